Context: an optimization exercise on an open-source flow, tuned for small area and a short achievable clock period. The choices shown serve that exercise and are no tape-out recipe.
Where RTL was checked, it was by simulation tests only, not by an equivalence proof against the original.
Runs are listed by start time; runs that overlapped did not see each other's results, and the first one shown may already differ from the original design.
Not every run is shown, and edits may drop behaviour that the tests do not exercise.
The RTL of runs 4, 5 and 18 was laid out without a check of its function.
Power and IR drop assume default switching activity.

`flow/constraint.sdc`:
```
create_clock -name core_clock -period 5.5 [get_ports {clk}]
set_input_delay 1.1000 -clock core_clock [delete_from_list [all_inputs] [get_ports {clk}]]
set_output_delay 1.1000 -clock core_clock [all_outputs]
set_load 0.01 [all_outputs]
```
`flow/run.sh`:
```
#!/bin/bash
# synth_recipe.tcl (not shown) runs the flow's synth.tcl, then flattens the netlist and writes it again
# the make line also repeats each setting of config.mk as NAME=value (left out here)
make -C /OpenROAD-flow-scripts/flow DESIGN_CONFIG=/design/flow/config.mk WORK_HOME=/design/flow/orfs CLKGATE_MAP_FILE= SYNTH_SCRIPT=/design/flow/synth_recipe.tcl finish
```
`flow/design.v`:
```
module fft_r2sdf_stage #(
  parameter int unsigned N_LOG2 = 8,
  parameter int unsigned STAGE  = 0,
  parameter int unsigned DW     = 16
) (
  input  logic          clk,
  input  logic          rst_n,
  input  logic          din_valid,
  input  logic          din_sop,
  input  logic [DW-1:0] din_re,
  input  logic [DW-1:0] din_im,
  output logic          dout_valid,
  output logic          dout_sop,
  output logic [DW-1:0] dout_re,
  output logic [DW-1:0] dout_im,
  output logic [15:0]   dout_theta
);
  localparam int unsigned D   = 2 ** (N_LOG2 - 1 - STAGE);
  localparam int unsigned CW  = N_LOG2 - STAGE;
  localparam int unsigned KW  = N_LOG2;
  localparam int unsigned DW1 = DW + 1;
  localparam int unsigned TW  = 16;
  localparam int unsigned AW  = (N_LOG2 + 10 > 18) ? N_LOG2 + 10 : 18;
  localparam logic signed [AW-1:0] NEG_QUARTER = AW'(-23040);
  logic [CW-1:0]  cnt, cnt_nxt, c_eff, m;
  logic           primed, primed_nxt;
  logic           fill, out_valid, out_sop, rot;
  logic [KW-1:0]  k;
  logic [AW-1:0]  prod;
  logic signed [AW-1:0]  raw, theta_w;
  logic signed [DW-1:0]  a_re, a_im, b_re, b_im;
  logic signed [DW-1:0]  sum_re, sum_im, dif_re, dif_im;
  logic signed [DW-1:0]  o_re, o_im, push_re, push_im;
  logic signed [DW1-1:0] sum_re_w, sum_im_w, dif_re_w, dif_im_w;
  logic signed [DW-1:0]  dl_re [D];
  logic signed [DW-1:0]  dl_im [D];
  always_comb begin
    c_eff      = din_sop ? '0 : cnt;
    fill       = ~c_eff[CW-1];
    m          = c_eff & CW'(D - 1);
    a_re       = dl_re[D-1];
    a_im       = dl_im[D-1];
    b_re       = din_re;
    b_im       = din_im;
    sum_re_w   = DW1'(a_re) + DW1'(b_re);
    sum_im_w   = DW1'(a_im) + DW1'(b_im);
    dif_re_w   = DW1'(a_re) - DW1'(b_re);
    dif_im_w   = DW1'(a_im) - DW1'(b_im);
    sum_re     = DW'(sum_re_w >>> 1);
    sum_im     = DW'(sum_im_w >>> 1);
    dif_re     = DW'(dif_re_w >>> 1);
    dif_im     = DW'(dif_im_w >>> 1);
    k          = fill ? (KW'(m) << STAGE) : '0;
    prod       = AW'(k) * AW'(360);
    raw        = -$signed(prod);
    rot        = fill && (raw < NEG_QUARTER);
    theta_w    = rot ? (raw - NEG_QUARTER) : raw;
    o_re       = fill ? a_re : sum_re;
    o_im       = fill ? a_im : sum_im;
    push_re    = fill ? b_re : dif_re;
    push_im    = fill ? b_im : dif_im;
    out_valid  = din_valid && (!fill || primed);
    out_sop    = out_valid && (c_eff == CW'(D));
    cnt_nxt    = cnt;
    primed_nxt = primed;
    if (rot) begin
      o_re = a_im;
      o_im = -a_re;
    end
    if (din_valid) begin
      cnt_nxt = c_eff + CW'(1);
      if (!fill) primed_nxt = 1'b1;
    end
  end
  always_ff @(posedge clk) begin
    if (din_valid) begin
      dl_re[0] <= push_re;
      dl_im[0] <= push_im;
      for (int unsigned i = 1; i < D; i++) begin
        dl_re[i] <= dl_re[i-1];
        dl_im[i] <= dl_im[i-1];
      end
    end
  end
  always_ff @(posedge clk or negedge rst_n) begin
    if (!rst_n) begin
      cnt        <= '0;
      primed     <= 1'b0;
      dout_valid <= 1'b0;
      dout_sop   <= 1'b0;
      dout_re    <= '0;
      dout_im    <= '0;
      dout_theta <= '0;
    end else begin
      cnt        <= cnt_nxt;
      primed     <= primed_nxt;
      dout_valid <= out_valid;
      dout_sop   <= out_sop;
      if (out_valid) begin
        dout_re    <= o_re;
        dout_im    <= o_im;
        dout_theta <= TW'(theta_w);
      end
    end
  end
endmodule
```
`flow/config.mk`:
```
export PLATFORM = sky130hd
export DESIGN_NAME = fft_r2sdf_stage
export DESIGN_NICKNAME = fft_r2sdf_stage
export VERILOG_FILES = /design/flow/design.v
export SDC_FILE = /design/flow/constraint.sdc
export NUM_CORES = 4
export LEC_CHECK = 0
export CAP_MARGIN = 20
export CORE_MARGIN = 2
export CORE_UTILIZATION = 40
export SLEW_MARGIN = 20
```
==> impl_metrics.tcl, run 1 <==
set metrics [dict create \
    final_nets 5752 \
    crit_chain "clkdlybuf4s50_1 -> nor2_1 -> nand2_1 -> inv_1 -> ha_1 -> ha_1 -> inv_1 -> fa_1 -> inv_1 -> buf_4 -> ha_1 -> a211oi_2 -> o21ai_0 -> a32oi_1 -> a31oi_4 -> o31ai_4 -> buf_4 -> buf_4 -> buf_12 -> mux2i_1 -> o221ai_1" \
    setup_viol 0 \
    pwr-share-seq 0.566 \
    clkPwrFrac 0.402 \
    gp_congestion 0.783 \
    synth_cell_types 83 \
    switching_share 0.200 \
    start_util 0.402 \
    sequential_cell_area_um2 124000 \
    whs_ns 0.155 \
    vias_per_cell 4.58 \
    post-place-cells 9546 \
    finalCritPeriodShare 0.934 \
    fillCellCount 26000 \
    fin_crit_ns 5.14 \
    post-route-worst-setup-slack_ns 0.361 \
    p_comb_frac 0.032 \
    root_buffer "clkbuf_16" \
    ios 86 \
    syn2layout_area_growth_pct 15.4 \
    hold_class "input pin to async pin" \
    portBuffers 82 \
    post-place-ws_ns -0.545 \
    cp_top_family "compound AO/OA/AOI/OAI gates" \
    yosys_warnings 3 \
    vias 47100 \
    grt_pass1_vias 46800 \
    grt_usage 0.108 \
    synthFlopType "edfxtp_1" \
    leakagePower_nw 50.7 \
    cts_setup_buffers 0 \
    die_x_um 575 \
    cts.path.max_buffers 4 \
    netlist_area_um2 131000 \
    coreArea_um2 325000 \
    yosys_register_bits 4152 \
    drc 0 \
    critPathBufInv 8 \
    syn_inst 5084 \
    syn_area_per_cell_um2 25.7 \
    cts_tree "built" \
    cts_max_level 5 \
    die_h_um 575 \
    antenna_found_initial 18 \
    finalPower_mw 66.3 \
    worstPathMaxFanout 17 \
    cp-start-kind "input pin" \
    drive_above_1_share 0.116 \
    p_sw_mw 13.3 \
    multiInputGateArea_um2 5550 \
    maxCapViolations 0 \
    tightestPinTransition_ns 1.13 \
    grt_max_degree 191 \
    power.density_nw_per_um2 440 \
    fin_area_um2 151000 \
    skew_ns 0.0901 \
    grt_overflow 0 \
    clk_pin_slew_ns 0.06 \
    max-vdd-ir-drop_uv 276 \
    synth_edf_count 4096 \
    cts.sinks 4152 \
    first_pass_iters 5 \
    dieArea_um2 331000 \
    async_reset_ff_frac 0.0135 \
    clk_latency_ns 0.94 \
    cpPeakStageDelay_ns 0.52 \
    fin_setup_tns_ns 0 \
    internal_power_mw 53.1 \
    cts_buffers 400 \
    max_clock_freq_mhz 195 \
    slowest_stage "fa_1" \
    finalWirelength_um 182000 \
    rsz0062_at_grt "false" \
    grt_pass1_wl_um 281000 \
    ctsResizeCount 0 \
    rrSetupSlack_ns 0.71 \
    ys_seq_area_frac 0.953 \
    cp.arrival_ns 5.85 \
    placed_area_um2 138000 \
    fin_cells 10300 \
    initialDrtViolationCount 4697 \
    rows 209 \
    finalHoldViolations 0 \
    maxSlewHeadroom 0.247 \
    critPathCaptureType "flop" \
    cts_hold_buf 0 \
    utilization 0.464 \
    critical_path_class "input pin to flop" \
    status "timing/DRC/antenna clean" \
    maxSlewViolCount 0 \
    detail_route.wl_per_cell_um 17.7 \
    critical_path_required_ns 6.21 \
    hpwl_um 93400 \
    antenna_left 0 \
]
==> state kept, by name, indices dropped and copies added, names as in the netlist <==
| signal | count |
|---|---|
| dl_im | 2048 |
| dl_re | 2048 |
| dout_im | 16 |
| dout_re | 16 |
| dout_theta | 13 |
| cnt | 8 |
| dout_sop | 1 |
| dout_valid | 1 |
| primed | 1 |
==> placed cells by master (no fill, tap or decap), types with 64 or more instances in the layout <==
| cell type | n |
|---|---|
| nand2_1 | 106 |
| clkinv_2 | 64 |
| ha_1 | 82 |
| o21ai_0 | 72 |
| buf_4 | 86 |
| nor2_1 | 85 |
| inv_1 | 91 |
| clkbuf_16 | 405 |
| clkinv_1 | 106 |
| edfxtp_1 | 4096 |
| a21oi_1 | 71 |
| clkdlybuf4s50_1 | 80 |
| clkbuf_1 | 82 |
==> cell usage after synthesis, types with 9 or more instances <==
master	number	share of area
nor2b_1	10	0.00048
nand2_1	106	0.0030
ha_1	82	0.0079
o211ai_1	14	0.00081
edfxtp_1	4096	0.94
a211oi_1	10	0.00058
xnor2_1	56	0.0038
a31oi_1	14	0.00067
nand2b_1	13	0.00062
clkbuf_1	43	0.0012
nor3_1	30	0.0012
inv_1	91	0.0026
mux2i_1	15	0.0012
nand3_1	14	0.00054
fa_1	11	0.0017
nor2_1	86	0.0025
a21oi_1	71	0.0027
xor2_1	24	0.0016
or3_1	9	0.00043
o21ai_0	72	0.0028
dfrtp_1	56	0.011
o31ai_1	10	0.00058
==> worst register-to-register path: stages (launching register included) <==
cell and delay, ns:
dfrtp_1 0.65, xnor2_1 0.13, nor3_1 0.36, xnor2_1 0.17
fa_1 0.54, inv_1 0.04, ha_1 0.22, fa_1 0.40
a211oi_1 0.30, o21ai_0 0.16, a21oi_1 0.33, a31oi_4 0.11
o31ai_4 0.27, buf_4 0.18, buf_4 0.21, buf_12 0.18
mux2i_1 0.22, o221ai_1 0.15
==> path summary, 6_finish.rpt <==
| kind | cells past startpoint | to | startpoint |
|---|---|---|---|
| setup / recovery | 21 | dout_re[12]$_DFFE_PN0P_ | din_sop |
| hold / removal | 1 | dout_theta[9]$_DFFE_PN0P_ | rst_n |
| setup reg to reg | 17 | dout_re[12]$_DFFE_PN0P_ | cnt[2]$_DFFE_PN0P_ |
| hold reg to reg | 0 | dl_re[90][3]$_DFFE_PP_ | dl_re[89][3]$_DFFE_PP_ |
| max in group asynchronous | 2 | dout_re[5]$_DFFE_PN0P_ | rst_n |
| min in group core_clock | 0 | dl_re[90][3]$_DFFE_PP_ | dl_re[89][3]$_DFFE_PP_ |
==> cells by family after synthesis <==
group | Yosys count | share of synthesized area
simple gates | 309 | 0.0111
compound gates | 283 | 0.0146
mux | 19 | 0.00150
buf+inv | 147 | 0.00461
other cells | 1 | 0.0000287
xor+xnor | 80 | 0.00537
fa+ha+maj | 93 | 0.00955
flops | 4152 | 0.953
==> area by class of cell <==
type                    instances  share of cell area
clock inverters               251              0.0168
clock buffers                 487              0.0693
multi-input cells             787              0.0368
diodes                          5           0.0000831
flip-flops and latches       4152               0.826
inverters                      91             0.00227
well taps                    4325              0.0359
repair buffers                191              0.0129
==> metal layers <==
metal,share of wire,up-vias,global-route usage
met5,0.00013,-,0
met4,0.037,4,0.0455
met3,0.041,455,0.0207
met2,0.43,893,0.151
met1,0.49,24300,0.165
li1,-,21400,-
==> power by group through the flow <==
| stage | clock [mW] | sequential (mW) | combinational (mW) |
|---|---|---|---|
| 4_1_cts | 27.7 | 37.6 | 2.17 |
| 3_5_place_dp | 0 | 38.2 | 2.16 |
| 6_report | 26.7 | 37.6 | 2.12 |
| 3_3_place_gp | 0 | 38.2 | 2.13 |
| 5_1_grt | 28.9 | 37.7 | 2.36 |
| 2_1_floorplan | 0 | 37.9 | 0.826 |
==> inputs of run 2 (changes only) <==
==> flow/design.v (replaced) <==
module fft_r2sdf_stage #(
  parameter int unsigned N_LOG2 = 8,
  parameter int unsigned STAGE  = 0,
  parameter int unsigned DW     = 16
) (
  input  logic          clk,
  input  logic          rst_n,
  input  logic          din_valid,
  input  logic          din_sop,
  input  logic [DW-1:0] din_re,
  input  logic [DW-1:0] din_im,
  output logic          dout_valid,
  output logic          dout_sop,
  output logic [DW-1:0] dout_re,
  output logic [DW-1:0] dout_im,
  output logic [15:0]   dout_theta
);
  localparam int unsigned D   = 2 ** (N_LOG2 - 1 - STAGE);
  localparam int unsigned CW  = N_LOG2 - STAGE;
  localparam int unsigned DW1 = DW + 1;
  logic [CW-1:0]         cnt;
  logic                  primed;
  logic                  bfly, rot0;
  logic [CW-2:0]         mq;
  logic [15:0]           th_cnt;
  logic signed [DW-1:0]  a_re, a_im, pre_re, pre_im, fil_re, fil_im;
  logic signed [DW-1:0]  sum_re, sum_im, dif_re, dif_im;
  logic signed [DW-1:0]  o_re, o_im, push_re, push_im;
  logic signed [DW1-1:0] sum_re_w, sum_im_w, dif_re_w, dif_im_w;
  logic signed [DW-1:0]  dl_re [D];
  logic signed [DW-1:0]  dl_im [D];
  always_comb begin
    a_re   = dl_re[D-1];
    a_im   = dl_im[D-1];
    rot0   = ~cnt[CW-1] && (cnt[CW-2:0] > (CW-1)'(D/2));
    pre_re = rot0 ? a_im : a_re;
    pre_im = rot0 ? -a_re : a_im;
    mq     = rot0 ? cnt[CW-2:0] - (CW-1)'(D/2) : cnt[CW-2:0];
    th_cnt = cnt[CW-1] ? 16'd0 : 16'(-(32'(mq) * 32'd360));
  end
  always_comb begin
    bfly     = cnt[CW-1] & ~din_sop;
    sum_re_w = DW1'(a_re) + DW1'($signed(din_re));
    sum_im_w = DW1'(a_im) + DW1'($signed(din_im));
    dif_re_w = DW1'(a_re) - DW1'($signed(din_re));
    dif_im_w = DW1'(a_im) - DW1'($signed(din_im));
    sum_re   = DW'(sum_re_w >>> 1);
    sum_im   = DW'(sum_im_w >>> 1);
    dif_re   = DW'(dif_re_w >>> 1);
    dif_im   = DW'(dif_im_w >>> 1);
    fil_re   = din_sop ? a_re : pre_re;
    fil_im   = din_sop ? a_im : pre_im;
    o_re     = bfly ? sum_re : fil_re;
    o_im     = bfly ? sum_im : fil_im;
    push_re  = bfly ? dif_re : din_re;
    push_im  = bfly ? dif_im : din_im;
  end
  always_ff @(posedge clk) begin
    if (din_valid) begin
      dl_re[0] <= push_re;
      dl_im[0] <= push_im;
      for (int unsigned i = 1; i < D; i++) begin
        dl_re[i] <= dl_re[i-1];
        dl_im[i] <= dl_im[i-1];
      end
    end
  end
  always_ff @(posedge clk) begin
    dout_re          <= o_re;
    dout_im          <= o_im;
    dout_theta[15:3] <= din_sop ? 13'd0 : th_cnt[15:3];
  end
  assign dout_theta[2:0] = 3'd0;   
  always_ff @(posedge clk or negedge rst_n) begin
    if (!rst_n) begin
      cnt        <= '0;
      primed     <= 1'b0;
      dout_valid <= 1'b0;
      dout_sop   <= 1'b0;
    end else begin
      dout_valid <= din_valid & (bfly | primed);
      dout_sop   <= din_valid & ~din_sop & (cnt == CW'(D));
      if (din_valid) begin
        cnt <= din_sop ? CW'(1) : cnt + CW'(1);
        if (bfly) primed <= 1'b1;
      end
    end
  end
endmodule
==> run 2 against run 1 <==
  * Still clean on timing, DRC and antenna
  * Critical path depth fell by 4
  * Core utilization fell by 0.31 points
  * Sequential power barely moved
  * Worst setup slack improved by 0.088 ns
  * Final cell count fell by 1.4%
  * Total power fell by 2.9%
  * Clock skew fell by 0.025 ns
  * Global-route usage fell by 0.40 points
  * Critical path type is now flop to flop
  * Critical endpoint is now dout_theta[15]$_SDFF_PP0_
  * Largest power group unchanged
  * Highest routed layer is now met4
==> impl_metrics.tcl, run 2 <==
set metrics [dict create \
    yosysMostFrequentCell "edfxtp_1" \
    syn_area_per_cell_um2 26.0 \
    syn_inst 4980 \
    cts_max_level 5 \
    setup_viol 0 \
    grt_overflow 0 \
    synth_area_leaders "edfxtp_1 95%, ha_1 0.83%, dfxtp_1 0.69%" \
    max-vdd-ir-drop_uv 384 \
    clk_pin_slew_ns 0.06 \
    root_buffer "clkbuf_16" \
    yosysTopAreaCell "edfxtp_1" \
    initialDrtViolationCount 4182 \
    critPathCaptureType "flop" \
    die_x_um 573 \
    fin_setup_tns_ns 0 \
    hpwl_um 90500 \
    netlist_area_um2 130000 \
    rows 209 \
    rr_startpoint "cnt[0]$_DFFE_PN0P_" \
    ctsResizeCount 0 \
    finalWirelength_um 177000 \
    max_clock_freq_mhz 198 \
    fin_crit_ns 5.05 \
    worstPathMaxFanout 8 \
    rsz0062_at_grt "false" \
    maxCapViolations 0 \
    drc 0 \
    grt_pass1_vias 44700 \
    multiInputGateArea_um2 4990 \
    coreArea_um2 323000 \
    wl_met3_um 6470 \
    synth_edf_count 4096 \
    cts_buffers 390 \
    wl_met1_um 86700 \
    antenna_left 0 \
    cts.sinks 4152 \
    dieArea_um2 329000 \
    clk_latency_ns 0.87 \
    leakagePower_nw 50.1 \
    post-place-cells 9422 \
    grt_usage 0.104 \
    cp-start-kind "flop" \
    antenna_found_initial 30 \
    start_util 0.401 \
    critical_path_required_ns 6.28 \
    sequential_cell_area_um2 124000 \
    skew_ns 0.0656 \
    yosys_warnings 4 \
    top_regs "dl_im x2048, dl_re x2048" \
    fin_cells 10100 \
    first_pass_iters 5 \
    syn2layout_area_growth_pct 15.0 \
    fillCellCount 26100 \
    cts.path.max_buffers 4 \
    final_nets 5623 \
    power.density_nw_per_um2 432 \
    critical_path_class "flop to flop" \
    detail_route.wl_per_cell_um 17.4 \
    cp.arrival_ns 5.83 \
    grt_pass1_wl_um 269000 \
    maxSlewViolCount 0 \
    portBuffers 82 \
    gp_congestion 0.792 \
    synthFlopType "edfxtp_1" \
    final_common_cell "edfxtp_1" \
    cts_setup_buffers 0 \
    synthTopCellsByCount "4096 x edfxtp_1, 86 x ha_1, 81 x inv_1, 78 x o21ai_0, 76 x nor2_1" \
    async_reset_ff_frac 0.00265 \
    finalHoldViolations 0 \
    vias 45800 \
    post-route-worst-setup-slack_ns 0.449 \
    cts_tree "built" \
    hp-start "dl_im[73][6]$_DFFE_PP_" \
    synth_top_area_frac 0.949 \
    post-place-ws_ns 0.505 \
    die_h_um 573 \
    layout_common_cells "4096 x edfxtp_1, 396 x clkbuf_16, 93 x clkbuf_1, 86 x ha_1" \
    tightestPinTransition_ns 1.01 \
    status "timing/DRC/antenna clean" \
    wl_met2_um 77200 \
    finalCritPeriodShare 0.918 \
    vias_per_cell 4.52 \
    drive_above_1_share 0.112 \
    ios 86 \
    yosys_register_bits 4152 \
    top_layer "met4" \
    synth_cell_types 70 \
    grt_max_degree 171 \
    maxSlewHeadroom 0.327 \
    cts_hold_buf 0 \
    finalPower_mw 64.4 \
    hold_class "flop to flop" \
    ys_seq_area_frac 0.958 \
    startpoint "cnt[0]$_DFFE_PN0P_" \
]
[run 2: cell types whose count changed in the layout (fill, tap and decap cells not counted), sizes merged, moves of 10 or more]
cell and change:
nor2 -10, buf -26, dfrtp -45, dfxtp +45, o211ai -11, o21ai +11
nand2 -35, clkinv -27, nor3 -10, xnor2 -14
[run 2: critical path, cell delays in order, from the launching register on]
cell	delay (ns)
dfrtp_1	0.47
inv_1	0.11
ha_1	0.17
inv_1	0.06
nor4b_1	0.49
o21a_1	0.26
ha_1	0.28
inv_1	0.09
fa_1	0.43
fa_1	0.52
inv_1	0.04
ha_1	0.34
xor2_1	0.18
or4_4	0.43
or3_1	0.49
nor4_4	0.32
nand3_1	0.13
a21oi_2	0.15
[run 2: cell families after synthesis]
| kind of cell | synth area share |
|---|---|
| adder cells (fa/ha/maj) | 0.0102 |
| AO/OA/AOI/OAI | 0.0120 |
| multiplexers | 0.00145 |
| buffers and inverters | 0.00410 |
| XOR/XNOR | 0.00493 |
| other | 0.0000289 |
| flip-flops | 0.958 |
| AND/OR/NAND/NOR | 0.00972 |
[run 2: per-stage QoR]
stage	instance area [um^2]	hold slack, ns	utilization
6_report	149000	0.365	0.461
4_1_cts	149000	0.355	0.461
3_5_place_dp	137000	0.405	0.423
5_1_grt	149000	0.368	0.461
3_3_place_gp	137000	0.400	0.423
2_1_floorplan	130000	0.400	-
[run 2: power by group]
part	switching [mW]	leakage [nW]	internal (mW)
registers	0.551	40.6	36.8
clock network	10.9	6.05	14.9
logic	0.962	3.47	0.357
total	12.4	50.1	52.0
[run 2: final timing paths]
path / to / depth (start not counted) / slack [ns]
max reg2reg: dout_theta[15]$_SDFF_PP0_ / 17 / 0.45
max in group asynchronous: cnt[5]$_DFFE_PN0P_ / 1 / 4.49
max: dout_theta[15]$_SDFF_PP0_ / 17 / 0.45
min: dl_im[74][6]$_DFFE_PP_ / 0 / 0.37
min reg2reg: dl_im[74][6]$_DFFE_PP_ / 0 / 0.37
min in group asynchronous: dout_valid$_DFF_PN0_ / 1 / 0.60
[run 2: metal layers]
metal  vias up  global-route usage
met4         0              0.0429
met3       397              0.0178
met2       745               0.148
li1      20900                   -
met5         -                   0
met1     23700               0.159
[run 2: layout make-up]
| class | instances | share of cell area |
|---|---|---|
| Clock buffer | 493 | 0.0692 |
| Multi-Input combinational cell | 698 | 0.0334 |
| Timing Repair Buffer | 166 | 0.0126 |
| Antenna cell | 9 | 0.000151 |
| Inverter | 81 | 0.00204 |
| Clock inverter | 216 | 0.0137 |
| Tap cell | 4325 | 0.0363 |
| Sequential cell | 4152 | 0.833 |
==> inputs of run 3 (changes only) <==
--- a/flow/design.v
+++ b/flow/design.v
@@ -21,7 +21,6 @@
   logic [CW-1:0]         cnt;
   logic                  primed;
   logic                  bfly, rot0;
-  logic [CW-2:0]         mq;
   logic [15:0]           th_cnt;
   logic signed [DW-1:0]  a_re, a_im, pre_re, pre_im, fil_re, fil_im;
   logic signed [DW-1:0]  sum_re, sum_im, dif_re, dif_im;
@@ -35,8 +34,11 @@
     rot0   = ~cnt[CW-1] && (cnt[CW-2:0] > (CW-1)'(D/2));
     pre_re = rot0 ? a_im : a_re;
     pre_im = rot0 ? -a_re : a_im;
-    mq     = rot0 ? cnt[CW-2:0] - (CW-1)'(D/2) : cnt[CW-2:0];
-    th_cnt = cnt[CW-1] ? 16'd0 : 16'(-(32'(mq) * 32'd360));
+    th_cnt = '0;
+    for (int i = 0; i < D; i++)
+      if (cnt[CW-2:0] == (CW-1)'(i))
+        th_cnt = 16'(-360 * ((i > D/2) ? i - D/2 : i));
+    if (cnt[CW-1]) th_cnt = '0;
   end
   always_comb begin
     bfly     = cnt[CW-1] & ~din_sop;
--- a/flow/config.mk
+++ b/flow/config.mk
@@ -5,7 +5,9 @@
 export SDC_FILE = /design/flow/constraint.sdc
 export NUM_CORES = 4
 export LEC_CHECK = 0
+export ABC_CLOCK_PERIOD_IN_PS = 2000
 export CAP_MARGIN = 20
 export CORE_MARGIN = 2
 export CORE_UTILIZATION = 40
+export SETUP_SLACK_MARGIN = 3.0
 export SLEW_MARGIN = 20
==> run 3 against run 2 <==
  * Global-route usage is 1.6 points higher
  * Synthesized cell count is 9.9% higher
  * Clock-buffer cell count fell by 24
  * Clock power about the same
==> impl_metrics.tcl, run 3 <==
set metrics [dict create \
    root_buffer "clkbuf_16" \
    synth_top_area_frac 0.932 \
    cp.arrival_ns 3.41 \
    cts_buffers 390 \
    max_clock_freq_mhz 372 \
    initialDrtViolationCount 5232 \
    first_pass_iters 6 \
    rr_worst_depth 8 \
    yosysMostFrequentCell "edfxtp_1" \
    fin_cells 10800 \
    antenna_found_initial 32 \
    die_x_um 578 \
    maxCapViolations 0 \
    coreArea_um2 328000 \
    synthFlopType "edfxtp_1" \
    portBuffers 82 \
    critical_path_required_ns 6.23 \
    cts.sinks 4152 \
    post-place-ws_ns 1.42 \
    worstPathMaxFanout 2 \
    yosysTopAreaCell "edfxtp_1" \
    fillCellCount 26300 \
    fin_area_um2 155000 \
    hpwl_um 106000 \
    grt_max_degree 166 \
    worst_hold_path.num_cells 0 \
    clk_latency_ns 0.89 \
    die_h_um 578 \
    drive_above_1_share 0.179 \
    cp-start-kind "flop" \
    cts_tree "built" \
    layout_common_cells "4096 x edfxtp_1, 404 x clkbuf_16, 175 x buf_4, 121 x nor2_1, 120 x nand2_1" \
    synth_area_leaders "edfxtp_1 93%, dfxtp_1 0.68%, ha_1 0.62%" \
    synth_edf_count 4096 \
    cts_max_level 5 \
    sequential_cell_area_um2 124000 \
    cts.path.max_buffers 4 \
    netlist_area_um2 132000 \
    grt_usage 0.120 \
    post-place-cells 9895 \
    grt_pass1_vias 50000 \
    finalPower_mw 65.9 \
    skew_ns 0.0482 \
    cts_hold_buf 0 \
    tightestPinTransition_ns 1.17 \
    vias_per_cell 4.74 \
    syn2layout_area_growth_pct 17.2 \
    top_regs "dl_im x2048, dl_re x2048" \
    fin_setup_tns_ns 0 \
    vias 51000 \
    setup_viol 0 \
    yosys_warnings 4 \
    finalHoldViolations 0 \
    finalWirelength_um 208000 \
    syn_inst 5474 \
    rows 210 \
    start_util 0.402 \
    power.density_nw_per_um2 426 \
    finalCritPeriodShare 0.489 \
    async_reset_ff_frac 0.00265 \
    max-vdd-ir-drop_uv 276 \
    final_common_cell "edfxtp_1" \
    grt_pass1_wl_um 312000 \
    fin_crit_ns 2.69 \
    final_nets 6197 \
    ios 86 \
    status "timing/DRC/antenna clean" \
    syn_area_per_cell_um2 24.1 \
    antenna_left 0 \
    maxSlewViolCount 0 \
    post-route-worst-setup-slack_ns 2.81 \
    critical_path_class "flop to flop" \
    detail_route.wl_per_cell_um 19.3 \
    hold_class "flop to flop" \
    placed_area_um2 139000 \
    clk_pin_slew_ns 0.06 \
    yosys_register_bits 4152 \
    drc 0 \
    maxSlewHeadroom 0.220 \
    critPathCaptureType "flop" \
    synthTopCellsByCount "4096 x edfxtp_1, 151 x nor2_1, 142 x o21ai_0, 134 x a21oi_1, 133 x nand2_1" \
    dieArea_um2 335000 \
    multiInputGateArea_um2 8580 \
    gp_congestion 0.838 \
    ys_seq_area_frac 0.941 \
    rsz0062_at_grt "true" \
    leakagePower_nw 52.0 \
    synth_cell_types 80 \
    whs_ns 0.380 \
    utilization 0.472 \
    grt_overflow 0 \
]
[run 3: changes by cell type after synthesis, moves of 18 or more]
cell / change
o21ai_0: +64
ha_1: -21
nor2b_1: +19
a21oi_1: +61
nand3_1: +20
clkbuf_1: +55
nor2_1: +75
o22ai_1: +18
nand2_1: +61
[run 3: critical path, stage by stage, from the launching register on]
cell      delay [ns]
edfxtp_1        0.54
or4_4           0.55
or3_4           0.41
or3b_4          0.42
nor3_4          0.12
xor2_1          0.16
nor2_1          0.06
a211oi_2        0.17
o22ai_1         0.09
[run 3: worst paths after layout]
kind                                               from                 endpoint  slack (ns)
worst max-delay path            dl_re[127][3]$_DFFE_PP_      dout_im[15]$_DFF_P_        2.81
min in group asynchronous                         rst_n       cnt[5]$_DFFE_PN0P_        0.62
worst min-delay path            dl_re[70][11]$_DFFE_PP_  dl_re[71][11]$_DFFE_PP_        0.38
worst max register to register  dl_re[127][3]$_DFFE_PP_      dout_im[15]$_DFF_P_        2.81
worst min register to register  dl_re[70][11]$_DFFE_PP_  dl_re[71][11]$_DFFE_PP_        0.38
max in group asynchronous                         rst_n       cnt[2]$_DFFE_PN0P_        4.36
[run 3: final cells by class]
class | instances | share of cell area
diodes | 8 | 0.000129
multi-input cells | 1133 | 0.0554
flip-flops and latches | 4152 | 0.803
repair buffers | 345 | 0.0242
inverters | 70 | 0.00205
clock buffers | 469 | 0.0662
clock inverters | 237 | 0.0135
well taps | 4346 | 0.0352
[run 3: power by group]
group | internal (mW) | switching [mW] | total [mW]
clock | 14.7 | 11.0 | 25.7
sequential | 36.8 | 0.612 | 37.4
combinational | 0.970 | 1.80 | 2.77
total | 52.5 | 13.4 | 65.9
[run 3: cell families after synthesis]
group | count (synthesis) | share of synthesized area
flip-flops | 4152 | 0.941
AO/OA/AOI/OAI | 527 | 0.0253
AND/OR/NAND/NOR | 458 | 0.0162
buffers and inverters | 191 | 0.00562
adder cells (fa/ha/maj) | 69 | 0.00677
XOR/XNOR | 57 | 0.00378
multiplexers | 19 | 0.00152
other | 1 | 0.0000284
[run 3: what timing repair did]
| item | 4_1_cts | 5_1_grt |
|---|---|---|
| resized for setup | 555 | 114 |
| pin swaps | 81 | 94 |
| setup buffers | 101 | 42 |
| gates cloned | 2 | 6 |
| setup endpoints to repair | 108 | 93 |
| endpoints found under the hold margin | 0 | 0 |
[run 3: layer usage]
| metal | vias to the layer above | share of wire | GRT usage |
|---|---|---|---|
| met5 | - | 0.00012 | 0 |
| met4 | 4 | 0.037 | 0.0451 |
| met3 | 527 | 0.041 | 0.0207 |
| met2 | 1140 | 0.44 | 0.177 |
| met1 | 26200 | 0.48 | 0.180 |
| li1 | 23100 | - | - |
==> inputs of run 4 (changes only) <==
--- a/flow/design.v
+++ b/flow/design.v
@@ -22,7 +22,7 @@
   logic                  primed;
   logic                  bfly, rot0;
   logic [15:0]           th_cnt;
-  logic signed [DW-1:0]  a_re, a_im, pre_re, pre_im, fil_re, fil_im;
+  logic signed [DW-1:0]  a_re, a_im, neg_re, pre_re, pre_im, fil_re, fil_im;
   logic signed [DW-1:0]  sum_re, sum_im, dif_re, dif_im;
   logic signed [DW-1:0]  o_re, o_im, push_re, push_im;
   logic signed [DW1-1:0] sum_re_w, sum_im_w, dif_re_w, dif_im_w;
@@ -33,7 +33,9 @@
     a_im   = dl_im[D-1];
     rot0   = ~cnt[CW-1] && (cnt[CW-2:0] > (CW-1)'(D/2));
     pre_re = rot0 ? a_im : a_re;
-    pre_im = rot0 ? -a_re : a_im;
+    for (int i = 0; i < DW; i++)
+      neg_re[i] = a_re[i] ^ (|(a_re & DW'((1 << i) - 1)));
+    pre_im = rot0 ? neg_re : a_im;
     th_cnt = '0;
     for (int i = 0; i < D; i++)
       if (cnt[CW-2:0] == (CW-1)'(i))
--- a/flow/config.mk
+++ b/flow/config.mk
@@ -5,9 +5,11 @@
 export SDC_FILE = /design/flow/constraint.sdc
 export NUM_CORES = 4
 export LEC_CHECK = 0
-export ABC_CLOCK_PERIOD_IN_PS = 2000
+export ABC_CLOCK_PERIOD_IN_PS = 1000
 export CAP_MARGIN = 20
 export CORE_MARGIN = 2
-export CORE_UTILIZATION = 40
+export CORE_UTILIZATION = 65
+export CTS_CLUSTER_DIAMETER = 80
+export CTS_CLUSTER_SIZE = 30
 export SETUP_SLACK_MARGIN = 3.0
 export SLEW_MARGIN = 20
==> run 4 against run 3 <==
  * Still clean
  * Worst setup slack got worse by 0.21 ns
  * Clock power fell by 44%
  * Clock-buffer cell count fell by 284
  * Critical path type unchanged
  * Critical endpoint is now dout_theta[3]$_SDFF_PP0_
==> impl_metrics.tcl, run 4 <==
set metrics [dict create \
    status "timing/DRC/antenna clean" \
    power.density_nw_per_um2 373 \
    drc 0 \
    syn_area_per_cell_um2 24.1 \
    clk_latency_ns 0.85 \
    grt_overflow 0 \
    grt_max_degree 174 \
    initialDrtViolationCount 5103 \
    antenna_left 0 \
    cp.arrival_ns 3.61 \
    portBuffers 82 \
    ios 86 \
    cts_hold_buf 0 \
    skew_ns 0.0404 \
    max_clock_freq_mhz 345 \
    fin_area_um2 146000 \
    grt_pass1_vias 46900 \
    maxSlewViolCount 0 \
    final_nets 6024 \
    leakagePower_nw 48.5 \
    synth_top_area_frac 0.931 \
    synth_mux_area_frac 0.000464 \
    maxSlewHeadroom 0.298 \
    synth_fa_ha_area_frac 0.00705 \
    rrSetupSlack_ns 2.60 \
    critical_path_required_ns 6.21 \
    vias_per_cell 5.75 \
    post-place-ws_ns 1.37 \
    r2r_end "dout_theta[3]$_SDFF_PP0_" \
    rows 165 \
    worst_hold_path.num_cells 0 \
    tightestPinTransition_ns 1.05 \
    syn2layout_area_growth_pct 10.4 \
    synth_area_leaders "edfxtp_1 93%, dfxtp_1 0.68%, ha_1 0.64%" \
    die_h_um 455 \
    cts_buffers 162 \
    detail_route.wl_per_cell_um 23.9 \
    cp-start-kind "flop" \
    grt_pass1_wl_um 298000 \
    fin_setup_tns_ns 0 \
    async_reset_ff_frac 0.00265 \
    dieArea_um2 207000 \
    vias 49700 \
    synthSimpleGateAreaFrac 0.0171 \
    rsz0062_at_grt "true" \
    whs_ns 0.399 \
    finalHoldViolations 0 \
    synthTopCellsByCount "4096 x edfxtp_1, 130 x nor2_1, 129 x nand2_1, 128 x a21oi_1, 102 x clkbuf_1" \
    rr_worst_depth 10 \
    placed_area_um2 137000 \
    clk_pin_slew_ns 0.11 \
    finalCritPeriodShare 0.528 \
    cts_max_level 4 \
    yosysMostFrequentCell "edfxtp_1" \
    synth_edf_count 4096 \
    coreArea_um2 202000 \
    netlist_area_um2 132000 \
    synth_compound_area_frac 0.0264 \
    finalWirelength_um 206000 \
    critical_path_class "flop to flop" \
    start_util 0.654 \
    hold_class "flop to flop" \
    hpwl_um 110000 \
    cts.sinks 4152 \
    cts_tree "built" \
    syn_inst 5482 \
    worstPathMaxFanout 7 \
    final_common_cell "edfxtp_1" \
    max-vdd-ir-drop_uv 387 \
    yosys_register_bits 4152 \
    drive_above_1_share 0.147 \
    fillCellCount 11300 \
    synth_comb_area_leader "compound AO/OA/AOI/OAI gates" \
    grt_usage 0.196 \
    synthFlopType "edfxtp_1" \
    min_to "dl_im[77][8]$_DFFE_PP_" \
    gp_congestion 0.905 \
    die_x_um 455 \
    synth_cell_types 85 \
    yosys_warnings 4 \
    layout_common_cells "4096 x edfxtp_1, 195 x buf_4, 169 x clkbuf_16, 115 x nand2_1, 109 x nor2_1" \
    setup_viol 0 \
    multiInputGateArea_um2 8780 \
    yosysTopAreaCell "edfxtp_1" \
    first_pass_iters 8 \
    hp-start "dl_im[76][8]$_DFFE_PP_" \
    maxCapViolations 0 \
    synthXorXnorAreaFrac 0.00317 \
    cts.path.max_buffers 3 \
    fin_crit_ns 2.90 \
    post-route-worst-setup-slack_ns 2.60 \
    root_buffer "clkbuf_16" \
    rr_startpoint "cnt[2]$_DFFE_PN0P_" \
    ys_seq_area_frac 0.940 \
    sequential_cell_area_um2 124000 \
    antenna_found_initial 19 \
    critPathCaptureType "flop" \
    top_regs "dl_im x2048, dl_re x2048" \
]
run 4: changes by cell type in the layout (fill, tap and decap cells not counted), sizes merged, moves of 8 or more:
cell	before	now
nor3	25	37
a311oi	2	11
nor2	151	130
a31oi	21	29
clkbuf	478	192
clkinv	187	17
and3	6	17
buf	306	352
a211oi	29	14
bufinv	30	3
a22oi	12	24
xnor2	40	31
run 4: layout make-up:
cell class                      instances  share of cell area
Sequential cell                      4152               0.852
Multi-Input combinational cell       1139              0.0602
Timing Repair Buffer                  394              0.0297
Clock buffer                          185              0.0288
Tap cell                             2672              0.0229
Clock inverter                         30             0.00380
Inverter                               67             0.00210
Antenna cell                            8            0.000137
run 4: stage by stage:
stage          utilization  power [mW]  std cells
2_1_floorplan            -        38.6       5484
3_3_place_gp         0.680        40.1       8231
3_5_place_dp         0.680        40.1       8231
4_1_cts              0.714        54.8       8572
5_1_grt              0.721        56.3       8647
6_report             0.721        54.5       8647
run 4: logic make-up after synthesis:
group | Yosys count
XOR/XNOR | 47
flip-flops | 4152
buffers and inverters | 194
AO/OA/AOI/OAI | 543
multiplexers | 6
AND/OR/NAND/NOR | 467
other | 1
adder cells (fa/ha/maj) | 72
run 4: critical path, cell delays in order (launching register included):
cell      delay [ns]
dfrtp_4         0.58
buf_4           0.22
nor2b_1         0.36
buf_4           0.29
o21ai_1         0.16
a21oi_1         0.16
a211o_1         0.21
o311ai_1        0.14
o21ai_1         0.17
o41ai_2         0.10
a41oi_2         0.36
run 4: power breakdown:
part / internal (mW) / leakage (nW) / switching, mW
Sequential: 36.8 / 40.6 / 0.651
Clock: 5.78 / 2.30 / 8.55
Combinational: 0.967 / 5.63 / 1.74
run 4: worst max path at each step:
stage                             from                       end  slack, ns  cells after the start
4_1_cts        dl_re[127][1]$_DFFE_PP_       dout_im[14]$_DFF_P_       2.65                     11
6_report            cnt[2]$_DFFE_PN0P_  dout_theta[3]$_SDFF_PP0_       2.60                     10
2_1_floorplan                din_im[2]    dl_im[0][14]$_DFFE_PP_       2.34                     11
5_1_grt        dl_re[127][1]$_DFFE_PP_       dout_im[14]$_DFF_P_       2.58                     11
3_5_place_dp                 din_re[0]    dl_re[0][15]$_DFFE_PP_       1.37                     12
3_3_place_gp                 din_re[0]    dl_re[0][15]$_DFFE_PP_       1.42                     12
run 4: timing repair:
item / CTS / global route
hold endpoints to repair: 0 / 0
resized for setup: 484 / 192
gates cloned: 8 / 5
pin swaps: 62 / 129
setup buffers: 118 / 62
setup endpoints to repair: 119 / 79
run 4: metal layers:
metal,track usage,share of wire
met1,0.313,0.47
met2,0.278,0.44
met3,0.0278,0.044
met4,0.0845,0.043
met5,0,0.000063
==> inputs of run 5 (changes only) <==
==> flow/flow/run.sh (new file) <==
#!/bin/bash
# Standard ORFS layout, with the port buffers made from plain buffers instead of the
# delay-cell buffers buffer_ports picks by default.
set -euo pipefail
export BUFFER_PORTS_ARGS="-buffer_cell sky130_fd_sc_hd__buf_4"
bash standard.sh > standard.log 2>&1
==> flow/standard.sh (new file) <==
#!/bin/bash
# synth_recipe.tcl (not shown) runs the flow's synth.tcl, then flattens the netlist and writes it again
# the make line also repeats each setting of config.mk as NAME=value (left out here)
make -C /OpenROAD-flow-scripts/flow DESIGN_CONFIG=/design/flow/config.mk WORK_HOME=/design/flow/orfs CLKGATE_MAP_FILE= SYNTH_SCRIPT=/design/flow/synth_recipe.tcl "${@:-finish}"
--- a/flow/config.mk
+++ b/flow/config.mk
@@ -5,7 +5,7 @@
 export SDC_FILE = /design/flow/constraint.sdc
 export NUM_CORES = 4
 export LEC_CHECK = 0
-export ABC_CLOCK_PERIOD_IN_PS = 1000
+export ABC_CLOCK_PERIOD_IN_PS = 2000
 export CAP_MARGIN = 20
 export CORE_MARGIN = 2
 export CORE_UTILIZATION = 65
removed: flow/run.sh
==> run 5 against run 4 <==
  * Still clean on timing, DRC and antenna
  * Clock-buffer cell count rose by 5
  * Clock power is essentially flat
  * Via count is 0.58% lower
  * Global-route usage is 0.67 points lower
  * Worst hold slack worse by 0.29 ns
  * Core utilization shrank 0.23 points
  * Worst setup slack improved by 0.13 ns
  * Wire length decreased by 3.2%
  * Largest power group unchanged
==> impl_metrics.tcl, run 5 <==
set metrics [dict create \
    multiInputGateArea_um2 8570 \
    finalCritPeriodShare 0.505 \
    startpoint "dl_im[127][1]$_DFFE_PP_" \
    cts.path.max_buffers 3 \
    synthFlopType "edfxtp_1" \
    worstPathMaxFanout 3 \
    fillCellCount 11400 \
    yosysMostFrequentCell "edfxtp_1" \
    post-place-ws_ns 1.80 \
    dieArea_um2 207000 \
    start_util 0.654 \
    cp.arrival_ns 3.49 \
    cts_max_level 4 \
    coreArea_um2 202000 \
    p_sw_mw 10.9 \
    switching_share 0.201 \
    grt_overflow 0 \
    max_clock_freq_mhz 360 \
    portBuffers 82 \
    p_comb_frac 0.048 \
    clkPwrFrac 0.264 \
    drive_above_1_share 0.148 \
    finalHoldViolations 0 \
    crit_end "dout_im[14]$_DFF_P_" \
    drc 0 \
    layout_common_cells "4096 x edfxtp_1, 227 x buf_4, 168 x clkbuf_16, 109 x nor2_1, 108 x nand2_1" \
    maxCapViolations 0 \
    gp_congestion 0.892 \
    pwr-share-seq 0.688 \
    syn2layout_area_growth_pct 10.0 \
    synth_top_area_frac 0.931 \
    hpwl_um 110000 \
    detail_route.wl_per_cell_um 23.1 \
    die_h_um 455 \
    grt_usage 0.189 \
    finalPower_mw 54.4 \
    internal_power_mw 43.4 \
    vias 49400 \
    grt_pass1_wl_um 290000 \
    root_buffer "clkbuf_16" \
    rr_startpoint "dl_im[127][1]$_DFFE_PP_" \
    setup_viol 0 \
    syn_area_per_cell_um2 24.1 \
    hold_class "input pin to async pin" \
    synth_area_leaders "edfxtp_1 93%, dfxtp_1 0.68%, ha_1 0.64%" \
    final_common_cell "edfxtp_1" \
    fin_cells 8646 \
    antenna_found_initial 11 \
    ios 86 \
    yosys_register_bits 4152 \
    async_reset_ff_frac 0.00265 \
    first_pass_iters 6 \
    rr_worst_depth 9 \
    power.density_nw_per_um2 374 \
    yosys_warnings 4 \
    r2r_end "dout_im[14]$_DFF_P_" \
    grt_pass1_vias 46400 \
    critical_path_required_ns 6.22 \
    cts_buffers 164 \
    initialDrtViolationCount 4956 \
    syn_inst 5482 \
    netlist_area_um2 132000 \
    rows 165 \
    grt_max_degree 184 \
    maxSlewHeadroom 0.299 \
    fin_setup_tns_ns 0 \
    cp-start-kind "flop" \
    final_nets 6011 \
    post-route-worst-setup-slack_ns 2.72 \
    post-place-cells 8226 \
    sequential_cell_area_um2 124000 \
    critical_path_class "flop to flop" \
    finalWirelength_um 200000 \
    top_regs "dl_im x2048, dl_re x2048" \
    antenna_left 0 \
    rrSetupSlack_ns 2.72 \
    fin_crit_ns 2.78 \
    status "timing/DRC/antenna clean" \
    synthTopCellsByCount "4096 x edfxtp_1, 130 x nor2_1, 129 x nand2_1, 128 x a21oi_1, 102 x clkbuf_1" \
    yosysTopAreaCell "edfxtp_1" \
    synth_cell_types 85 \
    cts.sinks 4152 \
    ys_seq_area_frac 0.940 \
    leakagePower_nw 48.4 \
    max-vdd-ir-drop_uv 412 \
    critPathCaptureType "flop" \
    clk_pin_slew_ns 0.11 \
    die_x_um 455 \
    synth_edf_count 4096 \
    cts_tree "built" \
    tightestPinTransition_ns 1.05 \
    rsz0062_at_grt "true" \
    maxSlewViolCount 0 \
    skew_ns 0.0487 \
    vias_per_cell 5.72 \
    clk_latency_ns 0.86 \
]
[run 5: repair_timing]
item	4_1_cts	5_1_grt
hold buffers	0	0
gates cloned	2	5
setup endpoints to repair	112	83
pin swaps	50	87
gates resized for setup	279	174
setup buffers	105	71
[run 5: worst max-delay path, cell delays in order (launching register included)]
cell       delay (ns)
edfxtp_1         0.51
ha_1             0.36
nand4bb_4        0.26
a31oi_4          0.16
o211a_1          0.19
o211ai_1         0.14
a2111o_1         0.45
nand3_1          0.11
a2111oi_0        0.09
or3b_1           0.37
[run 5: worst min path at each step]
stage	startpoint	end	slack (ns)	cells past startpoint
floorplan	dl_im[99][0]$_DFFE_PP_	dl_im[100][0]$_DFFE_PP_	0.40	0
global placement	dl_im[51][9]$_DFFE_PP_	dl_im[52][9]$_DFFE_PP_	0.40	0
detailed placement	dl_im[99][14]$_DFFE_PP_	dl_im[100][14]$_DFFE_PP_	0.40	0
CTS	rst_n	dout_sop$_DFF_PN0_	0.03	1
global route	rst_n	primed$_DFFE_PN0P_	0.06	1
finish	rst_n	dout_sop$_DFF_PN0_	0.11	1
[run 5: power by group through the flow]
stage	clock, mW	combinational (mW)	sequential [mW]
2_1_floorplan	0	0.819	37.8
3_3_place_gp	0	1.98	38.1
3_5_place_dp	0	1.98	38.1
4_1_cts	15.0	2.32	37.5
5_1_grt	15.9	2.77	37.6
6_report	14.4	2.61	37.4
[run 5: area by class of cell]
cell class | count | share of cell area
Multi-Input combinational cell | 1140 | 0.0590
Inverter | 67 | 0.00209
Tap cell | 2672 | 0.0230
Clock inverter | 35 | 0.00401
Antenna cell | 12 | 0.000207
Timing Repair Buffer | 378 | 0.0275
Sequential cell | 4152 | 0.855
Clock buffer | 190 | 0.0291
[run 5: per-stage QoR]
step	hold WS, ns	util	area (um^2)
after CTS	0.0270	0.712	144000
after detailed placement	0.405	0.679	137000
final	0.113	0.719	145000
after global routing	0.0557	0.719	145000
after global placement	0.401	0.679	137000
after floorplan	0.400	-	132000
[run 5: kinds of logic after synthesis]
| group | Yosys count | synth area share |
|---|---|---|
| flip-flops | 4152 | 0.940 |
| AO/OA/AOI/OAI | 543 | 0.0264 |
| AND/OR/NAND/NOR | 467 | 0.0171 |
| buffers and inverters | 194 | 0.00574 |
| adder cells (fa/ha/maj) | 72 | 0.00705 |
| XOR/XNOR | 47 | 0.00317 |
| multiplexers | 6 | 0.000464 |
| other | 1 | 0.0000284 |
[run 5: layer usage]
layer	global-route usage	vias to the layer above	part of all wire
met5	0	-	0
met4	0.0881	0	0.050
met3	0.0272	384	0.042
met2	0.263	1127	0.43
met1	0.305	25400	0.48
li1	-	22500	-
==> inputs of run 6 (changes only) <==
--- a/flow/design.v
+++ b/flow/design.v
@@ -25,9 +25,29 @@
   logic signed [DW-1:0]  a_re, a_im, neg_re, pre_re, pre_im, fil_re, fil_im;
   logic signed [DW-1:0]  sum_re, sum_im, dif_re, dif_im;
   logic signed [DW-1:0]  o_re, o_im, push_re, push_im;
-  logic signed [DW1-1:0] sum_re_w, sum_im_w, dif_re_w, dif_im_w;
   logic signed [DW-1:0]  dl_re [D];
   logic signed [DW-1:0]  dl_im [D];
+  function automatic logic [DW-1:0] add_half(input logic [DW-1:0] x, input logic [DW-1:0] y,
+                                             input logic ci);
+    logic [DW-1:0] p, g, gg, pp, gn, pn, c;
+    p  = x ^ y;
+    g  = x & y;
+    gg = g;
+    pp = p;
+    gg[0] = g[0] | (p[0] & ci);
+    for (int d = 1; d < DW; d = d * 2) begin
+      gn = gg;
+      pn = pp;
+      for (int i = d; i < DW; i++) begin
+        gn[i] = gg[i] | (pp[i] & gg[i-d]);
+        pn[i] = pp[i] & pp[i-d];
+      end
+      gg = gn;
+      pp = pn;
+    end
+    c = {gg[DW-2:0], ci};
+    add_half = {p[DW-1] ^ gg[DW-1], p[DW-1:1] ^ c[DW-1:1]};
+  endfunction
   always_comb begin
     a_re   = dl_re[D-1];
     a_im   = dl_im[D-1];
@@ -44,14 +64,10 @@
   end
   always_comb begin
     bfly     = cnt[CW-1] & ~din_sop;
-    sum_re_w = DW1'(a_re) + DW1'($signed(din_re));
-    sum_im_w = DW1'(a_im) + DW1'($signed(din_im));
-    dif_re_w = DW1'(a_re) - DW1'($signed(din_re));
-    dif_im_w = DW1'(a_im) - DW1'($signed(din_im));
-    sum_re   = DW'(sum_re_w >>> 1);
-    sum_im   = DW'(sum_im_w >>> 1);
-    dif_re   = DW'(dif_re_w >>> 1);
-    dif_im   = DW'(dif_im_w >>> 1);
+    sum_re   = add_half(a_re, din_re, 1'b0);
+    sum_im   = add_half(a_im, din_im, 1'b0);
+    dif_re   = add_half(a_re, ~din_re, 1'b1);
+    dif_im   = add_half(a_im, ~din_im, 1'b1);
     fil_re   = din_sop ? a_re : pre_re;
     fil_im   = din_sop ? a_im : pre_im;
     o_re     = bfly ? sum_re : fil_re;
==> flow/flow/run.sh (replaced) <==
#!/bin/bash
# Standard ORFS layout without the full-adder cell mapping, with the port buffers made from plain buffers instead of the
# delay-cell buffers buffer_ports picks by default.
set -euo pipefail
export BUFFER_PORTS_ARGS="-buffer_cell sky130_fd_sc_hd__buf_4"
bash standard.sh ADDER_MAP_FILE= finish > standard.log 2>&1
==> run 6 against run 5 <==
  * Register-to-register slack worse by 0.35 ns
  * Final cell count down 3.0%
  * Worst setup slack worse by 0.35 ns
  * Synthesized area down 1.2%
  * Combinational power down 16%
  * First-iteration DRC count up 3.7%
  * Synthesized cell count down 3.9%
  * Clock-buffer cell count up 6
  * Die area down 1.2%
  * Flip-flop and latch count unchanged
  * Non-clock buffer count down 37
  * Wire length down 7.2%
  * Critical path type unchanged
  * Largest cell class unchanged
  * Largest power group unchanged
==> impl_metrics.tcl, run 6 <==
set metrics [dict create \
    ios 86 \
    placed_area_um2 135000 \
    detail_route.wl_per_cell_um 22.1 \
    cts_buffers 163 \
    maxCapViolations 0 \
    maxSlewViolCount 0 \
    post-route-worst-setup-slack_ns 2.38 \
    status "timing/DRC/antenna clean" \
    drc 0 \
    grt_overflow 0 \
    finalWirelength_um 185000 \
    dieArea_um2 204000 \
    vias 47200 \
    post-place-cells 8008 \
    multiInputGateArea_um2 7190 \
    skew_ns 0.0337 \
    critPathCaptureType "flop" \
    fillCellCount 11400 \
    cts_tree "built" \
    yosysMostFrequentCell "edfxtp_1" \
    initialDrtViolationCount 5137 \
    max-vdd-ir-drop_uv 372 \
    layout_common_cells "4096 x edfxtp_1, 233 x buf_4, 170 x clkbuf_16, 121 x nand2_1, 106 x nor2_1" \
    grt_max_degree 177 \
    rsz0062_at_grt "true" \
    synth_edf_count 4096 \
    syn_inst 5269 \
    synth_top_area_frac 0.942 \
    yosys_warnings 4 \
    cts_hold_buf 0 \
    clk_latency_ns 0.85 \
    fin_crit_ns 3.12 \
    synth_cell_types 86 \
    fin_setup_tns_ns 0 \
    die_h_um 452 \
    critical_path_required_ns 6.27 \
    finalHoldViolations 0 \
    setup_viol 0 \
    grt_pass1_wl_um 276000 \
    drive_above_1_share 0.139 \
    synth_area_leaders "edfxtp_1 94%, dfxtp_1 0.69%, o21ai_0 0.47%" \
    cp-start-kind "flop" \
    portBuffers 82 \
    grt_usage 0.180 \
    root_buffer "clkbuf_16" \
    worstPathMaxFanout 5 \
    top_regs "dl_im x2048, dl_re x2048" \
    max_clock_freq_mhz 320 \
    hold_class "input pin to async pin" \
    tightestPinTransition_ns 1.00 \
    sequential_cell_area_um2 124000 \
    finalCritPeriodShare 0.568 \
    fin_cells 8388 \
    netlist_area_um2 131000 \
    synthTopCellsByCount "4096 x edfxtp_1, 151 x nand2_1, 132 x nor2_1, 123 x o21ai_0, 97 x a21oi_1" \
    cts.path.max_buffers 3 \
    fin_area_um2 143000 \
    yosysTopAreaCell "edfxtp_1" \
    power.density_nw_per_um2 376 \
    async_reset_ff_frac 0.00265 \
    ys_seq_area_frac 0.951 \
    antenna_left 0 \
    clk_pin_slew_ns 0.11 \
    leakagePower_nw 47.3 \
    maxSlewHeadroom 0.332 \
    first_pass_iters 5 \
    rows 164 \
    yosys_register_bits 4152 \
    hpwl_um 95600 \
    final_common_cell "edfxtp_1" \
    final_nets 5705 \
    syn2layout_area_growth_pct 9.52 \
    syn_area_per_cell_um2 24.8 \
    cts.sinks 4152 \
    critical_path_class "flop to flop" \
    start_util 0.654 \
    antenna_found_initial 17 \
    synthFlopType "edfxtp_1" \
    die_x_um 452 \
    post-place-ws_ns 1.15 \
    grt_pass1_vias 44400 \
    vias_per_cell 5.62 \
    gp_congestion 0.830 \
    cts_max_level 4 \
    coreArea_um2 200000 \
    cp.arrival_ns 3.89 \
]
[run 6: repair_timing]
| action | in CTS | in global routing |
|---|---|---|
| resized for setup | 227 | 175 |
| gates cloned | 2 | 4 |
| endpoints found under the hold margin | 0 | 0 |
| pin swaps | 56 | 74 |
| setup buffers | 81 | 65 |
| setup endpoints to repair | 95 | 67 |
[run 6: worst paths after layout]
path,slack (ns),from,cells after the start,endpoint
worst min register to register,0.40,dl_re[31][3]$_DFFE_PP_,0,dl_re[32][3]$_DFFE_PP_
worst min-delay path,0.09,rst_n,1,cnt[5]$_DFFE_PN0P_
worst max-delay path,2.38,dl_im[127][1]$_DFFE_PP_,11,dout_im[14]$_DFF_P_
worst max register to register,2.38,dl_im[127][1]$_DFFE_PP_,11,dout_im[14]$_DFF_P_
min in group core_clock,0.40,dl_re[31][3]$_DFFE_PP_,0,dl_re[32][3]$_DFFE_PP_
max in group asynchronous,5.22,rst_n,1,cnt[0]$_DFFE_PN0P_
[run 6: critical path, cell delays in order, from the launching register on]
cell      delay [ns]
edfxtp_1        0.50
a21oi_1         0.22
o31a_1          0.23
maj3_4          0.30
a211oi_4        0.11
o31ai_4         0.25
a31oi_4         0.13
maj3_2          0.34
maj3_4          0.36
maj3_4          0.35
xnor2_2         0.13
a21oi_1         0.13
[run 6: stage by stage]
stage | util | hold WS (ns) | power [mW]
2_1_floorplan | - | 0.400 | 38.4
4_1_cts | 0.709 | 0.0170 | 54.3
5_1_grt | 0.716 | 0.0462 | 55.8
3_5_place_dp | 0.678 | 0.405 | 39.8
6_report | 0.716 | 0.0939 | 53.8
3_3_place_gp | 0.678 | 0.400 | 39.8
[run 6: kinds of logic after synthesis]
group,Yosys count,share of synthesized area
other,1,0.0000287
AND/OR/NAND/NOR,443,0.0154
adder cells (fa/ha/maj),17,0.00142
buffers and inverters,132,0.00415
flip-flops,4152,0.951
multiplexers,15,0.00119
XOR/XNOR,65,0.00436
AO/OA/AOI/OAI,444,0.0222
[run 6: layer usage]
metal	part of all wire	GRT usage
met5	0	0
met4	0.038	0.0712
met3	0.037	0.0242
met2	0.44	0.249
met1	0.49	0.298
[run 6: cell type report]
type,count,area share
antenna,10,0.000175
clock buffer,196,0.0300
clock inverter,22,0.00253
inverter,24,0.000831
multi-input combinational,987,0.0503
sequential,4152,0.869
tap,2656,0.0232
timing repair buffer,341,0.0240
[run 6: power by group]
group / total, mW / switching (mW) / internal (mW)
clock network: 14.3 / 8.50 / 5.77
registers: 37.4 / 0.606 / 36.8
logic: 2.19 / 1.48 / 0.713
==> inputs of run 7 (changes only) <==
==> flow/flow/run.sh (replaced) <==
#!/bin/bash
# Standard ORFS layout, with the port buffers made from plain buffers instead of the
# delay-cell buffers buffer_ports picks by default.
set -euo pipefail
export BUFFER_PORTS_ARGS="-buffer_cell sky130_fd_sc_hd__buf_4"
bash standard.sh > standard.log 2>&1
==> run 7 against run 6 <==
  * Still clean
  * Synthesized area grew 0.42%
  * Die area grew 0.41%
  * Wire length grew 3.2%
  * Flip-flop and latch count is the same
  * Clock skew grew 0.0099 ns
  * Clock-buffer cell count grew 14
  * Non-clock buffer count grew 25
  * Worst hold slack gained 0.022 ns
  * Largest power group unchanged
==> impl_metrics.tcl, run 7 <==
set metrics [dict create \
    power.density_nw_per_um2 376 \
    clk_pin_slew_ns 0.11 \
    yosysTopAreaCell "edfxtp_1" \
    yosys_warnings 4 \
    post-place-cells 8072 \
    r2r_end "dout_im[13]$_DFF_P_" \
    initialDrtViolationCount 5048 \
    die_h_um 453 \
    slowest_stage "edfxtp_1" \
    max-vdd-ir-drop_uv 356 \
    finalPower_mw 54.1 \
    async_reset_ff_frac 0.00265 \
    synthTopCellsByCount "4096 x edfxtp_1, 139 x o21ai_0, 126 x nand2_1, 124 x a21oi_1, 122 x nor2_1" \
    grt_pass1_vias 45100 \
    drc 0 \
    syn_inst 5321 \
    fin_crit_ns 2.97 \
    hpwl_um 106000 \
    final_nets 5862 \
    top_regs "dl_im x2048, dl_re x2048" \
    synth_cell_types 81 \
    cp_top_family "simple AND/OR/NAND/NOR gates" \
    grt_usage 0.185 \
    finalCritPeriodShare 0.540 \
    maxCapViolations 0 \
    post-place-ws_ns 1.80 \
    grt_overflow 0 \
    ys_seq_area_frac 0.947 \
    synth_edf_count 4096 \
    netlist_area_um2 131000 \
    rrSetupSlack_ns 2.53 \
    utilization 0.720 \
    yosysMostFrequentCell "edfxtp_1" \
    cts.sinks 4152 \
    clk_latency_ns 0.84 \
    rr_worst_depth 13 \
    first_pass_iters 5 \
    cp.arrival_ns 3.68 \
    critPathCaptureType "flop" \
    finalHoldViolations 0 \
    syn_area_per_cell_um2 24.6 \
    detail_route.wl_per_cell_um 22.5 \
    rr_startpoint "dl_re[127][1]$_DFFE_PP_" \
    path_common_cell "or2_4" \
    maxSlewHeadroom 0.202 \
    crit_chain "inv_2 -> ha_4 -> nor3b_4 -> nand2_1 -> or2_4 -> or4_4 -> or2_4 -> or3_4 -> buf_4 -> buf_6 -> xor2_1 -> a22oi_1 -> o21ai_1" \
    root_buffer "clkbuf_16" \
    antenna_left 0 \
    critPathBufInv 3 \
    critical_path_required_ns 6.21 \
    synth_area_leaders "edfxtp_1 94%, dfxtp_1 0.69%, ha_1 0.65%" \
    rows 164 \
    start_util 0.655 \
    setup_viol 0 \
    status "timing/DRC/antenna clean" \
    grt_pass1_wl_um 282000 \
    rsz0062_at_grt "true" \
    ios 86 \
    post-route-worst-setup-slack_ns 2.53 \
    synth_top_area_frac 0.938 \
    leakagePower_nw 47.9 \
    hold_class "input pin to async pin" \
    coreArea_um2 200000 \
    synthFlopType "edfxtp_1" \
    antenna_found_initial 27 \
    fin_setup_tns_ns 0 \
    maxSlewViolCount 0 \
    cp-start-kind "flop" \
    dieArea_um2 205000 \
    yosys_register_bits 4152 \
    crit_end "dout_im[13]$_DFF_P_" \
    drive_above_1_share 0.147 \
    gp_congestion 0.871 \
    syn2layout_area_growth_pct 9.83 \
    finalWirelength_um 191000 \
    cts_buffers 161 \
    cpPeakStageDelay_ns 0.44 \
    max_clock_freq_mhz 336 \
    grt_max_degree 195 \
    startpoint "dl_re[127][1]$_DFFE_PP_" \
    die_x_um 453 \
    cts_max_level 4 \
    vias_per_cell 5.63 \
    critical_path_class "flop to flop" \
    portBuffers 82 \
    cts.path.max_buffers 3 \
    skew_ns 0.0436 \
    fin_cells 8493 \
    final_common_cell "edfxtp_1" \
    path_depth 13 \
    cts_tree "built" \
    tightestPinTransition_ns 1.20 \
    worstPathMaxFanout 3 \
    vias 47800 \
    layout_common_cells "4096 x edfxtp_1, 254 x buf_4, 166 x clkbuf_16, 106 x nand2_1, 98 x nor2_1" \
]
run 7: changes by cell type in the layout (fill, tap and decap cells not counted), moves of 18 or more:
cell / delta
ha_4: +18
ha_1: +46
inv_1: +41
nor2b_1: -18
buf_4: +21
run 7: power breakdown:
part | internal (mW) | total, mW | switching (mW) | leakage, nW
logic | 0.886 | 2.58 | 1.69 | 5.08
registers | 36.8 | 37.4 | 0.628 | 40.6
clock network | 5.68 | 14.1 | 8.46 | 2.25
run 7: logic make-up (layout without fill, tap and decap cells):
kind of cell    Yosys count  after routing  share of synthesized area
compound gates          467            467                     0.0223
flops                  4152           4152                      0.947
simple gates            397            397                     0.0141
mux                       5              5                   0.000391
fa+ha+maj                72             72                    0.00710
xor+xnor                 54             54                    0.00367
other cells               1             12                  0.0000286
buf+inv                 173            678                    0.00513
run 7: final cells by class:
| type | instances | area [um^2] |
|---|---|---|
| multi-input cells | 998 | 7700 |
| inverters | 75 | 347 |
| repair buffers | 366 | 3620 |
| clock buffers | 210 | 4320 |
| well taps | 2656 | 3320 |
| clock inverters | 27 | 354 |
| flip-flops and latches | 4152 | 124000 |
| fillers | 11400 | 56100 |
| diodes | 9 | 22.5 |
run 7: worst min-delay path by stage:
stage / from / to / cells after the start
global route: rst_n / dout_sop$_DFF_PN0_ / 1
floorplan: dl_im[99][0]$_DFFE_PP_ / dl_im[100][0]$_DFFE_PP_ / 0
finish: rst_n / cnt[7]$_DFFE_PN0P_ / 1
detailed placement: dl_im[99][11]$_DFFE_PP_ / dl_im[100][11]$_DFFE_PP_ / 0
CTS: rst_n / dout_sop$_DFF_PN0_ / 1
global placement: dl_re[50][11]$_DFFE_PP_ / dl_re[51][11]$_DFFE_PP_ / 0
run 7: metal layers:
metal / track usage / up-vias / routed length [um]
met1: 0.297 / 24700 / 91000
met3: 0.0291 / 323 / 7620
met4: 0.0644 / 12 / 6730
met2: 0.267 / 906 / 85900
li1: - / 21900 / -
met5: 0 / - / 76
run 7: metrics by stage:
stage	area, um^2	hold slack (ns)
2_1_floorplan	131000	0.400
3_3_place_gp	136000	0.401
3_5_place_dp	136000	0.405
4_1_cts	143000	0.0321
5_1_grt	144000	0.0564
6_report	144000	0.116
run 7: worst reg2reg max path, stage by stage (launching register included):
cell      delay (ns)
edfxtp_1        0.44
inv_2           0.11
ha_4            0.13
nor3b_4         0.18
nand2_1         0.10
or2_4           0.24
or4_4           0.41
or2_4           0.24
or3_4           0.33
buf_4           0.15
buf_6           0.12
xor2_1          0.14
a22oi_1         0.17
o21ai_1         0.08
run 7: what timing repair did:
action,CTS,global route
resized for setup,316,161
setup endpoints to repair,94,85
pin swaps,46,94
hold buffers,0,0
setup buffers,101,71
cloned,3,0
==> inputs of run 8 (changes only) <==
--- a/flow/config.mk
+++ b/flow/config.mk
@@ -5,7 +5,7 @@
 export SDC_FILE = /design/flow/constraint.sdc
 export NUM_CORES = 4
 export LEC_CHECK = 0
-export ABC_CLOCK_PERIOD_IN_PS = 2000
+export ABC_CLOCK_PERIOD_IN_PS = 800
 export CAP_MARGIN = 20
 export CORE_MARGIN = 2
 export CORE_UTILIZATION = 65
==> run 8 against run 7 <==
  * Still clean
  * Sequential share of layout area unchanged
  * First-iteration DRC count unchanged
  * Combinational power about the same
  * Fmax unchanged
  * Highest routed layer unchanged
  * Worst hold slack unchanged
==> impl_metrics.tcl, run 8 <==
set metrics [dict create \
    status "timing/DRC/antenna clean" \
    grt_pass1_wl_um 282000 \
    critical_path_required_ns 6.21 \
    grt_max_degree 195 \
    rrSetupSlack_ns 2.53 \
    leakagePower_nw 47.9 \
    async_reset_ff_frac 0.00265 \
    switching_share 0.199 \
    finalHoldViolations 0 \
    critPathCaptureType "flop" \
    rr_startpoint "dl_re[127][1]$_DFFE_PP_" \
    gp_congestion 0.871 \
    netlist_area_um2 131000 \
    cp-start-kind "flop" \
    yosysMostFrequentCell "edfxtp_1" \
    antenna_left 0 \
    finalWirelength_um 191000 \
    vias_per_cell 5.63 \
    rows 164 \
    maxCapViolations 0 \
    fin_area_um2 144000 \
    synth_cell_types 81 \
    cts_max_level 4 \
    fin_crit_ns 2.97 \
    die_h_um 453 \
    grt_pass1_vias 45100 \
    clk_latency_ns 0.84 \
    vias 47800 \
    grt_overflow 0 \
    maxSlewViolCount 0 \
    hold_class "input pin to async pin" \
    yosysTopAreaCell "edfxtp_1" \
    placed_area_um2 136000 \
    synth_area_leaders "edfxtp_1 94%, dfxtp_1 0.69%, ha_1 0.65%" \
    worstPathMaxFanout 3 \
    tightestPinTransition_ns 1.20 \
    cts_hold_buf 0 \
    p_sw_mw 10.8 \
    cts_buffers 161 \
    die_x_um 453 \
    grt_usage 0.185 \
    internal_power_mw 43.3 \
    yosys_register_bits 4152 \
    antenna_found_initial 27 \
    drc 0 \
    cts.path.max_buffers 3 \
    initialDrtViolationCount 5048 \
    detail_route.wl_per_cell_um 22.5 \
    crit_end "dout_im[13]$_DFF_P_" \
    synthTopCellsByCount "4096 x edfxtp_1, 139 x o21ai_0, 126 x nand2_1, 124 x a21oi_1, 122 x nor2_1" \
    cp.arrival_ns 3.68 \
    post-place-cells 8072 \
    syn_area_per_cell_um2 24.6 \
    portBuffers 82 \
    drive_above_1_share 0.147 \
    rsz0062_at_grt "true" \
    fillCellCount 11400 \
    synth_top_area_frac 0.938 \
    finalPower_mw 54.1 \
    setup_viol 0 \
    yosys_warnings 4 \
    whs_ns 0.116 \
    skew_ns 0.0436 \
    synthFlopType "edfxtp_1" \
    hpwl_um 106000 \
    clkPwrFrac 0.261 \
    synth_edf_count 4096 \
    ys_seq_area_frac 0.947 \
    cts.sinks 4152 \
    finalCritPeriodShare 0.540 \
    layout_common_cells "4096 x edfxtp_1, 254 x buf_4, 166 x clkbuf_16, 106 x nand2_1, 98 x nor2_1" \
    r2r_end "dout_im[13]$_DFF_P_" \
    maxSlewHeadroom 0.202 \
    first_pass_iters 5 \
    rr_worst_depth 13 \
    fin_cells 8493 \
    startpoint "dl_re[127][1]$_DFFE_PP_" \
    fin_setup_tns_ns 0 \
    p_comb_frac 0.048 \
    coreArea_um2 200000 \
    pwr-share-seq 0.691 \
    clk_pin_slew_ns 0.11 \
    cts_tree "built" \
    start_util 0.655 \
    final_nets 5862 \
    dieArea_um2 205000 \
    syn2layout_area_growth_pct 9.83 \
    ios 86 \
    root_buffer "clkbuf_16" \
    syn_inst 5321 \
    power.density_nw_per_um2 376 \
    final_common_cell "edfxtp_1" \
    max_clock_freq_mhz 336 \
    critical_path_class "flop to flop" \
    max-vdd-ir-drop_uv 356 \
    top_regs "dl_im x2048, dl_re x2048" \
]
==> run 8: cell counts in the layout (fill, tap and decap cells not counted) <==
Identical to the previous run, type by type.
==> run 8: logic make-up (layout without fill, tap and decap cells) <==
| family | count (synthesis) | after routing | synth area share |
|---|---|---|---|
| buffers and inverters | 173 | 678 | 0.00513 |
| DFF | 4152 | 4152 | 0.947 |
| xor gates and xnor gates | 54 | 54 | 0.00367 |
| AOI/OAI and AO/OA | 467 | 467 | 0.0223 |
| muxes | 5 | 5 | 0.000391 |
| other | 1 | 12 | 0.0000286 |
| adders and majority gates | 72 | 72 | 0.00710 |
| and+or+nand+nor | 397 | 397 | 0.0141 |
==> run 8: how the worst min path moves through the flow <==
stage | from | to | slack, ns | depth (start not counted)
finish | rst_n | cnt[7]$_DFFE_PN0P_ | 0.12 | 1
global route | rst_n | dout_sop$_DFF_PN0_ | 0.06 | 1
CTS | rst_n | dout_sop$_DFF_PN0_ | 0.03 | 1
detailed placement | dl_im[99][11]$_DFFE_PP_ | dl_im[100][11]$_DFFE_PP_ | 0.40 | 0
floorplan | dl_im[99][0]$_DFFE_PP_ | dl_im[100][0]$_DFFE_PP_ | 0.40 | 0
global placement | dl_re[50][11]$_DFFE_PP_ | dl_re[51][11]$_DFFE_PP_ | 0.40 | 0
==> run 8: layer usage <==
layer / part of all wire / routed length, um / vias up / global-route usage
met1: 0.48 / 91000 / 24700 / 0.297
met3: 0.040 / 7620 / 323 / 0.0291
met4: 0.035 / 6730 / 12 / 0.0644
met2: 0.45 / 85900 / 906 / 0.267
met5: 0.00040 / 76 / - / 0
li1: - / - / 21900 / -
==> run 8: power groups by stage <==
stage                     logic, mW  clock network [mW]  registers, mW
after global placement         1.99                   0           38.1
after CTS                      2.34                14.8           37.5
final                          2.58                14.1           37.4
after floorplan               0.791                   0           37.8
after global routing           2.75                15.7           37.6
after detailed placement       1.99                   0           38.1
==> run 8: final cells by class <==
cell class / instances / area [um^2] / area share
Antenna cell: 9 / 22.5 / 0.000156
Clock buffer: 210 / 4320 / 0.0300
Clock inverter: 27 / 354 / 0.00246
Inverter: 75 / 347 / 0.00241
Multi-Input combinational cell: 998 / 7700 / 0.0535
Sequential cell: 4152 / 124000 / 0.863
Tap cell: 2656 / 3320 / 0.0231
Timing Repair Buffer: 366 / 3620 / 0.0251
==> run 8: worst max-delay path, stage by stage (launching register included) <==
cell and delay, ns:
edfxtp_1 0.44, inv_2 0.11, ha_4 0.13, nor3b_4 0.18
nand2_1 0.10, or2_4 0.24, or4_4 0.41, or2_4 0.24
or3_4 0.33, buf_4 0.15, buf_6 0.12, xor2_1 0.14
a22oi_1 0.17, o21ai_1 0.08
==> run 8: stage by stage <==
| step | setup slack [ns] | util |
|---|---|---|
| detailed placement | 1.80 | 0.680 |
| CTS | 2.56 | 0.714 |
| global route | 2.43 | 0.720 |
| finish | 2.53 | 0.720 |
| floorplan | 2.18 | - |
| global placement | 1.77 | 0.680 |
==> run 8: what timing repair did <==
action	CTS	global route
setup buffers	101	71
pin swaps	46	94
resized for setup	316	161
endpoints found under the setup margin	94	85
hold endpoints to repair	0	0
gates cloned	3	0
==> inputs of run 9 (changes only) <==
==> flow/flow/run.sh (replaced) <==
#!/bin/bash
# Standard ORFS layout without the full-adder cell mapping, with the port buffers made from plain buffers instead of the
# delay-cell buffers buffer_ports picks by default.
set -euo pipefail
export BUFFER_PORTS_ARGS="-buffer_cell sky130_fd_sc_hd__buf_4"
bash standard.sh ADDER_MAP_FILE= finish > standard.log 2>&1
==> run 9 against run 8 <==
  * Synthesized cell count down 0.98%
  * Register-to-register slack worse by 0.15 ns
  * First-iteration DRC count grew 1.8%
  * Core utilization fell by 0.35 points
  * Die area is 0.41% lower
  * Sequential power is essentially flat
  * Critical endpoint is now dout_im[14]$_DFF_P_
==> impl_metrics.tcl, run 9 <==
set metrics [dict create \
    status "timing/DRC/antenna clean" \
    critPathCaptureType "flop" \
    yosys_warnings 4 \
    p_sw_mw 10.6 \
    clk_pin_slew_ns 0.11 \
    critical_path_class "flop to flop" \
    ys_seq_area_frac 0.951 \
    detail_route.wl_per_cell_um 22.1 \
    die_h_um 452 \
    grt_max_degree 177 \
    yosysTopAreaCell "edfxtp_1" \
    maxSlewViolCount 0 \
    antenna_left 0 \
    first_pass_iters 5 \
    synth_area_leaders "edfxtp_1 94%, dfxtp_1 0.69%, o21ai_0 0.47%" \
    internal_power_mw 43.2 \
    synthTopCellsByCount "4096 x edfxtp_1, 151 x nand2_1, 132 x nor2_1, 123 x o21ai_0, 97 x a21oi_1" \
    cts_tree "built" \
    synth_top_area_frac 0.942 \
    grt_usage 0.180 \
    cp-start-kind "flop" \
    final_common_cell "edfxtp_1" \
    cts.sinks 4152 \
    pwr-share-seq 0.694 \
    netlist_area_um2 131000 \
    switching_share 0.197 \
    critical_path_required_ns 6.27 \
    setup_viol 0 \
    cts_hold_buf 0 \
    syn_area_per_cell_um2 24.8 \
    root_buffer "clkbuf_16" \
    fillCellCount 11400 \
    gp_congestion 0.830 \
    syn_inst 5269 \
    finalHoldViolations 0 \
    cp.arrival_ns 3.89 \
    vias_per_cell 5.62 \
    rr_worst_depth 11 \
    coreArea_um2 200000 \
    worstPathMaxFanout 5 \
    p_comb_frac 0.041 \
    grt_pass1_vias 44400 \
    synth_cell_types 86 \
    rows 164 \
    max_clock_freq_mhz 320 \
    dieArea_um2 204000 \
    tightestPinTransition_ns 1.00 \
    grt_pass1_wl_um 276000 \
    clkPwrFrac 0.265 \
    die_x_um 452 \
    finalWirelength_um 185000 \
    drc 0 \
    cts_max_level 4 \
    vias 47200 \
    rrSetupSlack_ns 2.38 \
    clk_latency_ns 0.85 \
    fin_setup_tns_ns 0 \
    antenna_found_initial 17 \
    cts_buffers 163 \
    initialDrtViolationCount 5137 \
    power.density_nw_per_um2 376 \
    final_nets 5705 \
    maxSlewHeadroom 0.332 \
    drive_above_1_share 0.139 \
    leakagePower_nw 47.3 \
    max-vdd-ir-drop_uv 372 \
    yosysMostFrequentCell "edfxtp_1" \
    layout_common_cells "4096 x edfxtp_1, 233 x buf_4, 170 x clkbuf_16, 121 x nand2_1, 106 x nor2_1" \
    top_regs "dl_im x2048, dl_re x2048" \
    hold_class "input pin to async pin" \
    fin_crit_ns 3.12 \
    finalCritPeriodShare 0.568 \
    synth_edf_count 4096 \
    yosys_register_bits 4152 \
    grt_overflow 0 \
    hpwl_um 95600 \
    start_util 0.654 \
    portBuffers 82 \
    ios 86 \
    r2r_end "dout_im[14]$_DFF_P_" \
    skew_ns 0.0337 \
    rsz0062_at_grt "true" \
    synthFlopType "edfxtp_1" \
    rr_startpoint "dl_im[127][1]$_DFFE_PP_" \
    syn2layout_area_growth_pct 9.52 \
    cts.path.max_buffers 3 \
    maxCapViolations 0 \
    async_reset_ff_frac 0.00265 \
    post-place-cells 8008 \
    fin_cells 8388 \
]
-- run 9: metal layers --
layer,vias to the layer above,GRT usage,wire length (um)
met5,-,0,0
met4,0,0.0712,7010
met3,290,0.0242,6930
met2,810,0.249,81100
met1,24400,0.298,90400
li1,21700,-,-
-- run 9: cell families (layout without fill, tap and decap cells) --
kind of cell               count (synthesis)  after routing  share of synthesized area
buffers and inverters                    132            583                    0.00415
AOI/OAI and AO/OA                        444            444                     0.0222
adders and majority gates                 17             17                    0.00142
muxes                                     15             15                    0.00119
other                                      1             13                  0.0000287
DFF                                     4152           4152                      0.951
xor gates and xnor gates                  65             65                    0.00436
and+or+nand+nor                          443            443                     0.0154
-- run 9: worst max-delay path by stage --
stage                                  startpoint                endpoint  slack [ns]  cells past startpoint
after floorplan                         din_im[5]     dout_im[14]$_DFF_P_        1.93                     12
after global placement                  din_im[0]  dl_im[0][14]$_DFFE_PP_        1.18                     12
after detailed placement                din_im[0]  dl_im[0][15]$_DFFE_PP_        1.15                     12
after CTS                 dl_im[127][1]$_DFFE_PP_     dout_im[14]$_DFF_P_        2.34                     11
after global routing      dl_im[127][1]$_DFFE_PP_     dout_im[14]$_DFF_P_        2.26                     11
final                     dl_im[127][1]$_DFFE_PP_     dout_im[14]$_DFF_P_        2.38                     11
-- run 9: what timing repair did --
action / 4_1_cts / 5_1_grt
setup endpoints to repair: 95 / 67
pin swaps: 56 / 74
gates cloned: 2 / 4
gates resized for setup: 227 / 175
setup buffers: 81 / 65
-- run 9: layout make-up --
type / instances / area [um^2] / share of cell area
Clock inverter: 22 / 362 / 0.00253
Sequential cell: 4152 / 124000 / 0.869
Multi-Input combinational cell: 987 / 7190 / 0.0503
Tap cell: 2656 / 3320 / 0.0232
Timing Repair Buffer: 341 / 3420 / 0.0240
Antenna cell: 10 / 25.0 / 0.000175
Inverter: 24 / 119 / 0.000831
Clock buffer: 196 / 4290 / 0.0300
-- run 9: power by group through the flow --
| stage | logic [mW] | clock network [mW] | registers [mW] |
|---|---|---|---|
| 6_report | 2.19 | 14.3 | 37.4 |
| 4_1_cts | 1.98 | 14.9 | 37.4 |
| 3_5_place_dp | 1.75 | 0 | 38.1 |
| 2_1_floorplan | 0.662 | 0 | 37.8 |
| 3_3_place_gp | 1.73 | 0 | 38.1 |
| 5_1_grt | 2.35 | 15.9 | 37.6 |
-- run 9: worst max-delay path, stage by stage (launching register included) --
cell	delay, ns
edfxtp_1	0.50
a21oi_1	0.22
o31a_1	0.23
maj3_4	0.30
a211oi_4	0.11
o31ai_4	0.25
a31oi_4	0.13
maj3_2	0.34
maj3_4	0.36
maj3_4	0.35
xnor2_2	0.13
a21oi_1	0.13
-- run 9: metrics by stage --
| stage | area [um^2] | power [mW] | util | hold WS, ns | setup slack (ns) |
|---|---|---|---|---|---|
| 2_1_floorplan | 131000 | 38.4 | - | 0.400 | 1.93 |
| 3_3_place_gp | 135000 | 39.8 | 0.678 | 0.400 | 1.18 |
| 3_5_place_dp | 135000 | 39.8 | 0.678 | 0.405 | 1.15 |
| 4_1_cts | 142000 | 54.3 | 0.709 | 0.0170 | 2.34 |
| 5_1_grt | 143000 | 55.8 | 0.716 | 0.0462 | 2.26 |
| 6_report | 143000 | 53.8 | 0.716 | 0.0939 | 2.38 |
==> inputs of run 10 (changes only) <==
--- a/flow/design.v
+++ b/flow/design.v
@@ -22,40 +22,18 @@
   logic                  primed;
   logic                  bfly, rot0;
   logic [15:0]           th_cnt;
-  logic signed [DW-1:0]  a_re, a_im, neg_re, pre_re, pre_im, fil_re, fil_im;
+  logic signed [DW-1:0]  a_re, a_im, pre_re, pre_im, fil_re, fil_im;
   logic signed [DW-1:0]  sum_re, sum_im, dif_re, dif_im;
   logic signed [DW-1:0]  o_re, o_im, push_re, push_im;
+  logic signed [DW1-1:0] sum_re_w, sum_im_w, dif_re_w, dif_im_w;
   logic signed [DW-1:0]  dl_re [D];
   logic signed [DW-1:0]  dl_im [D];
-  function automatic logic [DW-1:0] add_half(input logic [DW-1:0] x, input logic [DW-1:0] y,
-                                             input logic ci);
-    logic [DW-1:0] p, g, gg, pp, gn, pn, c;
-    p  = x ^ y;
-    g  = x & y;
-    gg = g;
-    pp = p;
-    gg[0] = g[0] | (p[0] & ci);
-    for (int d = 1; d < DW; d = d * 2) begin
-      gn = gg;
-      pn = pp;
-      for (int i = d; i < DW; i++) begin
-        gn[i] = gg[i] | (pp[i] & gg[i-d]);
-        pn[i] = pp[i] & pp[i-d];
-      end
-      gg = gn;
-      pp = pn;
-    end
-    c = {gg[DW-2:0], ci};
-    add_half = {p[DW-1] ^ gg[DW-1], p[DW-1:1] ^ c[DW-1:1]};
-  endfunction
   always_comb begin
     a_re   = dl_re[D-1];
     a_im   = dl_im[D-1];
     rot0   = ~cnt[CW-1] && (cnt[CW-2:0] > (CW-1)'(D/2));
     pre_re = rot0 ? a_im : a_re;
-    for (int i = 0; i < DW; i++)
-      neg_re[i] = a_re[i] ^ (|(a_re & DW'((1 << i) - 1)));
-    pre_im = rot0 ? neg_re : a_im;
+    pre_im = rot0 ? -a_re : a_im;
     th_cnt = '0;
     for (int i = 0; i < D; i++)
       if (cnt[CW-2:0] == (CW-1)'(i))
@@ -64,10 +42,14 @@
   end
   always_comb begin
     bfly     = cnt[CW-1] & ~din_sop;
-    sum_re   = add_half(a_re, din_re, 1'b0);
-    sum_im   = add_half(a_im, din_im, 1'b0);
-    dif_re   = add_half(a_re, ~din_re, 1'b1);
-    dif_im   = add_half(a_im, ~din_im, 1'b1);
+    sum_re_w = DW1'(a_re) + DW1'($signed(din_re));
+    sum_im_w = DW1'(a_im) + DW1'($signed(din_im));
+    dif_re_w = DW1'(a_re) - DW1'($signed(din_re));
+    dif_im_w = DW1'(a_im) - DW1'($signed(din_im));
+    sum_re   = DW'(sum_re_w >>> 1);
+    sum_im   = DW'(sum_im_w >>> 1);
+    dif_re   = DW'(dif_re_w >>> 1);
+    dif_im   = DW'(dif_im_w >>> 1);
     fil_re   = din_sop ? a_re : pre_re;
     fil_im   = din_sop ? a_im : pre_im;
     o_re     = bfly ? sum_re : fil_re;
==> flow/run.sh (new file) <==
#!/bin/bash
# synth_recipe.tcl (not shown) runs the flow's synth.tcl, then flattens the netlist and writes it again
# the make line also repeats each setting of config.mk as NAME=value (left out here)
make -C /OpenROAD-flow-scripts/flow DESIGN_CONFIG=/design/flow/config.mk WORK_HOME=/design/flow/orfs CLKGATE_MAP_FILE= SYNTH_SCRIPT=/design/flow/synth_recipe.tcl finish
--- a/flow/config.mk
+++ b/flow/config.mk
@@ -5,7 +5,7 @@
 export SDC_FILE = /design/flow/constraint.sdc
 export NUM_CORES = 4
 export LEC_CHECK = 0
-export ABC_CLOCK_PERIOD_IN_PS = 800
+export ABC_CLOCK_PERIOD_IN_PS = 2000
 export CAP_MARGIN = 20
 export CORE_MARGIN = 2
 export CORE_UTILIZATION = 65
removed: flow/flow/run.sh
removed: flow/standard.sh
==> run 10 against run 9 <==
  * Via count rose by 3.8%
  * Combinational power grew 27%
  * Sequential share of layout area down 1.2 points
  * Largest cell class unchanged
==> impl_metrics.tcl, run 10 <==
set metrics [dict create \
    status "timing/DRC/antenna clean" \
    maxSlewViolCount 0 \
    cp-start-kind "flop" \
    synth_area_leaders "edfxtp_1 93%, dfxtp_1 0.68%, ha_1 0.62%" \
    cts_max_level 4 \
    hold_class "flop to flop" \
    antenna_left 0 \
    synthXorXnorAreaFrac 0.00378 \
    antenna_found_initial 32 \
    ios 86 \
    die_x_um 455 \
    startpoint "dl_re[127][2]$_DFFE_PP_" \
    yosysTopAreaCell "edfxtp_1" \
    dieArea_um2 207000 \
    die_h_um 455 \
    drc 0 \
    rows 165 \
    setup_viol 0 \
    critical_path_required_ns 6.21 \
    grt_max_degree 199 \
    rsz0062_at_grt "true" \
    async_reset_ff_frac 0.00265 \
    critical_path_class "flop to flop" \
    tightestPinTransition_ns 1.02 \
    finalHoldViolations 0 \
    cts_buffers 163 \
    clkPwrFrac 0.263 \
    synth_fa_ha_area_frac 0.00677 \
    rr_worst_depth 9 \
    netlist_area_um2 132000 \
    start_util 0.654 \
    p_comb_frac 0.051 \
    switching_share 0.201 \
    hp-start "dl_im[3][13]$_DFFE_PP_" \
    max-vdd-ir-drop_uv 406 \
    grt_pass1_vias 46300 \
    synthSimpleGateAreaFrac 0.0162 \
    min_to "dl_im[4][13]$_DFFE_PP_" \
    grt_usage 0.188 \
    clk_pin_slew_ns 0.10 \
    final_common_cell "edfxtp_1" \
    internal_power_mw 43.6 \
    synth_cell_types 80 \
    cts_tree "built" \
    clk_latency_ns 0.84 \
    fin_setup_tns_ns 0 \
    syn_area_per_cell_um2 24.1 \
    rr_startpoint "dl_re[127][2]$_DFFE_PP_" \
    root_buffer "clkbuf_16" \
    syn_inst 5474 \
    grt_overflow 0 \
    yosysMostFrequentCell "edfxtp_1" \
    synth_comb_area_leader "compound AO/OA/AOI/OAI gates" \
    grt_pass1_wl_um 288000 \
    fin_crit_ns 2.73 \
    cts_hold_buf 0 \
    first_pass_iters 5 \
    synth_compound_area_frac 0.0253 \
    vias_per_cell 5.68 \
    initialDrtViolationCount 5305 \
    maxSlewHeadroom 0.320 \
    worst_hold_path.num_cells 0 \
    syn2layout_area_growth_pct 9.93 \
    coreArea_um2 202000 \
    synth_top_area_frac 0.932 \
    finalCritPeriodShare 0.497 \
    synthTopCellsByCount "4096 x edfxtp_1, 151 x nor2_1, 142 x o21ai_0, 134 x a21oi_1, 133 x nand2_1" \
    maxCapViolations 0 \
    ys_seq_area_frac 0.941 \
    hpwl_um 104000 \
    finalWirelength_um 196000 \
    skew_ns 0.0335 \
    top_regs "dl_im x2048, dl_re x2048" \
    post-place-ws_ns 1.50 \
    synth_mux_area_frac 0.00152 \
    critPathCaptureType "flop" \
    leakagePower_nw 48.3 \
    synthFlopType "edfxtp_1" \
    post-route-worst-setup-slack_ns 2.77 \
    portBuffers 82 \
    vias 49000 \
    cts.sinks 4152 \
    cp.arrival_ns 3.45 \
    layout_common_cells "4096 x edfxtp_1, 207 x buf_4, 173 x clkbuf_16, 122 x nor2_1, 117 x nand2_1" \
    drive_above_1_share 0.141 \
    gp_congestion 0.856 \
    yosys_warnings 4 \
    synth_edf_count 4096 \
    p_sw_mw 11.0 \
    worstPathMaxFanout 3 \
    power.density_nw_per_um2 376 \
    pwr-share-seq 0.686 \
    cts.path.max_buffers 3 \
    rrSetupSlack_ns 2.77 \
    detail_route.wl_per_cell_um 22.7 \
    yosys_register_bits 4152 \
    final_nets 6001 \
    max_clock_freq_mhz 366 \
    r2r_end "dout_im[15]$_DFF_P_" \
]
run 10: changes by cell type in the layout (fill, tap and decap cells not counted), moves of 13 or more:
cell	previous run	this run
inv_1	15	57
clkdlybuf4s50_1	0	18
buf_4	233	207
ha_1	0	40
xnor2_1	26	39
a21oi_2	10	23
buf_2	0	15
a21oi_1	86	105
ha_4	0	21
nor2_1	106	122
maj3_2	13	0
run 10: critical path: stages (launching register included):
cell	delay, ns
edfxtp_1	0.44
buf_12	0.17
or4_4	0.51
or3_4	0.39
or3b_4	0.44
nor3_4	0.13
xor2_1	0.16
nor2_1	0.07
a211oi_2	0.20
o22ai_1	0.11
run 10: cell families (layout without fill, tap and decap cells):
group / after synthesis / count (layout)
flip-flops: 4152 / 4152
AO/OA/AOI/OAI: 527 / 527
AND/OR/NAND/NOR: 458 / 458
buffers and inverters: 191 / 667
adder cells (fa/ha/maj): 69 / 69
XOR/XNOR: 57 / 57
multiplexers: 19 / 19
other: 1 / 8
run 10: power by group through the flow:
stage          Clock, mW  Sequential [mW]  Combinational [mW]
2_1_floorplan          0             37.8               0.936
3_3_place_gp           0             38.1                2.10
3_5_place_dp           0             38.1                2.11
4_1_cts             15.0             37.4                2.60
5_1_grt             15.9             37.6                2.97
6_report            14.3             37.4                2.78
run 10: worst max-delay path by stage:
stage                          endpoint  cells after the start
detailed placement  dout_im[15]$_DFF_P_                     11
global route        dout_im[15]$_DFF_P_                      9
floorplan           dout_im[15]$_DFF_P_                     10
CTS                 dout_im[15]$_DFF_P_                      9
finish              dout_im[15]$_DFF_P_                      9
global placement    dout_im[15]$_DFF_P_                     11
run 10: cell type report:
cell class                      count  area, um^2
Clock inverter                     25         403
Fill cell                       11600       56800
Multi-Input combinational cell   1133        8470
Inverter                           70         322
Tap cell                         2672        3340
Antenna cell                        5        12.5
Timing Repair Buffer              376        3930
Sequential cell                  4152      124000
Clock buffer                      196        4330
run 10: layer usage:
metal / share of wire / routed length [um] / track usage
met3: 0.039 / 7570 / 0.0262
met1: 0.48 / 93700 / 0.303
met4: 0.028 / 5390 / 0.0548
met5: 0 / 0 / 0
met2: 0.46 / 89400 / 0.276
run 10: repair_timing:
action / 4_1_cts / 5_1_grt
gates resized for setup: 506 / 129
setup endpoints to repair: 111 / 80
pin swaps: 82 / 97
hold endpoints to repair: 0 / 0
setup buffers: 138 / 37
gates cloned: 8 / 3
run 10: stage by stage:
step	utilization	power, mW	cells	hold slack (ns)	cell area (um^2)
2_1_floorplan	-	38.7	5476	0.400	133000
3_3_place_gp	0.680	40.2	8217	0.400	137000
3_5_place_dp	0.680	40.2	8217	0.405	137000
4_1_cts	0.714	55.0	8584	0.411	144000
6_report	0.719	54.5	8629	0.410	145000
5_1_grt	0.719	56.4	8628	0.414	145000
==> inputs of run 11 (changes only) <==
--- a/flow/design.v
+++ b/flow/design.v
@@ -22,18 +22,40 @@
   logic                  primed;
   logic                  bfly, rot0;
   logic [15:0]           th_cnt;
-  logic signed [DW-1:0]  a_re, a_im, pre_re, pre_im, fil_re, fil_im;
+  logic signed [DW-1:0]  a_re, a_im, neg_re, pre_re, pre_im, fil_re, fil_im;
   logic signed [DW-1:0]  sum_re, sum_im, dif_re, dif_im;
   logic signed [DW-1:0]  o_re, o_im, push_re, push_im;
-  logic signed [DW1-1:0] sum_re_w, sum_im_w, dif_re_w, dif_im_w;
   logic signed [DW-1:0]  dl_re [D];
   logic signed [DW-1:0]  dl_im [D];
+  function automatic logic [DW-1:0] add_half(input logic [DW-1:0] x, input logic [DW-1:0] y,
+                                             input logic ci);
+    logic [DW-1:0] p, g, gg, pp, gn, pn, c;
+    p  = x ^ y;
+    g  = x & y;
+    gg = g;
+    pp = p;
+    gg[0] = g[0] | (p[0] & ci);
+    for (int d = 1; d < DW; d = d * 2) begin
+      gn = gg;
+      pn = pp;
+      for (int i = d; i < DW; i++) begin
+        gn[i] = gg[i] | (pp[i] & gg[i-d]);
+        pn[i] = pp[i] & pp[i-d];
+      end
+      gg = gn;
+      pp = pn;
+    end
+    c = {gg[DW-2:0], ci};
+    add_half = {p[DW-1] ^ gg[DW-1], p[DW-1:1] ^ c[DW-1:1]};
+  endfunction
   always_comb begin
     a_re   = dl_re[D-1];
     a_im   = dl_im[D-1];
     rot0   = ~cnt[CW-1] && (cnt[CW-2:0] > (CW-1)'(D/2));
     pre_re = rot0 ? a_im : a_re;
-    pre_im = rot0 ? -a_re : a_im;
+    for (int i = 0; i < DW; i++)
+      neg_re[i] = a_re[i] ^ (|(a_re & DW'((1 << i) - 1)));
+    pre_im = rot0 ? neg_re : a_im;
     th_cnt = '0;
     for (int i = 0; i < D; i++)
       if (cnt[CW-2:0] == (CW-1)'(i))
@@ -42,14 +64,10 @@
   end
   always_comb begin
     bfly     = cnt[CW-1] & ~din_sop;
-    sum_re_w = DW1'(a_re) + DW1'($signed(din_re));
-    sum_im_w = DW1'(a_im) + DW1'($signed(din_im));
-    dif_re_w = DW1'(a_re) - DW1'($signed(din_re));
-    dif_im_w = DW1'(a_im) - DW1'($signed(din_im));
-    sum_re   = DW'(sum_re_w >>> 1);
-    sum_im   = DW'(sum_im_w >>> 1);
-    dif_re   = DW'(dif_re_w >>> 1);
-    dif_im   = DW'(dif_im_w >>> 1);
+    sum_re   = add_half(a_re, din_re, 1'b0);
+    sum_im   = add_half(a_im, din_im, 1'b0);
+    dif_re   = add_half(a_re, ~din_re, 1'b1);
+    dif_im   = add_half(a_im, ~din_im, 1'b1);
     fil_re   = din_sop ? a_re : pre_re;
     fil_im   = din_sop ? a_im : pre_im;
     o_re     = bfly ? sum_re : fil_re;
==> flow/flow/run.sh (new file) <==
#!/bin/bash
# Standard ORFS layout with three changes:
#  - synthesis maps adders as plain logic (no full-adder cells) and runs a delay-oriented
#    ABC script (flow/synth.tcl, flow/abc_speed.script); registers are the standard ones;
#  - the port buffers are plain buffers instead of the delay cells buffer_ports picks.
set -euo pipefail
here=$(pwd)
export FLOW_ABC_SCRIPT=$here/flow/abc_speed.script
export BUFFER_PORTS_ARGS="-buffer_cell sky130_fd_sc_hd__buf_4"
bash standard.sh SYNTH_SCRIPT=$here/flow/synth.tcl ADDER_MAP_FILE= finish > standard.log 2>&1
==> flow/flow/abc_speed.script (new file) <==
&get -n
&st
&syn2
&if -g -K 6
&synch2
&if -g -K 6
&synch2
&nf {D}
&put
buffer -c
upsize {D}
dnsize {D}
==> flow/flow/synth.tcl (new file) <==
# synth_recipe.tcl (the standard synthesis) with one change: ABC's logic mapping runs the
# delay-oriented script flow/abc_speed.script instead of ORFS's. Registers are untouched.
proc synth {args} { yosys synth -nofsm -noshare {*}$args }
proc abc {args} {
  set i [lsearch -exact $args -script]
  if {$i >= 0} { set args [lreplace $args [expr {$i + 1}] [expr {$i + 1}] $::env(FLOW_ABC_SCRIPT)] }
  yosys abc {*}$args
}
source $::env(SCRIPTS_DIR)/synth.tcl
# left out here: clear keep_hierarchy, flatten, clean up, hide names made inside functions, write 1_2_yosys.v
==> flow/standard.sh (new file) <==
#!/bin/bash
# synth_recipe.tcl (not shown) runs the flow's synth.tcl, then flattens the netlist and writes it again
# the make line also repeats each setting of config.mk as NAME=value (left out here)
make -C /OpenROAD-flow-scripts/flow DESIGN_CONFIG=/design/flow/config.mk WORK_HOME=/design/flow/orfs CLKGATE_MAP_FILE= SYNTH_SCRIPT=/design/flow/synth_recipe.tcl "${@:-finish}"
==> flow/config.mk (replaced) <==
export PLATFORM = sky130hd
export DESIGN_NAME = fft_r2sdf_stage
export DESIGN_NICKNAME = fft_r2sdf_stage
export VERILOG_FILES = /design/flow/design.v
export SDC_FILE = /design/flow/constraint.sdc
export NUM_CORES = 4
export LEC_CHECK = 0
export ABC_CLOCK_PERIOD_IN_PS = 1000
export CAP_MARGIN = 20
export CORE_MARGIN = 2
export CORE_UTILIZATION = 65
export CTS_CLUSTER_DIAMETER = 60
export CTS_CLUSTER_SIZE = 20
export SETUP_SLACK_MARGIN = 3.3
export SLEW_MARGIN = 20
removed: flow/run.sh
==> run 11 against run 10 <==
  * Worst hold slack got worse by 0.31 ns
  * Clock-buffer cell count increased by 90
  * Critical path depth unchanged
  * Via count decreased by 3.4%
  * Global-route usage increased by 0.27 points
==> impl_metrics.tcl, run 11 <==
set metrics [dict create \
    status "timing/DRC/antenna clean" \
    antenna_left 0 \
    switching_share 0.200 \
    p_sw_mw 11.4 \
    vias_per_cell 5.62 \
    maxSlewViolCount 0 \
    ios 86 \
    max_clock_freq_mhz 382 \
    fin_setup_tns_ns 0 \
    grt_pass1_wl_um 289000 \
    max-vdd-ir-drop_uv 337 \
    tightestPinTransition_ns 0.914 \
    p_comb_frac 0.038 \
    cts_tree "built" \
    drc 0 \
    final_nets 5702 \
    critPathCaptureType "flop" \
    yosys_warnings 4 \
    synth_cell_types 90 \
    rrSetupSlack_ns 2.89 \
    syn2layout_area_growth_pct 11.0 \
    drive_above_1_share 0.146 \
    first_pass_iters 6 \
    synth_top_area_frac 0.943 \
    gp_congestion 0.843 \
    post-route-worst-setup-slack_ns 2.89 \
    setup_viol 0 \
    initialDrtViolationCount 5061 \
    skew_ns 0.0489 \
    synthTopCellsByCount "4096 x edfxtp_1, 125 x nand2_1, 115 x nor2_1, 102 x a21oi_1, 95 x o21ai_0" \
    grt_max_degree 171 \
    dieArea_um2 204000 \
    pwr-share-seq 0.657 \
    final_common_cell "edfxtp_1" \
    coreArea_um2 199000 \
    root_buffer "clkbuf_16" \
    internal_power_mw 45.6 \
    cp.arrival_ns 3.21 \
    worstPathMaxFanout 3 \
    cts.path.max_buffers 3 \
    die_x_um 452 \
    async_reset_ff_frac 0.00265 \
    start_util 0.654 \
    syn_inst 5211 \
    synthFlopType "edfxtp_1" \
    grt_overflow 0 \
    syn_area_per_cell_um2 25.0 \
    synth_area_leaders "edfxtp_1 94%, dfxtp_1 0.69%, xnor2_1 0.42%" \
    layout_common_cells "4096 x edfxtp_1, 246 x clkbuf_16, 195 x buf_4, 118 x nand2_1, 94 x nor2_1" \
    die_h_um 452 \
    whs_ns 0.0963 \
    portBuffers 82 \
    detail_route.wl_per_cell_um 23.2 \
    critical_path_class "flop to flop" \
    synth_edf_count 4096 \
    fin_crit_ns 2.61 \
    post-place-ws_ns 2.04 \
    grtUsageMet3 0.0291 \
    yosys_register_bits 4152 \
    fin_area_um2 145000 \
    critical_path_required_ns 6.10 \
    cts.sinks 4152 \
    rsz0062_at_grt "true" \
    finalCritPeriodShare 0.475 \
    cts_max_level 4 \
    finalHoldViolations 0 \
    cts_buffers 238 \
    hold_class "input pin to async pin" \
    clk_pin_slew_ns 0.08 \
    hpwl_um 101000 \
    met2_usage 0.273 \
    clkPwrFrac 0.306 \
    antenna_found_initial 18 \
    rows 164 \
    grt.met1_usage 0.308 \
    finalWirelength_um 195000 \
    yosysTopAreaCell "edfxtp_1" \
    grt_pass1_vias 46000 \
    placed_area_um2 135000 \
    power.density_nw_per_um2 394 \
    yosysMostFrequentCell "edfxtp_1" \
    netlist_area_um2 130000 \
    maxCapViolations 0 \
    top_regs "dl_im x2048, dl_re x2048" \
    vias 47300 \
    ys_seq_area_frac 0.952 \
    grt.busiest_layer "met1" \
    utilization 0.725 \
    cp-start-kind "flop" \
    clk_latency_ns 0.88 \
    leakagePower_nw 48.1 \
    maxSlewHeadroom 0.390 \
    grt_usage 0.191 \
]
==> run 11: changes by cell type in the layout (fill, tap and decap cells not counted), moves of 14 or more <==
cell,before,now
a21oi_1,105,80
a31oi_1,19,34
buf_2,15,0
buf_8,16,2
clkbuf_1,27,42
clkbuf_16,173,246
clkdlybuf4s50_1,18,0
ha_1,40,0
ha_4,21,0
inv_1,57,27
maj3_2,0,14
nor2_1,122,94
o21ai_0,93,74
o21ai_1,40,24
==> run 11: logic make-up (layout without fill, tap and decap cells) <==
logic type                 Yosys count  in the layout  share of synthesized area
AOI/OAI and AO/OA                  383            383                     0.0192
and+or+nand+nor                    411            412                     0.0149
other                                1             11                  0.0000288
adders and majority gates           24             24                    0.00193
muxes                                5              5                   0.000384
xor gates and xnor gates           100            100                    0.00683
buffers and inverters              135            671                    0.00428
DFF                               4152           4152                      0.952
==> run 11: final timing paths <==
check,startpoint,endpoint,cells past startpoint
worst max-delay path,dl_re[127][0]$_DFFE_PP_,dl_re[0][12]$_DFFE_PP_,9
worst min-delay path,rst_n,dout_sop$_DFF_PN0_,1
worst max register to register,dl_re[127][0]$_DFFE_PP_,dl_re[0][12]$_DFFE_PP_,9
worst min register to register,dl_re[35][12]$_DFFE_PP_,dl_re[36][12]$_DFFE_PP_,0
max in group asynchronous,rst_n,cnt[2]$_DFFE_PN0P_,1
min in group core_clock,dl_re[35][12]$_DFFE_PP_,dl_re[36][12]$_DFFE_PP_,0
==> run 11: layout make-up <==
type / count / area (um^2)
well taps: 2656 / 3320
repair buffers: 317 / 3350
diodes: 8 / 20.0
flip-flops and latches: 4152 / 124000
inverters: 30 / 118
multi-input cells: 927 / 6820
clock inverters: 38 / 492
clock buffers: 286 / 6260
fillers: 11100 / 54800
==> run 11: what timing repair did <==
| item | in CTS | in global routing |
|---|---|---|
| hold buffers | 0 | 0 |
| pin swaps | 34 | 37 |
| gates cloned | 3 | 2 |
| resized for setup | 223 | 83 |
| setup buffers | 105 | 30 |
| setup endpoints to repair | 121 | 327 |
==> run 11: metal layers <==
metal	up-vias	part of all wire
met5	-	0.00036
met4	10	0.034
met3	341	0.039
met2	906	0.45
met1	24500	0.48
li1	21500	-
==> run 11: per-stage QoR <==
stage	instances	power (mW)
3_5_place_dp	7942	39.9
2_1_floorplan	5213	38.5
5_1_grt	8409	59.0
4_1_cts	8374	57.6
3_3_place_gp	7942	39.8
6_report	8414	57.0
==> run 11: power groups by stage <==
stage	Sequential (mW)	Clock [mW]	Combinational (mW)
finish	37.4	17.4	2.14
global route	37.6	19.1	2.31
CTS	37.5	18.1	2.03
detailed placement	38.1	0	1.73
global placement	38.1	0	1.71
floorplan	37.8	0	0.703
==> run 11: worst max-delay path, stage by stage (launching register included) <==
cell and delay, ns:
edfxtp_1 0.51, buf_6 0.15, and2b_2 0.22, maj3_2 0.33, o311a_4 0.35, buf_12 0.14
o31a_1 0.29, o21ai_1 0.17, or4_1 0.13, nand3_1 0.06
==> inputs of run 12 (changes only) <==
--- a/flow/config.mk
+++ b/flow/config.mk
@@ -8,8 +8,8 @@
 export ABC_CLOCK_PERIOD_IN_PS = 1000
 export CAP_MARGIN = 20
 export CORE_MARGIN = 2
-export CORE_UTILIZATION = 65
-export CTS_CLUSTER_DIAMETER = 60
-export CTS_CLUSTER_SIZE = 20
+export CORE_UTILIZATION = 75
+export CTS_CLUSTER_DIAMETER = 80
+export CTS_CLUSTER_SIZE = 30
 export SETUP_SLACK_MARGIN = 3.3
 export SLEW_MARGIN = 20
==> run 12 against run 11 <==
  * Synthesized cell count is the same
  * The run now fails in 4_1_cts
  * Synthesized area unchanged
==> impl_metrics.tcl, run 12 <==
set metrics [dict create \
    status "aborted with a tool error" \
    lastStage "4_1_cts" \
    error "[ERROR DPL-0033] detailed placement checks failed during check placement." \
    cts_buffers 160 \
    cts_hold_buf 0 \
    start_util 0.753 \
    synth_area_leaders "edfxtp_1 94%, dfxtp_1 0.69%, xnor2_1 0.42%" \
    yosys_register_bits 4152 \
    synthFlopType "edfxtp_1" \
    syn_area_per_cell_um2 25.0 \
    gp_congestion 0.830 \
    async_reset_ff_frac 0.00265 \
    post-place-ws_ns 2.17 \
    yosysMostFrequentCell "edfxtp_1" \
    synth_top_area_frac 0.943 \
    yosys_warnings 4 \
    root_buffer "clkbuf_16" \
    netlist_area_um2 130000 \
    post-place-cells 7625 \
    cts.sinks 4152 \
    synth_edf_count 4096 \
    portBuffers 82 \
    ios 86 \
    die_h_um 421 \
    synth_cell_types 90 \
    rows 153 \
    syn_inst 5211 \
    hpwl_um 124000 \
    cts.path.max_buffers 3 \
    die_x_um 421 \
    yosysTopAreaCell "edfxtp_1" \
    synthTopCellsByCount "4096 x edfxtp_1, 125 x nand2_1, 115 x nor2_1, 102 x a21oi_1, 95 x o21ai_0" \
    ctsResizeCount 291 \
    ys_seq_area_frac 0.952 \
    cts_max_level 4 \
    cts_setup_buffers 145 \
]
==> run 12: cell counts after synthesis <==
No cell type changed its count.
==> run 12: power groups by stage <==
stage          logic [mW]  clock network, mW  registers, mW
2_1_floorplan       0.703                  0           37.8
3_3_place_gp         1.71                  0           38.1
3_5_place_dp         1.77                  0           38.2
==> run 12: cell families after synthesis <==
group,Yosys count,share of synthesized area
AO/OA/AOI/OAI,383,0.0192
XOR/XNOR,100,0.00683
adder cells (fa/ha/maj),24,0.00193
buffers and inverters,135,0.00428
flip-flops,4152,0.952
multiplexers,5,0.000384
other,1,0.0000288
AND/OR/NAND/NOR,411,0.0149
==> run 12: worst max path at each step <==
| stage | startpoint | endpoint | slack [ns] | cells after the start |
|---|---|---|---|---|
| after detailed placement | cnt[2]$_DFFE_PN0P_ | dout_re[9]$_DFF_P_ | 2.17 | 6 |
| after global placement | cnt[2]$_DFFE_PN0P_ | dout_re[9]$_DFF_P_ | 2.22 | 6 |
| after floorplan | din_re[8] | dl_re[0][15]$_DFFE_PP_ | 2.60 | 8 |
==> run 12: per-stage QoR <==
step / hold WS, ns / cell area (um^2) / util / power (mW)
3_5_place_dp: 0.405 / 135000 / 0.781 / 40.0
3_3_place_gp: 0.400 / 135000 / 0.781 / 39.8
2_1_floorplan: 0.400 / 131000 / - / 38.5
==> inputs of run 13 (changes only) <==
--- a/flow/config.mk
+++ b/flow/config.mk
@@ -8,8 +8,8 @@
 export ABC_CLOCK_PERIOD_IN_PS = 1000
 export CAP_MARGIN = 20
 export CORE_MARGIN = 2
-export CORE_UTILIZATION = 75
+export CORE_UTILIZATION = 65
 export CTS_CLUSTER_DIAMETER = 80
 export CTS_CLUSTER_SIZE = 30
-export SETUP_SLACK_MARGIN = 3.3
+export SETUP_SLACK_MARGIN = 3.2
 export SLEW_MARGIN = 20
==> run 13 against run 12 <==
  * The run now finishes clean
  * Synthesized area unchanged
  * Synthesized cell count unchanged
==> impl_metrics.tcl, run 13 <==
set metrics [dict create \
    post-place-ws_ns 1.98 \
    slowest_stage "edfxtp_1" \
    cts.sinks 4152 \
    critical_path_required_ns 6.03 \
    critPathBufInv 0 \
    maxCapViolations 0 \
    grt_pass1_wl_um 279000 \
    die_h_um 452 \
    coreArea_um2 199000 \
    power.density_nw_per_um2 377 \
    fin_setup_tns_ns 0 \
    start_util 0.654 \
    finalWirelength_um 189000 \
    synthFlopType "edfxtp_1" \
    grt_usage 0.184 \
    ys_seq_area_frac 0.952 \
    cts_max_level 4 \
    yosysTopAreaCell "edfxtp_1" \
    yosys_warnings 4 \
    yosysMostFrequentCell "edfxtp_1" \
    detail_route.wl_per_cell_um 22.9 \
    synthTopCellsByCount "4096 x edfxtp_1, 125 x nand2_1, 115 x nor2_1, 102 x a21oi_1, 95 x o21ai_0" \
    rsz0062_at_grt "true" \
    syn_inst 5211 \
    netlist_area_um2 130000 \
    synth_area_leaders "edfxtp_1 94%, dfxtp_1 0.69%, xnor2_1 0.42%" \
    gp_congestion 0.869 \
    syn_area_per_cell_um2 25.0 \
    layout_common_cells "4096 x edfxtp_1, 165 x clkbuf_16, 161 x buf_4, 118 x nand2_1, 102 x nor2_1" \
    post-place-cells 7915 \
    critPathCaptureType "flop" \
    maxSlewViolCount 0 \
    top_regs "dl_im x2048, dl_re x2048" \
    rr_startpoint "dl_re[127][0]$_DFFE_PP_" \
    first_pass_iters 6 \
    synth_cell_types 90 \
    worstPathMaxFanout 5 \
    vias_per_cell 5.63 \
    max-vdd-ir-drop_uv 322 \
    grt_pass1_vias 44100 \
    setup_viol 0 \
    cpPeakStageDelay_ns 0.54 \
    cts.path.max_buffers 3 \
    finalHoldViolations 0 \
    grt_overflow 0 \
    hold_class "input pin to async pin" \
    vias 46600 \
    leakagePower_nw 46.8 \
    hpwl_um 101000 \
    ios 86 \
    post-route-worst-setup-slack_ns 2.99 \
    startpoint "dl_re[127][0]$_DFFE_PP_" \
    drive_above_1_share 0.124 \
    cts_buffers 163 \
    clk_pin_slew_ns 0.10 \
    drc 0 \
    status "timing/DRC/antenna clean" \
    antenna_left 0 \
    critical_path_class "flop to flop" \
    placed_area_um2 135000 \
    syn2layout_area_growth_pct 8.99 \
    max_clock_freq_mhz 398 \
    crit_chain "and2b_2 -> maj3_2 -> o311a_4 -> o31ai_4 -> a21oi_2 -> xnor2_1 -> o21ai_1" \
    die_x_um 452 \
    fin_cells 8266 \
    grt_max_degree 204 \
    utilization 0.712 \
    fin_crit_ns 2.51 \
    cts_tree "built" \
    synth_edf_count 4096 \
    portBuffers 82 \
    finalPower_mw 53.6 \
    cp.arrival_ns 3.04 \
    fillCellCount 11300 \
    yosys_register_bits 4152 \
    skew_ns 0.0332 \
    initialDrtViolationCount 5249 \
    cp-start-kind "flop" \
    maxSlewHeadroom 0.250 \
    dieArea_um2 204000 \
    rows 164 \
    final_nets 5585 \
    fin_area_um2 142000 \
    clk_latency_ns 0.81 \
    tightestPinTransition_ns 1.13 \
    final_common_cell "edfxtp_1" \
    async_reset_ff_frac 0.00265 \
    finalCritPeriodShare 0.457 \
    root_buffer "clkbuf_16" \
    whs_ns 0.128 \
    antenna_found_initial 17 \
    synth_top_area_frac 0.943 \
    cp_top_family "compound AO/OA/AOI/OAI gates" \
]
-- run 13: cell counts after synthesis --
No cell type changed its count.
-- run 13: what timing repair did --
action,in CTS,in global routing
setup buffers,81,41
pin swaps,30,50
hold buffers,0,0
cloned,2,1
setup endpoints to repair,118,117
resized for setup,219,87
-- run 13: worst paths after layout --
check / cells past startpoint / endpoint / slack [ns]
min: 1 / dout_sop$_DFF_PN0_ / 0.13
min in group core_clock: 0 / dl_im[3][2]$_DFFE_PP_ / 0.40
max reg2reg: 7 / dl_re[0][14]$_DFFE_PP_ / 2.99
max: 7 / dl_re[0][14]$_DFFE_PP_ / 2.99
min reg2reg: 0 / dl_im[3][2]$_DFFE_PP_ / 0.40
max in group asynchronous: 1 / cnt[3]$_DFFE_PN0P_ / 5.15
-- run 13: kinds of logic (layout without fill, tap and decap cells) --
logic type | after synthesis | count (layout) | share of synthesized area
AO/OA/AOI/OAI | 383 | 383 | 0.0192
XOR/XNOR | 100 | 100 | 0.00683
adder cells (fa/ha/maj) | 24 | 24 | 0.00193
buffers and inverters | 135 | 522 | 0.00428
flip-flops | 4152 | 4152 | 0.952
multiplexers | 5 | 5 | 0.000384
other | 1 | 11 | 0.0000288
AND/OR/NAND/NOR | 411 | 413 | 0.0149
-- run 13: area by class of cell --
type / instances / area (um^2) / area share
Multi-Input combinational cell: 928 / 6810 / 0.0479
Timing Repair Buffer: 274 / 2940 / 0.0207
Clock inverter: 22 / 339 / 0.00239
Inverter: 30 / 118 / 0.000828
Sequential cell: 4152 / 124000 / 0.875
Antenna cell: 8 / 20.0 / 0.000141
Tap cell: 2656 / 3320 / 0.0234
Clock buffer: 196 / 4220 / 0.0297
-- run 13: power by group --
group,switching (mW),internal (mW)
combinational,1.41,0.638
clock,8.52,5.61
sequential,0.657,36.8
-- run 13: metal layers --
metal,global-route usage,up-vias,share of wire
met5,0,-,0.00040
met4,0.0538,12,0.029
met3,0.0298,277,0.043
met2,0.265,856,0.45
met1,0.300,24200,0.48
li1,-,21200,-
==> inputs of run 14 (changes only) <==
--- a/flow/flow/run.sh
+++ b/flow/flow/run.sh
@@ -6,5 +6,6 @@
 set -euo pipefail
 here=$(pwd)
 export FLOW_ABC_SCRIPT=$here/flow/abc_speed.script
+export FLOW_ABC_DONT_USE=$here/flow/abc_dont_use.txt
 export BUFFER_PORTS_ARGS="-buffer_cell sky130_fd_sc_hd__buf_4"
 bash standard.sh SYNTH_SCRIPT=$here/flow/synth.tcl ADDER_MAP_FILE= finish > standard.log 2>&1
==> flow/flow/abc_dont_use.txt (new file) <==
sky130_fd_sc_hd__maj3_* sky130_fd_sc_hd__or4* sky130_fd_sc_hd__nor4* sky130_fd_sc_hd__and4* sky130_fd_sc_hd__nand4* sky130_fd_sc_hd__*2111* sky130_fd_sc_hd__*311*
==> flow/flow/synth.tcl (replaced) <==
# synth_recipe.tcl (the standard synthesis) with one change: ABC's logic mapping runs the
# delay-oriented script flow/abc_speed.script instead of ORFS's, and does not map to the
# slow complex cells listed in flow/abc_dont_use.txt. Registers are untouched.
proc synth {args} { yosys synth -nofsm -noshare {*}$args }
proc abc {args} {
  set i [lsearch -exact $args -script]
  if {$i >= 0} { set args [lreplace $args [expr {$i + 1}] [expr {$i + 1}] $::env(FLOW_ABC_SCRIPT)] }
  set f [open $::env(FLOW_ABC_DONT_USE)]
  foreach c [read $f] { lappend args -dont_use $c }
  close $f
  yosys abc {*}$args
}
source $::env(SCRIPTS_DIR)/synth.tcl
# left out here: clear keep_hierarchy, flatten, clean up, hide names made inside functions, write 1_2_yosys.v
==> run 14 against run 13 <==
  * Critical path depth decreased by 6
  * Global-route usage fell by 0.32 points
  * Synthesized cell count increased by 0.65%
  * Combinational power shrank 3%
  * Clock power is 3% higher
  * Critical endpoint is now dout_valid
==> impl_metrics.tcl, run 14 <==
set metrics [dict create \
    rrSetupSlack_ns 3.07 \
    initialDrtViolationCount 4742 \
    crit_chain "buf_6" \
    dieArea_um2 204000 \
    rr_worst_depth 8 \
    vias_per_cell 5.61 \
    rr_startpoint "cnt[1]$_DFFE_PN0P_" \
    critPathBufInv 1 \
    startpoint "dout_valid$_DFF_PN0_" \
    sequential_cell_area_um2 124000 \
    maxCapViolations 0 \
    drc 0 \
    detail_route.wl_per_cell_um 22.3 \
    grt_pass1_wl_um 275000 \
    maxSlewHeadroom 0.345 \
    critical_path_required_ns 4.40 \
    first_pass_iters 5 \
    setup_viol 0 \
    yosysMostFrequentCell "edfxtp_1" \
    vias 46600 \
    post-place-cells 7965 \
    syn_inst 5245 \
    grt_overflow 0 \
    cp-start-kind "flop" \
    cts_buffers 165 \
    power.density_nw_per_um2 379 \
    yosysTopAreaCell "edfxtp_1" \
    coreArea_um2 199000 \
    portBuffers 82 \
    antenna_found_initial 32 \
    synthTopCellsByCount "4096 x edfxtp_1, 151 x nor2_1, 136 x nand2_1, 103 x a21oi_1, 90 x o21ai_0" \
    fin_cells 8305 \
    cts.sinks 4152 \
    grt_max_degree 195 \
    cp_top_family "flip-flops" \
    clk_latency_ns 0.85 \
    ys_seq_area_frac 0.952 \
    die_h_um 452 \
    final_nets 5621 \
    slowest_stage "dfrtp_2" \
    top_regs "dl_im x2048, dl_re x2048" \
    r2r_end "dout_theta[9]$_SDFF_PP0_" \
    synth_cell_types 75 \
    worstPathMaxFanout 1 \
    finalWirelength_um 185000 \
    fin_crit_ns 2.53 \
    skew_ns 0.0317 \
    fillCellCount 11400 \
    rsz0062_at_grt "true" \
    hpwl_um 101000 \
    layout_common_cells "4096 x edfxtp_1, 171 x buf_4, 170 x clkbuf_16, 141 x nor2_1, 129 x nand2_1" \
    yosys_warnings 4 \
    finalHoldViolations 0 \
    multiInputGateArea_um2 6730 \
    ios 86 \
    synth_area_leaders "edfxtp_1 94%, dfxtp_1 0.69%, xnor2_1 0.46%" \
    gp_congestion 0.839 \
    syn_area_per_cell_um2 24.9 \
    leakagePower_nw 46.8 \
    fin_area_um2 142000 \
    cts_tree "built" \
    synthFlopType "edfxtp_1" \
    antenna_left 0 \
    finalCritPeriodShare 0.460 \
    final_common_cell "edfxtp_1" \
    cts_max_level 4 \
    fin_setup_tns_ns 0 \
    grt_pass1_vias 44400 \
    cp.arrival_ns 1.43 \
    syn2layout_area_growth_pct 8.94 \
    drive_above_1_share 0.119 \
    synth_top_area_frac 0.943 \
    netlist_area_um2 130000 \
    utilization 0.712 \
    cts.path.max_buffers 3 \
    max_clock_freq_mhz 395 \
    grt_usage 0.181 \
    yosys_register_bits 4152 \
    critPathCaptureType "primary output" \
    die_x_um 452 \
    start_util 0.654 \
    tightestPinTransition_ns 0.983 \
    critical_path_class "flop to primary output" \
    hold_class "input pin to async pin" \
    root_buffer "clkbuf_16" \
    rows 164 \
    clk_pin_slew_ns 0.11 \
    cpPeakStageDelay_ns 0.48 \
    cts_hold_buf 0 \
    maxSlewViolCount 0 \
    async_reset_ff_frac 0.00265 \
    placed_area_um2 135000 \
    synth_edf_count 4096 \
    max-vdd-ir-drop_uv 363 \
    status "timing/DRC/antenna clean" \
]
-- run 14: changes by cell type after synthesis, moves of 11 or more --
cell	change
a31oi_1	+11
nor2_1	+36
nand2_1	+11
maj3_1	-15
inv_1	-20
-- run 14: timing repair --
item,CTS,global route
setup buffers,82,24
setup endpoints to repair,113,84
cloned,3,0
hold endpoints to repair,0,0
resized for setup,187,59
pin swaps,13,19
-- run 14: how the worst max path moves through the flow --
stage                                           to  slack (ns)  cells after the start
after floorplan             dl_im[0][14]$_DFFE_PP_        2.73                      8
after global placement    dout_theta[9]$_SDFF_PP0_        1.80                      8
after detailed placement  dout_theta[9]$_SDFF_PP0_        1.93                      8
after CTS                               dout_valid        2.88                      1
after global routing                    dout_valid        2.90                      1
final                                   dout_valid        2.97                      1
-- run 14: area by class of cell --
type / count / share of cell area
Inverter: 10 / 0.000326
Clock buffer: 198 / 0.0307
Tap cell: 2656 / 0.0234
Multi-Input combinational cell: 987 / 0.0474
Antenna cell: 7 / 0.000123
Sequential cell: 4152 / 0.875
Timing Repair Buffer: 269 / 0.0195
Clock inverter: 26 / 0.00325
-- run 14: cell families (layout without fill, tap and decap cells) --
logic type	after synthesis	in the layout	synth area share
flops	4152	4152	0.952
simple gates	473	475	0.0167
compound gates	397	398	0.0195
buf+inv	111	503	0.00348
xor+xnor	98	98	0.00670
mux	13	13	0.00102
other cells	1	10	0.0000288
-- run 14: metrics by stage --
step	setup slack (ns)	hold slack, ns	power, mW
2_1_floorplan	2.73	0.400	38.5
3_3_place_gp	1.80	0.400	39.8
3_5_place_dp	1.93	0.405	39.9
4_1_cts	2.88	0.0629	54.5
5_1_grt	2.90	0.0567	55.8
6_report	2.97	0.120	53.9
-- run 14: power breakdown --
| group | switching, mW | internal [mW] |
|---|---|---|
| Combinational | 1.38 | 0.604 |
| Clock | 8.64 | 5.82 |
| Sequential | 0.640 | 36.8 |
-- run 14: routing by layer --
layer,GRT usage,share of wire,vias up
met5,0,0.00034,-
met4,0.0600,0.032,10
met3,0.0261,0.037,298
met2,0.266,0.46,792
met1,0.288,0.47,24100
li1,-,-,21400
==> inputs of run 15 (changes only) <==
==> flow/flow/run.sh (replaced) <==
#!/bin/bash
# Standard ORFS layout with three changes:
#  - synthesis maps adders as plain logic (no full-adder cells) and runs a delay-oriented
#    ABC script (flow/synth.tcl, flow/abc_speed.script); registers are the standard ones;
#  - the port buffers are plain buffers instead of the delay cells buffer_ports picks.
#  - all pins are placed on the middle of the left edge, so the datapath sits next to them.
set -euo pipefail
here=$(pwd)
export FLOW_ABC_SCRIPT=$here/flow/abc_speed.script
export FLOW_ABC_DONT_USE=$here/flow/abc_dont_use.txt
export BUFFER_PORTS_ARGS="-buffer_cell sky130_fd_sc_hd__buf_4"
export PLACE_PINS_ARGS="-exclude top:* -exclude bottom:* -exclude right:* -exclude left:0-170 -exclude left:280-452"
bash standard.sh SYNTH_SCRIPT=$here/flow/synth.tcl ADDER_MAP_FILE= finish > standard.log 2>&1
==> run 15 against run 14 <==
  * Synthesized area unchanged
  * The flow now stops in 3_2_place_iop
  * Synthesized cell count unchanged
==> impl_metrics.tcl, run 15 <==
set metrics [dict create \
    syn_inst 5245 \
    netlist_area_um2 130000 \
    synthTopCellsByCount "4096 x edfxtp_1, 151 x nor2_1, 136 x nand2_1, 103 x a21oi_1, 90 x o21ai_0" \
    lastStage "3_2_place_iop" \
    synth_cell_types 75 \
    synth_top_area_frac 0.943 \
    yosys_warnings 4 \
    die_h_um 452 \
    yosys_register_bits 4152 \
    synth_edf_count 4096 \
    error "[ERROR PPL-0024] Number of IO pins (86) exceeds maximum number of available positions (81). Increase the die perimeter from 1807.38um to 116.96um." \
    syn_area_per_cell_um2 24.9 \
    yosysTopAreaCell "edfxtp_1" \
    synthFlopType "edfxtp_1" \
    rows 164 \
    die_x_um 452 \
    start_util 0.654 \
    async_reset_ff_frac 0.00265 \
    status "aborted with a tool error" \
    ys_seq_area_frac 0.952 \
    synth_area_leaders "edfxtp_1 94%, dfxtp_1 0.69%, xnor2_1 0.46%" \
    yosysMostFrequentCell "edfxtp_1" \
]
==> run 15: cell counts after synthesis <==
No cell type changed its count.
==> run 15: kinds of logic after synthesis <==
family                 Yosys count  synth area share
flip-flops                    4152             0.952
AND/OR/NAND/NOR                473            0.0167
AO/OA/AOI/OAI                  397            0.0195
buffers and inverters          111           0.00348
XOR/XNOR                        98           0.00670
multiplexers                    13           0.00102
other                            1         0.0000288
==> inputs of run 16 (changes only) <==
--- a/flow/design.v
+++ b/flow/design.v
@@ -19,7 +19,7 @@
   localparam int unsigned CW  = N_LOG2 - STAGE;
   localparam int unsigned DW1 = DW + 1;
   logic [CW-1:0]         cnt;
-  logic                  primed;
+  logic                  primed, rot_q;
   logic                  bfly, rot0;
   logic [15:0]           th_cnt;
   logic signed [DW-1:0]  a_re, a_im, neg_re, pre_re, pre_im, fil_re, fil_im;
@@ -51,7 +51,7 @@
   always_comb begin
     a_re   = dl_re[D-1];
     a_im   = dl_im[D-1];
-    rot0   = ~cnt[CW-1] && (cnt[CW-2:0] > (CW-1)'(D/2));
+    rot0   = rot_q;
     pre_re = rot0 ? a_im : a_re;
     for (int i = 0; i < DW; i++)
       neg_re[i] = a_re[i] ^ (|(a_re & DW'((1 << i) - 1)));
@@ -95,6 +95,7 @@
     if (!rst_n) begin
       cnt        <= '0;
       primed     <= 1'b0;
+      rot_q      <= 1'b0;
       dout_valid <= 1'b0;
       dout_sop   <= 1'b0;
     end else begin
@@ -102,6 +103,7 @@
       dout_sop   <= din_valid & ~din_sop & (cnt == CW'(D));
       if (din_valid) begin
         cnt <= din_sop ? CW'(1) : cnt + CW'(1);
+        rot_q <= ~din_sop & ~cnt[CW-1] & (cnt[CW-2:0] >= (CW-1)'(D/2)) & (cnt[CW-2:0] != (CW-1)'(D-1));
         if (bfly) primed <= 1'b1;
       end
     end
==> flow/flow/run.sh (replaced) <==
#!/bin/bash
# Standard ORFS layout with three changes:
#  - synthesis maps adders as plain logic (no full-adder cells) and runs a delay-oriented
#    ABC script (flow/synth.tcl, flow/abc_speed.script); registers are the standard ones;
#  - the port buffers are plain buffers instead of the delay cells buffer_ports picks.
set -euo pipefail
here=$(pwd)
export FLOW_ABC_SCRIPT=$here/flow/abc_speed.script
export FLOW_ABC_DONT_USE=$here/flow/abc_dont_use.txt
export BUFFER_PORTS_ARGS="-buffer_cell sky130_fd_sc_hd__buf_4"
bash standard.sh SYNTH_SCRIPT=$here/flow/synth.tcl ADDER_MAP_FILE= finish > standard.log 2>&1
==> run 16 against run 15 <==
  * Synthesized area about the same
  * Synthesized cell count about the same
  * Now clean on timing, DRC and antenna
==> impl_metrics.tcl, run 16 <==
set metrics [dict create \
    yosys_warnings 4 \
    coreArea_um2 199000 \
    critPathBufInv 1 \
    grt_max_degree 154 \
    worstPathMaxFanout 1 \
    status "timing/DRC/antenna clean" \
    critPathCaptureType "primary output" \
    vias_per_cell 5.58 \
    clk_pin_slew_ns 0.12 \
    power.density_nw_per_um2 377 \
    fin_crit_ns 2.50 \
    slowest_stage "dfxtp_4" \
    hold_class "input pin to async pin" \
    finalHoldViolations 0 \
    rr_startpoint "dl_re[127][1]$_DFFE_PP_" \
    finalCritPeriodShare 0.455 \
    clk_latency_ns 0.83 \
    synthTopCellsByCount "4096 x edfxtp_1, 160 x nand2_1, 135 x nor2_1, 120 x a21oi_1, 80 x clkbuf_1" \
    start_util 0.654 \
    rrSetupSlack_ns 3.15 \
    detail_route.wl_per_cell_um 21.5 \
    portBuffers 82 \
    die_x_um 452 \
    synthFlopType "edfxtp_1" \
    cts_hold_buf 0 \
    hpwl_um 94300 \
    ios 86 \
    syn_inst 5246 \
    yosysTopAreaCell "edfxtp_1" \
    yosysMostFrequentCell "edfxtp_1" \
    maxSlewHeadroom 0.475 \
    antenna_left 0 \
    cpPeakStageDelay_ns 0.44 \
    cts.path.max_buffers 3 \
    netlist_area_um2 130000 \
    root_buffer "clkbuf_16" \
    max_clock_freq_mhz 400 \
    maxCapViolations 0 \
    crit_chain "buf_6" \
    synth_top_area_frac 0.943 \
    rr_worst_depth 8 \
    gp_congestion 0.858 \
    grt_pass1_vias 43400 \
    cts_tree "built" \
    setup_viol 0 \
    first_pass_iters 6 \
    initialDrtViolationCount 5094 \
    dieArea_um2 204000 \
    layout_common_cells "4096 x edfxtp_1, 178 x buf_4, 171 x clkbuf_16, 156 x nand2_1, 123 x nor2_1" \
    skew_ns 0.0311 \
    leakagePower_nw 46.6 \
    finalWirelength_um 178000 \
    critical_path_class "flop to primary output" \
    final_common_cell "edfxtp_1" \
    cp.arrival_ns 1.40 \
    synth_edf_count 4096 \
    grt_pass1_wl_um 265000 \
    grt_usage 0.172 \
    antenna_found_initial 27 \
    fin_setup_tns_ns 0 \
    finalPower_mw 53.3 \
    syn_area_per_cell_um2 24.9 \
    cts_max_level 4 \
    synth_cell_types 76 \
    async_reset_ff_frac 0.00289 \
    syn2layout_area_growth_pct 8.60 \
    die_h_um 452 \
    cp-start-kind "flop" \
    vias 46300 \
    maxSlewViolCount 0 \
    cts_buffers 162 \
    rsz0062_at_grt "true" \
    grt_overflow 0 \
    cp_top_family "flip-flops" \
    drive_above_1_share 0.114 \
    top_regs "dl_im x2048, dl_re x2048" \
    whs_ns 0.0913 \
    rows 164 \
    yosys_register_bits 4153 \
    critical_path_required_ns 4.40 \
    tightestPinTransition_ns 0.788 \
    synth_area_leaders "edfxtp_1 94%, dfxtp_1 0.69%, a21oi_1 0.46%" \
    max-vdd-ir-drop_uv 319 \
    cts.sinks 4153 \
    ys_seq_area_frac 0.953 \
    r2r_end "dl_re[0][10]$_DFFE_PP_" \
    drc 0 \
    final_nets 5609 \
]
[run 16: cell families (layout without fill, tap and decap cells)]
family | after synthesis | count (layout) | synth area share
DFF | 4153 | 4153 | 0.953
and+or+nand+nor | 483 | 484 | 0.0172
AOI/OAI and AO/OA | 395 | 395 | 0.0192
buffers and inverters | 113 | 491 | 0.00355
xor gates and xnor gates | 87 | 87 | 0.00625
muxes | 14 | 14 | 0.00109
other | 1 | 12 | 0.0000288
[run 16: how the worst max path moves through the flow]
| stage | to | cells past startpoint | startpoint | slack (ns) |
|---|---|---|---|---|
| 2_1_floorplan | dl_im[0][14]$_DFFE_PP_ | 7 | din_im[7] | 2.81 |
| 6_report | dout_im[10] | 1 | dout_im[10]$_DFF_P_ | 3.00 |
| 3_3_place_gp | dl_im[0][14]$_DFFE_PP_ | 8 | din_im[1] | 2.38 |
| 3_5_place_dp | cnt[6]$_DFFE_PN0P_ | 6 | din_valid | 2.32 |
| 4_1_cts | dout_re[1] | 1 | dout_re[1]$_DFF_P_ | 2.91 |
| 5_1_grt | dout_valid | 1 | dout_valid$_DFF_PN0_ | 2.94 |
[run 16: metal layers]
metal  part of all wire  GRT usage  vias up  routed length [um]
met5            0.00017          0        -                  30
met4              0.027     0.0501        4                4750
met3              0.035     0.0254      286                6210
met2               0.45      0.247      744               79400
met1               0.49      0.284    24000               88000
li1                   -          -    21300                   -
[run 16: layout make-up]
| class | instances | area, um^2 |
|---|---|---|
| Clock inverter | 20 | 298 |
| Inverter | 7 | 26.3 |
| Clock buffer | 198 | 4370 |
| Fill cell | 11600 | 57900 |
| Tap cell | 2656 | 3320 |
| Antenna cell | 9 | 22.5 |
| Multi-Input combinational cell | 983 | 6610 |
| Timing Repair Buffer | 266 | 2620 |
| Sequential cell | 4153 | 124000 |
[run 16: repair_timing]
action,CTS,global route
setup buffers,69,21
hold endpoints to repair,0,0
pin swaps,8,21
gates cloned,1,1
resized for setup,144,73
setup endpoints to repair,100,89
[run 16: metrics by stage]
step | util | worst slack, ns | cells | cell area (um^2)
2_1_floorplan | - | 2.81 | 5248 | 131000
3_3_place_gp | 0.679 | 2.38 | 7973 | 135000
6_report | 0.710 | 3.00 | 8292 | 142000
4_1_cts | 0.707 | 2.91 | 8261 | 141000
3_5_place_dp | 0.679 | 2.32 | 7973 | 135000
5_1_grt | 0.710 | 2.94 | 8288 | 142000
[run 16: where the power goes]
part / total, mW / switching, mW / internal, mW
Clock: 14.3 / 8.46 / 5.80
Sequential: 37.4 / 0.614 / 36.8
Combinational: 1.70 / 1.19 / 0.517
Total: 53.3 / 10.3 / 43.1
==> inputs of run 17 (changes only) <==
==> flow/flow/run.sh (replaced) <==
#!/bin/bash
# Standard ORFS layout with three changes:
#  - synthesis maps adders as plain logic (no full-adder cells) and runs a delay-oriented
#    ABC script (flow/synth.tcl, flow/abc_speed.script); registers are the standard ones;
#  - the port buffers are plain buffers instead of the delay cells buffer_ports picks.
#  - the clock tree is routed with non-default (wider-spaced) rules.
#  - all pins are placed on the middle of the left edge, so the datapath sits next to them.
set -euo pipefail
here=$(pwd)
export FLOW_ABC_SCRIPT=$here/flow/abc_speed.script
export FLOW_ABC_DONT_USE=$here/flow/abc_dont_use.txt
export BUFFER_PORTS_ARGS="-buffer_cell sky130_fd_sc_hd__buf_4"
export CTS_ARGS="-sink_clustering_enable -repair_clock_nets -sink_clustering_size 30 -sink_clustering_max_diameter 70 -apply_ndr full"
export PLACE_PINS_ARGS="-exclude top:* -exclude bottom:* -exclude right:* -exclude left:0-130 -exclude left:330-452"
bash standard.sh SYNTH_SCRIPT=$here/flow/synth.tcl ADDER_MAP_FILE= finish > standard.log 2>&1
--- a/flow/config.mk
+++ b/flow/config.mk
@@ -9,7 +9,7 @@
 export CAP_MARGIN = 20
 export CORE_MARGIN = 2
 export CORE_UTILIZATION = 65
-export CTS_CLUSTER_DIAMETER = 80
+export CTS_CLUSTER_DIAMETER = 70
 export CTS_CLUSTER_SIZE = 30
 export SETUP_SLACK_MARGIN = 3.2
 export SLEW_MARGIN = 20
==> run 17 against run 16 <==
  * Non-clock buffer count is 4 higher
  * Largest cell class unchanged
  * Final cell count rose by 0.42%
  * Sequential power about the same
==> impl_metrics.tcl, run 17 <==
set metrics [dict create \
    top_regs "dl_im x2048, dl_re x2048" \
    start_util 0.654 \
    cts_buffers 172 \
    synth_comb_area_leader "compound AO/OA/AOI/OAI gates" \
    synthSimpleGateAreaFrac 0.0172 \
    synth_edf_count 4096 \
    fin_crit_ns 2.42 \
    initialDrtViolationCount 5176 \
    r2r_end "dout_theta[10]$_SDFF_PP0_" \
    p_sw_mw 10.5 \
    setup_viol 0 \
    critical_path_required_ns 4.40 \
    portBuffers 82 \
    critPathCaptureType "primary output" \
    synthXorXnorAreaFrac 0.00625 \
    cts_hold_buf 0 \
    rrSetupSlack_ns 3.18 \
    rr_worst_depth 7 \
    synthTopCellsByCount "4096 x edfxtp_1, 160 x nand2_1, 135 x nor2_1, 120 x a21oi_1, 80 x clkbuf_1" \
    grt_max_degree 176 \
    coreArea_um2 199000 \
    p_comb_frac 0.030 \
    final_nets 5622 \
    drive_above_1_share 0.119 \
    dieArea_um2 204000 \
    yosys_warnings 4 \
    yosysMostFrequentCell "edfxtp_1" \
    antenna_left 0 \
    netlist_area_um2 130000 \
    finalHoldViolations 0 \
    detail_route.wl_per_cell_um 20.1 \
    clk_pin_slew_ns 0.09 \
    fin_setup_tns_ns 0 \
    critical_path_class "flop to primary output" \
    max-vdd-ir-drop_uv 357 \
    async_reset_ff_frac 0.00289 \
    placed_area_um2 136000 \
    root_buffer "clkbuf_16" \
    finalCritPeriodShare 0.440 \
    synth_area_leaders "edfxtp_1 94%, dfxtp_1 0.69%, a21oi_1 0.46%" \
    multiInputGateArea_um2 6490 \
    cts_max_level 4 \
    syn2layout_area_growth_pct 9.08 \
    clk_latency_ns 0.83 \
    tightestPinTransition_ns 0.991 \
    syn_inst 5246 \
    synth_mux_area_frac 0.00109 \
    fin_area_um2 142000 \
    maxSlewHeadroom 0.339 \
    fillCellCount 11500 \
    ys_seq_area_frac 0.953 \
    clkPwrFrac 0.281 \
    switching_share 0.194 \
    vias_per_cell 5.57 \
    final_common_cell "edfxtp_1" \
    first_pass_iters 5 \
    synth_fa_ha_area_frac 0 \
    yosysTopAreaCell "edfxtp_1" \
    slowest_stage "dfrtp_1" \
    crit_chain "buf_6" \
    hpwl_um 85100 \
    rr_startpoint "cnt[0]$_DFFE_PN0P_" \
    die_x_um 452 \
    rsz0062_at_grt "true" \
    grt_overflow 0 \
    gp_congestion 0.824 \
    path_depth 1 \
    power.density_nw_per_um2 382 \
    synth_cell_types 76 \
    die_h_um 452 \
    critPathBufInv 1 \
    worstPathMaxFanout 1 \
    hold_class "input pin to async pin" \
    synthFlopType "edfxtp_1" \
    syn_area_per_cell_um2 24.9 \
    cts.sinks 4153 \
    internal_power_mw 43.8 \
    yosys_register_bits 4153 \
    skew_ns 0.0258 \
    cts_tree "built" \
    rows 164 \
    antenna_found_initial 17 \
    ios 86 \
    grt_pass1_vias 43500 \
    synth_top_area_frac 0.943 \
    drc 0 \
    cts.path.max_buffers 3 \
    vias 46300 \
    finalWirelength_um 168000 \
    grt_pass1_wl_um 255000 \
    maxSlewViolCount 0 \
    max_clock_freq_mhz 413 \
    cpPeakStageDelay_ns 0.39 \
    cp_top_family "flip-flops" \
    layout_common_cells "4096 x edfxtp_1, 181 x clkbuf_16, 177 x buf_4, 156 x nand2_1, 127 x nor2_1" \
    leakagePower_nw 47.0 \
    pwr-share-seq 0.688 \
    grt_usage 0.162 \
    synth_compound_area_frac 0.0192 \
    cp.arrival_ns 1.32 \
    cp-start-kind "flop" \
    whs_ns 0.112 \
    status "timing/DRC/antenna clean" \
    maxCapViolations 0 \
    sequential_cell_area_um2 124000 \
]
## run 17: cell counts after synthesis
Identical to the previous run, type by type.
## run 17: power groups by stage
stage	Combinational, mW	Clock, mW	Sequential [mW]
2_1_floorplan	0.602	0	37.7
6_report	1.65	15.3	37.4
3_5_place_dp	1.49	0	38.1
5_1_grt	1.81	16.9	37.5
3_3_place_gp	1.46	0	38.1
4_1_cts	1.60	16.0	37.4
## run 17: timing repair
item / 4_1_cts / 5_1_grt
setup endpoints to repair: 85 / 480
pin swaps: 6 / 20
setup buffers: 52 / 27
gates cloned: 0 / 1
gates resized for setup: 121 / 55
## run 17: layout make-up
cell class	instances	area share
sequential	4153	0.874
multi-input combinational	982	0.0456
clock buffer	195	0.0321
tap	2656	0.0234
timing repair buffer	270	0.0191
clock inverter	61	0.00567
inverter	7	0.000185
antenna	3	0.0000528
## run 17: cells by family after synthesis
| kind of cell | Yosys count |
|---|---|
| flops | 4153 |
| other cells | 1 |
| compound gates | 395 |
| buf+inv | 113 |
| mux | 14 |
| simple gates | 483 |
| xor+xnor | 87 |
## run 17: how the worst max path moves through the flow
| stage | end | startpoint |
|---|---|---|
| floorplan | dl_im[0][14]$_DFFE_PP_ | din_im[7] |
| global placement | dl_re[0][15]$_DFFE_PP_ | din_sop |
| detailed placement | dl_re[71][12]$_DFFE_PP_ | din_valid |
| CTS | dout_valid | dout_valid$_DFF_PN0_ |
| global route | dout_valid | dout_valid$_DFF_PN0_ |
| finish | dout_sop | dout_sop$_DFF_PN0_ |
## run 17: through the flow
step                utilization  power (mW)  instances  worst slack, ns
floorplan                     -        38.4       5248             2.81
global placement          0.680        39.5       7988             2.34
detailed placement        0.680        39.5       7988             2.27
CTS                       0.711        55.0       8296             2.99
global route              0.713        56.3       8326             2.99
finish                    0.713        54.3       8327             3.08
## run 17: layer usage
layer	vias to the layer above	share of wire	wire length (um)	GRT usage
met2	812	0.40	67200	0.204
met1	23900	0.54	89700	0.294
met3	254	0.043	7160	0.0287
met4	18	0.021	3450	0.0380
li1	21300	-	-	-
met5	-	0.00069	115	0
==> inputs of run 18 (changes only) <==
--- a/flow/design.v
+++ b/flow/design.v
@@ -57,9 +57,10 @@
       neg_re[i] = a_re[i] ^ (|(a_re & DW'((1 << i) - 1)));
     pre_im = rot0 ? neg_re : a_im;
     th_cnt = '0;
-    for (int i = 0; i < D; i++)
-      if (cnt[CW-2:0] == (CW-1)'(i))
-        th_cnt = 16'(-360 * ((i > D/2) ? i - D/2 : i));
+    for (int i = 0; i < D/2; i++)
+      if (cnt[CW-3:0] == (CW-2)'(i))
+        th_cnt = 16'(-360 * i);
+    if (cnt[CW-2] && cnt[CW-3:0] == '0) th_cnt = 16'(-360 * (D/2));
     if (cnt[CW-1]) th_cnt = '0;
   end
   always_comb begin
==> flow/flow/run.sh (replaced) <==
#!/bin/bash
# Standard ORFS layout with three changes:
#  - synthesis maps adders as plain logic (no full-adder cells) and runs a delay-oriented
#    ABC script (flow/synth.tcl, flow/abc_speed.script); registers are the standard ones;
#  - the port buffers are plain buffers instead of the delay cells buffer_ports picks.
#  - all pins are placed on the middle of the left edge, so the datapath sits next to them.
set -euo pipefail
here=$(pwd)
export FLOW_ABC_SCRIPT=$here/flow/abc_speed.script
export FLOW_ABC_DONT_USE=$here/flow/abc_dont_use.txt
export BUFFER_PORTS_ARGS="-buffer_cell sky130_fd_sc_hd__buf_4"
export PLACE_PINS_ARGS="-exclude top:* -exclude bottom:* -exclude right:* -exclude left:0-130 -exclude left:330-452"
bash standard.sh SYNTH_SCRIPT=$here/flow/synth.tcl ADDER_MAP_FILE= finish > standard.log 2>&1
==> run 18 against run 17 <==
  * Still clean on timing, DRC and antenna
  * Critical path depth unchanged
  * Fmax down 1.6%
  * Wire length decreased by 6.7%
  * Synthesized cell count decreased by 3.1%
  * Sequential share of layout area rose by 0.78 points
  * Worst hold slack gained 0.30 ns
==> impl_metrics.tcl, run 18 <==
set metrics [dict create \
    critPathCaptureType "primary output" \
    final_nets 5443 \
    first_pass_iters 5 \
    slowest_stage "dfrtp_1" \
    cp_top_family "flip-flops" \
    rrSetupSlack_ns 3.05 \
    tightestPinTransition_ns 1.04 \
    antenna_found_initial 16 \
    finalWirelength_um 156000 \
    vias 44600 \
    cp.arrival_ns 1.36 \
    final_common_cell "edfxtp_1" \
    vias_per_cell 5.48 \
    cp-start-kind "flop" \
    synth_area_leaders "edfxtp_1 95%, dfxtp_1 0.70%, xnor2_1 0.43%" \
    clkPwrFrac 0.278 \
    fillCellCount 11300 \
    grt_usage 0.154 \
    syn_area_per_cell_um2 25.5 \
    top_regs "dl_im x2048, dl_re x2048" \
    maxSlewHeadroom 0.309 \
    portBuffers 82 \
    syn_inst 5082 \
    cts_tree "built" \
    yosysTopAreaCell "edfxtp_1" \
    fin_crit_ns 2.46 \
    die_x_um 450 \
    finalHoldViolations 0 \
    finalCritPeriodShare 0.447 \
    rsz0062_at_grt "true" \
    fin_setup_tns_ns 0 \
    maxSlewViolCount 0 \
    cts_max_level 4 \
    synth_cell_types 65 \
    ios 86 \
    grt.busiest_layer "met1" \
    drc 0 \
    grt_max_degree 181 \
    yosys_register_bits 4153 \
    hold_class "flop to flop" \
    cpPeakStageDelay_ns 0.41 \
    gp_congestion 0.805 \
    ys_seq_area_frac 0.959 \
    detail_route.wl_per_cell_um 19.2 \
    pwr-share-seq 0.691 \
    met2_usage 0.189 \
    critPathBufInv 1 \
    switching_share 0.197 \
    synth_top_area_frac 0.950 \
    coreArea_um2 198000 \
    root_buffer "clkbuf_16" \
    power.density_nw_per_um2 384 \
    crit_chain "buf_6" \
    async_reset_ff_frac 0.00289 \
    start_util 0.655 \
    rows 163 \
    synthTopCellsByCount "4096 x edfxtp_1, 137 x nand2_1, 118 x nor2_1, 81 x a21oi_1, 81 x o21ai_0" \
    placed_area_um2 134000 \
    netlist_area_um2 129000 \
    cts_buffers 173 \
    cts.path.max_buffers 3 \
    p_comb_frac 0.031 \
    layout_common_cells "4096 x edfxtp_1, 175 x clkbuf_16, 143 x buf_4, 131 x nand2_1, 109 x nor2_1" \
    synth_edf_count 4096 \
    internal_power_mw 43.5 \
    clk_pin_slew_ns 0.10 \
    synthFlopType "edfxtp_1" \
    grt.met1_usage 0.284 \
    worstPathMaxFanout 1 \
    dieArea_um2 203000 \
    fin_area_um2 141000 \
    sequential_cell_area_um2 124000 \
    status "timing/DRC/antenna clean" \
    max-vdd-ir-drop_uv 354 \
    grt_pass1_vias 41600 \
    yosys_warnings 4 \
    drive_above_1_share 0.117 \
    p_sw_mw 10.7 \
    grtUsageMet3 0.0272 \
    setup_viol 0 \
    syn2layout_area_growth_pct 8.86 \
    yosysMostFrequentCell "edfxtp_1" \
    cts.sinks 4153 \
    critical_path_required_ns 4.40 \
    clk_latency_ns 0.85 \
    initialDrtViolationCount 4454 \
    grt_overflow 0 \
    grt_pass1_wl_um 242000 \
    antenna_left 0 \
    die_h_um 450 \
    max_clock_freq_mhz 406 \
    maxCapViolations 0 \
    skew_ns 0.0454 \
    critical_path_class "flop to primary output" \
    leakagePower_nw 46.6 \
    hpwl_um 78700 \
    multiInputGateArea_um2 5580 \
]
[run 18: cell count changes in the layout (fill, tap and decap cells not counted), moves of 8 or more]
| cell | before | now |
|---|---|---|
| a21oi_1 | 108 | 75 |
| nor2_1 | 127 | 109 |
| o21ai_1 | 11 | 21 |
| a31oi_1 | 50 | 39 |
| nand3_1 | 30 | 22 |
| inv_6 | 11 | 22 |
| buf_4 | 177 | 143 |
| nand2b_1 | 25 | 8 |
| xor2_1 | 16 | 25 |
| nand2_1 | 156 | 131 |
| o21ai_0 | 70 | 61 |
| mux2i_1 | 12 | 3 |
| a211oi_1 | 11 | 3 |
[run 18: logic make-up (layout without fill, tap and decap cells)]
family | count (synthesis) | after routing | share of synthesized area
AND/OR/NAND/NOR | 392 | 392 | 0.0137
flip-flops | 4153 | 4153 | 0.959
other | 1 | 6 | 0.0000290
buffers and inverters | 102 | 514 | 0.00324
XOR/XNOR | 97 | 97 | 0.00674
AO/OA/AOI/OAI | 327 | 327 | 0.0162
multiplexers | 10 | 10 | 0.000841
[run 18: area by class of cell]
| cell class | count | area share |
|---|---|---|
| inverters | 15 | 0.000399 |
| diodes | 3 | 0.0000533 |
| repair buffers | 235 | 0.0172 |
| multi-input cells | 829 | 0.0396 |
| well taps | 2640 | 0.0234 |
| flip-flops and latches | 4153 | 0.882 |
| clock buffers | 183 | 0.0313 |
| clock inverters | 81 | 0.00624 |
[run 18: worst paths after layout]
path | startpoint | to | cells past startpoint
worst max-delay path | dout_valid$_DFF_PN0_ | dout_valid | 1
worst min register to register | dl_re[17][15]$_DFFE_PP_ | dl_re[18][15]$_DFFE_PP_ | 0
min in group asynchronous | rst_n | primed$_DFFE_PN0P_ | 2
worst max register to register | dl_re[127][0]$_DFFE_PP_ | dl_re[0][12]$_DFFE_PP_ | 7
max in group asynchronous | rst_n | cnt[3]$_DFFE_PN0P_ | 2
worst min-delay path | dl_re[17][15]$_DFFE_PP_ | dl_re[18][15]$_DFFE_PP_ | 0
[run 18: power by group through the flow]
stage               clock network, mW  logic, mW  registers (mW)
floorplan                           0      0.686            37.8
detailed placement                  0       1.55            38.1
finish                           15.0       1.70            37.4
global placement                    0       1.52            38.1
CTS                              15.8       1.67            37.5
global route                     16.8       1.88            37.6
[run 18: metal layers]
metal	part of all wire	routed length [um]
met3	0.042	6590
met5	0.00059	93
met4	0.019	3040
met1	0.54	85100
met2	0.39	61600
[run 18: metrics by stage]
| stage | power [mW] | utilization | hold slack (ns) | cells | setup slack (ns) |
|---|---|---|---|---|---|
| floorplan | 38.5 | - | 0.400 | 5084 | 2.54 |
| global placement | 39.7 | 0.680 | 0.400 | 7783 | 2.14 |
| detailed placement | 39.7 | 0.680 | 0.405 | 7783 | 2.17 |
| CTS | 54.9 | 0.711 | 0.401 | 8105 | 2.95 |
| global route | 56.3 | 0.713 | 0.410 | 8136 | 2.96 |
| finish | 54.2 | 0.713 | 0.411 | 8139 | 3.04 |
[run 18: repair_timing]
action,CTS,global route
pin swaps,10,25
hold buffers,1,0
endpoints found under the hold margin,1,0
setup endpoints to repair,88,90
gates resized for setup,117,45
setup buffers,57,31
==> inputs of run 19 (changes only) <==
--- a/flow/design.v
+++ b/flow/design.v
@@ -80,10 +80,19 @@
     if (din_valid) begin
       dl_re[0] <= push_re;
       dl_im[0] <= push_im;
-      for (int unsigned i = 1; i < D; i++) begin
+      for (int unsigned i = 1; i < D - 1; i++) begin
         dl_re[i] <= dl_re[i-1];
         dl_im[i] <= dl_im[i-1];
       end
+    end
+  end
+  always_ff @(posedge clk or negedge rst_n) begin
+    if (!rst_n) begin
+      dl_re[D-1] <= '0;
+      dl_im[D-1] <= '0;
+    end else if (din_valid) begin
+      dl_re[D-1] <= dl_re[D-2];
+      dl_im[D-1] <= dl_im[D-2];
     end
   end
   always_ff @(posedge clk) begin
==> run 19 against run 18 <==
  * Still clean
  * Final area increased by 0.31%
  * Clock skew is 0.022 ns lower
  * Core utilization up 0.15 points
  * Sequential power barely moved
  * Total power rose by 1.3%
  * Final cell count rose by 0.42%
  * Worst hold slack got worse by 0.097 ns
  * Die area grew 0.16%
  * Via count grew 0.52%
  * Flip-flop and latch count did not move
  * Sequential share of layout area decreased by 0.34 points
  * Combinational power up 18%
==> impl_metrics.tcl, run 19 <==
set metrics [dict create \
    synthFlopType "edfxtp_1" \
    top_layer "met5" \
    hpwl_um 80800 \
    path_depth 1 \
    cts_tree "built" \
    start_util 0.655 \
    critical_path_required_ns 4.40 \
    cp-start-kind "flop" \
    die_x_um 451 \
    syn_inst 5129 \
    coreArea_um2 198000 \
    wl_met1_um 85400 \
    p_comb_frac 0.037 \
    ios 86 \
    hold_class "input pin to async pin" \
    synthTopCellsByCount "4064 x edfxtp_1, 138 x nand2_1, 118 x nor2_1, 84 x clkbuf_1" \
    cts_buffers 173 \
    fin_setup_tns_ns 0 \
    grt_max_degree 160 \
    rsz0062_at_grt "true" \
    synth_area_leaders "edfxtp_1 94%, dfrtp_1 0.85%, dfxtp_1 0.69%" \
    clkPwrFrac 0.279 \
    async_reset_ff_frac 0.0106 \
    leakagePower_nw 46.8 \
    grt_usage 0.157 \
    switching_share 0.198 \
    final_nets 5467 \
    initialDrtViolationCount 4547 \
    antenna_left 0 \
    synth_compound_area_frac 0.0163 \
    grt_overflow 0 \
    finalPower_mw 54.9 \
    die_h_um 451 \
    yosys_register_bits 4153 \
    pwr-share-seq 0.684 \
    internal_power_mw 44.0 \
    antenna_found_initial 14 \
    cp_top_family "flip-flops" \
    yosysTopAreaCell "edfxtp_1" \
    cts.path.max_buffers 3 \
    synth_mux_area_frac 0.00336 \
    cpPeakStageDelay_ns 0.41 \
    rr_startpoint "dl_re[127][0]$_DFFE_PN0P_" \
    root_buffer "clkbuf_16" \
    clk_latency_ns 0.84 \
    yosys_warnings 4 \
    top_regs "dl_im x2048, dl_re x2048" \
    slowest_stage "dfxtp_4" \
    crit_end "dout_re[13]" \
    synthXorXnorAreaFrac 0.00668 \
    synth_fa_ha_area_frac 0 \
    post-place-cells 7850 \
    syn2layout_area_growth_pct 9.03 \
    startpoint "dout_re[13]$_DFF_P_" \
    max-vdd-ir-drop_uv 357 \
    netlist_area_um2 130000 \
    vias 44800 \
    first_pass_iters 5 \
    finalCritPeriodShare 0.447 \
    skew_ns 0.0234 \
    rrSetupSlack_ns 3.13 \
    max_clock_freq_mhz 406 \
    dieArea_um2 203000 \
    final_common_cell "edfxtp_1" \
    synthSimpleGateAreaFrac 0.0136 \
    synth_top_area_frac 0.941 \
    fin_crit_ns 2.46 \
    wl_met3_um 7380 \
    critPathBufInv 1 \
    finalHoldViolations 0 \
    maxSlewHeadroom 0.330 \
    cts_max_level 4 \
    yosysMostFrequentCell "edfxtp_1" \
    wl_met2_um 64600 \
    detail_route.wl_per_cell_um 19.6 \
    portBuffers 82 \
    r2r_end "dout_re[12]$_DFF_P_" \
    critPathCaptureType "primary output" \
    grt_pass1_vias 42200 \
    synth_cell_types 67 \
    tightestPinTransition_ns 1.00 \
    status "timing/DRC/antenna clean" \
    fin_cells 8173 \
    finalWirelength_um 160000 \
    cp.arrival_ns 1.36 \
    layout_common_cells "4064 x edfxtp_1, 176 x clkbuf_16, 134 x nand2_1, 128 x buf_4, 111 x nor2_1" \
    synth_edf_count 4064 \
    drc 0 \
    ys_seq_area_frac 0.957 \
    critical_path_class "flop to primary output" \
    synth_comb_area_leader "compound AO/OA/AOI/OAI gates" \
    maxCapViolations 0 \
    p_sw_mw 10.9 \
    fillCellCount 11400 \
    rr_worst_depth 8 \
    crit_chain "buf_6" \
    setup_viol 0 \
    power.density_nw_per_um2 388 \
    drive_above_1_share 0.124 \
    rows 163 \
    maxSlewViolCount 0 \
    vias_per_cell 5.48 \
    cts_hold_buf 0 \
    cts.sinks 4153 \
    grt_pass1_wl_um 247000 \
    post-route-worst-setup-slack_ns 3.04 \
    syn_area_per_cell_um2 25.3 \
    gp_congestion 0.814 \
    worstPathMaxFanout 1 \
    clk_pin_slew_ns 0.11 \
    post-place-ws_ns 2.17 \
]
## run 19: cell types whose count changed after synthesis, sizes merged, moves of 3 or more
cell	delta
dfrtp	+32
mux2	+29
clkbuf	+14
edfxtp	-32
buf	-3
a21oi	+3
o21ai	+4
## run 19: power groups by stage
stage / logic [mW] / clock network, mW / registers [mW]
floorplan: 0.896 / 0 / 37.8
global placement: 1.82 / 0 / 38.2
detailed placement: 1.85 / 0 / 38.2
CTS: 1.95 / 16.1 / 37.6
global route: 2.21 / 17.1 / 37.7
finish: 2.01 / 15.3 / 37.5
## run 19: timing repair
action,in CTS,in global routing
pin swaps,10,25
setup endpoints to repair,90,84
cloned,0,1
setup buffers,17,28
resized for setup,139,66
## run 19: per-stage QoR
step / util / instance area (um^2) / hold slack, ns
finish: 0.715 / 141000 / 0.314
global route: 0.715 / 141000 / 0.308
floorplan: - / 130000 / 0.400
global placement: 0.682 / 135000 / 0.400
detailed placement: 0.682 / 135000 / 0.405
CTS: 0.712 / 141000 / 0.268
## run 19: worst min-delay path by stage
stage	start	endpoint	slack, ns	depth (start not counted)
4_1_cts	rst_n	cnt[7]$_DFFE_PN0P_	0.27	1
3_3_place_gp	dl_im[14][3]$_DFFE_PP_	dl_im[15][3]$_DFFE_PP_	0.40	0
2_1_floorplan	dl_im[99][0]$_DFFE_PP_	dl_im[100][0]$_DFFE_PP_	0.40	0
5_1_grt	rst_n	cnt[7]$_DFFE_PN0P_	0.31	1
3_5_place_dp	dl_im[104][0]$_DFFE_PP_	dl_im[105][0]$_DFFE_PP_	0.40	0
6_report	rst_n	dout_valid$_DFF_PN0_	0.31	1
## run 19: routing by layer
metal  track usage  vias to the layer above
li1              -                    20900
met1         0.280                    23100
met2         0.200                      670
met3        0.0323                      221
met4        0.0350                       20
met5             0                        -
## run 19: area by class of cell
class	instances	area, um^2	share of cell area
Antenna cell	2	5.00	0.0000354
Clock buffer	199	4500	0.0318
Clock inverter	76	940	0.00665
Inverter	17	63.8	0.000451
Multi-Input combinational cell	863	5980	0.0423
Sequential cell	4153	124000	0.878
Tap cell	2640	3300	0.0234
Timing Repair Buffer	223	2410	0.0170
## run 19: logic make-up after synthesis
| group | after synthesis |
|---|---|
| compound gates | 333 |
| other cells | 1 |
| mux | 39 |
| buf+inv | 115 |
| flops | 4153 |
| xor+xnor | 98 |
| simple gates | 390 |
==> inputs of run 20 (changes only) <==
--- a/flow/design.v
+++ b/flow/design.v
@@ -57,10 +57,9 @@
       neg_re[i] = a_re[i] ^ (|(a_re & DW'((1 << i) - 1)));
     pre_im = rot0 ? neg_re : a_im;
     th_cnt = '0;
-    for (int i = 0; i < D/2; i++)
-      if (cnt[CW-3:0] == (CW-2)'(i))
-        th_cnt = 16'(-360 * i);
-    if (cnt[CW-2] && cnt[CW-3:0] == '0) th_cnt = 16'(-360 * (D/2));
+    for (int i = 0; i < D; i++)
+      if (cnt[CW-2:0] == (CW-1)'(i))
+        th_cnt = 16'(-360 * ((i > D/2) ? i - D/2 : i));
     if (cnt[CW-1]) th_cnt = '0;
   end
   always_comb begin
@@ -80,19 +79,10 @@
     if (din_valid) begin
       dl_re[0] <= push_re;
       dl_im[0] <= push_im;
-      for (int unsigned i = 1; i < D - 1; i++) begin
+      for (int unsigned i = 1; i < D; i++) begin
         dl_re[i] <= dl_re[i-1];
         dl_im[i] <= dl_im[i-1];
       end
-    end
-  end
-  always_ff @(posedge clk or negedge rst_n) begin
-    if (!rst_n) begin
-      dl_re[D-1] <= '0;
-      dl_im[D-1] <= '0;
-    end else if (din_valid) begin
-      dl_re[D-1] <= dl_re[D-2];
-      dl_im[D-1] <= dl_im[D-2];
     end
   end
   always_ff @(posedge clk) begin
==> run 20 against run 19 <==
  * Still clean
  * Synthesized area is 0.54% higher
  * Clock-buffer cell count is 4 lower
  * Critical path depth stayed put
  * Clock power hardly changed
  * Final cell count is 1.9% higher
  * Clock skew is 0.0024 ns higher
  * Sequential share of layout area is 0.44 points lower
  * Combinational power is 18% lower
  * Final area is 0.59% higher
  * Worst setup slack better by 0.039 ns
  * Largest cell class unchanged
  * Highest routed layer unchanged
==> impl_metrics.tcl, run 20 <==
set metrics [dict create \
    yosys_register_bits 4153 \
    async_reset_ff_frac 0.00289 \
    cts.path.max_buffers 3 \
    synth_area_leaders "edfxtp_1 94%, dfxtp_1 0.69%, a21oi_1 0.46%" \
    portBuffers 82 \
    fin_cells 8327 \
    grt_pass1_wl_um 255000 \
    status "timing/DRC/antenna clean" \
    grt_pass1_vias 43500 \
    leakagePower_nw 47.0 \
    cts_buffers 172 \
    synthFlopType "edfxtp_1" \
    drive_above_1_share 0.119 \
    post-route-worst-setup-slack_ns 3.08 \
    rr_startpoint "cnt[0]$_DFFE_PN0P_" \
    synth_cell_types 76 \
    multiInputGateArea_um2 6490 \
    post-place-ws_ns 2.27 \
    skew_ns 0.0258 \
    layout_common_cells "4096 x edfxtp_1, 181 x clkbuf_16, 177 x buf_4, 156 x nand2_1, 127 x nor2_1" \
    ys_seq_area_frac 0.953 \
    critical_path_required_ns 4.40 \
    maxSlewViolCount 0 \
    cp_top_family "flip-flops" \
    synth_edf_count 4096 \
    maxCapViolations 0 \
    maxSlewHeadroom 0.339 \
    rsz0062_at_grt "true" \
    dieArea_um2 204000 \
    coreArea_um2 199000 \
    setup_viol 0 \
    fillCellCount 11500 \
    antenna_left 0 \
    fin_crit_ns 2.42 \
    die_h_um 452 \
    final_common_cell "edfxtp_1" \
    cp.arrival_ns 1.32 \
    netlist_area_um2 130000 \
    root_buffer "clkbuf_16" \
    gp_congestion 0.824 \
    critical_path_class "flop to primary output" \
    rrSetupSlack_ns 3.18 \
    worstPathMaxFanout 1 \
    whs_ns 0.112 \
    detail_route.wl_per_cell_um 20.1 \
    cts_max_level 4 \
    power.density_nw_per_um2 382 \
    hpwl_um 85100 \
    r2r_end "dout_theta[10]$_SDFF_PP0_" \
    slowest_stage "dfrtp_1" \
    synthTopCellsByCount "4096 x edfxtp_1, 160 x nand2_1, 135 x nor2_1, 120 x a21oi_1, 80 x clkbuf_1" \
    syn_area_per_cell_um2 24.9 \
    top_regs "dl_im x2048, dl_re x2048" \
    yosysMostFrequentCell "edfxtp_1" \
    critPathCaptureType "primary output" \
    rr_worst_depth 7 \
    drc 0 \
    grt_max_degree 176 \
    cts_tree "built" \
    tightestPinTransition_ns 0.991 \
    hold_class "input pin to async pin" \
    finalWirelength_um 168000 \
    finalHoldViolations 0 \
    cts_hold_buf 0 \
    start_util 0.654 \
    clk_pin_slew_ns 0.09 \
    post-place-cells 7988 \
    antenna_found_initial 17 \
    syn_inst 5246 \
    initialDrtViolationCount 5176 \
    vias 46300 \
    yosys_warnings 4 \
    synth_top_area_frac 0.943 \
    final_nets 5622 \
    first_pass_iters 5 \
    vias_per_cell 5.57 \
    yosysTopAreaCell "edfxtp_1" \
    cpPeakStageDelay_ns 0.39 \
    finalCritPeriodShare 0.440 \
    syn2layout_area_growth_pct 9.08 \
    grt_overflow 0 \
    grt_usage 0.162 \
    crit_chain "buf_6" \
    rows 164 \
    sequential_cell_area_um2 124000 \
    max-vdd-ir-drop_uv 357 \
    clk_latency_ns 0.83 \
    critPathBufInv 1 \
    ios 86 \
    max_clock_freq_mhz 413 \
    cts.sinks 4153 \
    fin_setup_tns_ns 0 \
    cp-start-kind "flop" \
    die_x_um 452 \
]
## run 20: worst max-delay path by stage
stage                               from                      end  slack [ns]  depth (start not counted)
floorplan                      din_im[7]   dl_im[0][14]$_DFFE_PP_        2.81                          7
global placement                 din_sop   dl_re[0][15]$_DFFE_PP_        2.34                          7
detailed placement             din_valid  dl_re[71][12]$_DFFE_PP_        2.27                          3
CTS                 dout_valid$_DFF_PN0_               dout_valid        2.99                          1
global route        dout_valid$_DFF_PN0_               dout_valid        2.99                          1
finish                dout_sop$_DFF_PN0_                 dout_sop        3.08                          1
## run 20: kinds of logic after synthesis
family          Yosys count  share of synthesized area
simple gates            483                     0.0172
flops                  4153                      0.953
mux                      14                    0.00109
other cells               1                  0.0000288
xor+xnor                 87                    0.00625
buf+inv                 113                    0.00355
compound gates          395                     0.0192
## run 20: metal layers
layer | GRT usage | up-vias | share of wire
li1 | - | 21300 | -
met5 | 0 | - | 0.00069
met2 | 0.204 | 812 | 0.40
met3 | 0.0287 | 254 | 0.043
met1 | 0.294 | 23900 | 0.54
met4 | 0.0380 | 18 | 0.021
## run 20: final cells by class
type                       count  share of cell area
tap                         2656              0.0234
clock inverter                61             0.00567
timing repair buffer         270              0.0191
inverter                       7            0.000185
sequential                  4153               0.874
antenna                        3           0.0000528
multi-input combinational    982              0.0456
clock buffer                 195              0.0321
## run 20: where the power goes
part | switching [mW] | leakage (nW) | internal (mW)
Combinational | 1.13 | 3.78 | 0.514
Sequential | 0.590 | 40.6 | 36.8
Clock | 8.78 | 2.61 | 6.49
Total | 10.5 | 47.0 | 43.8
## run 20: per-stage QoR
stage          instance area, um^2  total power [mW]   util
2_1_floorplan               131000              38.4      -
3_3_place_gp                136000              39.5  0.680
3_5_place_dp                136000              39.5  0.680
4_1_cts                     142000              55.0  0.711
5_1_grt                     142000              56.3  0.713
6_report                    142000              54.3  0.713
## run 20: repair_timing
action / in CTS / in global routing
setup buffers: 52 / 27
pin swaps: 6 / 20
resized for setup: 121 / 55
cloned: 0 / 1
endpoints found under the setup margin: 85 / 480
==> inputs of run 21 (changes only) <==
--- a/flow/design.v
+++ b/flow/design.v
@@ -57,9 +57,10 @@
       neg_re[i] = a_re[i] ^ (|(a_re & DW'((1 << i) - 1)));
     pre_im = rot0 ? neg_re : a_im;
     th_cnt = '0;
-    for (int i = 0; i < D; i++)
-      if (cnt[CW-2:0] == (CW-1)'(i))
-        th_cnt = 16'(-360 * ((i > D/2) ? i - D/2 : i));
+    for (int i = 0; i < D/2; i++)
+      if (cnt[CW-3:0] == (CW-2)'(i))
+        th_cnt = 16'(-360 * i);
+    if (cnt[CW-2] && cnt[CW-3:0] == '0) th_cnt = 16'(-360 * (D/2));
     if (cnt[CW-1]) th_cnt = '0;
   end
   always_comb begin
@@ -79,10 +80,19 @@
     if (din_valid) begin
       dl_re[0] <= push_re;
       dl_im[0] <= push_im;
-      for (int unsigned i = 1; i < D; i++) begin
+      for (int unsigned i = 1; i < D - 1; i++) begin
         dl_re[i] <= dl_re[i-1];
         dl_im[i] <= dl_im[i-1];
       end
+    end
+  end
+  always_ff @(posedge clk or negedge rst_n) begin
+    if (!rst_n) begin
+      dl_re[D-1] <= '0;
+      dl_im[D-1] <= '0;
+    end else if (din_valid) begin
+      dl_re[D-1] <= dl_re[D-2];
+      dl_im[D-1] <= dl_im[D-2];
     end
   end
   always_ff @(posedge clk) begin
--- a/flow/config.mk
+++ b/flow/config.mk
@@ -11,5 +11,5 @@
 export CORE_UTILIZATION = 65
 export CTS_CLUSTER_DIAMETER = 70
 export CTS_CLUSTER_SIZE = 30
-export SETUP_SLACK_MARGIN = 3.2
+export SETUP_SLACK_MARGIN = 3.05
 export SLEW_MARGIN = 20
==> run 21 against run 20 <==
  * Via count decreased by 3.7%
  * Combinational power increased by 12%
  * Fmax is 0.26% higher
  * Synthesized cell count down 2.2%
  * First-iteration DRC count shrank 8.4%
  * Core utilization down 0.31 points
  * Critical path type unchanged
  * Largest power group unchanged
==> impl_metrics.tcl, run 21 <==
set metrics [dict create \
    status "timing/DRC/antenna clean" \
    dieArea_um2 203000 \
    yosys_register_bits 4153 \
    drc 0 \
    die_x_um 451 \
    critical_path_required_ns 4.40 \
    netlist_area_um2 130000 \
    fin_crit_ns 2.41 \
    ios 86 \
    synth_top_area_frac 0.941 \
    max_clock_freq_mhz 414 \
    cts_tree "built" \
    cp.arrival_ns 1.31 \
    synth_mux_area_frac 0.00336 \
    hpwl_um 80000 \
    finalCritPeriodShare 0.439 \
    final_common_cell "edfxtp_1" \
    yosysTopAreaCell "edfxtp_1" \
    drive_above_1_share 0.106 \
    leakagePower_nw 46.4 \
    path_depth 1 \
    tightestPinTransition_ns 1.05 \
    synthFlopType "edfxtp_1" \
    critPathCaptureType "primary output" \
    synthSimpleGateAreaFrac 0.0136 \
    rows 163 \
    rr_startpoint "dl_re[127][0]$_DFFE_PN0P_" \
    max-vdd-ir-drop_uv 359 \
    synth_edf_count 4064 \
    first_pass_iters 5 \
    cts.path.max_buffers 3 \
    finalHoldViolations 0 \
    grt_pass1_vias 41700 \
    syn_area_per_cell_um2 25.3 \
    critPathBufInv 1 \
    antenna_found_initial 6 \
    cpPeakStageDelay_ns 0.38 \
    vias_per_cell 5.51 \
    synthTopCellsByCount "4064 x edfxtp_1, 138 x nand2_1, 118 x nor2_1, 84 x clkbuf_1" \
    root_buffer "clkbuf_16" \
    die_h_um 451 \
    setup_viol 0 \
    synth_cell_types 67 \
    startpoint "dout_theta[3]$_SDFF_PP0_" \
    layout_common_cells "4064 x edfxtp_1, 182 x clkbuf_16, 135 x nand2_1, 112 x nor2_1, 103 x buf_4" \
    async_reset_ff_frac 0.0106 \
    top_regs "dl_im x2048, dl_re x2048" \
    synth_compound_area_frac 0.0163 \
    rsz0062_at_grt "true" \
    pwr-share-seq 0.684 \
    whs_ns 0.321 \
    gp_congestion 0.804 \
    r2r_end "dout_re[12]$_DFF_P_" \
    synth_area_leaders "edfxtp_1 94%, dfrtp_1 0.85%, dfxtp_1 0.69%" \
    yosysMostFrequentCell "edfxtp_1" \
    synthXorXnorAreaFrac 0.00668 \
    crit_chain "buf_6" \
    syn_inst 5129 \
    start_util 0.655 \
    grt_max_degree 178 \
    clkPwrFrac 0.283 \
    rr_worst_depth 8 \
    synth_fa_ha_area_frac 0 \
    portBuffers 82 \
    hold_class "input pin to async pin" \
    finalWirelength_um 159000 \
    cts_hold_buf 0 \
    slowest_stage "dfxtp_2" \
    cts_buffers 173 \
    maxSlewHeadroom 0.302 \
    final_nets 5406 \
    initialDrtViolationCount 4739 \
    grt_pass1_wl_um 242000 \
    cp_top_family "flip-flops" \
    cts_max_level 4 \
    switching_share 0.197 \
    clk_latency_ns 0.82 \
    skew_ns 0.0266 \
    clk_pin_slew_ns 0.10 \
    detail_route.wl_per_cell_um 19.6 \
    maxCapViolations 0 \
    maxSlewViolCount 0 \
    worstPathMaxFanout 1 \
    internal_power_mw 44.1 \
    p_comb_frac 0.033 \
    critical_path_class "flop to primary output" \
    synth_comb_area_leader "compound AO/OA/AOI/OAI gates" \
    grt_overflow 0 \
    yosys_warnings 4 \
    syn2layout_area_growth_pct 8.30 \
    cp-start-kind "flop" \
    coreArea_um2 198000 \
    fin_setup_tns_ns 0 \
    utilization 0.710 \
    p_sw_mw 10.8 \
    rrSetupSlack_ns 3.13 \
    power.density_nw_per_um2 391 \
    vias 44700 \
    antenna_left 0 \
    grt_usage 0.154 \
    cts.sinks 4153 \
    ys_seq_area_frac 0.957 \
]
==> run 21: per-layer routing <==
metal / track usage / share of wire / vias to the layer above
met5: 0 / 0.00040 / -
met3: 0.0273 / 0.039 / 216
met1: 0.280 / 0.54 / 23100
li1: - / - / 20700
met2: 0.194 / 0.40 / 639
met4: 0.0371 / 0.021 / 8
==> run 21: cell type report <==
type	count	area [um^2]
Multi-Input combinational cell	863	5710
Clock buffer	198	4610
Clock inverter	73	918
Sequential cell	4153	124000
Tap cell	2640	3300
Fill cell	11500	57400
Inverter	17	63.8
Timing Repair Buffer	162	1690
Antenna cell	3	7.51
==> run 21: power groups by stage <==
stage / Combinational, mW / Sequential (mW) / Clock, mW
finish: 1.84 / 37.5 / 15.5
CTS: 1.83 / 37.6 / 16.2
global route: 2.04 / 37.7 / 17.2
floorplan: 0.882 / 37.8 / 0
detailed placement: 1.79 / 38.2 / 0
global placement: 1.76 / 38.2 / 0
==> run 21: logic make-up (layout without fill, tap and decap cells) <==
group / count (synthesis) / after routing
compound gates: 333 / 333
xor+xnor: 98 / 98
buf+inv: 115 / 450
flops: 4153 / 4153
mux: 39 / 39
other cells: 1 / 6
simple gates: 390 / 390
==> run 21: worst max path at each step <==
stage | endpoint | slack (ns)
after floorplan | dl_re[0][12]$_DFFE_PP_ | 2.58
after CTS | dl_re[0][12]$_DFFE_PP_ | 2.97
after global placement | dl_re[0][12]$_DFFE_PP_ | 2.21
after global routing | dout_theta[9] | 3.01
after detailed placement | dl_re[0][12]$_DFFE_PP_ | 2.20
final | dout_theta[3] | 3.09
==> run 21: through the flow <==
stage	instance area, um^2	instances	power, mW	setup slack, ns
after floorplan	130000	5131	38.7	2.58
after detailed placement	134000	7823	40.0	2.20
final	140000	8109	54.9	3.09
after global routing	140000	8106	57.0	3.01
after global placement	134000	7823	40.0	2.21
after CTS	140000	8097	55.7	2.97
==> run 21: what timing repair did <==
| item | 4_1_cts | 5_1_grt |
|---|---|---|
| endpoints found under the hold margin | 0 | 0 |
| resized for setup | 82 | 34 |
| setup buffers | 3 | 9 |
| setup endpoints to repair | 46 | 46 |
| pin swaps | 1 | 5 |
==> inputs of run 22 (changes only) <==
--- a/flow/config.mk
+++ b/flow/config.mk
@@ -9,7 +9,7 @@
 export CAP_MARGIN = 20
 export CORE_MARGIN = 2
 export CORE_UTILIZATION = 65
-export CTS_CLUSTER_DIAMETER = 70
+export CTS_CLUSTER_DIAMETER = 80
 export CTS_CLUSTER_SIZE = 30
 export SETUP_SLACK_MARGIN = 3.05
 export SLEW_MARGIN = 20
==> run 22 against run 21 <==
  * Critical endpoint is now dl_re[0][12]$_DFFE_PP_
  * First-iteration DRC count increased by 5.4%
  * Synthesized area did not move
  * Register-to-register slack worse by 0.04 ns
  * Flip-flop and latch count stayed put
  * Worst hold slack improved by 0.019 ns
  * Clock power shrank 8%
  * Combinational power barely moved
  * Die area unchanged
  * Final area is 0.61% lower
  * Synthesized cell count unchanged
  * Fmax is 0.30% higher
  * Critical path type is now flop to flop
  * Sequential power hardly changed
==> impl_metrics.tcl, run 22 <==
set metrics [dict create \
    startpoint "dl_re[127][1]$_DFFE_PN0P_" \
    fin_setup_tns_ns 0 \
    yosysMostFrequentCell "edfxtp_1" \
    post-place-cells 7823 \
    setup_viol 0 \
    yosys_warnings 4 \
    synthTopCellsByCount "4064 x edfxtp_1, 138 x nand2_1, 118 x nor2_1, 84 x clkbuf_1" \
    crit_chain "inv_1 -> o21ai_0 -> a21oi_2 -> o211ai_4 -> a41oi_4 -> o31ai_2 -> mux2_1" \
    yosysTopAreaCell "edfxtp_1" \
    ys_seq_area_frac 0.957 \
    cts.sinks 4153 \
    leakagePower_nw 46.0 \
    layout_common_cells "4064 x edfxtp_1, 172 x clkbuf_16, 135 x nand2_1, 120 x buf_4, 112 x nor2_1" \
    fin_crit_ns 2.41 \
    top_regs "dl_im x2048, dl_re x2048" \
    hpwl_um 80000 \
    maxCapViolations 0 \
    finalHoldViolations 0 \
    critPathBufInv 1 \
    fin_area_um2 140000 \
    tightestPinTransition_ns 1.01 \
    gp_congestion 0.804 \
    critical_path_required_ns 6.06 \
    first_pass_iters 5 \
    grt_overflow 0 \
    post-place-ws_ns 2.20 \
    synth_cell_types 67 \
    clk_pin_slew_ns 0.10 \
    root_buffer "clkbuf_16" \
    path_depth 7 \
    start_util 0.655 \
    grt_pass1_vias 41500 \
    final_nets 5399 \
    yosys_register_bits 4153 \
    cts.path.max_buffers 3 \
    grt_pass1_wl_um 242000 \
    rrSetupSlack_ns 3.09 \
    finalCritPeriodShare 0.438 \
    finalWirelength_um 158000 \
    vias_per_cell 5.53 \
    die_h_um 451 \
    vias 44600 \
    utilization 0.706 \
    whs_ns 0.340 \
    cts_tree "built" \
    syn_inst 5129 \
    r2r_end "dl_re[0][12]$_DFFE_PP_" \
    initialDrtViolationCount 4995 \
    coreArea_um2 198000 \
    cp-start-kind "flop" \
    maxSlewViolCount 0 \
    netlist_area_um2 130000 \
    synthFlopType "edfxtp_1" \
    cp_top_family "compound AO/OA/AOI/OAI gates" \
    crit_end "dl_re[0][12]$_DFFE_PP_" \
    rr_startpoint "dl_re[127][1]$_DFFE_PN0P_" \
    antenna_found_initial 7 \
    dieArea_um2 203000 \
    synth_edf_count 4064 \
    hold_class "input pin to async pin" \
    cts_hold_buf 0 \
    power.density_nw_per_um2 385 \
    drc 0 \
    rows 163 \
    cts_max_level 4 \
    finalPower_mw 53.7 \
    final_common_cell "edfxtp_1" \
    slowest_stage "dfrtp_2" \
    syn2layout_area_growth_pct 7.64 \
    critical_path_class "flop to flop" \
    rsz0062_at_grt "true" \
    async_reset_ff_frac 0.0106 \
    max_clock_freq_mhz 415 \
    synth_top_area_frac 0.941 \
    die_x_um 451 \
    portBuffers 82 \
    syn_area_per_cell_um2 25.3 \
    drive_above_1_share 0.0956 \
    synth_area_leaders "edfxtp_1 94%, dfrtp_1 0.85%, dfxtp_1 0.69%" \
    status "timing/DRC/antenna clean" \
    cp.arrival_ns 2.97 \
    worstPathMaxFanout 9 \
    post-route-worst-setup-slack_ns 3.09 \
    grt_max_degree 178 \
    rr_worst_depth 7 \
    ios 86 \
    detail_route.wl_per_cell_um 19.6 \
    cpPeakStageDelay_ns 0.52 \
    max-vdd-ir-drop_uv 321 \
    fillCellCount 11500 \
    cts_buffers 162 \
    skew_ns 0.0322 \
    placed_area_um2 134000 \
    critPathCaptureType "flop" \
    grt_usage 0.153 \
    fin_cells 8059 \
    antenna_left 0 \
    clk_latency_ns 0.81 \
    maxSlewHeadroom 0.327 \
]
[run 22: worst register-to-register path: stages, from the launching register on]
cell	delay [ns]
dfrtp_2	0.52
inv_1	0.13
o21ai_0	0.26
a21oi_2	0.13
o211ai_4	0.27
a41oi_4	0.21
o31ai_2	0.28
mux2_1	0.36
[run 22: report_power, final]
| part | internal (mW) | switching (mW) |
|---|---|---|
| Clock | 5.88 | 8.44 |
| Combinational | 0.610 | 1.22 |
| Sequential | 36.8 | 0.750 |
[run 22: layer usage]
metal | global-route usage | share of wire | vias to the layer above
li1 | - | - | 20600
met1 | 0.282 | 0.54 | 23000
met2 | 0.193 | 0.40 | 751
met3 | 0.0264 | 0.044 | 216
met4 | 0.0342 | 0.019 | 8
met5 | 0 | 0.00040 | -
[run 22: layout make-up]
cell class | count | area [um^2] | area share
repair buffers | 166 | 1670 | 0.0119
diodes | 3 | 7.51 | 0.0000538
clock inverters | 20 | 307 | 0.00220
flip-flops and latches | 4153 | 124000 | 0.889
multi-input cells | 863 | 5720 | 0.0410
well taps | 2640 | 3300 | 0.0237
inverters | 17 | 67.6 | 0.000484
clock buffers | 197 | 4400 | 0.0315
[run 22: repair_timing]
action                                  4_1_cts  5_1_grt
setup buffers                                 1       15
endpoints found under the setup margin       39       43
resized for setup                            62       33
pin swaps                                     2        4
cloned                                        0        0
[run 22: logic make-up after synthesis]
kind of cell	share of synthesized area
other cells	0.0000289
compound gates	0.0163
simple gates	0.0136
buf+inv	0.00354
mux	0.00336
flops	0.957
xor+xnor	0.00668
[run 22: worst min path at each step]
stage	to	slack (ns)	cells past startpoint
after floorplan	dl_im[100][0]$_DFFE_PP_	0.40	0
after global routing	dl_im[127][12]$_DFFE_PN0P_	0.33	1
after CTS	dl_im[127][12]$_DFFE_PN0P_	0.29	1
after global placement	dl_re[69][7]$_DFFE_PP_	0.40	0
final	rot_q$_DFFE_PN0P_	0.34	1
after detailed placement	dl_im[100][11]$_DFFE_PP_	0.40	0
==> inputs of run 23 (changes only) <==
--- a/flow/config.mk
+++ b/flow/config.mk
@@ -9,7 +9,7 @@
 export CAP_MARGIN = 20
 export CORE_MARGIN = 2
 export CORE_UTILIZATION = 65
-export CTS_CLUSTER_DIAMETER = 80
+export CTS_CLUSTER_DIAMETER = 70
 export CTS_CLUSTER_SIZE = 30
-export SETUP_SLACK_MARGIN = 3.05
+export SETUP_SLACK_MARGIN = 2.98
 export SLEW_MARGIN = 20
==> run 23 against run 22 <==
  * Clock power rose by 8%
  * Total power is 2.1% higher
  * Non-clock buffer count grew 2
  * Worst hold slack lost 0.012 ns
  * Core utilization up 0.40 points
  * Flip-flop and latch count unchanged
  * Sequential share of layout area down 0.52 points
  * Wire length decreased by 0.31%
  * Synthesized cell count is the same
  * Die area unchanged
  * Register-to-register slack worse by 0.06 ns
  * Fmax shrank 3.8%
  * Largest power group unchanged
==> impl_metrics.tcl, run 23 <==
set metrics [dict create \
    cpPeakStageDelay_ns 0.45 \
    yosys_register_bits 4153 \
    cp.arrival_ns 1.40 \
    synth_top_area_frac 0.941 \
    yosys_warnings 4 \
    whs_ns 0.328 \
    worstPathMaxFanout 1 \
    antenna_left 0 \
    portBuffers 82 \
    final_common_cell "edfxtp_1" \
    cts.path.max_buffers 3 \
    critical_path_class "flop to primary output" \
    vias_per_cell 5.51 \
    yosysMostFrequentCell "edfxtp_1" \
    critPathBufInv 1 \
    die_x_um 451 \
    internal_power_mw 44.1 \
    rr_worst_depth 7 \
    syn_inst 5129 \
    syn_area_per_cell_um2 25.3 \
    synthTopCellsByCount "4064 x edfxtp_1, 138 x nand2_1, 118 x nor2_1, 84 x clkbuf_1" \
    die_h_um 451 \
    clk_pin_slew_ns 0.10 \
    grt_pass1_wl_um 242000 \
    critPathCaptureType "primary output" \
    first_pass_iters 5 \
    gp_congestion 0.825 \
    netlist_area_um2 130000 \
    cts_max_level 4 \
    rr_startpoint "dl_re[127][5]$_DFFE_PN0P_" \
    start_util 0.655 \
    antenna_found_initial 15 \
    grt_pass1_vias 41600 \
    cp-start-kind "flop" \
    clk_latency_ns 0.83 \
    grt_overflow 0 \
    maxSlewViolCount 0 \
    pwr-share-seq 0.685 \
    hpwl_um 80400 \
    synth_edf_count 4064 \
    vias 44800 \
    syn2layout_area_growth_pct 8.26 \
    finalWirelength_um 158000 \
    yosysTopAreaCell "edfxtp_1" \
    crit_chain "buf_6" \
    leakagePower_nw 46.4 \
    utilization 0.710 \
    max-vdd-ir-drop_uv 316 \
    final_nets 5412 \
    cts.sinks 4153 \
    drc 0 \
    async_reset_ff_frac 0.0106 \
    clkPwrFrac 0.282 \
    tightestPinTransition_ns 1.06 \
    fin_crit_ns 2.50 \
    critical_path_required_ns 4.40 \
    r2r_end "dl_re[0][12]$_DFFE_PP_" \
    status "timing/DRC/antenna clean" \
    fillCellCount 11500 \
    skew_ns 0.0471 \
    rsz0062_at_grt "true" \
    post-route-worst-setup-slack_ns 3.00 \
    synth_area_leaders "edfxtp_1 94%, dfrtp_1 0.85%, dfxtp_1 0.69%" \
    layout_common_cells "4064 x edfxtp_1, 185 x clkbuf_16, 135 x nand2_1, 129 x buf_4, 113 x nor2_1" \
    synth_cell_types 67 \
    cts_buffers 173 \
    switching_share 0.196 \
    maxCapViolations 0 \
    detail_route.wl_per_cell_um 19.4 \
    rrSetupSlack_ns 3.03 \
    cp_top_family "flip-flops" \
    coreArea_um2 198000 \
    grt_usage 0.154 \
    cts_hold_buf 0 \
    sequential_cell_area_um2 124000 \
    setup_viol 0 \
    top_regs "dl_im x2048, dl_re x2048" \
    post-place-ws_ns 2.23 \
    power.density_nw_per_um2 391 \
    ios 86 \
    grt_max_degree 180 \
    ys_seq_area_frac 0.957 \
    cts_tree "built" \
    finalCritPeriodShare 0.455 \
    finalHoldViolations 0 \
    synthFlopType "edfxtp_1" \
    p_sw_mw 10.8 \
    drive_above_1_share 0.102 \
    root_buffer "clkbuf_16" \
    initialDrtViolationCount 4865 \
    multiInputGateArea_um2 5650 \
    slowest_stage "dfrtp_2" \
    maxSlewHeadroom 0.297 \
    max_clock_freq_mhz 400 \
    rows 163 \
    fin_setup_tns_ns 0 \
    p_comb_frac 0.033 \
    dieArea_um2 203000 \
    hold_class "input pin to async pin" \
]
## run 23: cell types whose count changed in the layout (fill, tap and decap cells not counted), moves of 8 or more
| cell | delta |
|---|---|
| clkinv_1 | +10 |
| clkinv_4 | +10 |
| clkbuf_1 | -8 |
| buf_6 | -13 |
| inv_6 | +12 |
| buf_4 | +9 |
| clkbuf_16 | +13 |
## run 23: final cells by class
type / instances / area share
multi-input combinational: 863 / 0.0402
antenna: 5 / 0.0000891
timing repair buffer: 168 / 0.0123
clock inverter: 73 / 0.00590
tap: 2640 / 0.0235
inverter: 17 / 0.000455
sequential: 4153 / 0.884
clock buffer: 203 / 0.0335
## run 23: worst max path at each step
stage,startpoint,to,cells past startpoint
after detailed placement,din_re[5],dl_re[0][12]$_DFFE_PP_,8
after global routing,dout_sop$_DFF_PN0_,dout_sop,1
final,dout_sop$_DFF_PN0_,dout_sop,1
after CTS,dout_sop$_DFF_PN0_,dout_sop,1
after floorplan,din_re[6],dl_re[0][12]$_DFFE_PP_,8
after global placement,din_re[5],dl_re[0][12]$_DFFE_PP_,8
## run 23: stage by stage
| stage | std cells | cell area (um^2) | total power [mW] |
|---|---|---|---|
| 2_1_floorplan | 5131 | 130000 | 38.7 |
| 3_3_place_gp | 7832 | 135000 | 40.0 |
| 3_5_place_dp | 7832 | 135000 | 40.0 |
| 4_1_cts | 8108 | 140000 | 55.6 |
| 5_1_grt | 8118 | 140000 | 57.0 |
| 6_report | 8122 | 140000 | 54.8 |
## run 23: cell families (layout without fill, tap and decap cells)
family / count (synthesis) / after routing / synth area share
compound gates: 333 / 333 / 0.0163
xor+xnor: 98 / 98 / 0.00668
buf+inv: 115 / 461 / 0.00354
flops: 4153 / 4153 / 0.957
mux: 39 / 39 / 0.00336
other cells: 1 / 8 / 0.0000289
simple gates: 390 / 390 / 0.0136
## run 23: timing repair
item / CTS / global route
setup endpoints to repair: 28 / 32
hold endpoints to repair: 0 / 0
pin swaps: 1 / 3
setup buffers: 0 / 9
gates resized for setup: 33 / 34
## run 23: power groups by stage
| stage | clock network [mW] | logic (mW) | registers (mW) |
|---|---|---|---|
| floorplan | 0 | 0.874 | 37.8 |
| global placement | 0 | 1.77 | 38.2 |
| detailed placement | 0 | 1.80 | 38.2 |
| CTS | 16.2 | 1.80 | 37.6 |
| global route | 17.2 | 2.01 | 37.7 |
| finish | 15.5 | 1.81 | 37.5 |
## run 23: metal layers
| metal | global-route usage | wire [um] |
|---|---|---|
| met3 | 0.0302 | 8360 |
| met1 | 0.282 | 84100 |
| met4 | 0.0367 | 3080 |
| met5 | 0 | 29 |
| met2 | 0.190 | 62300 |
==> inputs of run 24 (changes only) <==
--- a/flow/flow/run.sh
+++ b/flow/flow/run.sh
@@ -1,8 +1,8 @@
 #!/bin/bash
-# Standard ORFS layout with three changes:
+# Standard ORFS layout with four changes:
 #  - synthesis maps adders as plain logic (no full-adder cells) and runs a delay-oriented
 #    ABC script (flow/synth.tcl, flow/abc_speed.script); registers are the standard ones;
-#  - the port buffers are plain buffers instead of the delay cells buffer_ports picks.
+#  - the port buffers are plain buffers instead of the delay cells buffer_ports picks;
 #  - all pins are placed on the middle of the left edge, so the datapath sits next to them.
 set -euo pipefail
 here=$(pwd)
--- a/flow/config.mk
+++ b/flow/config.mk
@@ -11,5 +11,5 @@
 export CORE_UTILIZATION = 65
 export CTS_CLUSTER_DIAMETER = 70
 export CTS_CLUSTER_SIZE = 30
-export SETUP_SLACK_MARGIN = 2.98
+export SETUP_SLACK_MARGIN = 3.05
 export SLEW_MARGIN = 20
==> run 24 against run 23 <==
  * Register-to-register slack improved by 0.10 ns
  * Flip-flop and latch count unchanged
  * First-iteration DRC count decreased by 2.6%
  * Core utilization about the same
  * Non-clock buffer count decreased by 6
  * Die area unchanged
  * Clock-buffer cell count decreased by 5
  * Critical path type unchanged
  * Largest power group unchanged
==> impl_metrics.tcl, run 24 <==
set metrics [dict create \
    crit_chain "buf_6" \
    cp_top_family "flip-flops" \
    synthXorXnorAreaFrac 0.00668 \
    hold_class "input pin to async pin" \
    vias 44700 \
    yosys_register_bits 4153 \
    tightestPinTransition_ns 1.05 \
    critical_path_required_ns 4.40 \
    hpwl_um 80000 \
    grt_usage 0.154 \
    skew_ns 0.0266 \
    yosys_warnings 4 \
    grt_max_degree 178 \
    yosysMostFrequentCell "edfxtp_1" \
    gp_congestion 0.804 \
    synth_comb_area_leader "compound AO/OA/AOI/OAI gates" \
    power.density_nw_per_um2 391 \
    synthSimpleGateAreaFrac 0.0136 \
    critPathCaptureType "primary output" \
    clk_latency_ns 0.82 \
    finalCritPeriodShare 0.439 \
    synth_top_area_frac 0.941 \
    slowest_stage "dfxtp_2" \
    layout_common_cells "4064 x edfxtp_1, 182 x clkbuf_16, 135 x nand2_1, 112 x nor2_1, 103 x buf_4" \
    grt_overflow 0 \
    synthFlopType "edfxtp_1" \
    vias_per_cell 5.51 \
    finalWirelength_um 159000 \
    initialDrtViolationCount 4739 \
    antenna_left 0 \
    synth_fa_ha_area_frac 0 \
    cts.path.max_buffers 3 \
    finalPower_mw 54.9 \
    final_common_cell "edfxtp_1" \
    async_reset_ff_frac 0.0106 \
    rows 163 \
    antenna_found_initial 6 \
    worstPathMaxFanout 1 \
    drive_above_1_share 0.106 \
    netlist_area_um2 130000 \
    top_regs "dl_im x2048, dl_re x2048" \
    portBuffers 82 \
    root_buffer "clkbuf_16" \
    rsz0062_at_grt "true" \
    start_util 0.655 \
    die_h_um 451 \
    cts.sinks 4153 \
    max-vdd-ir-drop_uv 359 \
    setup_viol 0 \
    cts_tree "built" \
    coreArea_um2 198000 \
    synth_compound_area_frac 0.0163 \
    syn2layout_area_growth_pct 8.30 \
    yosysTopAreaCell "edfxtp_1" \
    max_clock_freq_mhz 414 \
    fin_crit_ns 2.41 \
    fin_setup_tns_ns 0 \
    cp-start-kind "flop" \
    leakagePower_nw 46.4 \
    clk_pin_slew_ns 0.10 \
    die_x_um 451 \
    dieArea_um2 203000 \
    synth_cell_types 67 \
    ys_seq_area_frac 0.957 \
    maxSlewViolCount 0 \
    ios 86 \
    critPathBufInv 1 \
    drc 0 \
    final_nets 5406 \
    detail_route.wl_per_cell_um 19.6 \
    cpPeakStageDelay_ns 0.38 \
    synthTopCellsByCount "4064 x edfxtp_1, 138 x nand2_1, 118 x nor2_1, 84 x clkbuf_1" \
    cts_max_level 4 \
    syn_inst 5129 \
    synth_edf_count 4064 \
    syn_area_per_cell_um2 25.3 \
    synth_area_leaders "edfxtp_1 94%, dfrtp_1 0.85%, dfxtp_1 0.69%" \
    critical_path_class "flop to primary output" \
    cts_hold_buf 0 \
    first_pass_iters 5 \
    grt_pass1_wl_um 242000 \
    status "timing/DRC/antenna clean" \
    finalHoldViolations 0 \
    cp.arrival_ns 1.31 \
    cts_buffers 173 \
    maxCapViolations 0 \
    maxSlewHeadroom 0.302 \
    synth_mux_area_frac 0.00336 \
    grt_pass1_vias 41700 \
]
-- run 24: path summary, 6_finish.rpt --
check                                           from                         to  slack (ns)  cells after the start
min in group core_clock      dl_im[16][10]$_DFFE_PP_    dl_im[17][10]$_DFFE_PP_        0.41                      0
min reg2reg                  dl_im[16][10]$_DFFE_PP_    dl_im[17][10]$_DFFE_PP_        0.41                      0
max reg2reg                dl_re[127][0]$_DFFE_PN0P_        dout_re[12]$_DFF_P_        3.13                      8
min                                            rst_n         cnt[7]$_DFFE_PN0P_        0.32                      1
max in group asynchronous                      rst_n  dl_re[127][8]$_DFFE_PN0P_        4.64                      1
max                         dout_theta[3]$_SDFF_PP0_              dout_theta[3]        3.09                      1
-- run 24: repair_timing --
item / 4_1_cts / 5_1_grt
setup endpoints to repair: 46 / 46
cloned: 0 / 0
resized for setup: 82 / 34
setup buffers: 3 / 9
pin swaps: 1 / 5
-- run 24: cell families (layout without fill, tap and decap cells) --
group / Yosys count / count (layout)
AOI/OAI and AO/OA: 333 / 333
other: 1 / 6
DFF: 4153 / 4153
muxes: 39 / 39
buffers and inverters: 115 / 450
and+or+nand+nor: 390 / 390
xor gates and xnor gates: 98 / 98
-- run 24: cell type report --
class	count	area, um^2
Clock inverter	73	918
Fill cell	11500	57400
Sequential cell	4153	124000
Timing Repair Buffer	162	1690
Tap cell	2640	3300
Antenna cell	3	7.51
Inverter	17	63.8
Multi-Input combinational cell	863	5710
Clock buffer	198	4610
-- run 24: per-layer routing --
metal | global-route usage | routed length, um | vias up
met5 | 0 | 63 | -
met1 | 0.280 | 85700 | 23100
met2 | 0.194 | 63300 | 639
met4 | 0.0371 | 3280 | 8
met3 | 0.0273 | 6260 | 216
li1 | - | - | 20700
-- run 24: per-stage QoR --
step | std cells | util | area, um^2 | setup slack (ns) | hold slack [ns]
floorplan | 5131 | - | 130000 | 2.58 | 0.400
global placement | 7823 | 0.680 | 134000 | 2.21 | 0.400
detailed placement | 7823 | 0.680 | 134000 | 2.20 | 0.405
CTS | 8097 | 0.709 | 140000 | 2.97 | 0.261
global route | 8106 | 0.710 | 140000 | 3.01 | 0.304
finish | 8109 | 0.710 | 140000 | 3.09 | 0.321
-- run 24: report_power, final --
part           internal (mW)  leakage, nW  switching (mW)
Sequential              36.8         40.7           0.755
Combinational          0.620         3.01            1.22
Clock                   6.67         2.69            8.86
==> inputs of run 25 (changes only) <==
--- a/flow/config.mk
+++ b/flow/config.mk
@@ -9,6 +9,7 @@
 export CAP_MARGIN = 20
 export CORE_MARGIN = 2
 export CORE_UTILIZATION = 65
+export CTS_BUF_LIST = sky130_fd_sc_hd__clkbuf_8 sky130_fd_sc_hd__clkbuf_16
 export CTS_CLUSTER_DIAMETER = 70
 export CTS_CLUSTER_SIZE = 30
 export SETUP_SLACK_MARGIN = 3.05
==> run 25 against run 24 <==
  * Clock skew is essentially flat
  * Fmax is essentially flat
  * Synthesized area is the same
  * Register-to-register slack is essentially flat
  * Core utilization is the same
  * Largest power group unchanged
  * Clock-buffer cell count shrank 16
  * Wire length is essentially flat
  * Flip-flop and latch count is the same
  * Final area is the same
  * Global-route usage is essentially flat
==> impl_metrics.tcl, run 25 <==
set metrics [dict create \
    grt_max_degree 178 \
    multiInputGateArea_um2 5710 \
    gp_congestion 0.804 \
    vias_per_cell 5.51 \
    finalPower_mw 54.9 \
    maxCapViolations 0 \
    finalCritPeriodShare 0.439 \
    cts_tree "built" \
    skew_ns 0.0267 \
    start_util 0.655 \
    cts.path.max_buffers 3 \
    post-place-cells 7823 \
    max-vdd-ir-drop_uv 360 \
    yosys_warnings 4 \
    layout_common_cells "4064 x edfxtp_1, 182 x clkbuf_16, 135 x nand2_1, 112 x nor2_1, 103 x buf_4" \
    detail_route.wl_per_cell_um 19.6 \
    cts_hold_buf 0 \
    vias 44700 \
    dieArea_um2 203000 \
    hold_class "input pin to async pin" \
    yosysMostFrequentCell "edfxtp_1" \
    slowest_stage "dfxtp_2" \
    die_x_um 451 \
    yosys_register_bits 4153 \
    coreArea_um2 198000 \
    synth_area_leaders "edfxtp_1 94%, dfrtp_1 0.85%, dfxtp_1 0.69%" \
    first_pass_iters 5 \
    cts.sinks 4153 \
    ios 86 \
    clk_latency_ns 0.82 \
    finalWirelength_um 159000 \
    fin_crit_ns 2.41 \
    setup_viol 0 \
    status "timing/DRC/antenna clean" \
    cp-start-kind "flop" \
    hpwl_um 80000 \
    finalHoldViolations 0 \
    cts_buffers 173 \
    synth_edf_count 4064 \
    sequential_cell_area_um2 124000 \
    critPathCaptureType "primary output" \
    synth_top_area_frac 0.941 \
    syn_inst 5129 \
    max_clock_freq_mhz 414 \
    final_common_cell "edfxtp_1" \
    tightestPinTransition_ns 1.07 \
    rsz0062_at_grt "true" \
    fin_setup_tns_ns 0 \
    cts_max_level 4 \
    grt_overflow 0 \
    fin_area_um2 140000 \
    yosysTopAreaCell "edfxtp_1" \
    utilization 0.710 \
    antenna_found_initial 6 \
    synthTopCellsByCount "4064 x edfxtp_1, 138 x nand2_1, 118 x nor2_1, 84 x clkbuf_1" \
    maxSlewHeadroom 0.285 \
    clk_pin_slew_ns 0.10 \
    power.density_nw_per_um2 391 \
    syn_area_per_cell_um2 25.3 \
    netlist_area_um2 130000 \
    top_regs "dl_im x2048, dl_re x2048" \
    initialDrtViolationCount 4721 \
    syn2layout_area_growth_pct 8.30 \
    cp.arrival_ns 1.31 \
    placed_area_um2 134000 \
    rows 163 \
    cpPeakStageDelay_ns 0.38 \
    maxSlewViolCount 0 \
    cp_top_family "flip-flops" \
    grt_usage 0.154 \
    final_nets 5406 \
    grt_pass1_wl_um 242000 \
    fin_cells 8109 \
    fillCellCount 11500 \
    grt_pass1_vias 41700 \
    root_buffer "clkbuf_16" \
    ys_seq_area_frac 0.957 \
    drc 0 \
    drive_above_1_share 0.106 \
    synthFlopType "edfxtp_1" \
    antenna_left 0 \
    critical_path_required_ns 4.40 \
    leakagePower_nw 46.4 \
    critical_path_class "flop to primary output" \
    crit_chain "buf_6" \
    worstPathMaxFanout 1 \
    critPathBufInv 1 \
    portBuffers 82 \
    die_h_um 451 \
    synth_cell_types 67 \
    async_reset_ff_frac 0.0106 \
]
## run 25: cell counts after synthesis
Identical to the previous run, type by type.
## run 25: what timing repair did
item,CTS,global route
gates cloned,0,0
pin swaps,1,5
resized for setup,82,34
setup endpoints to repair,46,46
setup buffers,3,9
## run 25: area by class of cell
class | instances | share of cell area
Clock inverter | 89 | 0.00697
Sequential cell | 4153 | 0.884
Multi-Input combinational cell | 863 | 0.0407
Timing Repair Buffer | 162 | 0.0120
Tap cell | 2640 | 0.0235
Clock buffer | 182 | 0.0324
Antenna cell | 3 | 0.0000535
Inverter | 17 | 0.000454
## run 25: worst paths after layout
kind,slack (ns),startpoint,cells past startpoint,to
max in group asynchronous,4.64,rst_n,1,dl_re[127][5]$_DFFE_PN0P_
hold / removal,0.32,rst_n,1,cnt[7]$_DFFE_PN0P_
min in group core_clock,0.40,dl_im[16][10]$_DFFE_PP_,0,dl_im[17][10]$_DFFE_PP_
setup / recovery,3.09,dout_theta[3]$_SDFF_PP0_,1,dout_theta[3]
setup reg to reg,3.13,dl_re[127][5]$_DFFE_PN0P_,7,dl_re[0][14]$_DFFE_PP_
hold reg to reg,0.40,dl_im[16][10]$_DFFE_PP_,0,dl_im[17][10]$_DFFE_PP_
## run 25: routing by layer
| metal | wire [um] | up-vias | GRT usage | part of all wire |
|---|---|---|---|---|
| li1 | - | 20700 | - | - |
| met1 | 85600 | 23000 | 0.280 | 0.54 |
| met2 | 63300 | 704 | 0.194 | 0.40 |
| met3 | 6400 | 215 | 0.0273 | 0.040 |
| met4 | 3290 | 8 | 0.0371 | 0.021 |
| met5 | 63 | - | 0 | 0.00040 |
## run 25: cell families after synthesis
kind of cell | Yosys count | share of synthesized area
buffers and inverters | 115 | 0.00354
flip-flops | 4153 | 0.957
AND/OR/NAND/NOR | 390 | 0.0136
AO/OA/AOI/OAI | 333 | 0.0163
multiplexers | 39 | 0.00336
other | 1 | 0.0000289
XOR/XNOR | 98 | 0.00668
## run 25: power by group
group / internal, mW / switching [mW]
sequential: 36.8 / 0.755
clock: 6.64 / 8.87
combinational: 0.620 / 1.22
## run 25: per-stage QoR
stage	setup slack [ns]	hold WS, ns
final	3.09	0.324
after CTS	2.97	0.261
after global placement	2.21	0.400
after global routing	3.01	0.304
after detailed placement	2.20	0.405
after floorplan	2.58	0.400

==> re-timing with driven ports <==
How much do the figures lean on ideal ports? The routed layouts below were timed once more, with nothing changed but the port constraints.
Step 1: set_driving_cell puts a clkbuf_16 on clk and a buf_2 on each other input, an assumption about the parent block.
Step 2 moves the port delays by t, midway between the first and last clock arrival at a register: inputs arrive t later, outputs are due t later. That takes back most of the time a late clock gives input paths.
a / b / c = ideal / step 1 / step 2; a / b = the first two.
run	t, ns	setup slack, ns	hold WS [ns]	latest minus earliest clock arrival (ns)
run 1	0.990	0.361 / 0.405 / -0.585	0.155 / 0.084 / 0.346	0.099 / 0.098
run 2	0.925	0.449 / 0.449 / 0.449	0.365 / 0.365 / 0.365	0.085 / 0.084
run 3	0.961	2.811 / 2.725 / 1.764	0.380 / 0.380 / 0.380	0.060 / 0.060
run 4	0.932	2.598 / 2.509 / 1.576	0.399 / 0.399 / 0.399	0.062 / 0.061
run 5	0.921	2.724 / 2.724 / 1.851	0.113 / 0.052 / 0.396	0.055 / 0.055
run 6	0.912	2.376 / 2.376 / 1.568	0.094 / 0.030 / 0.400	0.045 / 0.044
run 7	0.907	2.528 / 2.528 / 1.732	0.116 / 0.058 / 0.402	0.055 / 0.055
run 8	0.907	2.528 / 2.528 / 1.732	0.116 / 0.058 / 0.402	0.055 / 0.055
run 9	0.912	2.376 / 2.376 / 1.568	0.094 / 0.030 / 0.400	0.045 / 0.044
run 10	0.918	2.765 / 2.641 / 1.723	0.410 / 0.410 / 0.410	0.039 / 0.040
run 11	0.941	2.885 / 2.885 / 2.250	0.096 / 0.039 / 0.392	0.049 / 0.049
run 13	0.887	2.988 / 2.903 / 2.277	0.128 / 0.120 / 0.403	0.047 / 0.047
run 14	0.913	2.967 / 2.882 / 2.392	0.120 / 0.063 / 0.401	0.051 / 0.051
run 16	0.903	2.999 / 2.913 / 2.337	0.091 / 0.224 / 0.409	0.034 / 0.034
run 17	0.886	3.079 / 3.003 / 2.393	0.112 / 0.062 / 0.407	0.032 / 0.032
run 18	0.902	3.039 / 2.963 / 2.192	0.411 / 0.411 / 0.411	0.047 / 0.046
run 19	0.894	3.040 / 2.979 / 2.363	0.314 / 0.277 / 0.400	0.036 / 0.036
run 20	0.886	3.079 / 3.003 / 2.393	0.112 / 0.062 / 0.407	0.032 / 0.032
run 21	0.872	3.085 / 3.022 / 2.327	0.321 / 0.287 / 0.406	0.030 / 0.030
run 22	0.857	3.093 / 3.030 / 2.332	0.340 / 0.306 / 0.403	0.038 / 0.038
run 23	0.889	2.998 / 2.917 / 2.266	0.328 / 0.269 / 0.415	0.048 / 0.048
run 24	0.872	3.085 / 3.022 / 2.327	0.321 / 0.287 / 0.406	0.030 / 0.030
run 25	0.871	3.086 / 3.023 / 2.296	0.324 / 0.290 / 0.405	0.031 / 0.031
Met with ideal ports but missed after step 2: setup timing in run 1. The setup slack of run 3, which loses most, moves by -0.086 ns with the drivers and by -1.047 ns with both steps.
